What follows belongs to an exercise in optimizing a design on an open flow for small area; a production flow would make more cautious choices.
Where RTL was checked, it was by simulation tests only, not by an equivalence proof against the original.
The runs stand in the order in which they began. Some may have run side by side, so a run need not build on the results above it, and the first need not be the original design.
Some runs may be left out. An edit can pass the tests and still lose a function that they never use.
Function not checked in run 4: the RTL went through the layout flow alone.

**config.mk**
```make
export PLATFORM = sky130hd
export DESIGN_NAME = adc_capture_top
export DESIGN_NICKNAME = adc_capture_top
export VERILOG_FILES = /design/flow/design.v
export SDC_FILE = /design/flow/constraint.sdc
export NUM_CORES = 4
export LEC_CHECK = 0
export CAP_MARGIN = 20
export CORE_MARGIN = 2
export CORE_UTILIZATION = 40
export SLEW_MARGIN = 20
```
**design.v**
```verilog
package adc_capture_pkg;
	localparam int NUM_CH = 8;
	localparam int SAMPLE_W = 12;
	localparam int LANE_W = 16;  
	localparam int WORD_W = 128;
	localparam int ADDR_MAX_W = 15;  
	typedef struct packed {
		logic [NUM_CH-1:0][SAMPLE_W-1:0] ch;
	} adc_frame_t;
	typedef struct packed {
		logic [NUM_CH-1:0][LANE_W-1:0] lane;
	} lane_frame_t;
	typedef enum logic {
		SAMP_PICK,  
		SAMP_SUM    
	} samp_mode_e;
	typedef enum logic {
		PACK_RAW,  
		PACK_12    
	} pack_mode_e;
	typedef struct packed {
		samp_mode_e samp_mode;
		pack_mode_e pack_mode;
		logic [3:0] divisor;  
	} capture_cfg_t;
	typedef struct packed {
		logic                  wren;
		logic [ADDR_MAX_W-1:0] addr;
		logic [WORD_W-1:0]     data;
	} mem_wr_t;
endpackage
module sample_decimator (
	input  logic                         adc_clkinp,
	input  logic                         reset,
	input  logic                         capturing,
	input  adc_capture_pkg::samp_mode_e  samp_mode,
	input  logic [3:0]                   divisor,
	input  adc_capture_pkg::adc_frame_t  frame,
	input  logic                         frame_valid,
	output adc_capture_pkg::lane_frame_t dec_frame,
	output logic                         dec_valid
);
	logic [3:0] grp_cnt;  
	logic grp_last;
	adc_capture_pkg::lane_frame_t ext_frame;  
	adc_capture_pkg::lane_frame_t sum_frame;
	adc_capture_pkg::lane_frame_t acc;  
	assign grp_last = (grp_cnt == divisor);
	always_comb
	begin
		for (int i = 0; i < adc_capture_pkg::NUM_CH; i++)
		begin
			ext_frame.lane[i] = '0;
			ext_frame.lane[i][adc_capture_pkg::SAMPLE_W-1:0] = frame.ch[i];
			sum_frame.lane[i] = acc.lane[i] + ext_frame.lane[i];  
		end
	end
	always_ff @(posedge adc_clkinp)
	begin
		if (reset || !capturing)
		begin
			grp_cnt <= '0;
			dec_valid <= 1'b0;
		end
		else
		begin
			dec_valid <= frame_valid && grp_last;
			if (frame_valid)
			begin
				if (grp_last)
					grp_cnt <= '0;
				else
					grp_cnt <= grp_cnt + 4'd1;
			end
		end
	end
	always_ff @(posedge adc_clkinp)
	begin
		if (!capturing)
			acc <= '0;
		else if (frame_valid)
		begin
			if (grp_last)
			begin
				acc <= '0;  
				if (samp_mode == adc_capture_pkg::SAMP_SUM)
					dec_frame <= sum_frame;
				else
					dec_frame <= ext_frame;  
			end
			else
				acc <= sum_frame;
		end
	end
endmodule
module sample_packer (
	input  logic                                   adc_clkinp,
	input  logic                                   reset,
	input  logic                                   capturing,
	input  adc_capture_pkg::pack_mode_e            pack_mode,
	input  adc_capture_pkg::lane_frame_t           dec_frame,
	input  logic                                   dec_valid,
	output logic [adc_capture_pkg::WORD_W-1:0]     word,
	output logic                                   word_valid
);
	logic [1:0] phase;  
	logic packed_mode;
	logic [adc_capture_pkg::NUM_CH*adc_capture_pkg::SAMPLE_W-1:0] pk_frame;
	logic [adc_capture_pkg::NUM_CH*adc_capture_pkg::SAMPLE_W-1:0] carry;  
	assign packed_mode = (pack_mode == adc_capture_pkg::PACK_12);
	always_comb
	begin
		for (int i = 0; i < adc_capture_pkg::NUM_CH; i++)
			pk_frame[i*adc_capture_pkg::SAMPLE_W +: adc_capture_pkg::SAMPLE_W] =
				dec_frame.lane[i][adc_capture_pkg::SAMPLE_W-1:0];
	end
	always_ff @(posedge adc_clkinp)
	begin
		if (reset || !capturing)
		begin
			phase <= 2'd0;
			word_valid <= 1'b0;
		end
		else
		begin
			word_valid <= dec_valid && (!packed_mode || phase != 2'd0);
			if (dec_valid && packed_mode)
				phase <= phase + 2'd1;
		end
	end
	always_ff @(posedge adc_clkinp)
	begin
		if (dec_valid)
		begin
			if (!packed_mode)
				word <= dec_frame;
			else
			begin
				case (phase)
					2'd0:
						carry <= pk_frame;  
					2'd1:
					begin
						word <= {pk_frame[31:0], carry};
						carry <= {32'd0, pk_frame[95:32]};
					end
					2'd2:
					begin
						word <= {pk_frame[63:0], carry[63:0]};
						carry <= {64'd0, pk_frame[95:64]};
					end
					default:
						word <= {pk_frame, carry[31:0]};  
				endcase
			end
		end
	end
endmodule
module capture_ctrl #(
	parameter int ADDR_W = 15
) (
	input  logic                               adc_clkinp,
	input  logic                               reset,
	input  logic                               state_reset,
	input  logic                               trig,
	input  logic [15:0]                        rec_length,
	input  logic [adc_capture_pkg::WORD_W-1:0] word,
	input  logic                               word_valid,
	output logic                               capturing,
	output logic                               trig_ack,
	output adc_capture_pkg::mem_wr_t           mem_wr,
	output logic                               irq
);
	typedef enum logic [1:0] {
		ST_IDLE,
		ST_CAPT,
		ST_DONE
	} state_t;
	state_t state;
	logic [ADDR_W:0] addr_cnt;  
	logic rec_end;
	logic wr_accept;
	logic [adc_capture_pkg::ADDR_MAX_W-1:0] addr_ext;
	logic wr_en;
	logic [adc_capture_pkg::ADDR_MAX_W-1:0] wr_addr;
	logic [adc_capture_pkg::WORD_W-1:0] wr_data;
	assign capturing = (state == ST_CAPT);
	assign rec_end = addr_cnt[ADDR_W] || (addr_cnt >= rec_length);
	assign wr_accept = capturing && word_valid && !rec_end;  
	always_comb
	begin
		addr_ext = '0;
		addr_ext[ADDR_W-1:0] = addr_cnt[ADDR_W-1:0];
	end
	always_ff @(posedge adc_clkinp)
	begin
		if (reset || state_reset)
		begin
			state <= ST_IDLE;
			trig_ack <= 1'b0;
			irq <= 1'b0;
			addr_cnt <= '0;
		end
		else
		begin
			case (state)
				ST_IDLE:
					if (trig)
					begin
						state <= ST_CAPT;
						trig_ack <= 1'b1;
						addr_cnt <= '0;
					end
				ST_CAPT:
					if (rec_end)
					begin
						state <= ST_DONE;
						trig_ack <= 1'b0;
						irq <= 1'b1;  
					end
					else if (wr_accept)
						addr_cnt <= addr_cnt + 1'b1;
				default: ;  
			endcase
		end
	end
	always_ff @(posedge adc_clkinp)
	begin
		if (reset || state_reset)
			wr_en <= 1'b0;
		else
			wr_en <= wr_accept;
	end
	always_ff @(posedge adc_clkinp)
	begin
		if (wr_accept)
		begin
			wr_addr <= addr_ext;
			wr_data <= word;
		end
	end
	assign mem_wr = {wr_en, wr_addr, wr_data};  
endmodule
module adc_capture_top #(
	parameter int ADDR_W = 15  
) (
	input  logic           adc_clkinp,
	input  logic           reset,
	input  logic [95:0]    frame,        
	input  logic           frame_valid,
	input  logic [5:0]     cfg,          
	input  logic [15:0]    rec_length,
	input  logic           trig,
	input  logic           state_reset,
	output logic           trig_ack,
	output logic           mem_wr_wren,
	output logic [14:0]    mem_wr_addr,
	output logic [127:0]   mem_wr_data,
	output logic           irq
);
	adc_capture_pkg::capture_cfg_t cfg_s;
	adc_capture_pkg::mem_wr_t mem_wr;
	assign cfg_s = cfg;
	assign mem_wr_wren = mem_wr.wren;
	assign mem_wr_addr = mem_wr.addr;
	assign mem_wr_data = mem_wr.data;
	logic capturing;  
	adc_capture_pkg::lane_frame_t dec_frame;
	logic dec_valid;
	logic [adc_capture_pkg::WORD_W-1:0] word;
	logic word_valid;
	sample_decimator u_decimator (
		.adc_clkinp  (adc_clkinp),
		.reset       (reset),
		.capturing   (capturing),
		.samp_mode   (cfg_s.samp_mode),
		.divisor     (cfg_s.divisor),
		.frame       (frame),
		.frame_valid (frame_valid),
		.dec_frame   (dec_frame),
		.dec_valid   (dec_valid)
	);
	sample_packer u_packer (
		.adc_clkinp (adc_clkinp),
		.reset      (reset),
		.capturing  (capturing),
		.pack_mode  (cfg_s.pack_mode),
		.dec_frame  (dec_frame),
		.dec_valid  (dec_valid),
		.word       (word),
		.word_valid (word_valid)
	);
	capture_ctrl #(
		.ADDR_W (ADDR_W)
	) u_ctrl (
		.adc_clkinp  (adc_clkinp),
		.reset       (reset),
		.state_reset (state_reset),
		.trig        (trig),
		.rec_length  (rec_length),
		.word        (word),
		.word_valid  (word_valid),
		.capturing   (capturing),
		.trig_ack    (trig_ack),
		.mem_wr      (mem_wr),
		.irq         (irq)
	);
endmodule
```
**run.sh**
```bash
#!/bin/bash
# synth_recipe.tcl (not shown) runs the flow's synth.tcl, then flattens the netlist and writes it again
# the make line also repeats each setting of config.mk as NAME=value (left out here)
make -C /OpenROAD-flow-scripts/flow DESIGN_CONFIG=/design/flow/config.mk WORK_HOME=/design/flow/orfs CLKGATE_MAP_FILE= SYNTH_SCRIPT=/design/flow/synth_recipe.tcl finish
```
**constraint.sdc**
```tcl
create_clock -name core_clock -period 5.0 [get_ports {adc_clkinp}]
set_input_delay 1.0000 -clock core_clock [delete_from_list [all_inputs] [get_ports {adc_clkinp}]]
set_output_delay 1.0000 -clock core_clock [all_outputs]
set_load 0.01 [all_outputs]
```
==> results of run 1 <==
-- path summary, 6_finish.rpt --
kind                                                      start                      endpoint  slack (ns)  cells after the start
worst min register to register      u_packer.word[16]$_DFFE_PP_  u_ctrl.wr_data[16]$_DFFE_PP_        0.41                      0
worst max register to register  u_ctrl.addr_cnt[0]$_SDFFE_PP0P_   u_ctrl.wr_addr[1]$_DFFE_PP_        1.60                      9
worst max-delay path                              rec_length[3]   u_ctrl.wr_addr[1]$_DFFE_PP_        1.18                     10
worst min-delay path                u_packer.word[16]$_DFFE_PP_  u_ctrl.wr_data[16]$_DFFE_PP_        0.41                      0
-- state kept, by name, indices dropped and copies added (netlist names), 2 cells and up --
name	cells
u_decimator.dec_frame	128
u_decimator.grp_cnt	4
u_packer.carry	96
u_ctrl.wr_addr	15
u_packer.word	128
u_ctrl.state	2
u_ctrl.addr_cnt	16
u_ctrl.wr_data	128
u_decimator.acc	128
u_packer.phase	2
-- synthesized netlist by cell type, drive strengths merged, types with 3 or more instances --
master   instances  area share
or2              4     0.00081
o31a             5      0.0014
a211oi          21      0.0055
xnor2           86       0.024
o2111ai          3     0.00085
nor2b           71       0.014
nor3            20      0.0032
mux2i            3     0.00097
fa               8      0.0052
and4             5      0.0014
ha             118       0.048
nand4            9      0.0018
o21bai           9      0.0022
nand2          125       0.015
edfxtp         495        0.48
dfxtp          156        0.10
nand2b          10      0.0020
a22o            40       0.011
o21a            24      0.0058
nor2           291       0.035
o21ai          134       0.022
o31ai            5      0.0012
nand3           97       0.016
a31oi           14      0.0028
a21o            37      0.0089
inv             84       0.010
clkbuf         120       0.014
a22oi          136       0.033
or4              9      0.0022
or3             25      0.0050
nor3b            4     0.00097
a21oi          266       0.043
a31o             5      0.0014
mux2           160       0.058
xor2            20      0.0056
buf             30      0.0037
o211ai          30      0.0074
and3            11      0.0022
-- kinds of logic (layout without fill, tap and decap cells) --
group                    Yosys count  in the layout
AO/OA/AOI/OAI                    741            741
XOR/XNOR                         106            106
adder cells (fa/ha/maj)          126            126
buffers and inverters            234            528
flip-flops                       651            651
multiplexers                     163            163
other                              0              6
AND/OR/NAND/NOR                  688            688
-- area by class of cell --
class                   instances  area, sq um
clock inverters                47          556
well taps                    1040         1300
diodes                          6         15.0
clock buffers                  87         1930
repair buffers                310         3080
fillers                      6879        39700
flip-flops and latches        651        18000
multi-input cells            1824        12300
inverters                      84          319
-- layer usage --
layer  global-route usage  vias up  part of all wire
met1                0.318    10900              0.43
met5                    0        -           0.00019
met3               0.0326      157             0.068
li1                     -    10500                 -
met4               0.0788        4             0.030
met2                0.376      911              0.47
-- per-stage QoR --
stage	worst slack [ns]	instance area (sq um)	hold slack, ns	utilization
global route	0.990	37500	0.419	0.485
finish	1.18	37500	0.414	0.485
floorplan	0.361	31100	0.400	-
global placement	0.587	35000	0.405	0.453
CTS	1.14	37400	0.416	0.485
detailed placement	0.481	35000	0.405	0.453
-- worst max-delay path, stage by stage --
cell	delay, ns
sky130_fd_sc_hd__clkdlybuf4s50_1	0.46
sky130_fd_sc_hd__inv_1	0.05
sky130_fd_sc_hd__ha_1	0.28
sky130_fd_sc_hd__o21a_1	0.13
sky130_fd_sc_hd__nor2_1	0.05
sky130_fd_sc_hd__o32ai_1	0.44
sky130_fd_sc_hd__o211ai_2	0.18
sky130_fd_sc_hd__nand2_2	0.34
sky130_fd_sc_hd__clkinvlp_4	0.76
sky130_fd_sc_hd__buf_4	0.48
==> run notes, run 1 <==
The run finished with no timing, DRC or antenna violations. The iteration count of the initial detailed-routing pass was 6. For this block, the via count after detailed routing is 22600.

Post-route antenna net violation count: 0. The run gives 0 as the number of failing setup endpoints in the final timing report. The number of distinct library cells after synthesis is 60, and the ratio of routed vias to standard cells is 5.57. For the worst-skew pair, the clock arrives at the later sink with an insertion delay of 0.63 ns.

Level count of the clock H-tree: 3. The floorplan has 102 rows. Synthesis produced a netlist whose cell count is 2709. From left edge to right edge, the die measures 283 um. For the starting utilization of the core area, the log shows 0.402. The post-synthesis net count was 2958.

The tools report the arrival time at the worst endpoint as 4.18 ns. In the final design database the tool counted 3193 nets. The number of placed instances, taps included was 3908; the clock tree skew after final layout was 0.0259 ns. The adder and majority gate portion of the synthesized area works out to 0.0527.

STA classifies the critical path endpoint as a register. For the number of antenna violations at the first check in global routing, the log shows 6. Summed over all failing endpoints, the final setup total negative slack is 0 ns.

At the pin with the least slew margin, the transition time is 1.06 ns. The final period utilization was 0.764. The first global-routing pass estimated 137000 um of wire. The run gives 92900 um as the total length of routed wires.

The time the worst path needs with I/O delays and setup was 3.82 ns; the sequential cell area fraction in the yosys report was 0.579. The share of the synthesized area in compound gates (AO/OA/AOI/OAI) came out at 0.150. The yosys synthesis warning count was 3. The cell area after technology mapping was 31100 sq um.

After clock tree synthesis, the flow added hold-fix buffers numbering 0. The commonest non-fill, non-tap cell in the layout is sky130_fd_sc_hd__edfxtp_1. For the worst setup path, the data required time is 5.36 ns. The category of the most critical setup path was in2reg.

The per-cell routed wire length was 22.9 um. For this run the aggregate overflow at the end of global routing stands at 0. The max-slew violation count was 0; the fraction of synthesized area in multiplexers was 0.0590.

The async set or reset register ratio after synthesis is 0, and the layout overhead on the synthesized area is 20.6%. Measured along the y axis, the die boundary spans 283 um. The max-capacitance violation count is 0, and the mean post-synth cell area is 11.5 sq um.

The tools report the aggregate global-route resource usage as 0.231. The worst setup path is launched from an input port. The core box area was 77200 sq um; the half-perimeter wire length after placement was 66800 um.

The area share of and/or/nand/nor cells after synthesis is 0.102. The boundary pin count was 269; the detailed router's first-iteration violation count was 2387. The run gives 0 as the number of gates resized after cts. The number of global-route vias before repair is 21500, and the peak fanout along the critical path is 22.

The tools report the routability congestion estimate as 0.880. The tools report the post-CTS setup buffer count as 0. Entering global routing, the biggest net connects 135 pins. Setup repair after global routing left no endpoint under its margin. The clock net sink count is 651, and the post-detailed-route DRC marker count is 0. The number of endpoints with negative hold slack in the final report is 0, and the synthesized-area fraction occupied by xor and xnor cells is 0.0299.

The count of flip-flops with a built-in enable after synthesis was 495. The count of buffers added on input and output ports is 268. After clock tree synthesis, the clock-pin slew on the worst setup and hold paths is 0.06 ns.

The logs give 0.293 for the worst slew slack as a fraction of its limit and 4049 for the number of standard cells in the final layout excluding fillers. In this run, CTS created clock tree buffers numbering 73. The tree is rooted in a sky130_fd_sc_hd__clkbuf_16. After synthesis, the largest family of logic cells by area is compound AO/OA/AOI/OAI gates. Counting along the longest clock path gives a buffer depth of 3. For this run, the leading register cell type out of synthesis is sky130_fd_sc_hd__edfxtp_1. The area of the die was 79900 sq um. The fraction of final layout cells with drive strength greater than 1 was 0.114. TritonCTS built the clock tree.

Leaving out fill and tap cells, the most frequent cells in the layout are sky130_fd_sc_hd__edfxtp_1, sky130_fd_sc_hd__nor2_1, sky130_fd_sc_hd__a21oi_1, sky130_fd_sc_hd__clkdlybuf4s50_1, sky130_fd_sc_hd__mux2_2. The maximum clock frequency is 0.262 GHz. The register bit count reported by yosys was 651.

The tightest min-delay check is of the reg2reg type.
Power of run 1 is not shown: the default activity estimate is doubtful for this run.
==> run 2, diff against run 1 <==
==> design.v (replaced) <==
package adc_capture_pkg;
	localparam int NUM_CH = 8;
	localparam int SAMPLE_W = 12;
	localparam int LANE_W = 16;  
	localparam int WORD_W = 128;
	localparam int ADDR_MAX_W = 15;  
endpackage
module adc_capture_top (
	input  logic           adc_clkinp,
	input  logic           reset,
	input  logic [95:0]    frame,        
	input  logic           frame_valid,
	input  logic [5:0]     cfg,          
	input  logic [15:0]    rec_length,
	input  logic           trig,
	input  logic           state_reset,
	output logic           trig_ack,
	output logic           mem_wr_wren,
	output logic [14:0]    mem_wr_addr,
	output logic [127:0]   mem_wr_data,
	output logic           irq
);
	logic samp_sum, packed_mode;
	logic [3:0] divisor;
	assign samp_sum = cfg[5];
	assign packed_mode = cfg[4];
	assign divisor = cfg[3:0];
	logic capturing;
	assign capturing = trig_ack;
	logic [3:0] grp_cnt;
	logic grp_last;
	assign grp_last = (grp_cnt == divisor);
	always_ff @(posedge adc_clkinp)
	begin
		if (reset || !capturing)
			grp_cnt <= '0;
		else if (frame_valid)
			grp_cnt <= grp_last ? 4'd0 : grp_cnt + 4'd1;
	end
	logic a1, f1, dv1, a2, f2, pv2, pv3;
	always_ff @(posedge adc_clkinp)
	begin
		a1 <= capturing && frame_valid;
		f1 <= !samp_sum || (grp_cnt == 4'd0);
		dv1 <= capturing && !reset && frame_valid && grp_last;
		a2 <= a1;
		f2 <= f1;
		pv2 <= capturing && !reset && dv1;  
		pv3 <= pv2;
	end
	logic [95:0] r1, r2;
	logic [127:0] acc;
	logic [95:0] pk_prev;
	always_ff @(posedge adc_clkinp)
	begin
		r1 <= frame;
		r2 <= r1;
	end
	always_ff @(posedge adc_clkinp)
	begin
		if (a2)
			for (int i = 0; i < 8; i++)
				acc[16*i +: 16] <= (f2 ? 16'd0 : acc[16*i +: 16]) + {4'd0, r2[12*i +: 12]};
	end
	logic [95:0] pk_acc;
	always_comb
		for (int i = 0; i < 8; i++)
			pk_acc[12*i +: 12] = acc[16*i +: 12];
	always_ff @(posedge adc_clkinp)
	begin
		if (pv3)
			pk_prev <= pk_acc;
	end
	logic [1:0] ph;
	logic wv;
	always_ff @(posedge adc_clkinp)
	begin
		if (reset || !capturing)
			ph <= 2'd0;
		else if (pv2 && packed_mode)
			ph <= ph + 2'd1;
	end
	assign wv = pv2 && (!packed_mode || ph != 2'd0);
	logic [15:0] wcnt;      
	logic [15:0] wcnt_inc;  
	logic rec_end, wr_acc;
	assign wcnt_inc = wcnt + 16'd1;
	assign rec_end = wcnt_inc[15] || (wcnt_inc >= rec_length);
	assign wr_acc = capturing && wv && !rec_end;
	always_ff @(posedge adc_clkinp)
	begin
		if (reset || state_reset)
		begin
			trig_ack <= 1'b0;
			irq <= 1'b0;
			wcnt <= 16'hffff;
			mem_wr_wren <= 1'b0;
		end
		else
		begin
			mem_wr_wren <= wr_acc;
			if (!trig_ack && !irq && trig)
				trig_ack <= 1'b1;
			else if (trig_ack && rec_end)
			begin
				trig_ack <= 1'b0;
				irq <= 1'b1;
			end
			if (wr_acc)
				wcnt <= wcnt_inc;
		end
	end
	assign mem_wr_addr = wcnt[14:0];
	always_comb
	begin
		if (!packed_mode)
			mem_wr_data = acc;
		else
			case (ph)
				2'd2: mem_wr_data = {pk_acc[31:0], pk_prev[95:0]};
				2'd3: mem_wr_data = {pk_acc[63:0], pk_prev[95:32]};
				default: mem_wr_data = {pk_acc[95:0], pk_prev[95:64]};
			endcase
	end
endmodule
==> run notes, run 2 <==
The run finished with no timing, DRC or antenna violations. The area share of the largest cell type after synthesis came out at 0.314 (-0.164). Async set or reset register ratio after synthesis: 0 (unchanged).

The number of buffers inserted for hold repair after clock tree synthesis is 0 (unchanged). The height of the chip works out to 235 um (-17%). The clock transition time at the flip-flop clock pins of the worst setup and hold paths came out at 0.07 ns (about the same). The tools report the number of failing setup endpoints in the final timing report as 0 (unchanged). The tools report the arrival time at the worst endpoint as 3.65 ns (-0.53 ns).

The tools report the endpoint kind of the worst setup timing path as a primary output. The final period utilization was 0.930 (+0.166); the peak fanout along the critical path was 66 (+200%). For the max-slew violation count, the log shows 0 (unchanged).

Time the worst path needs with I/O delays and setup: 4.65 ns (+0.830 ns). The logs give 0.247 (+0.0160) for the aggregate global-route resource usage and 2066 (-24%) for the synthesized instance count. The mean post-synth cell area was 10.4 sq um (-9.7%); the global-route wire length before repair was 103000 um (-25%). The level count of the clock H-tree came out at 2 (-1). The library cells used most frequently in the layout, excluding fill and tap cells, are sky130_fd_sc_hd__clkdlybuf4s50_1, sky130_fd_sc_hd__edfxtp_1, sky130_fd_sc_hd__dfxtp_1, sky130_fd_sc_hd__nor2_1, sky130_fd_sc_hd__nand2_1.

The per-cell routed wire length came out at 23.1 um (+0.58%). The biggest area contributor in the post-synthesis netlist is sky130_fd_sc_hd__edfxtp_1. The worst setup path is launched from a register.

The starting utilization of the core area is 0.405 (+0.00311), and the register bit count reported by yosys is 448 (-31%). The commonest non-fill, non-tap cell in the layout is sky130_fd_sc_hd__clkdlybuf4s50_1. The total via count after detailed routing was 17100 (-24%). TritonCTS built the clock tree. For the number of standard cells in the final layout excluding fillers, the log shows 3011 (-26%). The commonest cells after synthesis are sky130_fd_sc_hd__dfxtp_1, sky130_fd_sc_hd__edfxtp_1, sky130_fd_sc_hd__nor2_1, sky130_fd_sc_hd__nand2_1, sky130_fd_sc_hd__a31oi_1.

The tools report the number of distinct library cells after synthesis as 58 (-3.3%). The post-CTS setup buffer count came out at 0 (unchanged). The core box area came out at 52800 sq um (-32%).

The cell sitting at the root of the clock tree is a sky130_fd_sc_hd__clkbuf_16. The slew of the pin with the lowest slew margin was 1.06 ns (+0.00776 ns). The logs give 4780 (-31%) for the filler cell count in the final layout and 0.0260 ns (+0.000142 ns) for the clock tree skew after final layout. The total global routing overflow came out at 0 (unchanged).

Number of placed instances, taps included: 2915 (-25%). The flip-flop count of the largest register, all copies and words added is 128, and the net count reported at finish is 2529 (-21%). The run gives 69500 um (-25%) as the total length of routed wires. Number of standard-cell rows in the floorplan: 84 (-18%). The area of the die is 55400 sq um (-31%). Clock latency reported for the late side of the worst-skew pair: 0.62 ns (about the same). The boundary pin count was 269 (unchanged). Among all flip-flop cells after synthesis, the most frequent one is sky130_fd_sc_hd__edfxtp_1. For the post-synthesis net count, the log shows 2315 (-22%). The category of the most critical setup path is reg2out. The logs give 0.501 (+0.0154) for the share of the core filled with cells in the final layout and 0 ns (unchanged) for the final sum of negative setup slack. The maximum clock frequency was 0.215 GHz (-18%).

The run gives 1879 (-21%) as the detailed router's first-iteration violation count. acc holds more flip-flops than any other register. Setup repair after global routing left no endpoint under its margin.

The die extent in x was 235 um (-17%); the required time at the worst-slack endpoint was 4.00 ns (-1.36 ns). The post-detailed-route DRC marker count was 0 (unchanged). The fraction of final layout cells with drive strength greater than 1 came out at 0.0534 (-0.0608). Relative to the synthesized area, the layout overhead comes to 23.5%. The iteration count of the initial detailed-routing pass came out at 6 (unchanged). The quantity of I/O buffers inserted on ports is 268 (unchanged), and the routability congestion estimate is 0.948 (+7.8%). The count of flip-flops with a built-in enable after synthesis was 224 (-55%). The number of endpoints with negative hold slack in the final report is 0 (unchanged).

The run gives 0 (unchanged) as the max-capacitance violation count. The run gives 448 (-31%) as the clock net sink count. The ratio of routed vias to standard cells was 5.68 (+1.9%). For the number of global-route vias before repair, the log shows 16500 (-24%). The logs give 0 (unchanged) for the post-route antenna net violation count and 50 (-32%) for the CTS buffer count. The maximum count of clock buffers along a single path was 3 (unchanged).

For the pin count of the biggest net entering global routing, the log shows 129 (-4.4%). In this run the worst hold path is classified as reg2reg. Ranked by total cell area, the synthesized netlist is headed by sky130_fd_sc_hd__edfxtp_1, sky130_fd_sc_hd__dfxtp_1, sky130_fd_sc_hd__ha_1. The worst slew slack as a fraction of its limit was 0.287 (-0.00569). The number of gates resized after cts was 0 (unchanged).

The tools report the sequential cell area fraction in the yosys report as 0.524 (-0.0549). The number of antenna violations at the first check in global routing was 1 (-5). The half-perimeter wire length after placement was 50800 um (-24%). The tools report the yosys synthesis warning count as 1 (-2).

The run gives 21400 sq um (-31%) as the cell area after technology mapping.
[run 2: area by class of cell]
cell class,count,area [sq um],share of cell area
clock inverters,26,231,0.00876
multi-input cells,1425,9400,0.356
repair buffers,283,2920,0.111
flip-flops and latches,448,11200,0.425
well taps,688,861,0.0326
clock buffers,68,1510,0.0571
diodes,1,2.50,0.0000947
inverters,72,270,0.0102
[run 2: path summary, 6_finish.rpt]
check,start,to,slack (ns),cells past startpoint
max,ph[1]$_SDFFE_PP0P_,mem_wr_data[37],0.35,6
min,r1[0]$_DFF_P_,r2[0]$_DFF_P_,0.32,0
max reg2reg,wcnt[6]$_SDFFE_PP1P_,wcnt[2]$_SDFFE_PP1P_,1.03,12
min reg2reg,r1[0]$_DFF_P_,r2[0]$_DFF_P_,0.32,0
[run 2: logic make-up (layout without fill, tap and decap cells)]
family          Yosys count  count (layout)  synth area share
other cells               0               1                 0
fa+ha+maj               126             126            0.0765
compound gates          523             523             0.167
flops                   448             448             0.524
simple gates            651             651             0.143
xor+xnor                122             122            0.0499
buf+inv                 193             449            0.0382
mux                       3               3           0.00140
[run 2: stage by stage]
stage                     hold WS, ns  worst slack [ns]  cell area [sq um]
after global placement          0.311              1.07              24700
after floorplan                 0.310              1.43              21400
after detailed placement        0.312              1.06              24700
after CTS                       0.315             0.432              26400
final                           0.316             0.348              26400
after global routing            0.326             0.254              26400
[run 2: layer usage]
metal	vias to the layer above	wire, um	share of wire	global-route usage
met2	798	31400	0.45	0.394
met3	166	5750	0.083	0.0502
met4	0	3790	0.055	0.121
met1	8174	28500	0.41	0.321
met5	-	0	0	0
li1	7964	-	-	-
[run 2: worst max-delay path, cell delays in order (launching register included)]
cell and delay [ns]:
sky130_fd_sc_hd__dfxtp_1 0.38, sky130_fd_sc_hd__ha_4 0.42, sky130_fd_sc_hd__nor2_4 0.67, sky130_fd_sc_hd__buf_12 0.34, sky130_fd_sc_hd__nand2_1 0.09, sky130_fd_sc_hd__a31oi_1 0.46
sky130_fd_sc_hd__clkdlybuf4s50_1 0.65
Power of run 2 is not shown: the default activity estimate is doubtful for this run.
==> run 3, diff against run 2 <==
--- a/design.v
+++ b/design.v
@@ -47,7 +47,61 @@
 		f2 <= f1;
-		pv2 <= capturing && !reset && dv1;  
+		pv2 <= capturing && !reset && dv1;
 		pv3 <= pv2;
 	end
-	logic [95:0] r1, r2;
-	logic [127:0] acc;
+	logic [95:0] r1;
+	logic [47:0] r2_hi;                
+	logic [47:0] acc_lo, acc_lo_d;     
+	logic [79:0] acc_hi;               
+	logic [7:0] cl;                    
+	logic [47:0] lo_sum;
+	logic [7:0] lo_cout;
+	logic [79:0] hi_sum;
+	for (genvar i = 0; i < 8; i++)
+	begin : g_lane
+		logic [6:0] c;
+		logic [10:0] ch;
+		logic [5:0] la;
+		logic [9:0] ha;
+		assign la = f1 ? 6'd0 : acc_lo[6*i +: 6];
+		assign ha = f2 ? 10'd0 : acc_hi[10*i +: 10];
+		assign c[0] = 1'b0;
+		for (genvar j = 0; j < 6; j++)
+		begin : g_lo
+			logic x, y;
+			assign x = la[j];
+			assign y = r1[12*i + j];
+			assign lo_sum[6*i + j] = x ^ y ^ c[j];
+			assign c[j+1] = (x & y) | (c[j] & (x ^ y));
+		end
+		assign lo_cout[i] = c[6];
+		assign ch[0] = cl[i];
+		for (genvar j = 0; j < 10; j++)
+		begin : g_hi
+			logic x, y;
+			assign x = ha[j];
+			assign y = (j < 6) ? r2_hi[6*i + j] : 1'b0;
+			assign hi_sum[10*i + j] = x ^ y ^ ch[j];
+			assign ch[j+1] = (x & y) | (ch[j] & (x ^ y));
+		end
+	end
+	always_ff @(posedge adc_clkinp)
+	begin
+		r1 <= frame;
+		for (int i = 0; i < 8; i++)
+			r2_hi[6*i +: 6] <= r1[12*i + 6 +: 6];
+		cl <= lo_cout;
+		acc_lo_d <= acc_lo;
+		if (a1)
+			acc_lo <= lo_sum;
+		if (a2)
+			acc_hi <= hi_sum;
+	end
+	logic [127:0] dec;
+	logic [95:0] pk_dec;
+	always_comb
+		for (int i = 0; i < 8; i++)
+		begin
+			dec[16*i +: 16] = {acc_hi[10*i +: 10], acc_lo_d[6*i +: 6]};
+			pk_dec[12*i +: 12] = dec[16*i +: 12];
+		end
 	logic [95:0] pk_prev;
@@ -55,19 +109,4 @@
 	begin
-		r1 <= frame;
-		r2 <= r1;
-	end
-	always_ff @(posedge adc_clkinp)
-	begin
-		if (a2)
-			for (int i = 0; i < 8; i++)
-				acc[16*i +: 16] <= (f2 ? 16'd0 : acc[16*i +: 16]) + {4'd0, r2[12*i +: 12]};
-	end
-	logic [95:0] pk_acc;
-	always_comb
-		for (int i = 0; i < 8; i++)
-			pk_acc[12*i +: 12] = acc[16*i +: 12];
-	always_ff @(posedge adc_clkinp)
-	begin
 		if (pv3)
-			pk_prev <= pk_acc;
+			pk_prev <= pk_dec;
 	end
@@ -83,7 +122,6 @@
 	assign wv = pv2 && (!packed_mode || ph != 2'd0);
-	logic [15:0] wcnt;      
-	logic [15:0] wcnt_inc;  
+	logic [15:0] wcnt, nacc;
 	logic rec_end, wr_acc;
-	assign wcnt_inc = wcnt + 16'd1;
-	assign rec_end = wcnt_inc[15] || (wcnt_inc >= rec_length);
+	assign nacc = wcnt + {15'd0, mem_wr_wren};
+	assign rec_end = nacc[15] || (nacc == rec_length);
 	assign wr_acc = capturing && wv && !rec_end;
@@ -95,3 +133,3 @@
 			irq <= 1'b0;
-			wcnt <= 16'hffff;
+			wcnt <= 16'd0;
 			mem_wr_wren <= 1'b0;
@@ -101,2 +139,3 @@
 			mem_wr_wren <= wr_acc;
+			wcnt <= nacc;
 			if (!trig_ack && !irq && trig)
@@ -108,4 +147,2 @@
 			end
-			if (wr_acc)
-				wcnt <= wcnt_inc;
 		end
@@ -116,8 +153,8 @@
 		if (!packed_mode)
-			mem_wr_data = acc;
+			mem_wr_data = dec;
 		else
 			case (ph)
-				2'd2: mem_wr_data = {pk_acc[31:0], pk_prev[95:0]};
-				2'd3: mem_wr_data = {pk_acc[63:0], pk_prev[95:32]};
-				default: mem_wr_data = {pk_acc[95:0], pk_prev[95:64]};
+				2'd2: mem_wr_data = {pk_dec[31:0], pk_prev[95:0]};
+				2'd3: mem_wr_data = {pk_dec[63:0], pk_prev[95:32]};
+				default: mem_wr_data = {pk_dec[95:0], pk_prev[95:64]};
 			endcase
==> run notes, run 3 <==
The flow ran to the end and the layout has no timing, DRC or antenna violations. The routability congestion estimate is 0.882 (-7.0%), and the post-CTS setup buffer count is 0 (unchanged). The dominant cell by count in the synthesized netlist is sky130_fd_sc_hd__dfxtp_1. In this run the clock root is driven by a sky130_fd_sc_hd__clkbuf_16. The run gives 0.0230 ns (-0.00306 ns) as the clock tree skew after final layout. For the met2 wire length, the log shows 24300 um (-23%). The count of flip-flops with a built-in enable after synthesis is 224 (unchanged). For the yosys synthesis warning count, the log shows 1 (unchanged). The tools report the clock net sink count as 456 (+1.8%).

TritonCTS built the clock tree. Setup repair after global routing left no endpoint under its margin. The commonest cells after synthesis are sky130_fd_sc_hd__dfxtp_1, sky130_fd_sc_hd__edfxtp_1, sky130_fd_sc_hd__nor2_1, sky130_fd_sc_hd__nand2_1. The run gives 0 (unchanged) as the number of buffers inserted for hold repair after clock tree synthesis. The height of the chip was 222 um (-5.8%). Signal routing reaches up to met4.

The arrival time at the worst endpoint is 3.62 ns (-0.03 ns). The mean post-synth cell area is 12.2 sq um (+18%). The run gives 0 ns (unchanged) as the final sum of negative setup slack. The library cell used most frequently in the layout, excluding fill and tap cells, is sky130_fd_sc_hd__clkdlybuf4s50_1. The number of global-route vias before repair came out at 12900 (-22%).

The CTS buffer count came out at 50 (unchanged). The post-synthesis net count is 1805 (-22%). The level count of the clock H-tree is 2 (unchanged). In the layout the commonest cells are sky130_fd_sc_hd__clkdlybuf4s50_1, sky130_fd_sc_hd__dfxtp_1, sky130_fd_sc_hd__edfxtp_1, sky130_fd_sc_hd__nor2_1, sky130_fd_sc_hd__nand2_1. The critical path goes through ha_4 > buf_4 > a22oi_1 > a31oi_1 > clkdlybuf4s50_1. The tools report the starting utilization of the core area as 0.406 (about the same). The slew of the pin with the lowest slew margin is 1.06 ns (-0.00478 ns). For the number of failing setup endpoints in the final timing report, the log shows 0 (unchanged). Standard cell with the maximum stage delay on the critical path: sky130_fd_sc_hd__clkdlybuf4s50_1. The fraction of synthesized area in multiplexers was 0 (-0.00140); the fraction of final layout cells with drive strength greater than 1 was 0.0646 (+0.0111). The global-route wire length before repair was 83200 um (-19%); the final period utilization was 0.923 (-0.00727). Share of the synthesized area in compound gates (AO/OA/AOI/OAI): 0.0998 (-0.0668).

STA classifies the critical path startpoint as a register. The cell area after technology mapping was 18900 sq um (-11%); the clock transition time at the flip-flop clock pins of the worst setup and hold paths was 0.06 ns (about the same). The total via count after detailed routing came out at 13100 (-24%). The number of gates resized after cts came out at 0 (unchanged). The peak fanout along the critical path was 59 (-11%); the area of the die was 49100 sq um (-11%).

The async set or reset register ratio after synthesis works out to 0 (unchanged). The die extent in x is 222 um (-5.8%). STA classifies the critical path endpoint as a primary output.

The register bit count reported by yosys works out to 456 (+1.8%). In the synthesized netlist the dominant register cell turns out to be sky130_fd_sc_hd__dfxtp_1. Area share of and/or/nand/nor cells after synthesis: 0.122 (-0.0214). The core box area came out at 46700 sq um (-12%).

The net count reported at finish came out at 2038 (-19%). The main combinational cell family by area after synthesis is simple AND/OR/NAND/NOR gates. The maximum clock frequency came out at 0.217 GHz (+0.79%).

The filler cell count in the final layout was 4117 (-14%). The worst setup path is of the reg2out kind. For the clock latency reported for the late side of the worst-skew pair, the log shows 0.61 ns (about the same).

The number of distinct library cells after synthesis is 45 (-22%). The sequential cell area fraction in the yosys report is 0.601 (+0.0765). The run gives 79 (-6.0%) as the number of standard-cell rows in the floorplan. The largest registers in the layout are pk_prev: 96 flops, r1: 96 flops, acc_hi: 80 flops.

The adder and majority gate portion of the synthesized area came out at 0.119 (+0.0423). The ratio of routed vias to standard cells is 5.36 (-5.7%), and the per-cell routed wire length is 22.9 um (-0.78%). sky130_fd_sc_hd__edfxtp_1 takes more of the synthesized area than any other cell.

For the half-perimeter wire length after placement, the log shows 40700 um (-20%). The quantity of I/O buffers inserted on ports is 268 (unchanged), and the post-detailed-route DRC marker count is 0 (unchanged). The logs give 0 (unchanged) for the post-route antenna net violation count and 0.228 (-0.0196) for the aggregate global-route resource usage.

Required time at the worst-slack endpoint: 4.00 ns (about the same). For the max-capacitance violation count, the log shows 0 (unchanged). The run gives 269 (unchanged) as the boundary pin count. The run gives 23400 um (-18%) as the detailed-route wire length on metal 1.

The total global routing overflow was 0 (unchanged); the max-slew violation count was 0 (unchanged). The maximum count of clock buffers along a single path is 3 (unchanged), and the area share of the largest cell type after synthesis is 0.355 (+0.0408). The pin count of the biggest net entering global routing is 147 (+14%). The total length of routed wires was 55800 um (-20%).

The synthesized instance count was 1555 (-25%); the synthesized-area fraction occupied by xor and xnor cells was 0.0194 (-0.0305). The time the worst path needs with I/O delays and setup works out to 4.62 ns (-0.0364 ns). The worst slew slack as a fraction of its limit was 0.293 (+0.00631); the number of endpoints with negative hold slack in the final report was 0 (unchanged). The sequential cell area in the final layout came out at 11400 sq um (+1.4%).

Grouping stages by cell kind, the critical path spends the most delay in buffers and inverters. The number of antenna violations at the first check in global routing came out at 2 (+1). The layout overhead on the synthesized area is 25.7%, and the detailed route wirelength on metal3 is 6000 um (+4.3%). Multi-input logic area: 6850 sq um (-27%). Path category of the worst min-delay check: reg2reg. The run gives 17 (+11) as the iteration count of the initial detailed-routing pass.

For the detailed router's first-iteration violation count, the log shows 1652 (-12%). The worst path buffer plus inverter count works out to 2 (unchanged). In the post-synthesis netlist, the biggest area contributors are sky130_fd_sc_hd__edfxtp_1, sky130_fd_sc_hd__dfxtp_1, sky130_fd_sc_hd__fa_1.

The maximum single-stage delay on the critical path works out to 0.65 ns (-0.02 ns).
==> run 3: layer usage <==
metal / track usage / vias to the layer above
li1: - / 5886
met1: 0.324 / 6353
met2: 0.335 / 715
met3: 0.0522 / 103
met4: 0.0948 / 0
met5: 0 / -
==> run 3: area by class of cell <==
class                           count  share of cell area
Antenna cell                        2            0.000210
Clock buffer                       62              0.0566
Clock inverter                     30              0.0141
Inverter                           73              0.0115
Multi-Input combinational cell    920               0.288
Sequential cell                   456               0.478
Tap cell                          607              0.0319
Timing Repair Buffer              287               0.120
==> run 3: metrics by stage <==
step	hold slack (ns)	setup WS (ns)	std cells	utilization	area [sq um]
after floorplan	0.310	1.07	1555	-	18900
after detailed placement	0.313	0.812	2343	0.474	22100
after global routing	0.325	0.271	2437	0.510	23800
final	0.322	0.385	2437	0.510	23800
after CTS	0.307	0.458	2435	0.510	23800
after global placement	0.310	0.861	2343	0.474	22100
==> run 3: final timing paths <==
path	startpoint	to	slack (ns)	cells after the start
worst max-delay path	ph[1]$_SDFFE_PP0P_	mem_wr_data[96]	0.38	5
worst min-delay path	r1[57]$_DFF_P_	r2_hi[27]$_DFF_P_	0.32	0
worst max register to register	f2$_DFF_P_	acc_hi[79]$_DFFE_PP_	0.79	11
worst min register to register	r1[57]$_DFF_P_	r2_hi[27]$_DFF_P_	0.32	0
==> run 3: logic make-up after synthesis <==
group,after synthesis
buf+inv,179
compound gates,273
xor+xnor,42
simple gates,478
fa+ha+maj,127
flops,456
==> run 3: worst register-to-register path, stage by stage, from the launching register on <==
cell and delay [ns]:
sky130_fd_sc_hd__dfxtp_2 0.72, sky130_fd_sc_hd__nor2b_1 0.15, sky130_fd_sc_hd__fa_1 0.42, sky130_fd_sc_hd__fa_1 0.42, sky130_fd_sc_hd__fa_1 0.41, sky130_fd_sc_hd__fa_1 0.39, sky130_fd_sc_hd__fa_1 0.39, sky130_fd_sc_hd__fa_1 0.38
sky130_fd_sc_hd__ha_1 0.19, sky130_fd_sc_hd__ha_1 0.18, sky130_fd_sc_hd__ha_1 0.19, sky130_fd_sc_hd__xnor2_1 0.13
Power of run 3 is not shown: the default activity estimate is doubtful for this run.
==> run 4, diff against run 3 <==
--- a/design.v
+++ b/design.v
@@ -58,2 +58,4 @@
 	logic [79:0] hi_sum;
+	logic [127:0] dec;
+	logic [95:0] pk_dec;
 	for (genvar i = 0; i < 8; i++)
@@ -95,7 +97,15 @@
 			acc_lo <= lo_sum;
-		if (a2)
-			acc_hi <= hi_sum;
+		for (int i = 0; i < 8; i++)
+		begin
+			if (a2)
+				acc_hi[10*i +: 6] <= hi_sum[10*i +: 6];
+			if (packed_mode)
+			begin
+				if (pv3)
+					acc_hi[10*i + 6 +: 4] <= pk_hv[4*i +: 4];
+			end
+			else if (a2)
+				acc_hi[10*i + 6 +: 4] <= hi_sum[10*i + 6 +: 4];
+		end
 	end
-	logic [127:0] dec;
-	logic [95:0] pk_dec;
 	always_comb
@@ -107,2 +117,21 @@
 	logic [95:0] pk_prev;
+	logic [63:0] pk_rest, pk_rest_d;
+	logic [31:0] pk_hv;    
+	for (genvar i = 0; i < 6; i++)
+	begin : g_pk
+		assign pk_hv[4*i +: 4] = pk_dec[16*i + 12 +: 4];
+		assign pk_prev[16*i + 12 +: 4] = acc_hi[10*i + 6 +: 4];
+		for (genvar b = 0; b < 12; b++)
+		begin : g_b
+			if (i < 2 && b < 4)
+				assign pk_prev[16*i + b] = acc_hi[10*(6 + i) + 6 + b];
+			else
+			begin : g_r
+				assign pk_prev[16*i + b] = pk_rest[12*i + b - (i == 0 ? 4 : 8)];
+				assign pk_rest_d[12*i + b - (i == 0 ? 4 : 8)] = pk_dec[16*i + b];
+			end
+		end
+	end
+	assign pk_hv[24 +: 4] = pk_dec[0 +: 4];
+	assign pk_hv[28 +: 4] = pk_dec[16 +: 4];
 	always_ff @(posedge adc_clkinp)
@@ -110,3 +139,3 @@
 		if (pv3)
-			pk_prev <= pk_dec;
+			pk_rest <= pk_rest_d;
 	end
--- a/config.mk
+++ b/config.mk
@@ -10,2 +10,3 @@
 export CORE_UTILIZATION = 40
+export CTS_BUF_LIST = sky130_fd_sc_hd__clkbuf_4
 export SLEW_MARGIN = 20
==> run notes, run 4 <==
The flow ran to the end and the layout has no timing, DRC or antenna violations. The predominant post-synthesis flop cell is sky130_fd_sc_hd__dfxtp_1. The number of placed instances, taps included was 2350 (+0.30%); the pin count of the biggest net entering global routing was 88 (-40%).

The maximum clock frequency is 0.215 GHz (-0.61%). The CTS buffer count was 111 (+120%); the aggregate global-route resource usage was 0.235 (+0.00749). Peak fanout along the critical path: 57 (-3.4%). The area share of the largest cell type after synthesis came out at 0.313 (-0.0421). The number of failing setup endpoints in the final timing report is 0 (unchanged). The uppermost metal layer occupied by signal nets was met4. The category of the worst setup path launch point was a register. The detailed route wirelength on metal3 came out at 4870 um (-19%). The run gives 0.855 ns (+0.0428 ns) as the worst setup timing slack at the placement stage.

The run gives 13200 (+1.5%) as the total via count after detailed routing. The worst setup path is captured at a primary output. In this run the critical register-to-register path is launched from f2$_DFF_P_. The logs give 0.255 (-0.0388) for the worst slew slack as a fraction of its limit and 0.356 ns (-0.0281 ns) for the final worst setup slack. Routability congestion estimate: 0.880 (-0.22%). The per-cell routed wire length is 21.8 um (-4.8%).

The detailed-route wire length on metal 1 was 22900 um (-2.3%); the total global routing overflow was 0 (unchanged). The quantity of I/O buffers inserted on ports was 268 (unchanged). The logs give 0 (unchanged) for the post-detailed-route DRC marker count and 1815 (+0.55%) for the post-synthesis net count. The starting utilization of the core area was 0.406 (about the same). Count of flip-flops with a built-in enable after synthesis: 192 (-14%). The boundary pin count was 269 (unchanged).

In the layout the commonest cells are sky130_fd_sc_hd__clkdlybuf4s50_1, sky130_fd_sc_hd__dfxtp_1, sky130_fd_sc_hd__edfxtp_1, sky130_fd_sc_hd__clkbuf_4, sky130_fd_sc_hd__nand2_1. For the max-slew violation count, the log shows 0 (unchanged). The maximum count of clock buffers along a single path is 3 (unchanged), and the detailed router's first-iteration violation count is 1307 (-21%). The die extent in x was 219 um (-1.4%). The run gives 3.64 ns (+0.02 ns) as the arrival time at the worst endpoint. Path category of the worst min-delay check: reg2reg. Post-route antenna net violation count: 0 (unchanged).

The level count of the clock H-tree came out at 3 (+1). TritonCTS built the clock tree. The worst register-to-register path ends at acc_hi[58]$_DFFE_PP_. The number of gates resized after cts was 0 (unchanged). Met2 wire length: 26100 um (+7.5%). The run gives 0 ns (unchanged) as the final sum of negative setup slack. The critical path starts at ph[1]$_SDFFE_PP0P_. Ratio of routed vias to standard cells: 5.17 (-3.5%). The tree is rooted in a sky130_fd_sc_hd__clkbuf_4. The slack of the worst reg-to-reg path was 0.87 ns (+0.08 ns); the flip-flop count of the largest register, all copies and words added was 96. The yosys synthesis warning count is 1 (unchanged), and the share of the core filled with cells in the final layout is 0.509 (-0.000982).

The time the worst path needs with I/O delays and setup came out at 4.64 ns (+0.0281 ns). The net count reported at finish was 2113 (+3.7%); the layout overhead on the synthesized area was 25.5%. The largest registers in the layout are r1: 96 flops, acc_hi: 80 flops, pk_rest: 64 flops.

The number of cell instances on the worst register-to-register path is 13 (+2), and the clock net sink count is 424 (-7.0%). The run gives 82400 um (-0.99%) as the global-route wire length before repair. The core box area is 45400 sq um (-2.7%). The logs give 0.88 ns (+0.27 ns) for the clock latency reported for the late side of the worst-skew pair and 47800 sq um (-2.7%) for the area of the die. Fraction of final layout cells with drive strength greater than 1: 0.122 (+0.0570). The logs give 0.565 (-0.0351) for the sequential cell area fraction in the yosys report and 18400 sq um (-2.8%) for the cell area after technology mapping. The number of antenna violations at the first check in global routing was 3 (+1).

Register with the most flip-flops: r1. The max-capacitance violation count was 0 (unchanged); the number of endpoints with negative hold slack in the final report was 0 (unchanged). The commonest cells after synthesis are sky130_fd_sc_hd__dfxtp_1, sky130_fd_sc_hd__edfxtp_1, sky130_fd_sc_hd__nand2_1, sky130_fd_sc_hd__nor2_1, sky130_fd_sc_hd__inv_1.

The iteration count of the initial detailed-routing pass was 7 (-10). The cell accounting for the most synthesized area is sky130_fd_sc_hd__edfxtp_1. For the synthesized instance count, the log shows 1565 (+0.64%).

The termination of the worst setup path is mem_wr_data[26]. The number of standard-cell rows in the floorplan is 78 (-1.3%), and the number of cells on the worst hold path is 0 (unchanged). The height of the chip is 219 um (-1.4%). The slew of the pin with the lowest slew margin was 1.12 ns (+0.0566 ns).

Required time at the worst-slack endpoint: 4.00 ns (about the same). The run gives 0.0652 ns (+0.0422 ns) as the clock tree skew after final layout. The clock transition time at the flip-flop clock pins of the worst setup and hold paths works out to 0.06 ns (about the same).

The run gives 2563 (+5.2%) as the number of standard cells in the final layout excluding fillers. Setup repair after global routing left no endpoint under its margin. The mean post-synth cell area is 11.8 sq um (-3.4%), and the number of buffers inserted for hold repair after clock tree synthesis is 0 (unchanged). The half-perimeter wire length after placement was 40500 um (-0.70%). The register bit count reported by yosys is 424 (-7.0%).

The async set or reset register ratio after synthesis was 0 (unchanged); the final period utilization was 0.929 (+0.00562). The critical path in this run is classified as reg2out. Commonest non-fill, non-tap cell in the layout: sky130_fd_sc_hd__clkdlybuf4s50_1. Dominant cell by count in the synthesized netlist: sky130_fd_sc_hd__dfxtp_1. By area the synthesized netlist is led by sky130_fd_sc_hd__edfxtp_1, sky130_fd_sc_hd__dfxtp_1, sky130_fd_sc_hd__fa_1. The total length of routed wires is 55800 um (about the same).

Number of distinct library cells after synthesis: 46 (+2.2%). The post-CTS setup buffer count is 0 (unchanged), and the number of global-route vias before repair is 13200 (+2.7%).
-- run 4: changes by cell type in the layout (fill, tap and decap cells not counted), moves of 20 or more --
cell                        change
sky130_fd_sc_hd__inv_1         +47
sky130_fd_sc_hd__a22o_1        +44
sky130_fd_sc_hd__mux2_2        +20
sky130_fd_sc_hd__clkbuf_4     +157
sky130_fd_sc_hd__clkinv_1      +27
sky130_fd_sc_hd__a31oi_1       -24
sky130_fd_sc_hd__nor2_1        -26
sky130_fd_sc_hd__clkbuf_16     -50
sky130_fd_sc_hd__a22oi_1       -24
sky130_fd_sc_hd__edfxtp_1      -32
-- run 4: how the worst min path moves through the flow --
stage | start | end
after CTS | r1[11]$_DFF_P_ | r2_hi[5]$_DFF_P_
after global routing | r1[80]$_DFF_P_ | r2_hi[38]$_DFF_P_
after detailed placement | r1[70]$_DFF_P_ | r2_hi[34]$_DFF_P_
after floorplan | r1[6]$_DFF_P_ | r2_hi[0]$_DFF_P_
after global placement | r1[11]$_DFF_P_ | r2_hi[5]$_DFF_P_
final | r1[80]$_DFF_P_ | r2_hi[38]$_DFF_P_
-- run 4: metal layers --
layer / global-route usage / up-vias
li1: - / 6037
met1: 0.311 / 6430
met2: 0.364 / 663
met3: 0.0643 / 118
met4: 0.0971 / 0
met5: 0 / -
-- run 4: layout make-up --
type,count,area (sq um)
Antenna cell,5,12.5
Clock buffer,157,1180
Clock inverter,51,265
Fill cell,4078,22300
Inverter,120,450
Multi-Input combinational cell,914,7120
Sequential cell,424,10400
Tap cell,600,751
Timing Repair Buffer,292,2920
-- run 4: cell families (layout without fill, tap and decap cells) --
family,after synthesis,count (layout),synth area share
other cells,0,5,0
simple gates,436,436,0.116
fa+ha+maj,127,127,0.122
compound gates,271,271,0.105
xor+xnor,52,52,0.0247
mux,28,28,0.0172
flops,424,424,0.565
buf+inv,227,620,0.0496
-- run 4: worst max-delay path, cell delays in order (launching register included) --
cell                              delay, ns
sky130_fd_sc_hd__dfxtp_1               0.44
sky130_fd_sc_hd__ha_4                  0.36
sky130_fd_sc_hd__buf_4                 0.58
sky130_fd_sc_hd__a22oi_1               0.18
sky130_fd_sc_hd__a31oi_1               0.55
sky130_fd_sc_hd__clkdlybuf4s50_1       0.66
-- run 4: per-stage QoR --
step	instance area [sq um]	hold slack, ns
after floorplan	18400	0.310
after global placement	21700	0.313
after detailed placement	21700	0.312
after CTS	23100	0.324
after global routing	23100	0.330
final	23100	0.322
Power of run 4 is not shown: the default activity estimate is doubtful for this run.
==> run 5, diff against run 4 <==
--- a/design.v
+++ b/design.v
@@ -39,10 +39,8 @@
 	end
-	logic a1, f1, dv1, a2, f2, pv2, pv3;
+	logic z1, dv1, z2, pv2, pv3;
 	always_ff @(posedge adc_clkinp)
 	begin
-		a1 <= capturing && frame_valid;
-		f1 <= !samp_sum || (grp_cnt == 4'd0);
+		z1 <= capturing && frame_valid && (!samp_sum || (grp_cnt == 4'd0));
 		dv1 <= capturing && !reset && frame_valid && grp_last;
-		a2 <= a1;
-		f2 <= f1;
+		z2 <= z1;
 		pv2 <= capturing && !reset && dv1;
@@ -66,4 +64,4 @@
 		logic [9:0] ha;
-		assign la = f1 ? 6'd0 : acc_lo[6*i +: 6];
-		assign ha = f2 ? 10'd0 : acc_hi[10*i +: 10];
+		assign la = z1 ? 6'd0 : acc_lo[6*i +: 6];
+		assign ha = z2 ? 10'd0 : acc_hi[10*i +: 10];
 		assign c[0] = 1'b0;
@@ -90,3 +88,3 @@
 	begin
-		r1 <= frame;
+		r1 <= (capturing && frame_valid) ? frame : 96'd0;  
 		for (int i = 0; i < 8; i++)
@@ -95,8 +93,6 @@
 		acc_lo_d <= acc_lo;
-		if (a1)
-			acc_lo <= lo_sum;
+		acc_lo <= lo_sum;
 		for (int i = 0; i < 8; i++)
 		begin
-			if (a2)
-				acc_hi[10*i +: 6] <= hi_sum[10*i +: 6];
+			acc_hi[10*i +: 6] <= hi_sum[10*i +: 6];
 			if (packed_mode)
@@ -106,3 +102,3 @@
 			end
-			else if (a2)
+			else
 				acc_hi[10*i + 6 +: 4] <= hi_sum[10*i + 6 +: 4];
--- a/config.mk
+++ b/config.mk
@@ -10,3 +10,2 @@
 export CORE_UTILIZATION = 40
-export CTS_BUF_LIST = sky130_fd_sc_hd__clkbuf_4
 export SLEW_MARGIN = 20
==> run notes, run 5 <==
The arrival time at the worst endpoint is 3.54 ns (-0.10 ns), and the mean post-synth cell area is 10.8 sq um (-7.9%). By area, the combinational part of the netlist is dominated by simple AND/OR/NAND/NOR gates. For the max-capacitance violation count, the log shows 0 (unchanged). For the post-synthesis net count, the log shows 1915 (+5.5%). The die extent in x was 216 um (-1.0%); the per-cell routed wire length was 21.8 um (+0.22%). The clock tree skew after final layout came out at 0.0126 ns (-0.0526 ns). The largest registers in the layout are r1: 96 flops, acc_hi: 80 flops, pk_rest: 64 flops.

The ratio of routed vias to standard cells is 5.29 (+2.2%). The filler cell count in the final layout is 3893 (-4.5%), and the number of endpoints with negative hold slack in the final report is 0 (unchanged). The area of the die is 46800 sq um (-2.0%), and the global-route wire length before repair is 81400 um (-1.2%). The boundary pin count was 269 (unchanged); the sequential cell area in the final layout was 9410 sq um (-9.6%). The endpoint kind of the worst setup timing path is a primary output. Quantity of I/O buffers inserted on ports: 268 (unchanged). The run gives 0 (unchanged) as the max-slew violation count. Starting utilization of the core area: 0.406 (+0.000468). The logs give 0.220 GHz (+2.3%) for the maximum clock frequency and 13200 (-0.38%) for the total via count after detailed routing. The total length of routed wires was 54500 um (-2.4%).

The maximum count of clock buffers along a single path is 3 (unchanged). The number of antenna diodes came out at 0 (-5). The iteration count of the initial detailed-routing pass came out at 6 (-1).

The area growth from synthesis to layout is 25.7%. The peak fanout along the critical path came out at 50 (-12%). The tools report the number of gates resized after cts as 0 (unchanged). The commonest cells after synthesis are sky130_fd_sc_hd__dfxtp_1, sky130_fd_sc_hd__nand2_1, sky130_fd_sc_hd__nor2_1, sky130_fd_sc_hd__inv_1. The area share of and/or/nand/nor cells after synthesis is 0.150 (+0.0339), and the detailed router's first-iteration violation count is 1307 (unchanged).

The run finished with no timing, DRC or antenna violations. Time the worst path needs with I/O delays and setup: 4.54 ns (-0.105 ns). The run gives 0.324 ns (+0.00196 ns) as the worst slack on hold paths.

In the layout the commonest cells are sky130_fd_sc_hd__dfxtp_1, sky130_fd_sc_hd__clkdlybuf4s50_1, sky130_fd_sc_hd__nand2_1, sky130_fd_sc_hd__nor2_1, sky130_fd_sc_hd__inv_1. For the final sum of negative setup slack, the log shows 0 ns (unchanged). The critical path in this run is classified as reg2out. The half-perimeter wire length after placement is 40600 um (+0.23%). The net count reported at finish came out at 2122 (+0.43%). The post-route antenna net violation count came out at 0 (unchanged). The number of buffers inserted for hold repair after clock tree synthesis is 0 (unchanged). Sequential cell area fraction in the yosys report: 0.522 (-0.0438). The share of the synthesized area in compound gates (AO/OA/AOI/OAI) is 0.107 (+0.00230), and the count of flip-flops with a built-in enable after synthesis is 96 (-50%). The CTS buffer count was 45 (-59%). TritonCTS built the clock tree. The logs give 422 (-0.47%) for the clock net sink count and 1 (unchanged) for the yosys synthesis warning count. The slew of the pin with the lowest slew margin is 0.953 ns (-0.163 ns), and the number of standard-cell rows in the floorplan is 77 (-1.3%).

The path category of the worst min-delay check was reg2reg. The cell area after technology mapping came out at 18000 sq um (-2.0%). The adder and majority gate portion of the synthesized area came out at 0.125 (+0.00252). The clock transition time at the flip-flop clock pins of the worst setup and hold paths is 0.06 ns (about the same). The predominant post-synthesis flop cell was sky130_fd_sc_hd__dfxtp_1. The worst slew slack as a fraction of its limit was 0.364 (+0.110). Setup repair after global routing left no endpoint under its margin. The post-detailed-route DRC marker count is 0 (unchanged), and the number of distinct library cells after synthesis is 42 (-8.7%).

Clock root buffer: sky130_fd_sc_hd__clkbuf_16. For the level count of the clock H-tree, the log shows 2 (-1). The flip-flop count of the largest register, all copies and words added came out at 96 (unchanged). Dominant cell by count in the synthesized netlist: sky130_fd_sc_hd__dfxtp_1. The category of the worst setup path launch point was a register.

The required time at the worst-slack endpoint is 4.00 ns (about the same), and the aggregate global-route resource usage is 0.232 (-0.00276). The fraction of synthesized area in multiplexers works out to 0.0155 (-0.00166). The number of antenna violations at the first check in global routing is 0 (-3), and the synthesized-area fraction occupied by xor and xnor cells is 0.0266 (+0.00183). The clock latency reported for the late side of the worst-skew pair is 0.56 ns (-0.32 ns). The run gives 13000 (-1.9%) as the number of global-route vias before repair.

Yosys attributes the largest share of cell area to sky130_fd_sc_hd__dfxtp_1, sky130_fd_sc_hd__edfxtp_1, sky130_fd_sc_hd__fa_1. The core box area is 44400 sq um (-2.1%), and the register bit count reported by yosys is 422 (-0.47%). Area share of the largest cell type after synthesis: 0.362 (+0.0486). The library cell used most frequently in the layout, excluding fill and tap cells, is sky130_fd_sc_hd__dfxtp_1. The number of failing setup endpoints in the final timing report is 0 (unchanged), and the routability congestion estimate is 0.894 (+1.6%). More flip-flops sit in one register than any other, and that register is r1. Async set or reset register ratio after synthesis: 0 (unchanged). The post-CTS setup buffer count is 0 (unchanged), and the fraction of final layout cells with drive strength greater than 1 is 0.0719 (-0.0496). The logs give 121 (+38%) for the pin count of the biggest net entering global routing and 1665 (+6.4%) for the synthesized instance count. The total global routing overflow is 0 (unchanged). Summed over all instances, the cell type with the most area after synthesis is sky130_fd_sc_hd__dfxtp_1. The final period utilization is 0.908 (-0.0210), and the multi-input logic area is 7680 sq um (+7.8%).

Height of the chip: 216 um (-1.0%).
## run 5: cell types whose count changed in the layout (fill, tap and decap cells not counted), moves of 8 or more
| cell | delta |
|---|---|
| sky130_fd_sc_hd__clkbuf_4 | -157 |
| sky130_fd_sc_hd__edfxtp_1 | -96 |
| sky130_fd_sc_hd__and3_1 | +95 |
| sky130_fd_sc_hd__dfxtp_1 | +95 |
| sky130_fd_sc_hd__clkbuf_16 | +51 |
| sky130_fd_sc_hd__clkinv_1 | -35 |
| sky130_fd_sc_hd__xnor2_1 | -19 |
| sky130_fd_sc_hd__o21ai_0 | +12 |
| sky130_fd_sc_hd__clkbuf_8 | +9 |
| sky130_fd_sc_hd__o21ai_1 | -8 |
## run 5: final cells by class
class                      instances  area share
clock inverter                    14     0.00530
inverter                         118      0.0195
clock buffer                      66      0.0627
timing repair buffer             287       0.126
sequential                       422       0.415
multi-input combinational        998       0.339
tap                              592      0.0327
## run 5: final timing paths
kind	startpoint	to	slack [ns]	cells past startpoint
worst max-delay path	ph[0]$_SDFFE_PP0P_	mem_wr_data[33]	0.46	8
worst min-delay path	r1[46]$_SDFF_PN0_	r2_hi[22]$_DFF_P_	0.32	0
worst max register to register	z2$_DFF_P_	acc_hi[58]$_DFFE_PP_	0.72	13
worst min register to register	r1[46]$_SDFF_PN0_	r2_hi[22]$_DFF_P_	0.32	0
## run 5: logic make-up (layout without fill, tap and decap cells)
group,Yosys count,in the layout
AOI/OAI and AO/OA,275,275
adders and majority gates,127,127
buffers and inverters,245,485
xor gates and xnor gates,45,45
muxes,25,25
DFF,422,422
and+or+nand+nor,526,526
## run 5: routing by layer
| metal | wire [um] | global-route usage | part of all wire | up-vias |
|---|---|---|---|---|
| li1 | - | - | - | 6071 |
| met1 | 22900 | 0.317 | 0.42 | 6416 |
| met2 | 25200 | 0.374 | 0.46 | 611 |
| met3 | 4680 | 0.0434 | 0.086 | 99 |
| met4 | 1760 | 0.0758 | 0.032 | 0 |
| met5 | 0 | 0 | 0 | - |
## run 5: critical path, stage by stage, from the launching register on
cell	delay (ns)
sky130_fd_sc_hd__dfxtp_1	0.38
sky130_fd_sc_hd__inv_1	0.14
sky130_fd_sc_hd__ha_4	0.30
sky130_fd_sc_hd__nor2_4	0.51
sky130_fd_sc_hd__buf_12	0.33
sky130_fd_sc_hd__buf_4	0.27
sky130_fd_sc_hd__nand2_1	0.07
sky130_fd_sc_hd__a31oi_1	0.34
sky130_fd_sc_hd__clkdlybuf4s50_1	0.61
## run 5: per-stage QoR
step	utilization	instance area, sq um	worst slack (ns)	cells
2_1_floorplan	-	18000	0.776	1665
3_3_place_gp	0.476	21100	0.830	2417
3_5_place_dp	0.476	21100	0.748	2417
4_1_cts	0.511	22700	0.522	2497
5_1_grt	0.511	22700	0.338	2497
6_report	0.511	22700	0.461	2497
Power of run 5 is not shown: the default activity estimate is doubtful for this run.
==> run 6, diff against run 5 <==
==> flow/run.sh (new file) <==
#!/bin/bash
# Own layout flow: the standard ORFS flow (standard.sh, standard synthesis
# unchanged), with smaller port buffers (buf_1 instead of the buffer that
# buffer_ports picks by itself). Each make run's full output goes to a log here.
set -euo pipefail
bash standard.sh "BUFFER_PORTS_ARGS=-buffer_cell sky130_fd_sc_hd__buf_1" finish > flow_make.log 2>&1
==> standard.sh (new file) <==
#!/bin/bash
# synth_recipe.tcl (not shown) runs the flow's synth.tcl, then flattens the netlist and writes it again
# the make line also repeats each setting of config.mk as NAME=value (left out here)
make -C /OpenROAD-flow-scripts/flow DESIGN_CONFIG=/design/flow/config.mk WORK_HOME=/design/flow/orfs CLKGATE_MAP_FILE= SYNTH_SCRIPT=/design/flow/synth_recipe.tcl "${@:-finish}"
removed: run.sh
==> run notes, run 6 <==
The run finished with no timing, DRC or antenna violations. The logs give 0 (unchanged) for the post-detailed-route DRC marker count and 46800 sq um (unchanged) for the area of the die. Among all cell types in the netlist, the one instantiated most often is sky130_fd_sc_hd__dfxtp_1. Number of standard-cell rows in the floorplan: 77 (unchanged). In this run the worst hold path is classified as reg2reg.

The final period utilization is 0.882 (-0.0255), and the iteration count of the initial detailed-routing pass is 6 (unchanged). The half-perimeter wire length after placement is 40500 um (-0.22%), and the mean post-synth cell area is 10.8 sq um (unchanged). The largest registers in the layout are r1: 96 flops, acc_hi: 80 flops, pk_rest: 64 flops. The tools report the filler cell count in the final layout as 4126 (+6.0%). The number of distinct library cells after synthesis came out at 42 (unchanged).

For the multi-input logic area, the log shows 7680 sq um (unchanged). The critical path's top delay family was buffers and inverters. The total via count after detailed routing was 13100 (-0.83%).

The routability congestion estimate was 0.880 (-1.6%). For the arrival time at the worst endpoint, the log shows 3.41 ns (-0.13 ns). The height of the chip was 216 um (unchanged); the number of antenna diodes was 0 (unchanged).

Among all stages on the critical path, the largest delay is contributed by sky130_fd_sc_hd__ha_4. The tools report the category of the worst setup path launch point as a register. Capture point of the worst reg-to-reg path: acc_hi[78]$_DFFE_PP_. The adder and majority gate portion of the synthesized area came out at 0.125 (unchanged). The worst path buffer plus inverter count works out to 2 (-2). The fraction of final layout cells with drive strength greater than 1 is 0.0683 (-0.00364), and the CTS buffer count is 44 (-2.2%). The largest total area in the synthesized netlist belongs to sky130_fd_sc_hd__dfxtp_1. Leaving out fill and tap cells, the most frequent cell in the layout is sky130_fd_sc_hd__dfxtp_1. The tools report the max-capacitance violation count as 0 (unchanged). The number of gates resized after cts is 0 (unchanged). The global-route wire length before repair is 78900 um (-3.1%), and the total length of routed wires is 54100 um (-0.84%). The worst hold path begins at r1[35]$_SDFF_PN0_.

The tools report the starting utilization of the core area as 0.406 (unchanged). The number of cells on the worst hold path came out at 0 (unchanged). The core box area is 44400 sq um (unchanged).

Cell area after layout: 20900 sq um (-7.6%). The synthesized-area fraction occupied by xor and xnor cells came out at 0.0266 (unchanged). Predominant post-synthesis flop cell: sky130_fd_sc_hd__dfxtp_1. The tools report the placed instance area as 19500 sq um (-7.9%). The tools report the number of antenna violations at the first check in global routing as 2 (+2).

Count of flip-flops with a built-in enable after synthesis: 96 (unchanged). The run gives 12500 (-3.4%) as the number of global-route vias before repair. Setup repair after global routing left no endpoint under its margin. The tools report the post-CTS setup buffer count as 0 (unchanged).

The die extent in x came out at 216 um (unchanged). The worst hold path endpoint was r2_hi[17]$_DFF_P_. The per-cell routed wire length works out to 21.7 um (-0.80%). The number of endpoints with negative hold slack in the final report is 0 (unchanged), and the net count reported at finish is 2118 (-0.19%).

The register with the most flip-flops in the final layout is r1. The top cell types in the final layout, fill and taps aside, are sky130_fd_sc_hd__dfxtp_1, sky130_fd_sc_hd__buf_1, sky130_fd_sc_hd__nand2_1, sky130_fd_sc_hd__nor2_1, sky130_fd_sc_hd__inv_1. Final sum of negative setup slack: 0 ns (unchanged). The logs give 0 (unchanged) for the number of failing setup endpoints in the final timing report and 0.0162 ns (+0.00357 ns) for the clock tree skew after final layout. Walking the worst path, the cells encountered are ha_4 > buf_4 > a22oi_1 > a31oi_1 > buf_1. The worst setup path is captured at a primary output.

The async set or reset register ratio after synthesis is 0 (unchanged), and the number of cell instances on the worst register-to-register path is 13 (unchanged). The fraction of synthesized area in multiplexers is 0.0155 (unchanged), and the layout overhead on the synthesized area is 16.1%. Detailed router's first-iteration violation count: 1646 (+26%). The total global routing overflow was 0 (unchanged).

By count the netlist is led by sky130_fd_sc_hd__dfxtp_1, sky130_fd_sc_hd__nand2_1, sky130_fd_sc_hd__nor2_1, sky130_fd_sc_hd__inv_1. The yosys synthesis warning count was 1 (unchanged). The sequential cell area in the final layout came out at 9410 sq um (unchanged). The tools report the level count of the clock H-tree as 2 (unchanged). The clock net sink count is 422 (unchanged). The area share of and/or/nand/nor cells after synthesis is 0.150 (unchanged), and the slack of the worst reg-to-reg path is 0.83 ns (+0.11 ns). By area, the combinational part of the netlist is dominated by simple AND/OR/NAND/NOR gates.

The slew of the pin with the lowest slew margin works out to 0.885 ns (-0.0686 ns). The run gives 269 (unchanged) as the boundary pin count. Clock transition time at the flip-flop clock pins of the worst setup and hold paths: 0.06 ns (about the same). The flip-flop count of the largest register, all copies and words added was 96 (unchanged).

By area the synthesized netlist is led by sky130_fd_sc_hd__dfxtp_1, sky130_fd_sc_hd__edfxtp_1, sky130_fd_sc_hd__fa_1. The run gives 3 (unchanged) as the maximum count of clock buffers along a single path. The post-route antenna net violation count was 0 (unchanged); the area share of the largest cell type after synthesis was 0.362 (unchanged). The maximum clock frequency was 0.227 GHz (+2.9%); the cell area after technology mapping was 18000 sq um (unchanged). The time the worst path needs with I/O delays and setup was 4.41 ns (-0.128 ns); the maximum single-stage delay on the critical path was 0.71 ns (+0.10 ns). The tools report the number of buffers inserted for hold repair after clock tree synthesis as 0 (unchanged). The share of the synthesized area in compound gates (AO/OA/AOI/OAI) works out to 0.107 (unchanged). The synthesized instance count is 1665 (unchanged). The register bit count reported by yosys works out to 422 (unchanged). The worst slew slack as a fraction of its limit came out at 0.410 (+0.0457). The pin count of the biggest net entering global routing is 145 (+20%), and the clock latency reported for the late side of the worst-skew pair is 0.56 ns (about the same). Category of the most critical setup path: reg2out.

The ratio of routed vias to standard cells is 5.24 (-0.79%), and the sequential cell area fraction in the yosys report is 0.522 (unchanged). The startpoint of the worst-slack reg-to-reg timing path is z2$_DFF_P_. The required time at the worst-slack endpoint was 4.00 ns (about the same).

The peak fanout along the critical path came out at 68 (+36%). The tools report the clock root buffer as sky130_fd_sc_hd__clkbuf_16. The aggregate global-route resource usage was 0.227 (-0.00566); the post-synthesis net count was 1915 (unchanged). The quantity of I/O buffers inserted on ports is 268 (unchanged), and the max-slew violation count is 0 (unchanged).

TritonCTS built the clock tree.
==> run 6: cell counts after synthesis <==
No cell type changed its count.
==> run 6: kinds of logic after synthesis <==
group	Yosys count
AO/OA/AOI/OAI	275
XOR/XNOR	45
adder cells (fa/ha/maj)	127
buffers and inverters	245
flip-flops	422
multiplexers	25
AND/OR/NAND/NOR	526
==> run 6: worst max-delay path by stage <==
stage / slack, ns / start / end / cells after the start
after global placement: 0.88 / z2$_DFF_P_ / acc_hi[28]$_DFFE_PP_ / 13
after detailed placement: 0.82 / z2$_DFF_P_ / acc_hi[78]$_DFFE_PP_ / 13
after CTS: 0.68 / ph[1]$_SDFFE_PP0P_ / mem_wr_data[90] / 5
after global routing: 0.49 / ph[1]$_SDFFE_PP0P_ / mem_wr_data[90] / 5
after floorplan: 0.78 / z2$_DFF_P_ / acc_hi[38]$_DFFE_PP_ / 14
final: 0.59 / ph[1]$_SDFFE_PP0P_ / mem_wr_data[90] / 5
==> run 6: layer usage <==
layer	global-route usage	wire length, um
met1	0.315	23000
met2	0.361	24800
met3	0.0385	4560
met4	0.0735	1660
met5	0	13
==> run 6: per-stage QoR <==
stage	cells	util	worst slack [ns]	hold WS [ns]
floorplan	1665	-	0.776	0.310
global placement	2414	0.438	0.885	0.312
detailed placement	2414	0.438	0.817	0.312
CTS	2496	0.472	0.678	0.324
global route	2496	0.472	0.494	0.328
finish	2496	0.472	0.589	0.324
==> run 6: area by class of cell <==
class | count | area share
clock buffers | 69 | 0.0659
clock inverters | 13 | 0.00520
inverters | 118 | 0.0211
multi-input cells | 998 | 0.367
flip-flops and latches | 422 | 0.449
well taps | 592 | 0.0354
repair buffers | 284 | 0.0564
Power of run 6 is not shown: the default activity estimate is doubtful for this run.
==> run 7, diff against run 6 <==
==> run.sh (new file) <==
#!/bin/bash
# synth_recipe.tcl (not shown) runs the flow's synth.tcl, then flattens the netlist and writes it again
# the make line also repeats each setting of config.mk as NAME=value (left out here)
make -C /OpenROAD-flow-scripts/flow DESIGN_CONFIG=/design/flow/config.mk WORK_HOME=/design/flow/orfs CLKGATE_MAP_FILE= SYNTH_SCRIPT=/design/flow/synth_recipe.tcl finish
--- a/config.mk
+++ b/config.mk
@@ -10,2 +10,5 @@
 export CORE_UTILIZATION = 40
+export CTS_BUF_LIST = sky130_fd_sc_hd__clkbuf_8
+export CTS_CLUSTER_DIAMETER = 60
+export CTS_CLUSTER_SIZE = 16
 export SLEW_MARGIN = 20
removed: flow/run.sh
removed: standard.sh
==> run notes, run 7 <==
For the detailed router's first-iteration violation count, the log shows 1297 (-21%). The tools report the cell area after technology mapping as 18000 sq um (unchanged). Setup repair after global routing left no endpoint under its margin.

Number of global-route vias before repair: 12900 (+2.5%). The post-synthesis net count is 1915 (unchanged), and the cell area after layout is 22000 sq um (+4.8%). The starting utilization of the core area is 0.406 (unchanged), and the post-route antenna net violation count is 0 (unchanged). The path class of the tightest hold or removal check is reg2reg.

The number of failing setup endpoints in the final timing report came out at 0 (unchanged). Number of cell instances on the worst register-to-register path: 13 (unchanged). For the number of standard cells in the final layout excluding fillers, the log shows 2483 (-0.52%). The tools report the endpoint kind of the worst setup timing path as a primary output.

The arrival time at the worst endpoint is 3.61 ns (+0.20 ns). The time the worst path needs with I/O delays and setup was 4.61 ns (+0.196 ns). The ratio of routed vias to standard cells was 5.24 (about the same); the slack of the worst reg-to-reg path was 0.73 ns (-0.10 ns). The run gives 0 (unchanged) as the max-slew violation count. The number of placed instances, taps included is 2417 (+0.12%), and the register bit count reported by yosys is 422 (unchanged).

Half-perimeter wire length after placement: 40600 um (+0.22%). The largest total area in the synthesized netlist belongs to sky130_fd_sc_hd__dfxtp_1. Required time at the worst-slack endpoint: 4.00 ns (about the same).

The mean post-synth cell area was 10.8 sq um (unchanged); the per-cell routed wire length was 21.8 um (+0.50%). The tools report the number of buffers inserted for hold repair after clock tree synthesis as 0 (unchanged). Yosys instantiated no cell more often than sky130_fd_sc_hd__dfxtp_1.

The number of standard-cell rows in the floorplan was 77 (unchanged); the maximum single-stage delay on the critical path was 0.64 ns (-0.07 ns). The clock tree skew after final layout is 0.0281 ns (+0.0119 ns), and the yosys synthesis warning count is 1 (unchanged). The die extent in x is 216 um (unchanged). The logic depth of the worst path, buffers included works out to 5 (unchanged). In this run the critical register-to-register path is captured at acc_hi[58]$_DFFE_PP_. The flip-flop count of the largest register, all copies and words added was 96 (unchanged). The worst setup path is launched from a register. r1 holds more flip-flops than any other register. Iteration count of the initial detailed-routing pass: 5 (-1).

The commonest cells after synthesis are sky130_fd_sc_hd__dfxtp_1, sky130_fd_sc_hd__nand2_1, sky130_fd_sc_hd__nor2_1, sky130_fd_sc_hd__inv_1. Broken down by cell family, the worst path's largest delay share belongs to buffers and inverters. The total via count after detailed routing was 13000 (-0.59%). The clock net sink count was 422 (unchanged); the height of the chip was 216 um (unchanged).

The clock latency reported for the late side of the worst-skew pair was 0.60 ns (+0.04 ns); the post-detailed-route DRC marker count was 0 (unchanged). Worst slew slack as a fraction of its limit: 0.361 (-0.0494). The library cell used most frequently in the layout, excluding fill and tap cells, is sky130_fd_sc_hd__dfxtp_1. The post-CTS setup buffer count was 0 (unchanged); the final period utilization was 0.921 (+0.0393). The core box area was 44400 sq um (unchanged); the total global routing overflow was 0 (unchanged). The area of the die was 46800 sq um (unchanged).

TritonCTS built the clock tree. Yosys attributes the largest share of cell area to sky130_fd_sc_hd__dfxtp_1, sky130_fd_sc_hd__edfxtp_1, sky130_fd_sc_hd__fa_1. The CTS buffer count is 38 (-14%).

Sequential cell area fraction in the yosys report: 0.522 (unchanged). Walking the worst path, the cells encountered are ha_4 > buf_4 > a22oi_1 > a31oi_1 > clkdlybuf4s50_1. The worst path buffer plus inverter count was 2 (unchanged). The tree is rooted in a sky130_fd_sc_hd__clkbuf_8. Termination of the worst setup path: mem_wr_data[89].

The quantity of I/O buffers inserted on ports is 268 (unchanged), and the boundary pin count is 269 (unchanged). For the net count reported at finish, the log shows 2115 (-0.14%). The clock transition time at the flip-flop clock pins of the worst setup and hold paths was 0.10 ns (+0.04 ns). For the number of gates resized after cts, the log shows 0 (unchanged). The async set or reset register ratio after synthesis works out to 0 (unchanged). The run gives 9410 sq um (unchanged) as the sequential cell area in the final layout. Relative to the synthesized area, the layout overhead comes to 21.7%.

The top cell types in the final layout, fill and taps aside, are sky130_fd_sc_hd__dfxtp_1, sky130_fd_sc_hd__clkdlybuf4s50_1, sky130_fd_sc_hd__nand2_1, sky130_fd_sc_hd__nor2_1, sky130_fd_sc_hd__inv_1. For the pin count of the biggest net entering global routing, the log shows 121 (-17%). The peak fanout along the critical path is 57 (-16%). The run finished with no timing, DRC or antenna violations. The placed instance area came out at 21100 sq um (+8.6%).

The number of antenna diodes is 0 (unchanged), and the maximum count of clock buffers along a single path is 3 (unchanged). The aggregate global-route resource usage is 0.230 (+0.00369). For this design, the slowest cell found on the critical path is sky130_fd_sc_hd__clkdlybuf4s50_1. Area share of the largest cell type after synthesis: 0.362 (unchanged). The multi-input logic area came out at 7680 sq um (unchanged).

The number of antenna violations at the first check in global routing was 0 (-2); the count of flip-flops with a built-in enable after synthesis was 96 (unchanged). For the synthesized instance count, the log shows 1665 (unchanged). For the global-route wire length before repair, the log shows 80700 um (+2.4%).

The slew of the pin with the lowest slew margin works out to 0.959 ns (+0.0741 ns). Number of endpoints with negative hold slack in the final report: 0 (unchanged). For the filler cell count in the final layout, the log shows 3988 (-3.3%). The tools report the routability congestion estimate as 0.894 (+1.6%). The number of distinct library cells after synthesis is 42 (unchanged). The final sum of negative setup slack is 0 ns (unchanged), and the level count of the clock H-tree is 2 (unchanged). The launch point of the worst path was ph[1]$_SDFFE_PP0P_.

The category of the most critical setup path was reg2out. The tools report the max-capacitance violation count as 0 (unchanged). Fraction of final layout cells with drive strength greater than 1: 0.0635 (-0.00482). The startpoint of the worst-slack reg-to-reg timing path was z2$_DFF_P_.

The run gives 54000 um (about the same) as the total length of routed wires. The predominant post-synthesis flop cell was sky130_fd_sc_hd__dfxtp_1. The maximum clock frequency was 0.217 GHz (-4.3%). The largest registers in the layout are r1: 96 flops, acc_hi: 80 flops, pk_rest: 64 flops.
## run 7: cell count changes in the layout (fill, tap and decap cells not counted), sizes merged
cell	before	now
clkdlybuf4s50	0	266
clkinv	8	4
bufinv	1	4
clkbuf	71	41
buf	282	20
inv	121	135
## run 7: per-layer routing
metal,share of wire,vias up,GRT usage
met5,0,-,0
met4,0.034,0,0.0811
met3,0.087,96,0.0420
met2,0.46,593,0.367
met1,0.42,6285,0.315
li1,-,6037,-
## run 7: worst min-delay path by stage
| stage | endpoint | from | cells after the start |
|---|---|---|---|
| 6_report | r2_hi[27]$_DFF_P_ | r1[57]$_SDFF_PN0_ | 0 |
| 2_1_floorplan | r2_hi[0]$_DFF_P_ | r1[6]$_SDFF_PN0_ | 0 |
| 3_5_place_dp | r2_hi[29]$_DFF_P_ | r1[59]$_SDFF_PN0_ | 0 |
| 3_3_place_gp | r2_hi[30]$_DFF_P_ | r1[66]$_SDFF_PN0_ | 0 |
| 4_1_cts | r2_hi[27]$_DFF_P_ | r1[57]$_SDFF_PN0_ | 0 |
| 5_1_grt | r2_hi[27]$_DFF_P_ | r1[57]$_SDFF_PN0_ | 0 |
## run 7: final cells by class
cell class	instances	area share
Inverter	118	0.0202
Clock inverter	26	0.0121
Sequential cell	422	0.429
Tap cell	592	0.0337
Timing Repair Buffer	287	0.130
Clock buffer	40	0.0251
Multi-Input combinational cell	998	0.350
## run 7: cell families (layout without fill, tap and decap cells)
group / count (synthesis) / after routing / share of synthesized area
adders and majority gates: 127 / 127 / 0.125
muxes: 25 / 25 / 0.0155
AOI/OAI and AO/OA: 275 / 275 / 0.107
DFF: 422 / 422 / 0.522
xor gates and xnor gates: 45 / 45 / 0.0266
buffers and inverters: 245 / 471 / 0.0546
and+or+nand+nor: 526 / 526 / 0.150
## run 7: per-stage QoR
stage	hold slack, ns	utilization	setup WS [ns]
after floorplan	0.310	-	0.776
after global placement	0.312	0.476	0.830
after detailed placement	0.312	0.476	0.748
after CTS	0.327	0.494	0.459
after global routing	0.328	0.494	0.271
final	0.332	0.494	0.393
## run 7: worst register-to-register path, delay by kind of cell (launching register included)
family	cells	cell delay (ns)
simple gates	1	0.18
buf+inv	2	0.37
fa+ha+maj	9	2.87
mux	1	0.26
flops	1	0.36
Power of run 7 is not shown: the default activity estimate is doubtful for this run.
==> run 8, diff against run 7 <==
--- a/design.v
+++ b/design.v
@@ -73,3 +73,3 @@
 			assign lo_sum[6*i + j] = x ^ y ^ c[j];
-			assign c[j+1] = (x & y) | (c[j] & (x ^ y));
+			assign c[j+1] = (x & y) | (x & c[j]) | (y & c[j]);
 		end
@@ -83,3 +83,3 @@
 			assign hi_sum[10*i + j] = x ^ y ^ ch[j];
-			assign ch[j+1] = (x & y) | (ch[j] & (x ^ y));
+			assign ch[j+1] = (x & y) | (x & ch[j]) | (y & ch[j]);
 		end
==> flow/run.sh (new file) <==
#!/bin/bash
# Own layout flow: the standard ORFS flow (standard.sh, standard synthesis
# unchanged) with two changes: port buffers are buf_1 (instead of the cell
# buffer_ports picks by itself), and clock tree synthesis uses clkbuf_8
# buffers over clusters of at most 14 flip-flops, without dummy loads.
# The full output of the make run goes to flow_make.log here; ORFS keeps each
# step's own log under orfs/logs.
set -euo pipefail
bash standard.sh \
  "BUFFER_PORTS_ARGS=-buffer_cell sky130_fd_sc_hd__buf_1" \
  "CTS_ARGS=-sink_clustering_enable -repair_clock_nets -dont_use_dummy_load -sink_clustering_size 14 -sink_clustering_max_diameter 60 -buf_list sky130_fd_sc_hd__clkbuf_8" \
  finish > flow_make.log 2>&1
==> standard.sh (new file) <==
#!/bin/bash
# synth_recipe.tcl (not shown) runs the flow's synth.tcl, then flattens the netlist and writes it again
# the make line also repeats each setting of config.mk as NAME=value (left out here)
make -C /OpenROAD-flow-scripts/flow DESIGN_CONFIG=/design/flow/config.mk WORK_HOME=/design/flow/orfs CLKGATE_MAP_FILE= SYNTH_SCRIPT=/design/flow/synth_recipe.tcl "${@:-finish}"
--- a/config.mk
+++ b/config.mk
@@ -10,5 +10,2 @@
 export CORE_UTILIZATION = 40
-export CTS_BUF_LIST = sky130_fd_sc_hd__clkbuf_8
-export CTS_CLUSTER_DIAMETER = 60
-export CTS_CLUSTER_SIZE = 16
 export SLEW_MARGIN = 20
removed: run.sh
==> run notes, run 8 <==
The run gives 5 (unchanged) as the iteration count of the initial detailed-routing pass. The CTS buffer count was 40 (+5.3%); the height of the chip was 217 um (+0.13%). Register with the most flip-flops: r1.

The tools report the max-slew violation count as 0 (unchanged). The tools report the maximum count of clock buffers along a single path as 3 (unchanged). Multi-input logic area: 7930 sq um (+3.2%).

Filler cell count in the final layout: 4230 (+6.1%). The layout overhead on the synthesized area was 10.5%. Synthesized instance count: 1658 (-0.42%). The per-cell routed wire length was 22.5 um (+3.2%); the post-synthesis net count was 1908 (-0.37%). The most repeated library cell on the critical path is sky130_fd_sc_hd__fa_1. The logs give 0.232 (+0.00133) for the aggregate global-route resource usage and 0.356 (-0.00431) for the worst slew slack as a fraction of its limit. The max-capacitance violation count was 0 (unchanged); the total via count after detailed routing was 13200 (+1.2%). The post-detailed-route DRC marker count is 0 (unchanged). The quantity of I/O buffers inserted on ports is 268 (unchanged).

Worst path buffer plus inverter count: 0 (-2). For the clock net sink count, the log shows 422 (unchanged). The area of the die is 46900 sq um (+0.27%). The dominant cell by count in the synthesized netlist was sky130_fd_sc_hd__dfxtp_1.

Setup repair after global routing left no endpoint under its margin. The maximum single-stage delay on the critical path was 0.71 ns (+0.07 ns). The die extent in x works out to 217 um (+0.13%). The path with the worst hold slack has its endpoint at r2_hi[5]$_DFF_P_. The peak fanout along the critical path works out to 21 (-63%). The global-route wire length before repair is 81400 um (+0.87%), and the detailed router's first-iteration violation count is 1465 (+13%).

The top cell types in the final layout, fill and taps aside, are sky130_fd_sc_hd__dfxtp_1, sky130_fd_sc_hd__buf_1, sky130_fd_sc_hd__nand2_1, sky130_fd_sc_hd__nor2_1, sky130_fd_sc_hd__nor2b_1. Number of global-route vias before repair: 12800 (-0.0078%). The clock latency reported for the late side of the worst-skew pair came out at 0.61 ns (about the same). The count of flip-flops with a built-in enable after synthesis is 96 (unchanged), and the core box area is 44400 sq um (unchanged). The flip-flop count of the largest register, all copies and words added was 96 (unchanged); the clock tree skew after final layout was 0.0384 ns (+0.0103 ns). The flow ran to the end and the layout has no timing, DRC or antenna violations. Traced cell by cell, the critical path runs through nor2b_1 > fa_1 > fa_1 > fa_1 > fa_1 > fa_1 > fa_1 > ha_1 > ha_1 > ha_1 > mux2_2. The yosys synthesis warning count came out at 1 (unchanged). The number of cell instances on the worst register-to-register path came out at 11 (-2). The cell accounting for the most synthesized area is sky130_fd_sc_hd__dfxtp_1. The total global routing overflow came out at 0 (unchanged).

For the number of standard-cell rows in the floorplan, the log shows 77 (unchanged). The tools report the boundary pin count as 269 (unchanged). The path category of the worst min-delay check is reg2reg. The async set or reset register ratio after synthesis works out to 0 (unchanged). The tools report the hold path startpoint as r1[11]$_SDFF_PN0_.

The final period utilization is 0.958 (+0.0361), and the maximum clock frequency is 0.209 GHz (-3.8%). The arrival time at the worst endpoint was 5.13 ns (+1.52 ns); the required time at the worst-slack endpoint was 5.34 ns (+1.34 ns). For the half-perimeter wire length after placement, the log shows 40500 um (-0.22%).

The sequential cell area fraction in the yosys report came out at 0.520 (-0.00141). The starting utilization of the core area was 0.407 (+0.00110); the level count of the clock H-tree was 2 (unchanged). For the pin count of the biggest net entering global routing, the log shows 137 (+13%). The commonest cells after synthesis are sky130_fd_sc_hd__dfxtp_1, sky130_fd_sc_hd__nand2_1, sky130_fd_sc_hd__nor2_1, sky130_fd_sc_hd__nor2b_1, sky130_fd_sc_hd__a31oi_1.

Routability congestion estimate: 0.920 (+2.9%). The register bit count reported by yosys is 422 (unchanged). The endpoint kind of the worst setup timing path was a register. For the sequential cell area in the final layout, the log shows 9410 sq um (unchanged).

The net count reported at finish is 2100 (-0.71%), and the area share of the largest cell type after synthesis is 0.361 (-0.000976). The worst register-to-register path begins at z2$_DFF_P_. The critical path in this run is classified as reg2reg.

In the final layout, the registers with the most flip-flops are r1: 96 flops, acc_hi: 80 flops, pk_rest: 64 flops. Critical path's top delay family: adder cells. The tools report the post-route antenna net violation count as 0 (unchanged).

TritonCTS built the clock tree. The total length of routed wires is 54800 um (+1.4%). The predominant post-synthesis flop cell was sky130_fd_sc_hd__dfxtp_1.

In this run the critical register-to-register path is captured at acc_hi[38]$_DFFE_PP_. Number of failing setup endpoints in the final timing report: 0 (unchanged). Final sum of negative setup slack: 0 ns (unchanged). The worst setup path is launched from a register.

Number of endpoints with negative hold slack in the final report: 0 (unchanged). The fraction of final layout cells with drive strength greater than 1 works out to 0.0595 (-0.00393). Number of buffers inserted for hold repair after clock tree synthesis: 0 (unchanged). The number of distinct library cells after synthesis was 55 (+31%). The mean post-synth cell area was 10.9 sq um (+0.69%); the ratio of routed vias to standard cells was 5.40 (+3.0%). The time the worst path needs with I/O delays and setup was 4.79 ns (+0.180 ns); the post-CTS setup buffer count was 0 (unchanged). The run gives 0.21 ns (-0.52 ns) as the slack of the worst reg-to-reg path.

The number of antenna violations at the first check in global routing is 3 (+3). Number of cells on the worst hold path: 0 (unchanged). The tree is rooted in a sky130_fd_sc_hd__clkbuf_8. The number of gates resized after cts is 0 (unchanged). The tools report the number of antenna diodes as 0 (unchanged). Sorting the synthesized cells by area gives the leading types as sky130_fd_sc_hd__dfxtp_1, sky130_fd_sc_hd__edfxtp_1, sky130_fd_sc_hd__fa_1. For the cell area after technology mapping, the log shows 18100 sq um (+0.27%).

The clock transition time at the flip-flop clock pins of the worst setup and hold paths works out to 0.09 ns (about the same). The slowest stage of the critical path is the sky130_fd_sc_hd__dfxtp_2 cell. The library cell used most frequently in the layout, excluding fill and tap cells, is sky130_fd_sc_hd__dfxtp_1. The slew of the pin with the lowest slew margin is 0.965 ns (+0.00646 ns).
==> run 8: cell type report <==
cell class | instances | area share
inverter | 40 | 0.00751
timing repair buffer | 287 | 0.0602
multi-input combinational | 1059 | 0.397
clock buffer | 40 | 0.0275
tap | 592 | 0.0371
sequential | 422 | 0.471
==> run 8: routing by layer <==
metal | share of wire | track usage | vias to the layer above
li1 | - | - | 6042
met1 | 0.44 | 0.315 | 6423
met4 | 0.038 | 0.0872 | 2
met5 | 0.00024 | 0 | -
met2 | 0.45 | 0.360 | 593
met3 | 0.081 | 0.0546 | 105
==> run 8: kinds of logic (layout without fill, tap and decap cells) <==
group           Yosys count  count (layout)  share of synthesized area
xor+xnor                 41              41                     0.0223
fa+ha+maj               127             127                      0.124
simple gates            575             575                      0.163
flops                   422             422                      0.520
buf+inv                 177             367                     0.0434
mux                      27              27                     0.0167
compound gates          289             289                      0.110
==> run 8: worst max path at each step <==
stage | from | end | slack, ns | cells past startpoint
3_3_place_gp | z2$_DFF_P_ | acc_hi[38]$_DFFE_PP_ | 0.34 | 11
6_report | z2$_DFF_P_ | acc_hi[38]$_DFFE_PP_ | 0.21 | 11
4_1_cts | z2$_DFF_P_ | acc_hi[38]$_DFFE_PP_ | 0.20 | 11
2_1_floorplan | z2$_DFF_P_ | acc_hi[28]$_DFFE_PP_ | 0.31 | 13
3_5_place_dp | z2$_DFF_P_ | acc_hi[38]$_DFFE_PP_ | 0.27 | 11
5_1_grt | z2$_DFF_P_ | acc_hi[38]$_DFFE_PP_ | 0.05 | 11
==> run 8: through the flow <==
step                instance area [sq um]   util  hold WS [ns]  worst slack [ns]  cells
global route                        20000  0.450         0.308            0.0520   2440
CTS                                 20000  0.450         0.310             0.203   2440
global placement                    19400  0.438         0.313             0.339   2400
finish                              20000  0.450         0.308             0.212   2440
floorplan                           18100      -         0.310             0.314   1658
detailed placement                  19400  0.438         0.312             0.272   2400
==> run 8: worst reg2reg max path: stages, from the launching register on <==
cell and delay (ns):
sky130_fd_sc_hd__dfxtp_2 0.71, sky130_fd_sc_hd__nor2b_1 0.13, sky130_fd_sc_hd__fa_1 0.41, sky130_fd_sc_hd__fa_1 0.42, sky130_fd_sc_hd__fa_1 0.43, sky130_fd_sc_hd__fa_1 0.45
sky130_fd_sc_hd__fa_1 0.44, sky130_fd_sc_hd__fa_1 0.53, sky130_fd_sc_hd__ha_1 0.26, sky130_fd_sc_hd__ha_1 0.20, sky130_fd_sc_hd__ha_1 0.28, sky130_fd_sc_hd__mux2_2 0.26
Power of run 8 is not shown: the default activity estimate is doubtful for this run.
==> run 9, diff against run 8 <==
--- a/config.mk
+++ b/config.mk
@@ -7,5 +7,5 @@
 export LEC_CHECK = 0
-export CAP_MARGIN = 20
+export CAP_MARGIN = 0
 export CORE_MARGIN = 2
 export CORE_UTILIZATION = 40
-export SLEW_MARGIN = 20
+export SLEW_MARGIN = 0
==> run notes, run 9 <==
Ranked by total cell area, the synthesized netlist is headed by sky130_fd_sc_hd__dfxtp_1, sky130_fd_sc_hd__edfxtp_1, sky130_fd_sc_hd__fa_1. The run gives 0.209 GHz (unchanged) as the maximum clock frequency. For the total length of routed wires, the log shows 54800 um (unchanged). The count of flip-flops with a built-in enable after synthesis was 96 (unchanged); the number of distinct library cells after synthesis was 55 (unchanged). The worst slew slack as a fraction of its limit is 0.356 (unchanged). In this run the worst hold path is classified as reg2reg.

The commonest non-fill, non-tap cell in the layout was sky130_fd_sc_hd__dfxtp_1. The number of standard-cell rows in the floorplan came out at 77 (unchanged). The clock root buffer was sky130_fd_sc_hd__clkbuf_8.

The time the worst path needs with I/O delays and setup is 4.79 ns (unchanged), and the final period utilization is 0.958 (unchanged). The number of antenna violations at the first check in global routing was 3 (unchanged); the detailed router's first-iteration violation count was 1465 (unchanged). The layout overhead on the synthesized area came out at 10.5% (unchanged). In the layout the commonest cells are sky130_fd_sc_hd__dfxtp_1, sky130_fd_sc_hd__buf_1, sky130_fd_sc_hd__nand2_1, sky130_fd_sc_hd__nor2_1, sky130_fd_sc_hd__nor2b_1.

The tools report the post-synthesis net count as 1908 (unchanged). The number of antenna diodes was 0 (unchanged). The tools report the pin count of the biggest net entering global routing as 137 (unchanged). The area of the die was 46900 sq um (unchanged); the cell area after technology mapping was 18100 sq um (unchanged). TritonCTS built the clock tree. The clock net sink count came out at 422 (unchanged). The ratio of routed vias to standard cells works out to 5.40 (unchanged). The area share of the largest cell type after synthesis is 0.361 (unchanged). In the post-synthesis netlist, the cell with the most instances is sky130_fd_sc_hd__dfxtp_1. The number of gates resized after cts was 0 (unchanged); the number of failing setup endpoints in the final timing report was 0 (unchanged). The height of the chip works out to 217 um (unchanged). The largest registers in the layout are r1: 96 flops, acc_hi: 80 flops, pk_rest: 64 flops. The run gives 0 (unchanged) as the post-CTS setup buffer count. The run gives 40 (unchanged) as the CTS buffer count. STA classifies the critical path startpoint as a register.

The flow ran to the end and the layout has no timing, DRC or antenna violations. The core box area is 44400 sq um (unchanged), and the total via count after detailed routing is 13200 (unchanged). The run gives 1658 (unchanged) as the synthesized instance count.

The peak fanout along the critical path works out to 21 (unchanged). Counting instances in the post-synthesis netlist gives the leading cell types as sky130_fd_sc_hd__dfxtp_1, sky130_fd_sc_hd__nand2_1, sky130_fd_sc_hd__nor2_1, sky130_fd_sc_hd__nor2b_1, sky130_fd_sc_hd__a31oi_1. The clock transition time at the flip-flop clock pins of the worst setup and hold paths is 0.09 ns (about the same), and the sequential cell area in the final layout is 9410 sq um (unchanged). The critical path is of the reg2reg type.

The endpoint kind of the worst setup timing path is a register. The mean post-synth cell area is 10.9 sq um (unchanged). The clock tree skew after final layout is 0.0384 ns (unchanged).

The tools report the routability congestion estimate as 0.920 (unchanged). The arrival time at the worst endpoint was 5.13 ns (about the same); the yosys synthesis warning count was 1 (unchanged). The run gives 0.61 ns (about the same) as the clock latency reported for the late side of the worst-skew pair. The post-route antenna net violation count was 0 (unchanged); the total global routing overflow was 0 (unchanged). The async set or reset register ratio after synthesis is 0 (unchanged), and the maximum count of clock buffers along a single path is 3 (unchanged). Number of endpoints with negative hold slack in the final report: 0 (unchanged). The logs give 0 ns (unchanged) for the final sum of negative setup slack and 0 (unchanged) for the max-slew violation count.

The aggregate global-route resource usage came out at 0.232 (unchanged). The per-cell routed wire length was 22.5 um (unchanged); the starting utilization of the core area was 0.407 (unchanged). The fraction of final layout cells with drive strength greater than 1 came out at 0.0595 (unchanged). The multi-input logic area was 7930 sq um (unchanged); the filler cell count in the final layout was 4230 (unchanged). The slew of the pin with the lowest slew margin was 0.965 ns (unchanged).

Flip-flop count of the largest register, all copies and words added: 96 (unchanged). The post-detailed-route DRC marker count is 0 (unchanged), and the iteration count of the initial detailed-routing pass is 5 (unchanged). The quantity of I/O buffers inserted on ports came out at 268 (unchanged). The logs give 0.21 ns (about the same) for the slack of the worst reg-to-reg path and 40500 um (unchanged) for the half-perimeter wire length after placement.

In the synthesized netlist the dominant register cell turns out to be sky130_fd_sc_hd__dfxtp_1. For the max-capacitance violation count, the log shows 0 (unchanged). The register bit count reported by yosys is 422 (unchanged).

The global-route wire length before repair was 81400 um (unchanged). The net count reported at finish came out at 2100 (unchanged). Setup repair after global routing left no endpoint under its margin. The tools report the sequential cell area fraction in the yosys report as 0.520 (unchanged). Cell accounting for the most synthesized area: sky130_fd_sc_hd__dfxtp_1. The die extent in x works out to 217 um (unchanged).

Register with the most flip-flops: r1. For the number of buffers inserted for hold repair after clock tree synthesis, the log shows 0 (unchanged). For the level count of the clock H-tree, the log shows 2 (unchanged). Boundary pin count: 269 (unchanged). The run gives 12800 (unchanged) as the number of global-route vias before repair. For the required time at the worst-slack endpoint, the log shows 5.34 ns (about the same).
run 9: final cells by class:
class	count	share of cell area
clock buffer	40	0.0275
inverter	40	0.00751
multi-input combinational	1059	0.397
sequential	422	0.471
tap	592	0.0371
timing repair buffer	287	0.0602
run 9: final timing paths:
path                                   startpoint              endpoint  depth (start not counted)
worst min register to register  r1[11]$_SDFF_PN0_      r2_hi[5]$_DFF_P_                          0
worst min-delay path            r1[11]$_SDFF_PN0_      r2_hi[5]$_DFF_P_                          0
worst max register to register         z2$_DFF_P_  acc_hi[38]$_DFFE_PP_                         11
worst max-delay path                   z2$_DFF_P_  acc_hi[38]$_DFFE_PP_                         11
run 9: metal layers:
layer / GRT usage / up-vias / share of wire
li1: - / 6042 / -
met1: 0.315 / 6423 / 0.44
met2: 0.360 / 593 / 0.45
met3: 0.0546 / 105 / 0.081
met4: 0.0872 / 2 / 0.038
met5: 0 / - / 0.00024
run 9: logic make-up after synthesis:
| logic type | after synthesis | share of synthesized area |
|---|---|---|
| flops | 422 | 0.520 |
| compound gates | 289 | 0.110 |
| mux | 27 | 0.0167 |
| simple gates | 575 | 0.163 |
| xor+xnor | 41 | 0.0223 |
| buf+inv | 177 | 0.0434 |
| fa+ha+maj | 127 | 0.124 |
run 9: worst max-delay path, cell delays in order (launching register included):
cell	delay, ns
sky130_fd_sc_hd__dfxtp_2	0.71
sky130_fd_sc_hd__nor2b_1	0.12
sky130_fd_sc_hd__fa_1	0.41
sky130_fd_sc_hd__fa_1	0.42
sky130_fd_sc_hd__fa_1	0.43
sky130_fd_sc_hd__fa_1	0.45
sky130_fd_sc_hd__fa_1	0.44
sky130_fd_sc_hd__fa_1	0.53
sky130_fd_sc_hd__ha_1	0.25
sky130_fd_sc_hd__ha_1	0.20
sky130_fd_sc_hd__ha_1	0.28
sky130_fd_sc_hd__mux2_2	0.26
run 9: per-stage QoR:
stage          std cells  setup slack [ns]  utilization  cell area [sq um]  hold slack [ns]
2_1_floorplan       1658             0.314            -              18100            0.310
3_3_place_gp        2400             0.339        0.438              19400            0.313
3_5_place_dp        2400             0.272        0.438              19400            0.312
4_1_cts             2440             0.203        0.450              20000            0.310
5_1_grt             2440            0.0520        0.450              20000            0.308
6_report            2440             0.212        0.450              20000            0.308
Power of run 9 is not shown: the default activity estimate is doubtful for this run.
==> run 10, diff against run 9 <==
==> flow/run.sh (replaced) <==
#!/bin/bash
# Own layout flow: the standard ORFS flow (standard.sh, standard synthesis
# unchanged) with two changes: port buffers are buf_1 (instead of the cell
# buffer_ports picks by itself), and clock tree synthesis uses clkbuf_8
# buffers over clusters of at most 20 flip-flops, without dummy loads.
# The full output of the make run goes to flow_make.log here; ORFS keeps each
# step's own log under orfs/logs.
set -euo pipefail
bash standard.sh \
  "BUFFER_PORTS_ARGS=-buffer_cell sky130_fd_sc_hd__buf_1" \
  "CTS_ARGS=-sink_clustering_enable -repair_clock_nets -dont_use_dummy_load -sink_clustering_size 20 -sink_clustering_max_diameter 50 -buf_list sky130_fd_sc_hd__clkbuf_8" \
  finish > flow_make.log 2>&1
--- a/config.mk
+++ b/config.mk
@@ -7,5 +7,5 @@
 export LEC_CHECK = 0
-export CAP_MARGIN = 0
+export CAP_MARGIN = 20
 export CORE_MARGIN = 2
-export CORE_UTILIZATION = 40
-export SLEW_MARGIN = 0
+export CORE_UTILIZATION = 65
+export SLEW_MARGIN = 20
==> run notes, run 10 <==
The total global routing overflow is 0 (unchanged), and the clock tree skew after final layout is 0.0525 ns (+0.0141 ns). Number of cells on the worst hold path: 0 (unchanged). The register with the most flip-flops was r1. The predominant post-synthesis flop cell was sky130_fd_sc_hd__dfxtp_1. The number of buffers inserted for hold repair after clock tree synthesis was 0 (unchanged); the post-route antenna net violation count was 0 (unchanged). The tools report the global-route wire length before repair as 71700 um (-12%).

For the number of antenna diodes, the log shows 0 (unchanged). Hold path startpoint: r1[35]$_SDFF_PN0_. The startpoint identified for the worst register-to-register timing path is z2$_DFF_P_.

The total length of routed wires was 48200 um (-12%); the clock net sink count was 422 (unchanged). The final worst setup slack came out at 0.417 ns (+0.205 ns). The tools report the aggregate global-route resource usage as 0.330 (+0.0987). The dominant cell by count in the synthesized netlist was sky130_fd_sc_hd__dfxtp_1. Post-CTS setup buffer count: 0 (unchanged). The number of global-route vias before repair was 12200 (-5.1%); the yosys synthesis warning count was 1 (unchanged). The starting utilization of the core area was 0.655 (+0.247). The clock latency reported for the late side of the worst-skew pair was 0.57 ns (-0.04 ns). The run gives 2119 (-50%) as the filler cell count in the final layout. Time the worst path needs with I/O delays and setup: 4.58 ns (-0.205 ns).

In this run the critical register-to-register path is captured at acc_hi[8]$_DFFE_PP_. The number of distinct library cells after synthesis came out at 55 (unchanged). The launch point of the worst path is z2$_DFF_P_.

The run finished with no timing, DRC or antenna violations. The cell area after technology mapping is 18100 sq um (unchanged), and the clock transition time at the flip-flop clock pins of the worst setup and hold paths is 0.11 ns (+0.02 ns). Worst hold path endpoint: r2_hi[17]$_DFF_P_. The area of the die is 29200 sq um (-38%). For the worst setup timing slack at the placement stage, the log shows 0.480 ns (+0.209 ns). The post-synthesis net count was 1908 (unchanged); the number of standard-cell rows in the floorplan was 61 (-21%). The max-slew violation count was 0 (unchanged); the arrival time at the worst endpoint was 4.85 ns (-0.28 ns). The quantity of I/O buffers inserted on ports came out at 268 (unchanged).

The worst slew slack as a fraction of its limit was 0.364 (+0.00728); the synthesized instance count was 1658 (unchanged). The category of the most critical setup path is reg2reg. The detailed router's first-iteration violation count is 1558 (+6.3%). The path class of the tightest hold or removal check is reg2reg.

The maximum count of clock buffers along a single path is 3 (unchanged), and the final sum of negative setup slack is 0 ns (unchanged). The ratio of routed vias to standard cells came out at 5.90 (+9.3%). The level count of the clock H-tree was 2 (unchanged). Iteration count of the initial detailed-routing pass: 6 (+1). The count of flip-flops with a built-in enable after synthesis is 96 (unchanged). For the max-capacitance violation count, the log shows 0 (unchanged).

Ranked by instance count, the synthesized netlist is headed by sky130_fd_sc_hd__dfxtp_1, sky130_fd_sc_hd__nand2_1, sky130_fd_sc_hd__nor2_1, sky130_fd_sc_hd__nor2b_1, sky130_fd_sc_hd__a31oi_1. Setup repair after global routing left no endpoint under its margin. The async set or reset register ratio after synthesis was 0 (unchanged); the routability congestion estimate was 0.921 (about the same). The cell accounting for the most synthesized area is sky130_fd_sc_hd__dfxtp_1. The flip-flop count of the largest register, all copies and words added works out to 96 (unchanged). The area share of the largest cell type after synthesis works out to 0.361 (unchanged). For the sequential cell area fraction in the yosys report, the log shows 0.520 (unchanged). The CTS buffer count came out at 40 (unchanged).

Half-perimeter wire length after placement: 35000 um (-14%). Sorting the synthesized cells by area gives the leading types as sky130_fd_sc_hd__dfxtp_1, sky130_fd_sc_hd__edfxtp_1, sky130_fd_sc_hd__fa_1. Compared with the post-synthesis result, the final layout area differs by 8.90%. The run gives 27600 sq um (-38%) as the core box area.

The fraction of final layout cells with drive strength greater than 1 was 0.0575 (-0.00204). The number of antenna violations at the first check in global routing was 0 (-3); the die extent in x was 171 um (-21%). The worst setup path is captured at a register. The per-cell routed wire length works out to 21.7 um (-3.5%). The library cell used most frequently in the layout, excluding fill and tap cells, is sky130_fd_sc_hd__dfxtp_1. The boundary pin count is 269 (unchanged). The library cells used most frequently in the layout, excluding fill and tap cells, are sky130_fd_sc_hd__dfxtp_1, sky130_fd_sc_hd__buf_1, sky130_fd_sc_hd__nand2_1, sky130_fd_sc_hd__nor2_1, sky130_fd_sc_hd__nor2b_1.

The slack of the worst reg-to-reg path was 0.42 ns (+0.20 ns); the total via count after detailed routing was 13100 (-0.48%). In the final layout, the registers with the most flip-flops are r1: 96 flops, acc_hi: 80 flops, pk_rest: 64 flops. TritonCTS built the clock tree. The mean post-synth cell area came out at 10.9 sq um (unchanged).

The pin count of the biggest net entering global routing was 105 (-23%); the net count reported at finish was 2096 (-0.19%). The required time at the worst-slack endpoint is 5.27 ns (-0.07 ns). The height of the chip works out to 171 um (-21%). The number of failing setup endpoints in the final timing report is 0 (unchanged), and the number of gates resized after cts is 0 (unchanged). The maximum clock frequency came out at 0.218 GHz (+4.5%). The number of cell instances on the worst register-to-register path was 12 (+1). The peak fanout along the critical path works out to 42 (+100%). The post-detailed-route DRC marker count is 0 (unchanged).

The number of endpoints with negative hold slack in the final report is 0 (unchanged). The final period utilization is 0.917 (-0.0410). The register bit count reported by yosys was 422 (unchanged). The clock root buffer is sky130_fd_sc_hd__clkbuf_8. The category of the worst setup path launch point is a register. The slew of the pin with the lowest slew margin is 0.954 ns (-0.0109 ns).
## run 10: critical path, stage by stage (launching register included)
cell	delay (ns)
sky130_fd_sc_hd__dfxtp_2	0.35
sky130_fd_sc_hd__buf_12	0.22
sky130_fd_sc_hd__nor2b_1	0.10
sky130_fd_sc_hd__fa_1	0.40
sky130_fd_sc_hd__fa_1	0.46
sky130_fd_sc_hd__fa_1	0.46
sky130_fd_sc_hd__fa_1	0.44
sky130_fd_sc_hd__fa_1	0.43
sky130_fd_sc_hd__fa_1	0.47
sky130_fd_sc_hd__ha_1	0.23
sky130_fd_sc_hd__ha_1	0.20
sky130_fd_sc_hd__ha_1	0.28
sky130_fd_sc_hd__mux2_2	0.25
## run 10: worst max-delay path by stage
stage | slack [ns] | depth (start not counted) | endpoint
final | 0.42 | 12 | acc_hi[8]$_DFFE_PP_
after global routing | 0.27 | 12 | acc_hi[8]$_DFFE_PP_
after CTS | 0.42 | 12 | acc_hi[8]$_DFFE_PP_
after detailed placement | 0.48 | 12 | acc_hi[8]$_DFFE_PP_
after global placement | 0.52 | 12 | acc_hi[8]$_DFFE_PP_
after floorplan | 0.31 | 13 | acc_hi[28]$_DFFE_PP_
## run 10: stage by stage
stage                     utilization  cell area, sq um  std cells  hold WS [ns]
after CTS                       0.713             19700       2222         0.284
after detailed placement        0.693             19100       2182         0.312
after floorplan                     -             18100       1658         0.310
after global placement          0.693             19100       2182         0.312
final                           0.713             19700       2222         0.288
after global routing            0.713             19700       2222         0.278
## run 10: cells by family (layout without fill, tap and decap cells)
kind of cell / count (synthesis) / in the layout / synth area share
compound gates: 289 / 289 / 0.110
xor+xnor: 41 / 41 / 0.0223
fa+ha+maj: 127 / 127 / 0.124
buf+inv: 177 / 363 / 0.0434
flops: 422 / 422 / 0.520
mux: 27 / 27 / 0.0167
simple gates: 575 / 575 / 0.163
## run 10: layout make-up
| cell class | count | area (sq um) | share of cell area |
|---|---|---|---|
| multi-input combinational | 1059 | 7930 | 0.402 |
| timing repair buffer | 283 | 1190 | 0.0602 |
| sequential | 422 | 9410 | 0.478 |
| inverter | 40 | 150 | 0.00762 |
| clock buffer | 40 | 551 | 0.0279 |
| tap | 378 | 473 | 0.0240 |
## run 10: metal layers
layer,track usage,up-vias,routed length (um)
met5,0,-,0
met4,0.133,0,2130
met3,0.0444,122,4470
met2,0.509,693,21500
met1,0.477,6242,20100
li1,-,6045,-
Power of run 10 is not shown: the default activity estimate is doubtful for this run.
==> run 11, diff against run 10 <==
==> flow/run.sh (replaced) <==
#!/bin/bash
# Own layout flow: the standard ORFS flow (standard.sh, standard synthesis
# unchanged) with two changes: port buffers are buf_1 (instead of the cell
# buffer_ports picks by itself), and clock tree synthesis uses clkbuf_8
# buffers over clusters of at most 14 flip-flops, without dummy loads.
# The full output of the make run goes to flow_make.log here; ORFS keeps each
# step's own log under orfs/logs.
set -euo pipefail
bash standard.sh \
  "BUFFER_PORTS_ARGS=-buffer_cell sky130_fd_sc_hd__buf_1" \
  "CTS_ARGS=-sink_clustering_enable -repair_clock_nets -dont_use_dummy_load -sink_clustering_size 14 -sink_clustering_max_diameter 60 -buf_list sky130_fd_sc_hd__clkbuf_8" \
  finish > flow_make.log 2>&1
==> run notes, run 11 <==
For the starting utilization of the core area, the log shows 0.655 (unchanged). The yosys synthesis warning count came out at 1 (unchanged). For the required time at the worst-slack endpoint, the log shows 5.29 ns (+0.02 ns). The run gives 48100 um (-0.23%) as the total length of routed wires.

The pin count of the biggest net entering global routing was 105 (unchanged). For the worst slew slack as a fraction of its limit, the log shows 0.375 (+0.0114). The top cell types in the final layout, fill and taps aside, are sky130_fd_sc_hd__dfxtp_1, sky130_fd_sc_hd__buf_1, sky130_fd_sc_hd__nand2_1, sky130_fd_sc_hd__nor2_1, sky130_fd_sc_hd__nor2b_1.

The number of standard-cell rows in the floorplan was 61 (unchanged); the quantity of I/O buffers inserted on ports was 268 (unchanged). The cell accounting for the most synthesized area was sky130_fd_sc_hd__dfxtp_1. The largest registers in the layout are r1: 96 flops, acc_hi: 80 flops, pk_rest: 64 flops. The sequential cell area fraction in the yosys report is 0.520 (unchanged), and the clock tree skew after final layout is 0.0615 ns (+0.00902 ns). For the maximum clock frequency, the log shows 0.219 GHz (+0.48%). Count of flip-flops with a built-in enable after synthesis: 96 (unchanged).

Global-route wire length before repair: 71600 um (-0.11%). STA classifies the critical path endpoint as a register. The post-route antenna net violation count was 0 (unchanged). Leaving out fill and tap cells, the most frequent cell in the layout is sky130_fd_sc_hd__dfxtp_1.

The run gives 269 (unchanged) as the boundary pin count. The time the worst path needs with I/O delays and setup was 4.56 ns (-0.0219 ns); the slew of the pin with the lowest slew margin was 0.937 ns (-0.0171 ns). The tools report the number of antenna diodes as 0 (unchanged).

The run gives 19700 sq um (-0.14%) as the cell area after layout. The run gives 35000 um (unchanged) as the half-perimeter wire length after placement. The path class of the tightest hold or removal check is reg2reg. Clock latency reported for the late side of the worst-skew pair: 0.58 ns (about the same). By area the synthesized netlist is led by sky130_fd_sc_hd__dfxtp_1, sky130_fd_sc_hd__edfxtp_1, sky130_fd_sc_hd__fa_1. The tools report the CTS buffer count as 38 (-5.0%). The logs give 0 (unchanged) for the number of failing setup endpoints in the final timing report and 18100 sq um (unchanged) for the cell area after technology mapping. The ratio of routed vias to standard cells came out at 5.85 (-0.85%). TritonCTS built the clock tree. The run gives 6 (unchanged) as the iteration count of the initial detailed-routing pass. The clock net sink count was 422 (unchanged); the per-cell routed wire length was 21.6 um (-0.14%). The total global routing overflow is 0 (unchanged). Fraction of final layout cells with drive strength greater than 1: 0.0565 (-0.00102). The async set or reset register ratio after synthesis is 0 (unchanged), and the layout overhead on the synthesized area is 8.75%.

Register with the most flip-flops: r1. The arrival time at the worst endpoint is 4.85 ns (about the same). The detailed router's first-iteration violation count was 1481 (-4.9%); the synthesized instance count was 1658 (unchanged). The run gives 0 (unchanged) as the number of antenna violations at the first check in global routing. The number of distinct library cells after synthesis is 55 (unchanged), and the routability congestion estimate is 0.921 (unchanged).

The run gives 12200 (+0.34%) as the number of global-route vias before repair. The share of the core filled with cells in the final layout was 0.712 (-0.000996); the final period utilization was 0.912 (-0.00438). The filler cell count in the final layout came out at 2100 (-0.90%). The logs give 0 ns (unchanged) for the final sum of negative setup slack and 0 (unchanged) for the max-capacitance violation count. The aggregate global-route resource usage was 0.329 (-0.00103); the maximum count of clock buffers along a single path was 3 (unchanged).

Predominant post-synthesis flop cell: sky130_fd_sc_hd__dfxtp_1. The peak fanout along the critical path is 42 (unchanged), and the number of gates resized after cts is 0 (unchanged). The height of the chip was 171 um (unchanged). The category of the most critical setup path is reg2reg. The number of buffers inserted for hold repair after clock tree synthesis came out at 0 (unchanged). The net count reported at finish is 2094 (-0.095%). For the post-synthesis net count, the log shows 1908 (unchanged). Setup repair after global routing left no endpoint under its margin. Register bit count reported by yosys: 422 (unchanged). The die extent in x was 171 um (unchanged). The dominant cell by count in the synthesized netlist is sky130_fd_sc_hd__dfxtp_1. The run gives 27600 sq um (unchanged) as the core box area. The logs give 29200 sq um (unchanged) for the area of the die and 2 (unchanged) for the level count of the clock H-tree. The post-detailed-route DRC marker count is 0 (unchanged), and the placed instance area is 19100 sq um (unchanged). The startpoint of the worst-slack reg-to-reg timing path is z2$_DFF_P_. The number of cell instances on the worst register-to-register path works out to 12 (unchanged).

Total via count after detailed routing: 13000 (-0.94%). The logs give 0 (unchanged) for the number of endpoints with negative hold slack in the final report and 0 (unchanged) for the post-CTS setup buffer count. The most critical setup path has its endpoint at acc_hi[8]$_DFFE_PP_.

CTS placed an instance of sky130_fd_sc_hd__clkbuf_8 at the clock tree root. By count the netlist is led by sky130_fd_sc_hd__dfxtp_1, sky130_fd_sc_hd__nand2_1, sky130_fd_sc_hd__nor2_1, sky130_fd_sc_hd__nor2b_1, sky130_fd_sc_hd__a31oi_1. The max-slew violation count was 0 (unchanged). STA classifies the critical path startpoint as a register. The tools report the slack of the worst reg-to-reg path as 0.44 ns (+0.02 ns).

The tools report the launch point of the worst path as z2$_DFF_P_. The endpoint identified for the worst register-to-register timing path is acc_hi[8]$_DFFE_PP_. The run finished with no timing, DRC or antenna violations. The mean post-synth cell area is 10.9 sq um (unchanged), and the area share of the largest cell type after synthesis is 0.361 (unchanged). The flip-flop count of the largest register, all copies and words added is 96 (unchanged), and the clock transition time at the flip-flop clock pins of the worst setup and hold paths is 0.09 ns (-0.02 ns).
-- run 11: cell counts after synthesis --
Identical to the previous run, type by type.
-- run 11: worst max-delay path, cell delays in order (launching register included) --
cell and delay, ns:
sky130_fd_sc_hd__dfxtp_2 0.35, sky130_fd_sc_hd__buf_12 0.21, sky130_fd_sc_hd__nor2b_1 0.09, sky130_fd_sc_hd__fa_1 0.40, sky130_fd_sc_hd__fa_1 0.46, sky130_fd_sc_hd__fa_1 0.46
sky130_fd_sc_hd__fa_1 0.44, sky130_fd_sc_hd__fa_1 0.43, sky130_fd_sc_hd__fa_1 0.47, sky130_fd_sc_hd__ha_1 0.23, sky130_fd_sc_hd__ha_1 0.20, sky130_fd_sc_hd__ha_1 0.28
sky130_fd_sc_hd__mux2_2 0.26
-- run 11: routing by layer --
| layer | GRT usage | part of all wire | wire (um) | vias to the layer above |
|---|---|---|---|---|
| li1 | - | - | - | 6029 |
| met1 | 0.472 | 0.42 | 20400 | 6192 |
| met2 | 0.508 | 0.45 | 21600 | 653 |
| met3 | 0.0463 | 0.084 | 4060 | 105 |
| met4 | 0.138 | 0.042 | 2030 | 0 |
| met5 | 0 | 0 | 0 | - |
-- run 11: through the flow --
stage	setup WS (ns)	instances	hold WS, ns
floorplan	0.314	1658	0.310
global placement	0.522	2182	0.312
detailed placement	0.480	2182	0.312
CTS	0.419	2220	0.321
global route	0.296	2220	0.322
finish	0.439	2220	0.328
-- run 11: area by class of cell --
cell class	count	area [sq um]	area share
multi-input cells	1059	7930	0.403
inverters	40	150	0.00763
flip-flops and latches	422	9410	0.479
clock buffers	38	523	0.0266
well taps	378	473	0.0240
repair buffers	283	1190	0.0603
-- run 11: kinds of logic after synthesis --
group | after synthesis | share of synthesized area
DFF | 422 | 0.520
adders and majority gates | 127 | 0.124
AOI/OAI and AO/OA | 289 | 0.110
and+or+nand+nor | 575 | 0.163
muxes | 27 | 0.0167
buffers and inverters | 177 | 0.0434
xor gates and xnor gates | 41 | 0.0223
-- run 11: how the worst min path moves through the flow --
stage | end | depth (start not counted) | slack, ns | startpoint
global route | r2_hi[17]$_DFF_P_ | 0 | 0.32 | r1[35]$_SDFF_PN0_
detailed placement | r2_hi[5]$_DFF_P_ | 0 | 0.31 | r1[11]$_SDFF_PN0_
CTS | r2_hi[17]$_DFF_P_ | 0 | 0.32 | r1[35]$_SDFF_PN0_
finish | r2_hi[17]$_DFF_P_ | 0 | 0.33 | r1[35]$_SDFF_PN0_
global placement | r2_hi[3]$_DFF_P_ | 0 | 0.31 | r1[9]$_SDFF_PN0_
floorplan | r2_hi[0]$_DFF_P_ | 0 | 0.31 | r1[6]$_SDFF_PN0_
Power of run 11 is not shown: the default activity estimate is doubtful for this run.
==> run 12, diff against run 11 <==
--- a/design.v
+++ b/design.v
@@ -175,13 +175,11 @@
 	assign mem_wr_addr = wcnt[14:0];
-	always_comb
-	begin
-		if (!packed_mode)
-			mem_wr_data = dec;
-		else
-			case (ph)
-				2'd2: mem_wr_data = {pk_dec[31:0], pk_prev[95:0]};
-				2'd3: mem_wr_data = {pk_dec[63:0], pk_prev[95:32]};
-				default: mem_wr_data = {pk_dec[95:0], pk_prev[95:64]};
-			endcase
-	end
+	logic s_raw, s_1, s_2, s_3;
+	assign s_raw = !packed_mode;
+	assign s_1 = packed_mode && ph == 2'd2;
+	assign s_2 = packed_mode && ph == 2'd3;
+	assign s_3 = packed_mode && !ph[1];
+	assign mem_wr_data = ({128{s_raw}} & dec)
+		| ({128{s_1}} & {pk_dec[31:0], pk_prev[95:0]})
+		| ({128{s_2}} & {pk_dec[63:0], pk_prev[95:32]})
+		| ({128{s_3}} & {pk_dec[95:0], pk_prev[95:64]});
 endmodule
--- a/flow/run.sh
+++ b/flow/run.sh
@@ -10,3 +10,3 @@
   "BUFFER_PORTS_ARGS=-buffer_cell sky130_fd_sc_hd__buf_1" \
-  "CTS_ARGS=-sink_clustering_enable -repair_clock_nets -dont_use_dummy_load -sink_clustering_size 14 -sink_clustering_max_diameter 60 -buf_list sky130_fd_sc_hd__clkbuf_8" \
+  "CTS_ARGS=-sink_clustering_enable -repair_clock_nets -dont_use_dummy_load -sink_clustering_size 8 -sink_clustering_max_diameter 40 -buf_list sky130_fd_sc_hd__clkbuf_4" \
   finish > flow_make.log 2>&1
==> run notes, run 12 <==
The per-cell routed wire length was 22.8 um (+5.3%); the post-synthesis net count was 1799 (-5.7%). The arrival time at the worst endpoint came out at 5.03 ns (+0.18 ns). Number of buffers inserted for hold repair after clock tree synthesis: 0 (unchanged). The dominant cell by count in the synthesized netlist was sky130_fd_sc_hd__dfxtp_1. The number of antenna violations at the first check in global routing was 1 (+1).

Setup repair after global routing left no endpoint under its margin. The logs give 0.0996 ns (+0.0381 ns) for the clock tree skew after final layout and 2031 (-3.0%) for the net count reported at finish. Of all cell types, the one taking the most synthesized area is sky130_fd_sc_hd__dfxtp_1. The detailed router's first-iteration violation count came out at 1937 (+31%). The core box area was 26800 sq um (-3.0%).

The fraction of final layout cells with drive strength greater than 1 is 0.0759 (+0.0194). The run gives 60 (-1.6%) as the number of standard-cell rows in the floorplan. The worst register-to-register path ends at acc_hi[58]$_DFFE_PP_. The path category of the worst min-delay check was reg2reg. The number of failing setup endpoints in the final timing report is 0 (unchanged), and the final worst setup slack is 0.365 ns (-0.0741 ns). The logs give 0.37 ns (-0.07 ns) for the slack of the worst reg-to-reg path and 0.456 ns (-0.0240 ns) for the worst setup timing slack at the placement stage. The tools report the clock latency reported for the late side of the worst-skew pair as 0.71 ns (+0.13 ns). The post-route antenna net violation count is 0 (unchanged), and the register bit count reported by yosys is 422 (unchanged).

Sorting the synthesized cells by how often they occur yields sky130_fd_sc_hd__dfxtp_1, sky130_fd_sc_hd__nor2_1, sky130_fd_sc_hd__nor2b_1, sky130_fd_sc_hd__a21oi_1, sky130_fd_sc_hd__nand2_1. The number of global-route vias before repair was 12100 (-1.2%). The library cells used most frequently in the layout, excluding fill and tap cells, are sky130_fd_sc_hd__dfxtp_1, sky130_fd_sc_hd__buf_1, sky130_fd_sc_hd__nor2_1, sky130_fd_sc_hd__nor2b_1, sky130_fd_sc_hd__a21oi_1. The slew of the pin with the lowest slew margin was 0.900 ns (-0.0369 ns); the height of the chip was 169 um (-1.3%).

For the total via count after detailed routing, the log shows 13000 (+0.12%). The ratio of routed vias to standard cells was 6.13 (+4.8%). The run finished with no timing, DRC or antenna violations. The logs give 0 (unchanged) for the post-detailed-route DRC marker count and 0 (unchanged) for the number of endpoints with negative hold slack in the final report. The logs give 0 (unchanged) for the number of gates resized after cts and 0.340 (+0.0110) for the aggregate global-route resource usage.

STA classifies the critical path endpoint as a register. The number of cell instances on the worst register-to-register path works out to 12 (unchanged). Among all flip-flop cells after synthesis, the most frequent one is sky130_fd_sc_hd__dfxtp_1.

The count of flip-flops with a built-in enable after synthesis works out to 96 (unchanged). From synthesis to final layout, the design area changed by 9.36%. In this run the most critical hold path is launched from acc_lo[46]$_DFF_P_. The synthesized instance count was 1549 (-6.6%); the CTS buffer count was 66 (+74%). Level count of the clock H-tree: 3 (+1). The async set or reset register ratio after synthesis is 0 (unchanged). TritonCTS built the clock tree. The run gives 0.943 (+2.4%) as the routability congestion estimate. The final sum of negative setup slack is 0 ns (unchanged). Pin count of the biggest net entering global routing: 125 (+19%). The tools report the boundary pin count as 269 (unchanged).

The peak fanout along the critical path is 8 (-81%). Ranked by total cell area, the synthesized netlist is headed by sky130_fd_sc_hd__dfxtp_1, sky130_fd_sc_hd__edfxtp_1, sky130_fd_sc_hd__fa_1. The commonest non-fill, non-tap cell in the layout is sky130_fd_sc_hd__dfxtp_1. The starting utilization of the core area was 0.658 (+0.00282); the number of cells on the worst hold path was 0 (unchanged). The logs give 48300 um (+0.59%) for the total length of routed wires and 0 (unchanged) for the max-slew violation count. The flip-flop count of the largest register, all copies and words added was 96 (unchanged); the number of distinct library cells after synthesis was 49 (-11%). The half-perimeter wire length after placement was 35400 um (+1.2%); the post-CTS setup buffer count was 0 (unchanged). The time the worst path needs with I/O delays and setup is 4.63 ns (+0.0741 ns).

The die extent in x works out to 169 um (-1.3%). The clock net sink count was 422 (unchanged). The worst setup path is launched from a register.

For the filler cell count in the final layout, the log shows 2039 (-2.9%). The startpoint of the worst-slack reg-to-reg timing path was z2$_DFF_P_. The maximum clock frequency was 0.216 GHz (-1.6%). The required time at the worst-slack endpoint came out at 5.40 ns (+0.11 ns). The largest registers in the layout are r1: 96 flops, acc_hi: 80 flops, pk_rest: 64 flops. The run gives 1 (unchanged) as the yosys synthesis warning count.

The tools report the maximum count of clock buffers along a single path as 3 (unchanged). The critical path is of the reg2reg type. Register with the most flip-flops: r1. The total global routing overflow is 0 (unchanged).

The worst slew slack as a fraction of its limit was 0.399 (+0.0237); the max-capacitance violation count was 0 (unchanged). The worst hold path terminates at acc_lo_d[46]$_DFF_P_. The iteration count of the initial detailed-routing pass is 14 (+8).

Mean post-synth cell area: 11.4 sq um (+4.3%). The final period utilization was 0.927 (+0.0148); the global-route wire length before repair was 72700 um (+1.5%). The area of the die was 28400 sq um (-2.5%). The clock transition time at the flip-flop clock pins of the worst setup and hold paths was 0.10 ns (about the same). The quantity of I/O buffers inserted on ports works out to 268 (unchanged).

The clock root buffer is sky130_fd_sc_hd__clkbuf_4. The tools report the sequential cell area fraction in the yosys report as 0.534 (+0.0138). The area share of the largest cell type after synthesis is 0.370 (+0.00956), and the cell area after technology mapping is 17600 sq um (-2.6%).
run 12: kinds of logic (layout without fill, tap and decap cells):
family                     count (synthesis)  count (layout)  synth area share
and+or+nand+nor                          508             508             0.150
DFF                                      422             422             0.534
AOI/OAI and AO/OA                        259             259             0.111
buffers and inverters                    168             398            0.0392
adders and majority gates                127             127             0.128
xor gates and xnor gates                  40              40            0.0223
muxes                                     25              25            0.0160
other                                      0               1                 0
run 12: worst max-delay path: stages, from the launching register on:
cell and delay [ns]:
sky130_fd_sc_hd__dfxtp_2 0.50, sky130_fd_sc_hd__buf_4 0.21, sky130_fd_sc_hd__nor2b_1 0.06, sky130_fd_sc_hd__fa_1 0.39
sky130_fd_sc_hd__fa_1 0.43, sky130_fd_sc_hd__fa_1 0.42, sky130_fd_sc_hd__fa_1 0.43, sky130_fd_sc_hd__fa_1 0.43
sky130_fd_sc_hd__fa_1 0.50, sky130_fd_sc_hd__ha_1 0.24, sky130_fd_sc_hd__ha_1 0.20, sky130_fd_sc_hd__ha_1 0.28
sky130_fd_sc_hd__mux2_2 0.26
run 12: final cells by class:
type / count / area, sq um / area share
Sequential cell: 422 / 9410 / 0.488
Multi-Input combinational cell: 959 / 7550 / 0.392
Timing Repair Buffer: 291 / 1230 / 0.0640
Clock buffer: 66 / 495 / 0.0257
Tap cell: 341 / 427 / 0.0221
Inverter: 41 / 154 / 0.00799
Antenna cell: 1 / 2.50 / 0.000130
run 12: worst max path at each step:
stage | end | start | cells after the start
final | acc_hi[58]$_DFFE_PP_ | z2$_DFF_P_ | 12
after floorplan | acc_hi[28]$_DFFE_PP_ | z2$_DFF_P_ | 13
after CTS | acc_hi[58]$_DFFE_PP_ | z2$_DFF_P_ | 12
after detailed placement | acc_hi[78]$_DFFE_PP_ | z2$_DFF_P_ | 12
after global routing | acc_hi[58]$_DFFE_PP_ | z2$_DFF_P_ | 12
after global placement | acc_hi[78]$_DFFE_PP_ | z2$_DFF_P_ | 12
run 12: through the flow:
stage | cell area (sq um) | cells | hold slack (ns) | utilization
after floorplan | 17600 | 1549 | 0.310 | -
after global placement | 18800 | 2054 | 0.311 | 0.700
after detailed placement | 18800 | 2054 | 0.312 | 0.700
after CTS | 19300 | 2120 | 0.294 | 0.719
after global routing | 19300 | 2121 | 0.290 | 0.719
final | 19300 | 2121 | 0.289 | 0.719
run 12: layer usage:
| layer | GRT usage | share of wire | vias to the layer above |
|---|---|---|---|
| met5 | 0 | 0 | - |
| met4 | 0.126 | 0.038 | 0 |
| met3 | 0.0713 | 0.12 | 109 |
| met2 | 0.519 | 0.45 | 869 |
| met1 | 0.485 | 0.40 | 6140 |
| li1 | - | - | 5876 |
Power of run 12 is not shown: the default activity estimate is doubtful for this run.
==> run 13, diff against run 12 <==
--- a/flow/run.sh
+++ b/flow/run.sh
@@ -10,3 +10,3 @@
   "BUFFER_PORTS_ARGS=-buffer_cell sky130_fd_sc_hd__buf_1" \
-  "CTS_ARGS=-sink_clustering_enable -repair_clock_nets -dont_use_dummy_load -sink_clustering_size 8 -sink_clustering_max_diameter 40 -buf_list sky130_fd_sc_hd__clkbuf_4" \
+  "CTS_ARGS=-sink_clustering_enable -repair_clock_nets -dont_use_dummy_load -sink_clustering_size 10 -sink_clustering_max_diameter 50 -buf_list sky130_fd_sc_hd__clkbuf_4" \
   finish > flow_make.log 2>&1
==> run notes, run 13 <==
The logs give 5580 um (+0.22%) for the detailed route wirelength on metal3 and 5.43 ns (+0.03 ns) for the required time at the worst-slack endpoint. Final sum of negative setup slack: 0 ns (unchanged). The area of the die is 28400 sq um (unchanged), and the post-route antenna net violation count is 0 (unchanged). Endpoint kind of the worst setup timing path: a register. The logs give 2096 (+8.2%) for the detailed router's first-iteration violation count and 26800 sq um (unchanged) for the core box area.

The tools report the global-route wire length before repair as 72200 um (-0.68%). The clock latency reported for the late side of the worst-skew pair is 0.72 ns (about the same), and the number of antenna violations at the first check in global routing is 1 (unchanged). The run gives 125 (unchanged) as the pin count of the biggest net entering global routing. The peak fanout along the critical path came out at 12 (+4). The maximum clock frequency was 0.216 GHz (+0.23%); the flip-flop count of the largest register, all copies and words added was 96 (unchanged). The final period utilization came out at 0.925 (-0.00210). For the number of distinct library cells after synthesis, the log shows 49 (unchanged).

The run gives 9410 sq um (unchanged) as the sequential cell area in the final layout. The largest total area in the synthesized netlist belongs to sky130_fd_sc_hd__dfxtp_1. The die extent in x works out to 169 um (unchanged). Number of cell instances on the worst register-to-register path: 12 (unchanged). The run gives 60 (unchanged) as the number of standard-cell rows in the floorplan. Category of the most critical setup path: reg2reg. The logs give 0 (unchanged) for the total global routing overflow and 35400 um (unchanged) for the half-perimeter wire length after placement. The maximum count of clock buffers along a single path was 3 (unchanged). The per-cell routed wire length is 22.8 um (+0.12%), and the arrival time at the worst endpoint is 5.06 ns (+0.03 ns).

The count of flip-flops with a built-in enable after synthesis was 96 (unchanged). Total via count after detailed routing: 12900 (-0.47%). The run gives 0 (unchanged) as the max-slew violation count. The starting utilization of the core area came out at 0.658 (unchanged).

The run gives 50 (-24%) as the CTS buffer count. Ratio of routed vias to standard cells: 6.14 (+0.29%). The tools report the capture point of the worst reg-to-reg path as acc_hi[78]$_DFFE_PP_.

The tools report the worst slew slack as a fraction of its limit as 0.393 (-0.00592). The top cell types in the final layout, fill and taps aside, are sky130_fd_sc_hd__dfxtp_1, sky130_fd_sc_hd__buf_1, sky130_fd_sc_hd__nor2_1, sky130_fd_sc_hd__nor2b_1, sky130_fd_sc_hd__a21oi_1. The time the worst path needs with I/O delays and setup came out at 4.62 ns (-0.0105 ns).

For the max-capacitance violation count, the log shows 0 (unchanged). Commonest non-fill, non-tap cell in the layout: sky130_fd_sc_hd__dfxtp_1. The startpoint of the worst-slack reg-to-reg timing path was z2$_DFF_P_. The sequential cell area fraction in the yosys report is 0.534 (unchanged), and the clock net sink count is 422 (unchanged).

Routability congestion estimate: 0.943 (unchanged). The synthesized instance count was 1549 (unchanged); the slack of the worst reg-to-reg path was 0.38 ns (about the same). The run gives 48000 um (-0.64%) as the total length of routed wires. The path category of the worst min-delay check is reg2reg. The level count of the clock H-tree came out at 2 (-1). The number of gates resized after cts is 0 (unchanged). The category of the worst setup path launch point was a register.

The tools report the filler cell count in the final layout as 2051 (+0.59%). The register bit count reported by yosys is 422 (unchanged). The tools report the number of buffers inserted for hold repair after clock tree synthesis as 0 (unchanged). The tools report the iteration count of the initial detailed-routing pass as 12 (-2).

The number of global-route vias before repair is 12000 (-0.67%). The quantity of I/O buffers inserted on ports is 268 (unchanged). The startpoint identified for the worst hold timing path is r1[57]$_SDFF_PN0_. Detailed-route wire length on metal 1: 19400 um (about the same). The number of cells on the worst hold path was 0 (unchanged); the post-CTS setup buffer count was 0 (unchanged). Worst hold path endpoint: r2_hi[27]$_DFF_P_.

For the number of endpoints with negative hold slack in the final report, the log shows 0 (unchanged). The tools report the aggregate global-route resource usage as 0.337 (-0.00384). r1 holds more flip-flops than any other register.

The mean post-synth cell area came out at 11.4 sq um (unchanged). The async set or reset register ratio after synthesis works out to 0 (unchanged). The dominant cell by count in the synthesized netlist was sky130_fd_sc_hd__dfxtp_1. Setup repair after global routing left no endpoint under its margin. The met2 wire length is 21200 um (-1.8%). TritonCTS built the clock tree. The clock tree skew after final layout is 0.0398 ns (-0.0598 ns), and the height of the chip is 169 um (unchanged). For the number of failing setup endpoints in the final timing report, the log shows 0 (unchanged). The clock root buffer was sky130_fd_sc_hd__clkbuf_4. The largest registers in the layout are r1: 96 flops, acc_hi: 80 flops, pk_rest: 64 flops. The post-synthesis net count came out at 1799 (unchanged). The multi-input logic area was 7550 sq um (unchanged). The fraction of final layout cells with drive strength greater than 1 is 0.0675 (-0.00839), and the post-detailed-route DRC marker count is 0 (unchanged). In the synthesized netlist, the cells that appear most often are sky130_fd_sc_hd__dfxtp_1, sky130_fd_sc_hd__nor2_1, sky130_fd_sc_hd__nor2b_1, sky130_fd_sc_hd__a21oi_1, sky130_fd_sc_hd__nand2_1. Boundary pin count: 269 (unchanged). The slew of the pin with the lowest slew margin came out at 0.909 ns (+0.00887 ns). The flow ran to the end and the layout has no timing, DRC or antenna violations. Routed signal wires occupy layers up through met4. For the yosys synthesis warning count, the log shows 1 (unchanged). The predominant post-synthesis flop cell is sky130_fd_sc_hd__dfxtp_1. The cell area after technology mapping is 17600 sq um (unchanged), and the layout overhead on the synthesized area is 8.68%.

The clock transition time at the flip-flop clock pins of the worst setup and hold paths came out at 0.12 ns (+0.02 ns). The net count reported at finish came out at 2015 (-0.79%). The share of the core filled with cells in the final layout came out at 0.715 (-0.00448).

Ranked by total cell area, the synthesized netlist is headed by sky130_fd_sc_hd__dfxtp_1, sky130_fd_sc_hd__edfxtp_1, sky130_fd_sc_hd__fa_1. Area share of the largest cell type after synthesis: 0.370 (unchanged).
run 13: how the worst max path moves through the flow:
stage | start | end | cells past startpoint
after floorplan | z2$_DFF_P_ | acc_hi[28]$_DFFE_PP_ | 13
after global placement | z2$_DFF_P_ | acc_hi[78]$_DFFE_PP_ | 12
after global routing | z2$_DFF_P_ | acc_hi[78]$_DFFE_PP_ | 12
after detailed placement | z2$_DFF_P_ | acc_hi[78]$_DFFE_PP_ | 12
after CTS | z2$_DFF_P_ | acc_hi[78]$_DFFE_PP_ | 12
final | z2$_DFF_P_ | acc_hi[78]$_DFFE_PP_ | 12
run 13: stage by stage:
stage	setup slack, ns	hold slack (ns)	cells	instance area (sq um)
2_1_floorplan	0.314	0.310	1549	17600
3_3_place_gp	0.502	0.311	2054	18800
3_5_place_dp	0.456	0.312	2054	18800
4_1_cts	0.356	0.315	2104	19100
5_1_grt	0.245	0.321	2105	19200
6_report	0.376	0.326	2105	19200
run 13: cells by family (layout without fill, tap and decap cells):
logic type / Yosys count / in the layout / synth area share
AOI/OAI and AO/OA: 259 / 259 / 0.111
xor gates and xnor gates: 40 / 40 / 0.0223
adders and majority gates: 127 / 127 / 0.128
buffers and inverters: 168 / 382 / 0.0392
DFF: 422 / 422 / 0.534
muxes: 25 / 25 / 0.0160
other: 0 / 1 / 0
and+or+nand+nor: 508 / 508 / 0.150
run 13: layer usage:
| metal | global-route usage | vias to the layer above |
|---|---|---|
| met5 | 0 | - |
| met4 | 0.136 | 0 |
| met3 | 0.0734 | 114 |
| met2 | 0.512 | 869 |
| met1 | 0.474 | 6112 |
| li1 | - | 5838 |
run 13: critical path, stage by stage (launching register included):
cell                      delay [ns]
sky130_fd_sc_hd__dfxtp_2        0.50
sky130_fd_sc_hd__buf_4          0.23
sky130_fd_sc_hd__nor2b_1        0.07
sky130_fd_sc_hd__fa_1           0.39
sky130_fd_sc_hd__fa_1           0.42
sky130_fd_sc_hd__fa_1           0.43
sky130_fd_sc_hd__fa_1           0.42
sky130_fd_sc_hd__fa_1           0.48
sky130_fd_sc_hd__fa_1           0.44
sky130_fd_sc_hd__ha_1           0.21
sky130_fd_sc_hd__ha_1           0.20
sky130_fd_sc_hd__ha_1           0.29
sky130_fd_sc_hd__mux2_2         0.25
run 13: cell type report:
type                       count  share of cell area
inverter                      41             0.00804
antenna                        1            0.000131
sequential                   422               0.492
clock buffer                  50              0.0196
timing repair buffer         291              0.0644
multi-input combinational    959               0.394
tap                          341              0.0223
Power of run 13 is not shown: the default activity estimate is doubtful for this run.
==> run 14, diff against run 13 <==
==> flow/run.sh (replaced) <==
#!/bin/bash
# Own layout flow: the standard ORFS flow (standard.sh, standard synthesis
# unchanged) with two changes: port buffers are buf_1 (instead of the cell
# buffer_ports picks by itself), and clock tree synthesis uses clkbuf_4
# buffers over clusters of at most 8 flip-flops, without dummy loads.
# The full output of the make run goes to flow_make.log here; ORFS keeps each
# step's own log under orfs/logs.
set -euo pipefail
bash standard.sh \
  "BUFFER_PORTS_ARGS=-buffer_cell sky130_fd_sc_hd__buf_1" \
  "CTS_ARGS=-sink_clustering_enable -repair_clock_nets -dont_use_dummy_load -sink_clustering_size 8 -sink_clustering_max_diameter 40 -buf_list sky130_fd_sc_hd__clkbuf_4" \
  finish > flow_make.log 2>&1
==> run notes, run 14 <==
The async set or reset register ratio after synthesis came out at 0 (unchanged). By count the netlist is led by sky130_fd_sc_hd__dfxtp_1, sky130_fd_sc_hd__nor2_1, sky130_fd_sc_hd__nor2b_1, sky130_fd_sc_hd__a21oi_1, sky130_fd_sc_hd__nand2_1. The mean post-synth cell area was 11.4 sq um (unchanged). The critical path goes through buf_4 > nor2b_1 > fa_1 > fa_1 > fa_1 > fa_1 > fa_1 > fa_1 > ha_1 > ha_1 > ha_1 > mux2_2.

The total via count after detailed routing is 13000 (+0.47%), and the starting utilization of the core area is 0.658 (unchanged). The tools report the number of endpoints with negative hold slack in the final report as 0 (unchanged). The critical path is of the reg2reg type. Relative to the synthesized area, the layout overhead comes to 9.36%. The worst slew slack as a fraction of its limit is 0.399 (+0.00592), and the required time at the worst-slack endpoint is 5.40 ns (-0.03 ns). The tools report the global-route wire length before repair as 72700 um (+0.69%).

The tools report the capture point of the worst reg-to-reg path as acc_hi[58]$_DFFE_PP_. The number of global-route vias before repair is 12100 (+0.67%). TritonCTS built the clock tree.

For the number of buffers inserted for hold repair after clock tree synthesis, the log shows 0 (unchanged). The quantity of I/O buffers inserted on ports was 268 (unchanged). The path class of the tightest hold or removal check is reg2reg.

The time the worst path needs with I/O delays and setup was 4.63 ns (+0.0105 ns). The hold path startpoint was acc_lo[46]$_DFF_P_. The dominant cell by count in the synthesized netlist was sky130_fd_sc_hd__dfxtp_1. The cell area after technology mapping came out at 17600 sq um (unchanged). The tools report the clock tree skew after final layout as 0.0996 ns (+0.0598 ns). The met2 layer usage reported by global route was 0.519 (+0.00716); the number of antenna violations at the first check in global routing was 1 (unchanged).

The half-perimeter wire length after placement came out at 35400 um (unchanged). The synthesized instance count is 1549 (unchanged), and the height of the chip is 169 um (unchanged). The post-synthesis net count is 1799 (unchanged). The count of flip-flops with a built-in enable after synthesis is 96 (unchanged), and the flip-flop count of the largest register, all copies and words added is 96 (unchanged). The standard cell with the maximum stage delay on the critical path is sky130_fd_sc_hd__dfxtp_2. The clock transition time at the flip-flop clock pins of the worst setup and hold paths is 0.10 ns (-0.02 ns).

The root buffer cell chosen for the clock tree is sky130_fd_sc_hd__clkbuf_4. The level count of the clock H-tree is 3 (+1), and the worst path buffer plus inverter count is 1 (unchanged). The register bit count reported by yosys works out to 422 (unchanged). The run gives 0.943 (unchanged) as the routability congestion estimate. The logs give 0.71 ns (about the same) for the clock latency reported for the late side of the worst-skew pair and 0 (unchanged) for the total global routing overflow. The number of failing setup endpoints in the final timing report is 0 (unchanged), and the area share of the largest cell type after synthesis is 0.370 (unchanged).

The routing usage on met3 came out at 0.0713 (-0.00210). The post-detailed-route DRC marker count is 0 (unchanged), and the maximum count of clock buffers along a single path is 3 (unchanged). The tools report the area of the die as 28400 sq um (unchanged). The worst hold path terminates at acc_lo_d[46]$_DFF_P_. In this design, the largest share of critical-path delay is due to adder cells. The run finished with no timing, DRC or antenna violations.

In this run the critical register-to-register path is launched from z2$_DFF_P_. The number of cells on the worst hold path works out to 0 (unchanged). Setup repair after global routing left no endpoint under its margin. The tools report the boundary pin count as 269 (unchanged).

Busiest layer in global routing: met2. The slack of the worst reg-to-reg path is 0.37 ns (about the same). The run gives 1937 (-7.6%) as the detailed router's first-iteration violation count.

The number of distinct library cells after synthesis was 49 (unchanged); the number of gates resized after cts was 0 (unchanged). Per-cell routed wire length: 22.8 um (-0.12%). The logs give 5.03 ns (-0.03 ns) for the arrival time at the worst endpoint and 2031 (+0.79%) for the net count reported at finish. The tools report the final sum of negative setup slack as 0 ns (unchanged).

The maximum clock frequency is 0.216 GHz (-0.23%), and the pin count of the biggest net entering global routing is 125 (unchanged). Counting flops per register, the top entry is r1. The run gives 422 (unchanged) as the clock net sink count. The die extent in x was 169 um (unchanged). The library cells used most frequently in the layout, excluding fill and tap cells, are sky130_fd_sc_hd__dfxtp_1, sky130_fd_sc_hd__buf_1, sky130_fd_sc_hd__nor2_1, sky130_fd_sc_hd__nor2b_1, sky130_fd_sc_hd__a21oi_1. The met1 capacity usage during global routing is 0.485 (+0.0108). The tools report the sequential cell area fraction in the yosys report as 0.534 (unchanged). The worst setup path is launched from a register.

The number of cell instances on the worst register-to-register path is 12 (unchanged), and the ratio of routed vias to standard cells is 6.13 (-0.29%). The slew of the pin with the lowest slew margin works out to 0.900 ns (-0.00887 ns). The largest registers in the layout are r1: 96 flops, acc_hi: 80 flops, pk_rest: 64 flops.

Ranked by total cell area, the synthesized netlist is headed by sky130_fd_sc_hd__dfxtp_1, sky130_fd_sc_hd__edfxtp_1, sky130_fd_sc_hd__fa_1. The post-route antenna net violation count came out at 0 (unchanged). The most repeated library cell on the critical path is sky130_fd_sc_hd__fa_1.

The peak fanout along the critical path is 8 (-4). The tools report the max-slew violation count as 0 (unchanged). The core box area is 26800 sq um (unchanged). The run gives 0 (unchanged) as the post-CTS setup buffer count. STA classifies the critical path endpoint as a register. sky130_fd_sc_hd__dfxtp_1 takes more of the synthesized area than any other cell.

The run gives 14 (+2) as the iteration count of the initial detailed-routing pass. The logs give 60 (unchanged) for the number of standard-cell rows in the floorplan and 0.340 (+0.00384) for the aggregate global-route resource usage. Maximum single-stage delay on the critical path: 0.50 ns (about the same). The tools report the total length of routed wires as 48300 um (+0.64%). The predominant post-synthesis flop cell is sky130_fd_sc_hd__dfxtp_1. CTS buffer count: 66 (+32%). Max-capacitance violation count: 0 (unchanged). For the yosys synthesis warning count, the log shows 1 (unchanged). Leaving out fill and tap cells, the most frequent cell in the layout is sky130_fd_sc_hd__dfxtp_1.

The fraction of final layout cells with drive strength greater than 1 is 0.0759 (+0.00839). The final period utilization is 0.927 (+0.00210).
run 14: worst max-delay path by stage:
stage	start	end	slack, ns	depth (start not counted)
global route	z2$_DFF_P_	acc_hi[58]$_DFFE_PP_	0.21	12
CTS	z2$_DFF_P_	acc_hi[58]$_DFFE_PP_	0.39	12
detailed placement	z2$_DFF_P_	acc_hi[78]$_DFFE_PP_	0.46	12
finish	z2$_DFF_P_	acc_hi[58]$_DFFE_PP_	0.37	12
global placement	z2$_DFF_P_	acc_hi[78]$_DFFE_PP_	0.50	12
floorplan	z2$_DFF_P_	acc_hi[28]$_DFFE_PP_	0.31	13
run 14: logic make-up (layout without fill, tap and decap cells):
kind of cell / count (synthesis) / after routing / share of synthesized area
buffers and inverters: 168 / 398 / 0.0392
XOR/XNOR: 40 / 40 / 0.0223
flip-flops: 422 / 422 / 0.534
adder cells (fa/ha/maj): 127 / 127 / 0.128
AO/OA/AOI/OAI: 259 / 259 / 0.111
other: 0 / 1 / 0
multiplexers: 25 / 25 / 0.0160
AND/OR/NAND/NOR: 508 / 508 / 0.150
run 14: final cells by class:
cell class	instances	area, sq um
Inverter	41	154
Clock buffer	66	495
Timing Repair Buffer	291	1230
Tap cell	341	427
Multi-Input combinational cell	959	7550
Sequential cell	422	9410
Antenna cell	1	2.50
Fill cell	2039	7530
run 14: routing by layer:
layer	routed length, um	up-vias
met5	0	-
met2	21600	869
met1	19400	6140
li1	-	5876
met4	1820	0
met3	5570	109
run 14: metrics by stage:
step	worst slack [ns]	area (sq um)	util	cells	hold WS, ns
3_3_place_gp	0.502	18800	0.700	2054	0.311
2_1_floorplan	0.314	17600	-	1549	0.310
4_1_cts	0.391	19300	0.719	2120	0.294
6_report	0.365	19300	0.719	2121	0.289
3_5_place_dp	0.456	18800	0.700	2054	0.312
5_1_grt	0.212	19300	0.719	2121	0.290
Power of run 14 is not shown: the default activity estimate is doubtful for this run.
==> run 15, diff against run 14 <==
--- a/flow/run.sh
+++ b/flow/run.sh
@@ -10,3 +10,3 @@
   "BUFFER_PORTS_ARGS=-buffer_cell sky130_fd_sc_hd__buf_1" \
-  "CTS_ARGS=-sink_clustering_enable -repair_clock_nets -dont_use_dummy_load -sink_clustering_size 8 -sink_clustering_max_diameter 40 -buf_list sky130_fd_sc_hd__clkbuf_4" \
+  "CTS_ARGS=-sink_clustering_enable -repair_clock_nets -dont_use_dummy_load -sink_clustering_size 5 -sink_clustering_max_diameter 30 -buf_list sky130_fd_sc_hd__clkbuf_2" \
   finish > flow_make.log 2>&1
==> run notes, run 15 <==
The pin count of the biggest net entering global routing was 125 (unchanged). The run gives 0 (unchanged) as the number of gates resized after cts. In this run the most critical hold path is launched from acc_lo[16]$_DFF_P_. The run gives 0 (unchanged) as the max-slew violation count. The dominant cell by count in the synthesized netlist is sky130_fd_sc_hd__dfxtp_1. Yosys attributes the largest share of cell area to sky130_fd_sc_hd__dfxtp_1, sky130_fd_sc_hd__edfxtp_1, sky130_fd_sc_hd__fa_1. The ratio of routed vias to standard cells was 6.12 (-0.18%); the fraction of final layout cells with drive strength greater than 1 was 0.0937 (+0.0178).

The run gives 101 (+53%) as the CTS buffer count. TritonCTS built the clock tree. The max-capacitance violation count came out at 0 (unchanged).

Number of buffers inserted for hold repair after clock tree synthesis: 0 (unchanged). The number of cells on the worst hold path came out at 0 (unchanged). The startpoint of the worst-slack reg-to-reg timing path was z2$_DFF_P_. The maximum clock frequency came out at 0.217 GHz (+0.59%). The detailed router's first-iteration violation count is 2005 (+3.5%), and the area share of the largest cell type after synthesis is 0.370 (unchanged). The area share of and/or/nand/nor cells after synthesis was 0.150 (unchanged). The slew of the pin with the lowest slew margin was 0.922 ns (+0.0216 ns); the required time at the worst-slack endpoint was 5.58 ns (+0.18 ns). The post-synthesis net count is 1799 (unchanged), and the clock latency reported for the late side of the worst-skew pair is 0.92 ns (+0.21 ns). For the sequential cell area fraction in the yosys report, the log shows 0.534 (unchanged). Clock net sink count: 422 (unchanged).

The tools report the cell area after technology mapping as 17600 sq um (unchanged). The tools report the aggregate global-route resource usage as 0.343 (+0.00266). The filler cell count in the final layout is 2058 (+0.93%), and the mean post-synth cell area is 11.4 sq um (unchanged).

For the number of antenna violations at the first check in global routing, the log shows 1 (unchanged). In the synthesized netlist the dominant register cell turns out to be sky130_fd_sc_hd__dfxtp_1. The arrival time at the worst endpoint is 5.19 ns (+0.16 ns). The run gives 1 (unchanged) as the yosys synthesis warning count.

For the area of the die, the log shows 28400 sq um (unchanged). After synthesis, the largest family of logic cells by area is simple AND/OR/NAND/NOR gates. Number of endpoints with negative hold slack in the final report: 0 (unchanged).

Flip-flop count of the largest register, all copies and words added: 96 (unchanged). The clock tree skew after final layout was 0.163 ns (+0.0633 ns); the clock transition time at the flip-flop clock pins of the worst setup and hold paths was 0.10 ns (about the same). Setup repair after global routing left no endpoint under its margin.

The run gives 14 (unchanged) as the iteration count of the initial detailed-routing pass. The share of the synthesized area in compound gates (AO/OA/AOI/OAI) is 0.111 (unchanged), and the boundary pin count is 269 (unchanged). The synthesized-area fraction occupied by xor and xnor cells is 0.0223 (unchanged). The synthesized instance count was 1549 (unchanged). The core box area was 26800 sq um (unchanged). The post-route antenna net violation count was 0 (unchanged); the worst slew slack as a fraction of its limit was 0.385 (-0.0135).

For the number of failing setup endpoints in the final timing report, the log shows 0 (unchanged). The tools report the clock root buffer as sky130_fd_sc_hd__clkbuf_2. STA classifies the critical path endpoint as a register.

The height of the chip is 169 um (unchanged), and the count of flip-flops with a built-in enable after synthesis is 96 (unchanged). The run gives 73600 um (+1.2%) as the global-route wire length before repair. The library cells used most frequently in the layout, excluding fill and tap cells, are sky130_fd_sc_hd__dfxtp_1, sky130_fd_sc_hd__buf_1, sky130_fd_sc_hd__nor2_1, sky130_fd_sc_hd__nor2b_1, sky130_fd_sc_hd__a21oi_1. The quantity of I/O buffers inserted on ports is 268 (unchanged).

The category of the most critical setup path was reg2reg. The number of global-route vias before repair is 12400 (+2.4%), and the maximum count of clock buffers along a single path is 3 (unchanged). The adder and majority gate portion of the synthesized area is 0.128 (unchanged), and the half-perimeter wire length after placement is 35400 um (unchanged). The net count reported at finish is 2066 (+1.7%). The total via count after detailed routing is 13200 (+1.5%).

For the share of the core filled with cells in the final layout, the log shows 0.719 (about the same). The run gives 0.39 ns (+0.03 ns) as the slack of the worst reg-to-reg path. By count the netlist is led by sky130_fd_sc_hd__dfxtp_1, sky130_fd_sc_hd__nor2_1, sky130_fd_sc_hd__nor2b_1, sky130_fd_sc_hd__a21oi_1, sky130_fd_sc_hd__nand2_1. The largest total area in the synthesized netlist belongs to sky130_fd_sc_hd__dfxtp_1. The final sum of negative setup slack came out at 0 ns (unchanged). The post-detailed-route DRC marker count is 0 (unchanged), and the number of distinct library cells after synthesis is 49 (unchanged). The run finished with no timing, DRC or antenna violations. Time the worst path needs with I/O delays and setup: 4.61 ns (-0.0271 ns). The register bit count reported by yosys works out to 422 (unchanged). Async set or reset register ratio after synthesis: 0 (unchanged).

Category of the worst setup path launch point: a register. The final period utilization came out at 0.922 (-0.00541). The worst register-to-register path ends at acc_hi[8]$_DFFE_PP_.

The largest registers in the layout are r1: 96 flops, acc_hi: 80 flops, pk_rest: 64 flops. For the routability congestion estimate, the log shows 0.943 (unchanged). The worst hold path endpoint was acc_lo_d[16]$_DFF_P_. The number of cell instances on the worst register-to-register path was 12 (unchanged); the per-cell routed wire length was 22.6 um (-0.68%).

The tools report the level count of the clock H-tree as 3 (unchanged). The layout overhead on the synthesized area was 9.41% (about the same). The fraction of synthesized area in multiplexers works out to 0.0160 (unchanged).

Counting flops per register, the top entry is r1. The die extent in x works out to 169 um (unchanged). Commonest non-fill, non-tap cell in the layout: sky130_fd_sc_hd__dfxtp_1.

The post-CTS setup buffer count came out at 0 (unchanged). The total length of routed wires was 48800 um (+0.96%). For the number of standard-cell rows in the floorplan, the log shows 60 (unchanged).

The peak fanout along the critical path came out at 8 (unchanged). Starting utilization of the core area: 0.658 (unchanged). Path category of the worst min-delay check: reg2reg. The run gives 0 (unchanged) as the total global routing overflow.
[run 15: cell count changes in the layout (fill, tap and decap cells not counted), sizes merged]
cell / previous run / this run
clkbuf: 68 / 103
[run 15: layout make-up]
type,count,area (sq um),area share
antenna,1,2.50,0.000130
clock buffer,101,505,0.0262
inverter,41,154,0.00798
multi-input combinational,959,7550,0.391
sequential,422,9410,0.488
tap,341,427,0.0221
timing repair buffer,291,1230,0.0640
[run 15: logic make-up after synthesis]
logic type | after synthesis
AOI/OAI and AO/OA | 259
xor gates and xnor gates | 40
adders and majority gates | 127
buffers and inverters | 168
DFF | 422
muxes | 25
and+or+nand+nor | 508
[run 15: worst max-delay path, stage by stage (launching register included)]
cell and delay, ns:
sky130_fd_sc_hd__dfxtp_2 0.49, sky130_fd_sc_hd__buf_4 0.21, sky130_fd_sc_hd__nor2b_1 0.07, sky130_fd_sc_hd__fa_1 0.41, sky130_fd_sc_hd__fa_1 0.44, sky130_fd_sc_hd__fa_1 0.44, sky130_fd_sc_hd__fa_1 0.43, sky130_fd_sc_hd__fa_1 0.43
sky130_fd_sc_hd__fa_1 0.43, sky130_fd_sc_hd__ha_1 0.22, sky130_fd_sc_hd__ha_1 0.20, sky130_fd_sc_hd__ha_1 0.29, sky130_fd_sc_hd__mux2_2 0.27
[run 15: worst max path at each step]
stage / start / end / slack (ns) / cells past startpoint
floorplan: z2$_DFF_P_ / acc_hi[28]$_DFFE_PP_ / 0.31 / 13
global placement: z2$_DFF_P_ / acc_hi[78]$_DFFE_PP_ / 0.50 / 12
global route: z2$_DFF_P_ / acc_hi[78]$_DFFE_PP_ / 0.23 / 12
finish: z2$_DFF_P_ / acc_hi[8]$_DFFE_PP_ / 0.39 / 12
detailed placement: z2$_DFF_P_ / acc_hi[78]$_DFFE_PP_ / 0.46 / 12
CTS: z2$_DFF_P_ / acc_hi[78]$_DFFE_PP_ / 0.37 / 12
[run 15: per-stage QoR]
stage	setup WS [ns]	cell area (sq um)	instances	hold slack [ns]
2_1_floorplan	0.314	17600	1549	0.310
3_3_place_gp	0.502	18800	2054	0.311
3_5_place_dp	0.456	18800	2054	0.312
4_1_cts	0.369	19300	2155	0.212
5_1_grt	0.232	19300	2156	0.203
6_report	0.392	19300	2156	0.285
[run 15: per-layer routing]
metal / wire length (um) / up-vias / part of all wire / track usage
met5: 0 / - / 0 / 0
met2: 21900 / 887 / 0.45 / 0.526
li1: - / 5955 / - / -
met4: 1600 / 0 / 0.033 / 0.125
met1: 19700 / 6234 / 0.40 / 0.480
met3: 5520 / 109 / 0.11 / 0.0823
Power of run 15 is not shown: the default activity estimate is doubtful for this run.

-- re-timing with driven ports --
How much do the figures lean on ideal ports? The routed layouts below were timed once more, with nothing changed but the port constraints.
Step 1 (the two cells are an assumption about what drives the block):
set clk [get_ports {adc_clkinp}]
set_driving_cell -lib_cell sky130_fd_sc_hd__clkbuf_16 $clk
set_driving_cell -lib_cell sky130_fd_sc_hd__buf_2 [delete_from_list [all_inputs] $clk]
Step 2 also shifts input and output timing later by t, the mid clock arrival at the registers, as if the neighbouring blocks saw the same clock.
Slacks: ideal / step 1 / step 2; pairs: ideal / step 1.
run	shift t [ns]	slack for setup (ns)	worst setup path at the end	slew at the worst register clock pin (ns)	worst slew at a driven data input, ns
run 1	0.688	1.178 / 1.221 / 0.533	input to register	0.06 / 0.06	0.10
run 2	0.665	0.348 / 0.285 / 0.903	input to output	0.07 / 0.07	0.07
run 3	0.649	0.385 / 0.330 / 0.792	register to register	0.06 / 0.06	0.08
run 4	0.899	0.356 / 0.301 / 0.874	register to register	0.08 / 0.08	0.06
run 5	0.609	0.461 / 0.403 / 0.718	register to register	0.06 / 0.06	0.07
run 6	0.605	0.589 / 0.533 / 0.828	register to register	0.07 / 0.07	0.07
run 7	0.641	0.393 / 0.338 / 0.728	register to register	0.11 / 0.11	0.07
run 8	0.643	0.212 / 0.212 / 0.212	register to register	0.10 / 0.10	0.07
run 9	0.643	0.212 / 0.212 / 0.212	register to register	0.10 / 0.10	0.07
run 10	0.599	0.417 / 0.417 / 0.417	register to register	0.11 / 0.11	0.06
run 11	0.599	0.439 / 0.439 / 0.439	register to register	0.10 / 0.10	0.07
run 12	0.712	0.365 / 0.365 / 0.365	register to register	0.10 / 0.10	0.06
run 13	0.736	0.376 / 0.376 / 0.376	register to register	0.12 / 0.12	0.06
run 14	0.712	0.365 / 0.365 / 0.365	register to register	0.10 / 0.10	0.06
run 15	0.881	0.392 / 0.392 / 0.392	register to register	0.11 / 0.11	0.06
After both steps every run listed still meets setup and hold. The setup slack of run 1, which loses most, moves by +0.043 ns with the drivers and by -0.645 ns with both steps.
